Context: an optimization exercise on an open-source flow, tuned for small area. The choices shown serve that exercise and are no tape-out recipe.
RTL that was checked went through simulation tests only; none was proved equivalent to the original.
Order is by start time. A run may have started before the one above it ended, and the first run may already hold edits.
Some runs may be left out. An edit can pass the tests and still lose a function that they never use.
No functional check of the RTL was part of runs 2 to 4.
Power and IR drop assume default switching activity.

`design/flow/design.v`:
```
package tsdc_pkg;
    localparam int TSDC_QUEUE_DEPTH = 2;
    localparam int CFG_ADDR_W = 5;
    localparam int CFG_DATA_W = 64;
    localparam logic [1:0] CFG_IDX_MAX_PAYLOAD = 2'd0;
    localparam logic [1:0] CFG_IDX_MAJOR       = 2'd1;
    localparam logic [1:0] CFG_IDX_MINOR       = 2'd2;
    localparam logic [34:0] CFG_MAX_PAYLOAD_RST = 35'h4_0000_0000;
    localparam logic [15:0] CFG_MAJOR_RST       = 16'd1;
    localparam logic [15:0] CFG_MINOR_RST       = 16'd0;
    localparam logic [1:0] OUT_REC_HDR = 2'd0;
    localparam logic [1:0] OUT_PAYLOAD = 2'd1;
    localparam logic [1:0] OUT_ERROR   = 2'd2;
    localparam logic [3:0] ERR_MAGIC     = 4'd0;
    localparam logic [3:0] ERR_MAJOR     = 4'd1;
    localparam logic [3:0] ERR_MINOR     = 4'd2;
    localparam logic [3:0] ERR_ENDIAN    = 4'd3;
    localparam logic [3:0] ERR_HDR_SIZE  = 4'd4;
    localparam logic [3:0] ERR_SEQUENCE  = 4'd5;
    localparam logic [3:0] ERR_ZERO_KIND = 4'd6;
    localparam logic [3:0] ERR_SIZE      = 4'd7;
    localparam logic [3:0] ERR_TRUNCATED = 4'd8;
    localparam logic [63:0] STREAM_MAGIC = 64'h4352_5447_4244_5452;
    localparam logic [31:0] ENDIAN_MARK  = 32'h0102_0304;
    localparam logic [63:0] HEADER_BYTES = 64'd24;
    localparam logic [4:0]  HDR_LAST_IDX = 5'd23;
    localparam logic [4:0]  MAGIC_LAST_IDX = 5'd7;
    typedef struct packed {
        logic [7:0] data_byte;
        logic       end_of_stream;
    } src_item_t;
    localparam int RES_ITEM_W = 178;    
    typedef struct packed {
        logic [1:0]  out_type;
        logic [63:0] rec_sequence;
        logic [31:0] rec_kind;
        logic [31:0] rec_flags;
        logic [34:0] rec_size;
        logic [7:0]  payload_value;
        logic        last;
        logic [3:0]  error_code;
    } res_item_t;
    typedef struct packed {
        logic [34:0] max_payload_bytes;
        logic [15:0] supported_major;
        logic [15:0] supported_minor;
    } cfg_t;
endpackage
module tsdc_top
(
    input  logic        clk,
    input  logic        rst_n,
    input  logic        psel,
    input  logic        penable,
    input  logic        pwrite,
    input  logic [4:0]  paddr,
    input  logic [63:0] pwdata,
    output logic [63:0] prdata,
    output logic        pready,
    input  logic        src_valid,
    output logic        src_stall,
    input  logic [7:0]  src_data,
    input  logic        src_eos,
    output logic        res_valid,
    input  logic        res_stall,
    output logic [1:0]  res_type,
    output logic [63:0] res_sequence,
    output logic [31:0] res_kind,
    output logic [31:0] res_flags,
    output logic [34:0] res_size,
    output logic [7:0]  res_payload,
    output logic        res_last,
    output logic [3:0]  res_error
);
    localparam logic [1:0] PH_FILE = 2'd0;
    localparam logic [1:0] PH_REC  = 2'd1;
    localparam logic [1:0] PH_PAY  = 2'd2;
    localparam logic [1:0] PH_HALT = 2'd3;
    localparam logic [1:0] T_HDR = 2'd0;
    localparam logic [1:0] T_PAY = 2'd1;
    localparam logic [1:0] T_ERR = 2'd2;
    localparam logic [63:0] MAGIC  = 64'h4352_5447_4244_5452;
    localparam logic [31:0] ENDIAN = 32'h0102_0304;
    logic [34:0] cfg_max;
    logic [15:0] cfg_major;
    logic [15:0] cfg_minor;
    always_ff @(posedge clk or negedge rst_n)
    begin
        if (!rst_n)
        begin
            cfg_max   <= 35'h4_0000_0000;
            cfg_major <= 16'd1;
            cfg_minor <= 16'd0;
        end
        else if (psel && penable && pwrite)
        begin
            case (paddr[4:3])
                2'd0:    cfg_max   <= pwdata[34:0];
                2'd1:    cfg_major <= pwdata[15:0];
                2'd2:    cfg_minor <= pwdata[15:0];
                default: ;
            endcase
        end
    end
    always_comb
    begin
        case (paddr[4:3])
            2'd0:    prdata = {29'd0, cfg_max};
            2'd1:    prdata = {48'd0, cfg_major};
            2'd2:    prdata = {48'd0, cfg_minor};
            default: prdata = '0;
        endcase
    end
    assign pready = 1'b1;
    logic       v0, v1;
    logic [1:0] t0, t1;
    logic [7:0] d0, d1;
    logic       l0, l1;
    logic       accept;
    logic       pop;
    logic       push;
    logic [1:0] p_type;
    logic [7:0] p_data;
    logic       p_last;
    assign src_stall = v1;
    assign res_valid = v0;
    assign accept    = src_valid && !v1;
    assign pop       = v0 && !res_stall;
    logic [1:0]  ph, ph_n;
    logic [4:0]  idx, idx_n;
    logic        bad;            
    logic        upper;          
    logic [63:0] hseq;           
    logic [31:0] ck, cf;         
    logic [34:0] cs;
    logic [31:0] ok, of;         
    logic [34:0] os;
    logic [31:0] ck_n, cf_n;
    logic [34:0] cs_n;
    logic [7:0]  b;
    logic        eos;
    logic [63:0] exp_seq;
    logic [7:0]  ref_byte;
    logic        cmp_en;
    logic        bad_n;
    logic        up_b;
    logic        upper_all;
    logic        err_push;
    logic [3:0]  err_code;
    logic        lane_wr;
    logic        pay_acc;
    assign b       = src_data;
    assign eos     = src_eos;
    assign exp_seq = hseq + 64'd1;
    always_comb
    begin
        if (ph == PH_FILE)
            ref_byte = idx[3] ? ENDIAN[{idx[1:0], 3'b000} +: 8] : MAGIC[{idx[2:0], 3'b000} +: 8];
        else
            ref_byte = exp_seq[{idx[2:0], 3'b000} +: 8];
    end
    assign cmp_en    = (idx[4:3] == 2'b00) || (ph == PH_FILE && idx[4:2] == 3'b011);
    assign bad_n     = ((idx != 5'd0) && bad) || (cmp_en && (b != ref_byte));
    assign up_b      = (idx == 5'd20) ? (|b[7:3]) : (|b);
    assign upper_all = upper || (|b);
    always_comb
    begin
        ph_n     = ph;
        idx_n    = idx;
        push     = 1'b0;
        err_push = 1'b0;
        err_code = 4'd0;
        p_type   = T_HDR;
        p_last   = 1'b0;
        lane_wr  = 1'b0;
        pay_acc  = 1'b0;
        if (accept)
        begin
            case (ph)
                PH_FILE:
                begin
                    if (eos)
                    begin
                        err_push = 1'b1;
                        err_code = 4'd8;
                    end
                    else
                    begin
                        lane_wr = 1'b1;
                        idx_n   = idx + 5'd1;
                        if (idx == 5'd7 && bad_n)
                        begin
                            err_push = 1'b1;
                            err_code = 4'd0;
                        end
                        else if (idx == 5'd23)
                        begin
                            idx_n = 5'd0;
                            if (ck[15:0] != cfg_major)
                            begin
                                err_push = 1'b1;
                                err_code = 4'd1;
                            end
                            else if (ck[31:16] > cfg_minor)
                            begin
                                err_push = 1'b1;
                                err_code = 4'd2;
                            end
                            else if (bad)
                            begin
                                err_push = 1'b1;
                                err_code = 4'd3;
                            end
                            else if (upper_all || cs != 35'd24)
                            begin
                                err_push = 1'b1;
                                err_code = 4'd4;
                            end
                            else
                            begin
                                ph_n = PH_REC;
                            end
                        end
                    end
                end
                PH_REC:
                begin
                    if (eos)
                    begin
                        ph_n = PH_HALT;
                        if (idx != 5'd0)
                        begin
                            err_push = 1'b1;
                            err_code = 4'd8;
                        end
                    end
                    else
                    begin
                        lane_wr = 1'b1;
                        if (idx != 5'd23)
                        begin
                            idx_n = idx + 5'd1;
                        end
                        else
                        begin
                            idx_n = 5'd0;
                            if (bad)
                            begin
                                err_push = 1'b1;
                                err_code = 4'd5;
                            end
                            else if (ck == 32'd0)
                            begin
                                err_push = 1'b1;
                                err_code = 4'd6;
                            end
                            else if (upper_all || cs > cfg_max)
                            begin
                                err_push = 1'b1;
                                err_code = 4'd7;
                            end
                            else
                            begin
                                push   = 1'b1;
                                p_type = T_HDR;
                                p_last = (cs == 35'd0);
                                ph_n   = (cs != 35'd0) ? PH_PAY : PH_REC;
                            end
                        end
                    end
                end
                PH_PAY:
                begin
                    if (eos)
                    begin
                        err_push = 1'b1;
                        err_code = 4'd8;
                    end
                    else
                    begin
                        pay_acc = 1'b1;
                        push    = 1'b1;
                        p_type  = T_PAY;
                        p_last  = (cs == 35'd1);
                        if (cs == 35'd1)
                            ph_n = PH_REC;
                    end
                end
                default:
                begin
                end
            endcase
        end
        if (err_push)
        begin
            push   = 1'b1;
            p_type = T_ERR;
            ph_n   = PH_HALT;
        end
    end
    assign p_data = err_push ? {4'd0, err_code} : b;
    always_comb
    begin
        ck_n = ck;
        cf_n = cf;
        cs_n = cs;
        if (err_push)
        begin
            ck_n = '0;
            cf_n = '0;
            cs_n = '0;
        end
        else if (lane_wr)
        begin
            case (idx)
                5'd8:  ck_n[7:0]   = b;
                5'd9:  ck_n[15:8]  = b;
                5'd10: ck_n[23:16] = b;
                5'd11: ck_n[31:24] = b;
                5'd12: cf_n[7:0]   = b;
                5'd13: cf_n[15:8]  = b;
                5'd14: cf_n[23:16] = b;
                5'd15: cf_n[31:24] = b;
                5'd16: cs_n[7:0]   = b;
                5'd17: cs_n[15:8]  = b;
                5'd18: cs_n[23:16] = b;
                5'd19: cs_n[31:24] = b;
                5'd20: cs_n[34:32] = b[2:0];
                default: ;
            endcase
        end
        else if (pay_acc)
        begin
            cs_n = cs - 35'd1;
        end
    end
    logic       head_ld;
    logic [1:0] head_type_n;
    assign head_ld     = (pop && v1) || (push && (!v0 || pop));
    assign head_type_n = (pop && v1) ? t1 : p_type;
    always_ff @(posedge clk or negedge rst_n)
    begin
        if (!rst_n)
        begin
            v0   <= 1'b0;
            v1   <= 1'b0;
            ph   <= PH_FILE;
            idx  <= 5'd0;
            hseq <= 64'd0;
        end
        else
        begin
            if (pop)
            begin
                v1 <= 1'b0;
                v0 <= v1 || push;
            end
            else if (push)
            begin
                v0 <= 1'b1;
                v1 <= v0;
            end
            ph  <= ph_n;
            idx <= idx_n;
            if (head_ld && head_type_n == T_HDR)
                hseq <= exp_seq;
        end
    end
    always_ff @(posedge clk)
    begin
        if (head_ld)
        begin
            if (pop && v1)
            begin
                t0 <= t1;
                d0 <= d1;
                l0 <= l1;
            end
            else
            begin
                t0 <= p_type;
                d0 <= p_data;
                l0 <= p_last;
            end
        end
        if (push && v0 && !pop)
        begin
            t1 <= p_type;
            d1 <= p_data;
            l1 <= p_last;
        end
        if (accept)
            bad <= bad_n;
        if (accept && idx[4] && idx[2])
            upper <= (idx == 5'd20) ? up_b : (upper || up_b);
        ck <= ck_n;
        cf <= cf_n;
        cs <= cs_n;
        if (head_ld && head_type_n != T_PAY)
        begin
            ok <= ck_n;
            of <= cf_n;
            os <= cs_n;
        end
    end
    logic h_err;
    assign h_err        = (t0 == T_ERR);
    assign res_type     = t0;
    assign res_sequence = h_err ? 64'd0 : hseq;
    assign res_kind     = ok;
    assign res_flags    = of;
    assign res_size     = os;
    assign res_payload  = (t0 == T_PAY) ? d0 : 8'd0;
    assign res_last     = l0;
    assign res_error    = h_err ? d0[3:0] : 4'd0;
endmodule
```
`design/flow/run.sh`:
```
#!/bin/bash
# synth_recipe.tcl (not shown) runs the flow's synth.tcl, then flattens the netlist and writes it again
# the make line also repeats each setting of config.mk as NAME=value (left out here)
make -C /OpenROAD-flow-scripts/flow DESIGN_CONFIG=/design/flow/config.mk WORK_HOME=/design/flow/orfs CLKGATE_MAP_FILE= SYNTH_SCRIPT=/design/flow/synth_recipe.tcl finish
```
`design/flow/config.mk`:
```
export PLATFORM = sky130hd
export DESIGN_NAME = tsdc_top
export DESIGN_NICKNAME = tsdc_top
export VERILOG_FILES = /design/flow/design.v
export SDC_FILE = /design/flow/constraint.sdc
export NUM_CORES = 4
export LEC_CHECK = 0
export CAP_MARGIN = 20
export CORE_MARGIN = 2
export CORE_UTILIZATION = 40
export SLEW_MARGIN = 20
```
`design/flow/constraint.sdc`:
```
create_clock -name core_clock -period 8.0 [get_ports {clk}]
set_input_delay 1.6000 -clock core_clock [delete_from_list [all_inputs] [get_ports {clk}]]
set_output_delay 1.6000 -clock core_clock [all_outputs]
set_load 0.01 [all_outputs]
```
==> results of run 1 <==
==> metal layers <==
layer  vias up  track usage  share of wire
met3       115       0.0374          0.054
li1       8018            -              -
met5         -            0              0
met2       595        0.440           0.50
met1      8536        0.329           0.42
met4         0       0.0797          0.030
==> registers in the layout, indices dropped and copies added, names as in the netlist, 2 cells and up <==
name       cells
cf            32
cfg_major     16
cfg_max       35
cfg_minor     16
ck            32
cs            35
d0             8
d1             8
hseq          64
idx            5
of            32
ok            32
os            35
ph             2
t0             2
t1             2
==> final timing paths <==
path	from	end	slack [ps]	cells past startpoint
max in group asynchronous	rst_n	hseq[11]$_DFFE_PN0P_	5500	2
setup reg to reg	idx[0]$_DFFE_PN0P_	l1$_DFFE_PP_	1990	14
setup / recovery	idx[0]$_DFFE_PN0P_	l1$_DFFE_PP_	1990	14
min in group asynchronous	rst_n	hseq[18]$_DFFE_PN0P_	1090	1
hold / removal	cf[30]$_DFF_P_	cf[30]$_DFF_P_	460	2
hold reg to reg	cf[30]$_DFF_P_	cf[30]$_DFF_P_	460	2
==> cell families after synthesis <==
logic type	share of synthesized area
AO/OA/AOI/OAI	0.115
XOR/XNOR	0.0492
adder cells (fa/ha/maj)	0.0404
buffers and inverters	0.0590
flip-flops	0.456
multiplexers	0.0500
other	0.000373
AND/OR/NAND/NOR	0.230
==> cells in the final DEF, fill, tap and decap left out, drive strengths merged, types with 83 or more instances in the layout <==
| cell type | synthesis | final |
|---|---|---|
| clkdlybuf4s50 | 0 | 265 |
| nand2 | 202 | 202 |
| nor2 | 162 | 162 |
| dfrtp | 138 | 138 |
| edfxtp | 123 | 123 |
| o21ai | 120 | 120 |
| a21oi | 103 | 103 |
| dfxtp | 99 | 99 |
| nor3 | 88 | 88 |
| inv | 83 | 87 |
| and2 | 85 | 85 |
| xor2 | 83 | 83 |
==> through the flow <==
| step | total power [uW] | utilization | instance area [um^2] | setup slack [ps] | hold WS [ps] |
|---|---|---|---|---|---|
| after floorplan | 3920 | - | 20200 | 1690 | 431 |
| after global placement | 4780 | 0.463 | 23200 | 1500 | 444 |
| after detailed placement | 4830 | 0.463 | 23200 | 1410 | 458 |
| after CTS | 6720 | 0.490 | 24500 | 1850 | 460 |
| after global routing | 7050 | 0.491 | 24500 | 1650 | 479 |
| final | 6700 | 0.491 | 24500 | 1990 | 464 |
==> critical path: stages, from the launching register on <==
cell,delay (ps)
dfrtp_1,1030
clkinv_1,690
ha_1,640
or3b_2,460
o21ai_0,90
a221oi_1,130
o31ai_1,100
a21oi_1,80
a32oi_1,250
xnor2_1,170
nor4_1,120
a31oi_4,200
buf_4,650
nor2b_1,220
nor2_1,790
==> power breakdown <==
part	switching [uW]	internal, uW	leakage, uW
combinational	1270	864	0.00525
sequential	364	2320	0.00373
clock	804	1070	0.000637
total	2440	4260	0.00962
==> layout make-up <==
type,count,area share
multi-input cells,1551,0.406
flip-flops and latches,362,0.375
repair buffers,295,0.118
clock buffers,56,0.0446
well taps,672,0.0343
inverters,85,0.0130
clock inverters,19,0.00939
==> results.txt, run 1 <==
* Status: no timing/DRC/antenna violations
* Pwr Density at 273 nW/um^2
* FMAX at 166 MHz
* Die area at 52100 um^2
* Chip Height at 228 um
* Post-CTS Repair Setup Buffers at 0
* Resized Gates After CTS at 0
* Sink Count at 362
* DRC viols at 0
* RSZ-0062 raised after global routing: false
* Yosys reg bits at 362
* Leak at 0.00962 uW
* CP startpoint kind: register
* Final Skew at 31.3 ps
* Post-synth top area share at 0.183
* Post-route ant nets at 0
* CTS tree: built
* First-pass GRT wire length at 103 mm
* Initial antenna violation count at 0
* Final Instance Count excl. Fillers at 3040
* Storage cell area at 9180 um^2
* Worst setup EP type: register
* Final layout net count at 2486
* Via density at 5.68
* Synth cell types at 85
* Worst-path clk slew at 60 ps
* Share of cells above drive strength 1 at 0.0714
* Clk buf depth at 3
* Placed insts at 2964
* HP Class: register to register
* Final Max Tran Viols at 0
* Slew HR at 0.264
* WL per Instance at 22.4 um
* I/O Buffers at 267
* Top post-synthesis cells by count: 202 x nand2_1, 161 x nor2_1, 138 x dfrtp_1
* Asr flop ratio synth at 0.387
* GRT Resource Usage Total at 0.255
* Critical path peak fanout at 63
* Most numerous cell in the Yosys netlist: nand2_1
* Remaining Overflow, GRT at 0
* Synth top area cells: edfxtp_1 18%, dfrtp_1 17%, dfxtp_1 9.8%, ha_1 4.0%, nand2_1 3.8%
* Drt first pass iters at 5
* Routed WL at 68.0 mm
* Final setup violation count at 0
* Mapped cell area at 20100 um^2
* Synth warn at 1
* Synth area leader: edfxtp_1
* Placer Congestion at 0.935
* Syn Area/Cell at 9.38 um^2
* Final setup TNS at 0 ps
* Clock Latency Late Sink at 580 ps
* Largest net degree at the start of global routing at 78
* Vias in the first global route at 16600
* Cells after synthesis at 2146
* EDFF count, synth at 123
* Num CTS Buffers at 41
* Maximum capacitance violations at 0
* Cts hold-fix bufs at 0
* Starting density of the core at 0.403
* Final Cycle Share at 0.751
* # fillers at 4747
* Min Tclk post-route at 6010 ps
* DR vias at 17300
* Placeable core area at 50000 um^2
* WP data arrival at 6210 ps
* WP data required at 8200 ps
* Antenna cell count at 0
* Worst slew pin tran at 1100 ps
* Footprint of the multi-input gates at 9950 um^2
* Die width at 228 um
* # rows at 82
* DP HPWL at 49.5 mm
* Post-synth top flop: dfrtp_1
* Sequential share of the synthesized area at 0.456
* IO Count at 330
* Worst vdd ir at 0.000166 V
* H-Tree Level Count at 2
* Final hold viol count at 0
* Root Driver: clkbuf_16
* Iteration-0 DRC Markers at 1487
* Kind of critical path: register to register
* Area delta synth->final at 21.7%
==> inputs of run 2 (changes only) <==
--- a/design/flow/design.v
+++ b/design/flow/design.v
@@ -137,7 +137,4 @@
     logic [34:0] os;
-    logic [31:0] ck_n, cf_n;
-    logic [34:0] cs_n;
     logic [7:0]  b;
     logic        eos;
-    logic [63:0] exp_seq;
     logic [7:0]  ref_byte;
@@ -153,3 +150,7 @@
     assign eos     = src_eos;
-    assign exp_seq = hseq + 64'd1;
+    logic        cy;             
+    logic        cy_eff;
+    logic [7:0]  hb;
+    assign cy_eff  = (idx == 5'd0) || cy;
+    assign hb      = hseq[{idx[2:0], 3'b000} +: 8];
     always_comb
@@ -159,3 +160,3 @@
         else
-            ref_byte = exp_seq[{idx[2:0], 3'b000} +: 8];
+            ref_byte = hb + {7'd0, cy_eff};
     end
@@ -301,36 +302,25 @@
     assign p_data = err_push ? {4'd0, err_code} : b;
+    logic        c_shift;
+    logic [34:0] cs_dec;
+    assign c_shift = lane_wr && (idx >= 5'd8) && (idx <= 5'd19);
+    assign cs_dec  = cs - 35'd1;
+    logic [31:0] ck_n, cf_n;
+    logic [34:0] cs_n;
     always_comb
     begin
-        ck_n = ck;
-        cf_n = cf;
-        cs_n = cs;
+        {cs_n, cf_n, ck_n} = {cs, cf, ck};
         if (err_push)
-        begin
-            ck_n = '0;
-            cf_n = '0;
-            cs_n = '0;
-        end
-        else if (lane_wr)
-        begin
-            case (idx)
-                5'd8:  ck_n[7:0]   = b;
-                5'd9:  ck_n[15:8]  = b;
-                5'd10: ck_n[23:16] = b;
-                5'd11: ck_n[31:24] = b;
-                5'd12: cf_n[7:0]   = b;
-                5'd13: cf_n[15:8]  = b;
-                5'd14: cf_n[23:16] = b;
-                5'd15: cf_n[31:24] = b;
-                5'd16: cs_n[7:0]   = b;
-                5'd17: cs_n[15:8]  = b;
-                5'd18: cs_n[23:16] = b;
-                5'd19: cs_n[31:24] = b;
-                5'd20: cs_n[34:32] = b[2:0];
-                default: ;
-            endcase
-        end
+            {cs_n, cf_n, ck_n} = '0;
+        else if (c_shift)
+            {cs_n[31:0], cf_n, ck_n} = {b, cs[31:0], cf, ck[31:8]};
+        else if (lane_wr && idx == 5'd20)
+            cs_n[34:32] = b[2:0];
         else if (pay_acc)
-        begin
-            cs_n = cs - 35'd1;
-        end
+            cs_n = cs_dec;
+    end
+    always_ff @(posedge clk)
+    begin
+        ck <= ck_n;
+        cf <= cf_n;
+        cs <= cs_n;
     end
@@ -364,4 +354,3 @@
             idx <= idx_n;
-            if (head_ld && head_type_n == T_HDR)
-                hseq <= exp_seq;
+            hseq <= hseq + {63'd0, head_ld && head_type_n == T_HDR};
         end
@@ -392,8 +381,8 @@
         if (accept)
+        begin
             bad <= bad_n;
+            cy  <= cy_eff && (hb == 8'hFF);
+        end
         if (accept && idx[4] && idx[2])
             upper <= (idx == 5'd20) ? up_b : (upper || up_b);
-        ck <= ck_n;
-        cf <= cf_n;
-        cs <= cs_n;
         if (head_ld && head_type_n != T_PAY)
--- a/design/flow/config.mk
+++ b/design/flow/config.mk
@@ -10,2 +10,3 @@
 export CORE_UTILIZATION = 40
+export CTS_BUF_LIST = sky130_fd_sc_hd__clkbuf_4
 export SLEW_MARGIN = 20
==> results.txt, run 2 <==
* EDFF count, synth at 124 (+0.81%)
* Top post-synthesis cells by count: 254 x nand2_1, 138 x dfrtp_1, 124 x edfxtp_1
* I/O Buffers at 267 (unchanged)
* IO Count at 330 (unchanged)
* Biggest register: hseq
* Most frequent cells in the layout: 265 x clkdlybuf4s50_1, 254 x nand2_1, 144 x clkbuf_4
* Post-synthesis adder-cell area fraction at 0.0449 (+0.00451)
* WHS Path Cells at 2 (unchanged)
* CP Cell Sequence: buf_4 > mux4_2 > mux2i_1 > inv_1 > ha_1 > xnor2_1 > a32o_1 > a211oi_1 > o2111ai_1 > nand4bb_1 > o221a_4 > nor2_1 > ha_1 > ha_1 > nand3_1 > or3_1 > nor3_1 > nand3_1 > nor3_1 > nand4_1 > nor2_1 > xor2_1
* CP delay by family, top: simple AND/OR/NAND/NOR gates
* Starting density of the core at 0.408 (+0.00486)
* Max FFs per register at 64 (unchanged)
* WP data arrival at 7510 ps (+1300 ps)
* Placer Congestion at 0.883 (-5.5%)
* Die width at 217 um (-5.1%)
* Synth cell types at 80 (-5.9%)
* Root Driver: clkbuf_4
* Final layout net count at 2237 (-10%)
* Leak at 0.00914 uW (-5.0%)
* Area delta synth->final at 24.3%
* Largest family of logic cells by synthesized area: simple AND/OR/NAND/NOR gates
* Remaining Overflow, GRT at 0 (unchanged)
* DP HPWL at 37.5 mm (-24%)
* DR vias at 14400 (-17%)
* GRT Resource Usage Total at 0.223 (-0.0314)
* Asr flop ratio synth at 0.386 (-0.00107)
* Final setup violation count at 0 (unchanged)
* Critical path peak fanout at 12 (-81%)
* Placeable core area at 44400 um^2 (-11%)
* Maximum capacitance violations at 0 (unchanged)
* Num CTS Buffers at 96 (+130%)
* Drt first pass iters at 5 (unchanged)
* R2R Path End: hseq[58]$_DFF_PN0_
* FMAX at 147 MHz (-12%)
* Final Max Tran Viols at 0 (unchanged)
* Most used cell, CP: ha_1
* Storage cell area at 9210 um^2 (+0.33%)
* CP bufs+invs at 2 (unchanged)
* Post-CTS Repair Setup Buffers at 0 (unchanged)
* Iteration-0 DRC Markers at 1071 (-28%)
* Resized Gates After CTS at 0 (unchanged)
* Yosys reg bits at 363 (+0.28%)
* Synth top area cells: edfxtp_1 21%, dfrtp_1 19%, dfxtp_1 11%, nand2_1 5.3%, ha_1 4.5%
* Via density at 5.22 (-8.1%)
* Crit-path slowest cell: dfrtp_1
* Post-route ant nets at 0 (unchanged)
* HP Class: register to register
* # fillers at 4140 (-13%)
* Routed WL at 52.4 mm (-23%)
* Cells after synthesis at 1782 (-17%)
* Sequential share of the synthesized area at 0.509 (+0.0525)
* Cts hold-fix bufs at 0 (unchanged)
* Worst vdd ir at 0.000121 V (-27%)
* Sink Count at 363 (+0.28%)
* Clock Latency Late Sink at 830 ps (+250 ps)
* WL per Instance at 19.0 um (-15%)
* CP startpoint kind: register
* Final hold viol count at 0 (unchanged)
* Hold endpoint: cf[7]$_DFF_P_
* Slew HR at 0.346 (+0.0821)
* Min Tclk post-route at 6790 ps (+783 ps)
* Footprint of the multi-input gates at 8120 um^2 (-18%)
* CTS tree: built
* Status: no timing/DRC/antenna violations
* Post-synth top area share at 0.206 (+0.0221)
* Final setup TNS at 0 ps (unchanged)
* Kind of critical path: register to register
* R2r setup slk at 1210 ps (-780 ps)
* DRC viols at 0 (unchanged)
* Reg2Reg Launch Point: idx[0]$_DFFE_PN0P_
* Post-synthesis compound-gate area fraction at 0.102 (-0.0129)
* WP data required at 8710 ps (+510 ps)
* Worst slew pin tran at 981 ps (-115 ps)
* Hold wc startpoint: cf[15]$_DFF_P_
* Post-synthesis xor/xnor area fraction at 0.0551 (+0.00597)
* Final Skew at 51.3 ps (+20.0 ps)
* Mapped cell area at 18100 um^2 (-10%)
* Worst-path clk slew at 70 ps (about the same)
* Clk buf depth at 3 (unchanged)
* Final Instance Count excl. Fillers at 2758 (-9.3%)
* Largest net degree at the start of global routing at 87 (+12%)
* Max incr delay on CP at 740 ps (-290 ps)
* Initial antenna violation count at 3 (+3)
* Worst r2r path cells at 22 (+8)
* Pwr Density at 266 nW/um^2 (-2.5%)
* H-Tree Level Count at 3 (+1)
* Synth warn at 1 (unchanged)
* RSZ-0062 raised after global routing: false
* Worst setup EP type: register
* Share of cells above drive strength 1 at 0.122 (+0.0502)
* First-pass GRT wire length at 81.9 mm (-21%)
* # rows at 77 (-6.1%)
* Vias in the first global route at 14400 (-13%)
* Synth area leader: edfxtp_1
* Mux cell area share after synthesis at 0.0526 (+0.00261)
* Syn Area/Cell at 10.2 um^2 (+8.3%)
* Post-synth top flop: dfrtp_1
* Most common cell after layout, fill and taps aside: clkdlybuf4s50_1
* Die area at 47000 um^2 (-9.9%)
* Final Cycle Share at 0.849 (+0.0979)
* Placed insts at 2581 (-13%)
* Chip Height at 217 um (-5.1%)
* Simple-gate share of the synthesized area at 0.184 (-0.0452)
* Most numerous cell in the Yosys netlist: nand2_1
## run 2: cell count changes after synthesis, moves of 43 or more
cell / before / now
nand2_1: 202 / 254
clkbuf_1: 103 / 60
mux2i_1: 68 / 23
nor4_1: 74 / 28
nor3_1: 88 / 43
nor2_1: 161 / 114
## run 2: through the flow
| stage | hold WS (ps) | instance area (um^2) | util | power, uW | worst slack, ps |
|---|---|---|---|---|---|
| after global placement | 459 | 21200 | 0.478 | 4310 | 969 |
| after global routing | 503 | 22500 | 0.507 | 6380 | 611 |
| after CTS | 465 | 22500 | 0.507 | 6060 | 1180 |
| after detailed placement | 464 | 21200 | 0.478 | 4340 | 956 |
| after floorplan | 441 | 18200 | - | 3650 | 1640 |
| final | 466 | 22500 | 0.507 | 6000 | 1210 |
## run 2: where the power goes
part / switching [uW] / internal, uW / leakage, uW / total (uW)
Clock: 794 / 894 / 0.000763 / 1690
Combinational: 944 / 748 / 0.00464 / 1690
Sequential: 328 / 2290 / 0.00374 / 2620
Total: 2070 / 3930 / 0.00914 / 6000
## run 2: cell families after synthesis
logic type,Yosys count
buffers and inverters,194
other,2
muxes,70
AOI/OAI and AO/OA,291
and+or+nand+nor,683
adders and majority gates,65
DFF,363
xor gates and xnor gates,114
## run 2: worst max path at each step
stage | start | end | cells after the start
final | idx[0]$_DFFE_PN0P_ | hseq[58]$_DFF_PN0_ | 22
after global routing | idx[0]$_DFFE_PN0P_ | hseq[56]$_DFF_PN0_ | 22
after floorplan | idx[1]$_DFFE_PN0P_ | of[0]$_DFFE_PP_ | 16
after global placement | src_data[1] | hseq[58]$_DFF_PN0_ | 20
after detailed placement | src_data[1] | hseq[62]$_DFF_PN0_ | 20
after CTS | idx[0]$_DFFE_PN0P_ | hseq[58]$_DFF_PN0_ | 22
## run 2: layer usage
metal / part of all wire / GRT usage / routed length, um
met1: 0.47 / 0.314 / 24500
met2: 0.44 / 0.334 / 22900
met3: 0.069 / 0.0553 / 3620
met5: 0.00053 / 0 / 28
met4: 0.024 / 0.0806 / 1280
## run 2: worst reg2reg max path, cell delays in order, from the launching register on
cell and delay [ps]:
dfrtp_1 740, buf_4 340, mux4_2 580, mux2i_1 240, inv_1 140, ha_1 320
xnor2_1 170, a32o_1 210, a211oi_1 400, o2111ai_1 150, nand4bb_1 240, o221a_4 240
nor2_1 210, ha_1 270, ha_1 240, nand3_1 180, or3_1 460, nor3_1 340
nand3_1 270, nor3_1 380, nand4_1 260, nor2_1 180, xor2_1 160
## run 2: layout make-up
class	instances	area share
flip-flops and latches	363	0.409
multi-input cells	1253	0.361
repair buffers	290	0.126
clock buffers	144	0.0480
well taps	592	0.0329
inverters	83	0.0138
clock inverters	31	0.00895
diodes	2	0.000222
==> inputs of run 3 (changes only) <==
==> design/flow/flow/run.sh (new file) <==
#!/bin/bash
# The standard layout, with two changes: the port buffers are buf_1 cells
# instead of the resizer's default pick, and clock tree synthesis adds no
# dummy loads. Each tool's output goes to a log file in this folder.
set -euo pipefail
export BUFFER_PORTS_ARGS="-buffer_cell sky130_fd_sc_hd__buf_1"
export CTS_ARGS="-sink_clustering_enable -repair_clock_nets -dont_use_dummy_load"
bash standard.sh finish > standard.log 2>&1
==> design/flow/standard.sh (new file) <==
#!/bin/bash
# synth_recipe.tcl (not shown) runs the flow's synth.tcl, then flattens the netlist and writes it again
# the make line also repeats each setting of config.mk as NAME=value (left out here)
make -C /OpenROAD-flow-scripts/flow DESIGN_CONFIG=/design/flow/config.mk WORK_HOME=/design/flow/orfs CLKGATE_MAP_FILE= SYNTH_SCRIPT=/design/flow/synth_recipe.tcl "${@:-finish}"
--- a/design/flow/config.mk
+++ b/design/flow/config.mk
@@ -10,3 +10,2 @@
 export CORE_UTILIZATION = 40
-export CTS_BUF_LIST = sky130_fd_sc_hd__clkbuf_4
 export SLEW_MARGIN = 20
removed: design/flow/run.sh
==> results.txt, run 3 <==
* Status: no timing/DRC/antenna violations
* EDFF count, synth at 124 (unchanged)
* H-Tree Level Count at 2 (-1)
* Cells after synthesis at 1782 (unchanged)
* Synth area leader: edfxtp_1
* Worst vdd ir at 0.000126 V (+3.5%)
* CP bufs+invs at 1 (-1)
* Mapped cell area at 18100 um^2 (unchanged)
* Most common cell after layout, fill and taps aside: buf_1
* CTS tree: built
* Worst slew pin tran at 1100 ps (+120 ps)
* DR vias at 14000 (-2.8%)
* Kind of critical path: register to register
* Most numerous cell in the Yosys netlist: nand2_1
* Crit-path slowest cell: dfrtp_1
* Initial antenna violation count at 4 (+1)
* CP Cell Sequence: inv_1 > ha_1 > nor4b_1 > or2_2 > ha_1 > ha_1 > xnor2_1 > a32o_1 > a211oi_1 > o2111ai_1 > nand4bb_1 > o221a_4 > nor2_1 > ha_1 > nand4_1 > nor3_1 > nand2_1 > nor4_1 > and4_1 > and4_1 > nand4_1 > xnor2_1
* Top post-synthesis cells by count: 254 x nand2_1, 138 x dfrtp_1, 124 x edfxtp_1
* Remaining Overflow, GRT at 0 (unchanged)
* DP HPWL at 36.5 mm (-2.8%)
* Die width at 217 um (unchanged)
* HP Class: register to register
* Syn Area/Cell at 10.2 um^2 (unchanged)
* Setup WS pre-CTS at 1030 ps (+77.9 ps)
* Synth cell types at 80 (unchanged)
* Final Skew at 54.7 ps (+3.46 ps)
* Placer Congestion at 0.908 (+2.8%)
* CP startpoint kind: register
* Num CTS Buffers at 40 (-58%)
* DRC viols at 0 (unchanged)
* Yosys reg bits at 363 (unchanged)
* Clk buf depth at 3 (unchanged)
* Final hold viol count at 0 (unchanged)
* Resized Gates After CTS at 0 (unchanged)
* First-pass GRT wire length at 77.1 mm (-5.8%)
* Drt first pass iters at 5 (unchanged)
* Final setup violation count at 0 (unchanged)
* Placeable core area at 44400 um^2 (unchanged)
* Routed WL at 50.4 mm (-3.8%)
* Biggest register: hseq
* Final Cycle Share at 0.869 (+0.0199)
* Pwr Density at 278 nW/um^2 (+4.3%)
* Starting density of the core at 0.408 (unchanged)
* Area delta synth->final at 13.5%
* Leak at 0.00818 uW (-10%)
* Final layout net count at 2178 (-2.6%)
* Iteration-0 DRC Markers at 1238 (+16%)
* FMAX at 144 MHz (-2.3%)
* Synth warn at 1 (unchanged)
* Final Max Tran Viols at 0 (unchanged)
* WP data required at 8400 ps (-310 ps)
* Post-route ant nets at 0 (unchanged)
* Final setup TNS at 0 ps (unchanged)
* IO Count at 330 (unchanged)
* Clock Latency Late Sink at 570 ps (-260 ps)
* Min Tclk post-route at 6950 ps (+159 ps)
* Max incr delay on CP at 870 ps (+130 ps)
* WL per Instance at 19.2 um (+1.3%)
* Worst setup EP type: register
* Post-CTS Repair Setup Buffers at 0 (unchanged)
* Synth top area cells: edfxtp_1 21%, dfrtp_1 19%, dfxtp_1 11%, nand2_1 5.3%, ha_1 4.5%
* Slew HR at 0.266 (-0.0800)
* Via density at 5.34 (+2.3%)
* Chip Height at 217 um (unchanged)
* WP data arrival at 7350 ps (-160 ps)
* Root Driver: clkbuf_16
* I/O Buffers at 267 (unchanged)
* Maximum capacitance violations at 0 (unchanged)
* Vias in the first global route at 13100 (-8.9%)
* RSZ-0062 raised after global routing: false
* Critical path peak fanout at 16 (+4)
* Largest net degree at the start of global routing at 84 (-3.4%)
* Cts hold-fix bufs at 0 (unchanged)
* Sink Count at 363 (unchanged)
* # rows at 77 (unchanged)
* Fin worst setup slack at 1050 ps (-159 ps)
* Sequential share of the synthesized area at 0.509 (unchanged)
* Asr flop ratio synth at 0.386 (unchanged)
* Post-synth top area share at 0.206 (unchanged)
* CP delay by family, top: simple AND/OR/NAND/NOR gates
* Die area at 47000 um^2 (unchanged)
* Max FFs per register at 64 (unchanged)
* Most used cell, CP: ha_1
* Share of cells above drive strength 1 at 0.0701 (-0.0514)
* Post-synth top flop: dfrtp_1
* Most frequent cells in the layout: 265 x buf_1, 254 x nand2_1, 138 x dfrtp_1
* Worst-path clk slew at 50 ps (-20 ps)
* GRT Resource Usage Total at 0.210 (-0.0127)
## run 3: cell counts after synthesis
No cell type changed its count.
## run 3: path summary, 6_finish.rpt
check / from / endpoint / slack (ps) / cells after the start
max: idx[0]$_DFFE_PN0P_ / hseq[59]$_DFF_PN0_ / 1050 / 22
min: cf[31]$_DFF_P_ / cf[23]$_DFF_P_ / 470 / 2
max reg2reg: idx[0]$_DFFE_PN0P_ / hseq[59]$_DFF_PN0_ / 1050 / 22
min reg2reg: cf[31]$_DFF_P_ / cf[23]$_DFF_P_ / 470 / 2
max in group asynchronous: rst_n / hseq[55]$_DFF_PN0_ / 5960 / 2
min in group asynchronous: rst_n / hseq[11]$_DFF_PN0_ / 920 / 1
## run 3: per-layer routing
layer	vias up	GRT usage	part of all wire
li1	6683	-	-
met1	6833	0.308	0.48
met2	415	0.321	0.45
met3	57	0.0415	0.059
met4	4	0.0489	0.016
met5	-	0	0.00046
## run 3: report_power, final
| part | internal, uW | switching [uW] |
|---|---|---|
| sequential | 2290 | 332 |
| combinational | 586 | 944 |
| clock | 876 | 681 |
| total | 3750 | 1960 |
## run 3: cell type report
cell class              count  area (um^2)
clock buffers              40         1000
inverters                  83          312
fillers                  4225        23900
flip-flops and latches    363         9210
well taps                 592          741
diodes                      2         5.00
repair buffers            287         1170
multi-input cells        1253         8120
## run 3: worst reg2reg max path: stages, from the launching register on
cell	delay, ps
dfrtp_1	870
inv_1	210
ha_1	280
nor4b_1	180
or2_2	320
ha_1	260
ha_1	280
xnor2_1	170
a32o_1	230
a211oi_1	310
o2111ai_1	180
nand4bb_1	240
o221a_4	240
nor2_1	230
ha_1	260
nand4_1	160
nor3_1	590
nand2_1	270
nor4_1	600
and4_1	290
and4_1	350
nand4_1	150
xnor2_1	150
## run 3: cells by family (layout without fill, tap and decap cells)
| kind of cell | after synthesis | count (layout) | synth area share |
|---|---|---|---|
| adders and majority gates | 65 | 65 | 0.0449 |
| AOI/OAI and AO/OA | 291 | 291 | 0.102 |
| and+or+nand+nor | 683 | 683 | 0.184 |
| muxes | 70 | 70 | 0.0526 |
| xor gates and xnor gates | 114 | 114 | 0.0551 |
| other | 2 | 32 | 0.000415 |
| DFF | 363 | 363 | 0.509 |
| buffers and inverters | 194 | 410 | 0.0514 |
## run 3: through the flow
step | power (uW) | utilization | instance area (um^2) | instances | hold slack, ps
CTS | 5760 | 0.463 | 20600 | 2618 | 472
global placement | 4140 | 0.440 | 19600 | 2578 | 457
detailed placement | 4180 | 0.440 | 19600 | 2578 | 470
floorplan | 3650 | - | 18200 | 1810 | 441
finish | 5710 | 0.463 | 20600 | 2620 | 474
global route | 6040 | 0.463 | 20600 | 2620 | 486
==> inputs of run 4 (changes only) <==
==> design/flow/flow/run.sh (replaced) <==
#!/bin/bash
# The standard layout, with two changes: the port buffers are buf_1 cells
# instead of the resizer's default pick, and clock tree synthesis uses
# clkbuf_4 cells on small sink clusters without dummy loads. Each tool's
# output goes to a log file in this folder.
set -euo pipefail
export BUFFER_PORTS_ARGS="-buffer_cell sky130_fd_sc_hd__buf_1"
export CTS_ARGS="-sink_clustering_enable -repair_clock_nets -dont_use_dummy_load -buf_list sky130_fd_sc_hd__clkbuf_4 -sink_clustering_size 12 -sink_clustering_max_diameter 40"
bash standard.sh finish > standard.log 2>&1
==> results.txt, run 4 <==
* Synth area leader: edfxtp_1
* Placer Congestion at 0.908 (unchanged)
* Post-synth top area share at 0.206 (unchanged)
* Pwr Density at 253 nW/um^2 (-8.9%)
* Synth top area cells: edfxtp_1 21%, dfrtp_1 19%, dfxtp_1 11%, nand2_1 5.3%, ha_1 4.5%
* Slew HR at 0.275 (+0.00937)
* Asr flop ratio synth at 0.386 (unchanged)
* WL per Instance at 19.1 um (-0.82%)
* WP data arrival at 7640 ps (+290 ps)
* Most common cell after layout, fill and taps aside: buf_1
* Max FFs per register at 64 (unchanged)
* Most used cell, CP: ha_1
* DP HPWL at 36.5 mm (unchanged)
* Routed WL at 50.3 mm (-0.26%)
* IO Count at 330 (unchanged)
* Syn Area/Cell at 10.2 um^2 (unchanged)
* Area delta synth->final at 10.2%
* Clock Latency Late Sink at 830 ps (+260 ps)
* Die area at 47000 um^2 (unchanged)
* Crit-path slowest cell: dfrtp_1
* Drt first pass iters at 8 (+3)
* R2R Path End: hseq[59]$_DFF_PN0_
* Die width at 217 um (unchanged)
* Post-route ant nets at 0 (unchanged)
* CP Cell Sequence: inv_1 > ha_1 > nor4b_1 > or2_2 > ha_1 > ha_1 > xnor2_1 > a32o_1 > a211oi_1 > o2111ai_1 > nand4bb_1 > o221a_4 > nor2_1 > ha_1 > nand4_1 > nor3_1 > nand2_1 > nor4_1 > and4_1 > and4_1 > nand4_1 > xnor2_1
* DRC viols at 0 (unchanged)
* Final hold viol count at 0 (unchanged)
* Vias in the first global route at 13200 (+0.60%)
* Share of the core filled with cells at 0.449 (-0.0135)
* Critical path peak fanout at 16 (unchanged)
* Largest net degree at the start of global routing at 84 (unchanged)
* Leak at 0.00793 uW (-3.0%)
* Mapped cell area at 18100 um^2 (unchanged)
* Final setup violation count at 0 (unchanged)
* Most frequent cells in the layout: 265 x buf_1, 254 x nand2_1, 138 x dfrtp_1
* I/O Buffers at 267 (unchanged)
* Max incr delay on CP at 890 ps (+20 ps)
* H-Tree Level Count at 2 (unchanged)
* Maximum capacitance violations at 0 (unchanged)
* R2r setup slk at 1020 ps (-20 ps)
* Chip Height at 217 um (unchanged)
* CP startpoint kind: register
* Worst-path clk slew at 110 ps (+60 ps)
* HP Class: register to register
* GRT Resource Usage Total at 0.210 (-0.000699)
* Reg2Reg Launch Point: idx[0]$_DFFE_PN0P_
* Sink Count at 363 (unchanged)
* WP data required at 8660 ps (+260 ps)
* EDFF count, synth at 124 (unchanged)
* Biggest register: hseq
* First-pass GRT wire length at 76.9 mm (-0.32%)
* Iteration-0 DRC Markers at 1177 (-4.9%)
* RSZ-0062 raised after global routing: false
* CTS tree: built
* Final layout net count at 2191 (+0.60%)
* Placeable core area at 44400 um^2 (unchanged)
* Final Skew at 100 ps (+45.8 ps)
* Starting density of the core at 0.408 (unchanged)
* Post-CTS Repair Setup Buffers at 0 (unchanged)
* Post-synth top flop: dfrtp_1
* Top post-synthesis cells by count: 254 x nand2_1, 138 x dfrtp_1, 124 x edfxtp_1
* Root Driver: clkbuf_4
* Hold wc startpoint: cf[12]$_DFF_P_
* Cts hold-fix bufs at 0 (unchanged)
* Share of cells above drive strength 1 at 0.0760 (+0.00593)
* Kind of critical path: register to register
* CP delay by family, top: simple AND/OR/NAND/NOR gates
* # rows at 77 (unchanged)
* Final setup TNS at 0 ps (unchanged)
* FMAX at 143 MHz (-0.32%)
* Num CTS Buffers at 53 (+33%)
* Min Tclk post-route at 6980 ps (+22.1 ps)
* Status: no timing/DRC/antenna violations
* Final Cycle Share at 0.872 (+0.00277)
* Final Max Tran Viols at 0 (unchanged)
* Synth cell types at 80 (unchanged)
* Via density at 5.33 (-0.14%)
* Yosys reg bits at 363 (unchanged)
* Most numerous cell in the Yosys netlist: nand2_1
* Worst r2r path cells at 22 (unchanged)
* Initial antenna violation count at 6 (+2)
* Worst vdd ir at 0.000102 V (-19%)
* Worst setup EP type: register
* Hold endpoint: cf[4]$_DFF_P_
* Sequential share of the synthesized area at 0.509 (unchanged)
* Remaining Overflow, GRT at 0 (unchanged)
* Synth warn at 1 (unchanged)
* DR vias at 14100 (+0.44%)
* Cells after synthesis at 1782 (unchanged)
* Resized Gates After CTS at 0 (unchanged)
* Clk buf depth at 3 (unchanged)
* CP bufs+invs at 1 (unchanged)
* Worst slew pin tran at 1090 ps (-14.0 ps)
* WHS Path Cells at 2 (unchanged)
[run 4: cell counts after synthesis]
No cell type changed its count.
[run 4: per-stage QoR]
stage | cells | worst slack, ps | total power (uW) | hold WS (ps) | area, um^2
global placement | 2578 | 1180 | 4140 | 457 | 19600
detailed placement | 2578 | 1030 | 4180 | 470 | 19600
CTS | 2631 | 1050 | 5100 | 462 | 19900
global route | 2635 | 415 | 5380 | 484 | 20000
floorplan | 1810 | 1640 | 3650 | 441 | 18200
finish | 2635 | 1020 | 5050 | 447 | 20000
[run 4: final cells by class]
cell class | count | area, um^2
diodes | 4 | 10.0
clock buffers | 53 | 398
fillers | 4309 | 24500
inverters | 83 | 312
well taps | 592 | 741
repair buffers | 287 | 1170
flip-flops and latches | 363 | 9210
multi-input cells | 1253 | 8120
[run 4: cell families after synthesis]
| logic type | Yosys count | synth area share |
|---|---|---|
| adders and majority gates | 65 | 0.0449 |
| xor gates and xnor gates | 114 | 0.0551 |
| AOI/OAI and AO/OA | 291 | 0.102 |
| buffers and inverters | 194 | 0.0514 |
| muxes | 70 | 0.0526 |
| other | 2 | 0.000415 |
| DFF | 363 | 0.509 |
| and+or+nand+nor | 683 | 0.184 |
[run 4: worst max-delay path by stage]
stage / from / to / slack, ps / cells after the start
floorplan: idx[1]$_DFFE_PN0P_ / of[0]$_DFFE_PP_ / 1640 / 16
global placement: src_data[1] / hseq[59]$_DFF_PN0_ / 1180 / 18
detailed placement: idx[0]$_DFFE_PN0P_ / hseq[59]$_DFF_PN0_ / 1030 / 22
CTS: idx[0]$_DFFE_PN0P_ / hseq[59]$_DFF_PN0_ / 1050 / 22
global route: idx[0]$_DFFE_PN0P_ / hseq[59]$_DFF_PN0_ / 420 / 22
finish: idx[0]$_DFFE_PN0P_ / hseq[59]$_DFF_PN0_ / 1020 / 22
[run 4: worst reg2reg max path, cell delays in order (launching register included)]
cell and delay, ps:
dfrtp_1 890, inv_1 220, ha_1 280, nor4b_1 180, or2_2 320, ha_1 260, ha_1 280, xnor2_1 170
a32o_1 230, a211oi_1 310, o2111ai_1 180, nand4bb_1 240, o221a_4 240, nor2_1 230, ha_1 260, nand4_1 150
nor3_1 580, nand2_1 280, nor4_1 610, and4_1 290, and4_1 350, nand4_1 150, xnor2_1 150
[run 4: layer usage]
| metal | GRT usage | routed length (um) | vias up |
|---|---|---|---|
| met5 | 0 | 23 | - |
| met4 | 0.0546 | 885 | 4 |
| met3 | 0.0430 | 3280 | 73 |
| met2 | 0.318 | 22500 | 481 |
| met1 | 0.305 | 23600 | 6785 |
| li1 | - | - | 6710 |
[run 4: report_power, final]
group          switching [uW]  internal [uW]
sequential                331           2290
combinational             943            586
clock                     605            301
total                    1880           3170
==> inputs of run 5 (changes only) <==
--- a/design/flow/design.v
+++ b/design/flow/design.v
@@ -130,4 +130,2 @@
     logic [4:0]  idx, idx_n;
-    logic        bad;            
-    logic        upper;          
     logic [63:0] hseq;           
@@ -139,7 +137,2 @@
     logic        eos;
-    logic [7:0]  ref_byte;
-    logic        cmp_en;
-    logic        bad_n;
-    logic        up_b;
-    logic        upper_all;
     logic        err_push;
@@ -148,4 +141,6 @@
     logic        pay_acc;
-    assign b       = src_data;
-    assign eos     = src_eos;
+    assign b   = src_data;
+    assign eos = src_eos;
+    logic        fa, fb, fc, fd;
+    logic        fa_n, fb_n, fc_n, fd_n;
     logic        cy;             
@@ -153,15 +148,57 @@
     logic [7:0]  hb;
-    assign cy_eff  = (idx == 5'd0) || cy;
-    assign hb      = hseq[{idx[2:0], 3'b000} +: 8];
+    logic [7:0]  ref_byte;
+    logic        eq, gt;
+    logic        file;
+    assign file   = (ph == PH_FILE);
+    assign cy_eff = (idx == 5'd0) || cy;
+    assign hb     = hseq[{idx[2:0], 3'b000} +: 8];
     always_comb
     begin
-        if (ph == PH_FILE)
-            ref_byte = idx[3] ? ENDIAN[{idx[1:0], 3'b000} +: 8] : MAGIC[{idx[2:0], 3'b000} +: 8];
+        ref_byte = 8'd0;
+        if (file)
+        begin
+            case (idx[4:2])
+                3'b000, 3'b001: ref_byte = MAGIC[{idx[2:0], 3'b000} +: 8];
+                3'b010:         ref_byte = idx[1] ? cfg_minor[{idx[0], 3'b000} +: 8]
+                                                  : cfg_major[{idx[0], 3'b000} +: 8];
+                3'b011:         ref_byte = ENDIAN[{idx[1:0], 3'b000} +: 8];
+                default:        ref_byte = (idx == 5'd16) ? 8'd24 : 8'd0;
+            endcase
+        end
         else
-            ref_byte = hb + {7'd0, cy_eff};
+        begin
+            case (idx[4:2])
+                3'b000, 3'b001: ref_byte = hb + {7'd0, cy_eff};
+                3'b100:         ref_byte = cfg_max[{idx[1:0], 3'b000} +: 8];
+                3'b101:         ref_byte = (idx[1:0] == 2'd0) ? {5'd0, cfg_max[34:32]} : 8'd0;
+                default:        ref_byte = 8'd0;
+            endcase
+        end
+    end
+    assign eq = (b == ref_byte);
+    assign gt = (b > ref_byte);
+    always_comb
+    begin
+        fa_n = fa;
+        fb_n = fb;
+        fc_n = fc;
+        fd_n = fd;
+        if (idx[4:3] == 2'b00)                           
+            fa_n = ((idx != 5'd0) && fa) || !eq;
+        if (file && idx[4:1] == 4'b0100)                 
+            fa_n = ((idx != 5'd8) && fa) || !eq;
+        if (file && idx[4:1] == 4'b0101)                 
+            fb_n = gt || (eq && (idx != 5'd10) && fb);
+        if (!file && idx[4:2] == 3'b010)                 
+            fb_n = ((idx != 5'd8) && fb) || !eq;
+        if (idx[4:2] == 3'b011)                          
+            fc_n = ((idx != 5'd12) && fc) || !eq;
+        if (idx[4])                                      
+        begin
+            if (file)
+                fd_n = ((idx != 5'd16) && fd) || !eq;
+            else
+                fd_n = gt || (eq && (idx != 5'd16) && fd);
+        end
     end
-    assign cmp_en    = (idx[4:3] == 2'b00) || (ph == PH_FILE && idx[4:2] == 3'b011);
-    assign bad_n     = ((idx != 5'd0) && bad) || (cmp_en && (b != ref_byte));
-    assign up_b      = (idx == 5'd20) ? (|b[7:3]) : (|b);
-    assign upper_all = upper || (|b);
     always_comb
@@ -191,3 +228,3 @@
                         idx_n   = idx + 5'd1;
-                        if (idx == 5'd7 && bad_n)
+                        if (idx == 5'd7 && fa_n)
                         begin
@@ -199,3 +236,3 @@
                             idx_n = 5'd0;
-                            if (ck[15:0] != cfg_major)
+                            if (fa)
                             begin
@@ -204,3 +241,3 @@
                             end
-                            else if (ck[31:16] > cfg_minor)
+                            else if (fb)
                             begin
@@ -209,3 +246,3 @@
                             end
-                            else if (bad)
+                            else if (fc)
                             begin
@@ -214,3 +251,3 @@
                             end
-                            else if (upper_all || cs != 35'd24)
+                            else if (fd_n)
                             begin
@@ -247,3 +284,3 @@
                             idx_n = 5'd0;
-                            if (bad)
+                            if (fa)
                             begin
@@ -252,3 +289,3 @@
                             end
-                            else if (ck == 32'd0)
+                            else if (!fb)
                             begin
@@ -257,3 +294,3 @@
                             end
-                            else if (upper_all || cs > cfg_max)
+                            else if (fd_n)
                             begin
@@ -354,3 +391,6 @@
             idx <= idx_n;
-            hseq <= hseq + {63'd0, head_ld && head_type_n == T_HDR};
+            if (head_ld && head_type_n == T_ERR)
+                hseq <= 64'd0;
+            else
+                hseq <= hseq + {63'd0, head_ld && head_type_n == T_HDR};
         end
@@ -382,7 +422,8 @@
         begin
-            bad <= bad_n;
-            cy  <= cy_eff && (hb == 8'hFF);
+            fa <= fa_n;
+            fb <= fb_n;
+            fc <= fc_n;
+            fd <= fd_n;
+            cy <= cy_eff && (b == 8'd0);
         end
-        if (accept && idx[4] && idx[2])
-            upper <= (idx == 5'd20) ? up_b : (upper || up_b);
         if (head_ld && head_type_n != T_PAY)
@@ -397,3 +438,3 @@
     assign res_type     = t0;
-    assign res_sequence = h_err ? 64'd0 : hseq;
+    assign res_sequence = hseq;
     assign res_kind     = ok;
--- a/design/flow/flow/run.sh
+++ b/design/flow/flow/run.sh
@@ -7,3 +7,3 @@
 export BUFFER_PORTS_ARGS="-buffer_cell sky130_fd_sc_hd__buf_1"
-export CTS_ARGS="-sink_clustering_enable -repair_clock_nets -dont_use_dummy_load -buf_list sky130_fd_sc_hd__clkbuf_4 -sink_clustering_size 12 -sink_clustering_max_diameter 40"
+export CTS_ARGS="-sink_clustering_enable -repair_clock_nets -dont_use_dummy_load -buf_list sky130_fd_sc_hd__clkbuf_4 -sink_clustering_size 11 -sink_clustering_max_diameter 40"
 bash standard.sh finish > standard.log 2>&1
==> results.txt, run 5 <==
* Clk buf depth at 3 (unchanged)
* Leak at 0.00698 uW (-12%)
* Routed WL at 44.3 mm (-12%)
* Most used cell, CP: ha_1
* H-Tree Level Count at 2 (unchanged)
* Slew HR at 0.292 (+0.0167)
* Cts hold-fix bufs at 0 (unchanged)
* RSZ-0062 raised after global routing: false
* Synth area leader: edfxtp_1
* Biggest register: hseq
* Worst vdd ir at 0.000144 V (+42%)
* WL met1 at 19.6 mm (-17%)
* Initial antenna violation count at 1 (-5)
* Min Tclk post-route at 7440 ps (+463 ps)
* DR WL met3 at 2.59 mm (-21%)
* Cells after synthesis at 1542 (-13%)
* Final Skew at 88.0 ps (-12.4 ps)
* Chip Height at 210 um (-3.3%)
* # rows at 75 (-2.6%)
* Drt first pass iters at 5 (-3)
* Share of cells above drive strength 1 at 0.119 (+0.0429)
* Share of the core filled with cells at 0.449 (about the same)
* Final Max Tran Viols at 0 (unchanged)
* CTS tree: built
* HP Class: register to register
* IO Count at 330 (unchanged)
* Final hold viol count at 0 (unchanged)
* Post-route ant nets at 0 (unchanged)
* Metal2 WL at 21.0 mm (-6.5%)
* DRC viols at 0 (unchanged)
* Die area at 44000 um^2 (-6.5%)
* Final layout net count at 1909 (-13%)
* Worst setup EP type: register
* Yosys reg bits at 365 (+0.55%)
* Worst-path clk slew at 110 ps (about the same)
* Area delta synth->final at 11.2%
* Syn Area/Cell at 11.0 um^2 (+8.0%)
* Sink Count at 365 (+0.55%)
* Maximum capacitance violations at 0 (unchanged)
* Worst slew pin tran at 1060 ps (-30.9 ps)
* Die width at 210 um (-3.3%)
* Most frequent cells in the layout: 266 x buf_1, 210 x nand2_1, 144 x nor2_1
* Largest net degree at the start of global routing at 100 (+19%)
* Starting density of the core at 0.404 (-0.00354)
* Num CTS Buffers at 53 (unchanged)
* Pwr Density at 282 nW/um^2 (+11%)
* Kind of critical path: register to register
* First-pass GRT wire length at 69.1 mm (-10%)
* Post-synth top area share at 0.224 (+0.0180)
* Max Used Layer: met4
* Synth cell types at 71 (-11%)
* Root Driver: clkbuf_4
* Iteration-0 DRC Markers at 684 (-42%)
* Synth warn at 1 (unchanged)
* Top post-synthesis cells by count: 210 x nand2_1, 145 x nor2_1, 138 x dfrtp_1
* Final setup violation count at 0 (unchanged)
* EDFF count, synth at 126 (+1.6%)
* Sequential share of the synthesized area at 0.548 (+0.0394)
* Placer Congestion at 0.869 (-4.4%)
* Asr flop ratio synth at 0.384 (-0.00211)
* Crit-path slowest cell: dfrtp_2
* Status: no timing/DRC/antenna violations
* Max incr delay on CP at 570 ps (-320 ps)
* GRT Resource Usage Total at 0.199 (-0.0110)
* Critical path peak fanout at 16 (unchanged)
* Max FFs per register at 64 (unchanged)
* Placeable core area at 41900 um^2 (-5.8%)
* Via density at 5.35 (+0.40%)
* Mapped cell area at 16900 um^2 (-6.6%)
* Final setup TNS at 0 ps (unchanged)
* WP data required at 8640 ps (-20 ps)
* FMAX at 134 MHz (-6.2%)
* Synth top area cells: edfxtp_1 22%, dfrtp_1 20%, dfxtp_1 12%, mux2_2 5.2%, nand2_1 4.7%
* WP data arrival at 8080 ps (+440 ps)
* I/O Buffers at 267 (unchanged)
* CP startpoint kind: register
* Remaining Overflow, GRT at 0 (unchanged)
* DR vias at 12500 (-11%)
* WL per Instance at 18.9 um (-0.89%)
* Most numerous cell in the Yosys netlist: nand2_1
* DP HPWL at 30.8 mm (-15%)
* Post-synth top flop: dfrtp_1
* Vias in the first global route at 12500 (-5.6%)
* Most common cell after layout, fill and taps aside: buf_1
* Final Cycle Share at 0.930 (+0.0579)
* Clock Latency Late Sink at 800 ps (-30 ps)
## run 5: power by group
part	leakage (uW)	switching [uW]	internal, uW
logic	0.00293	1030	658
clock network	0.000244	602	302
registers	0.00380	325	2380
## run 5: final timing paths
| kind | slack (ps) | depth (start not counted) | from | end |
|---|---|---|---|---|
| max | 560 | 28 | idx[1]$_DFFE_PN0P_ | hseq[59]$_DFF_PN0_ |
| min | 460 | 2 | cf[25]$_DFF_P_ | cf[17]$_DFF_P_ |
| max reg2reg | 560 | 28 | idx[1]$_DFFE_PN0P_ | hseq[59]$_DFF_PN0_ |
| min reg2reg | 460 | 2 | cf[25]$_DFF_P_ | cf[17]$_DFF_P_ |
| max in group asynchronous | 5390 | 2 | rst_n | cfg_max[27]$_DFFE_PN0P_ |
| min in group asynchronous | 960 | 1 | rst_n | hseq[59]$_DFF_PN0_ |
## run 5: routing by layer
metal | up-vias | GRT usage
li1 | 5900 | -
met1 | 6207 | 0.264
met2 | 359 | 0.325
met3 | 64 | 0.0423
met4 | 0 | 0.0658
met5 | - | 0
## run 5: what timing repair did
item,CTS,global route
gates resized for setup,0,1
endpoints found under the setup margin,0,14
setup buffers,0,0
## run 5: area by class of cell
cell class | count | area (um^2)
Fill cell | 4099 | 23000
Sequential cell | 365 | 9270
Multi-Input combinational cell | 1065 | 7170
Timing Repair Buffer | 288 | 1180
Tap cell | 539 | 674
Clock buffer | 53 | 398
Inverter | 29 | 110
Antenna cell | 1 | 2.50
## run 5: through the flow
stage	hold slack [ps]	instances	power (uW)	worst slack [ps]	instance area, um^2
global placement	446	2285	4410	508	18400
finish	456	2340	5300	561	18800
global route	478	2340	5630	12.0	18800
floorplan	436	1570	3850	19.6	17000
detailed placement	451	2285	4440	425	18400
CTS	455	2338	5360	381	18800
## run 5: kinds of logic after synthesis
logic type      after synthesis  share of synthesized area
buf+inv                     140                     0.0385
simple gates                562                      0.157
compound gates              214                     0.0772
mux                         136                      0.111
flops                       365                      0.548
other cells                   2                   0.000444
xor+xnor                    101                     0.0523
fa+ha+maj                    22                     0.0163
## run 5: critical path, delay by kind of cell, from the launching register on
kind	cells	cell delay [ps]
simple gates	12	2920
compound gates	6	1680
fa+ha+maj	4	1090
buf+inv	4	750
flops	1	570
xor+xnor	2	300
==> inputs of run 6 (changes only) <==
--- a/design/flow/config.mk
+++ b/design/flow/config.mk
@@ -9,3 +9,3 @@
 export CORE_MARGIN = 2
-export CORE_UTILIZATION = 40
+export CORE_UTILIZATION = 65
 export SLEW_MARGIN = 20
==> results.txt, run 6 <==
* Status: no timing/DRC/antenna violations
* Placer Congestion at 0.902 (+3.8%)
* Clock Latency Late Sink at 710 ps (-90 ps)
* Hold endpoint: cf[7]$_DFF_P_
* I/O Buffers at 267 (unchanged)
* IO Count at 330 (unchanged)
* HP Class: register to register
* Fin worst setup slack at 481 ps (-80.3 ps)
* WL per Instance at 18.7 um (-1.2%)
* Routed WL at 39.8 mm (-10%)
* Final setup TNS at 0 ps (unchanged)
* Storage cell area at 9270 um^2 (about the same)
* Area delta synth->final at 9.44%
* DRC viols at 0 (unchanged)
* Synth cell types at 71 (unchanged)
* Iteration-0 DRC Markers at 1142 (+67%)
* Final Max Tran Viols at 0 (unchanged)
* CTS tree: built
* Worst-path clk slew at 110 ps (about the same)
* Maximum capacitance violations at 0 (unchanged)
* Post-Place Cell Area at 18100 um^2 (-1.4%)
* Leak at 0.00695 uW (-0.36%)
* Starting density of the core at 0.655 (+0.251)
* Final setup violation count at 0 (unchanged)
* Post-synth top flop: dfrtp_1
* RSZ-0062 raised after global routing: false
* Initial antenna violation count at 2 (+1)
* Post-synth top area share at 0.224 (unchanged)
* Setup WS pre-CTS at 618 ps (+193 ps)
* Syn Area/Cell at 11.0 um^2 (unchanged)
* Via density at 5.83 (+8.9%)
* Hold wc startpoint: cf[15]$_DFF_P_
* Final Skew at 83.7 ps (-4.31 ps)
* H-Tree Level Count at 2 (unchanged)
* Min Tclk post-route at 7520 ps (+80.3 ps)
* EDFF count, synth at 126 (unchanged)
* Placeable core area at 25800 um^2 (-38%)
* Die width at 165 um (-21%)
* Slew HR at 0.306 (+0.0136)
* First-pass GRT wire length at 62.0 mm (-10%)
* GRT Resource Usage Total at 0.288 (+0.0891)
* Critical path peak fanout at 13 (-3)
* Mapped cell area at 16900 um^2 (unchanged)
* Remaining Overflow, GRT at 0 (unchanged)
* Share of cells above drive strength 1 at 0.118 (-0.00134)
* WP data required at 8530 ps (-110 ps)
* Sequential share of the synthesized area at 0.548 (unchanged)
* Footprint of the multi-input gates at 7190 um^2 (+0.19%)
* Most common cell after layout, fill and taps aside: buf_1
* Most frequent cells in the layout: 266 x buf_1, 210 x nand2_1, 145 x nor2_1
* Worst vdd ir at 0.000171 V (+18%)
* Synth area leader: edfxtp_1
* Largest net degree at the start of global routing at 88 (-12%)
* # rows at 59 (-21%)
* Final layout net count at 1904 (-0.26%)
* Num CTS Buffers at 47 (-11%)
* Reg2Reg Launch Point: idx[0]$_DFFE_PN0P_
* # fillers at 1964 (-52%)
* Asr flop ratio synth at 0.384 (unchanged)
* R2r setup slk at 480 ps (-80 ps)
* Final hold viol count at 0 (unchanged)
* Hold WS at 434 ps (-22.5 ps)
* WP data arrival at 8050 ps (-30 ps)
* Most numerous cell in the Yosys netlist: nand2_1
* Pwr Density at 281 nW/um^2 (-0.24%)
* Biggest register: hseq
* DR vias at 12400 (-0.86%)
* R2R Path End: hseq[59]$_DFF_PN0_
* Vias in the first global route at 11900 (-4.8%)
* Post-route ant nets at 0 (unchanged)
* CP startpoint kind: register
* WHS Path Cells at 2 (unchanged)
* Worst slew pin tran at 1040 ps (-18.5 ps)
* Cts hold-fix bufs at 0 (unchanged)
* FMAX at 133 MHz (-1.1%)
* Synth warn at 1 (unchanged)
* Worst setup EP type: register
* Sink Count at 365 (unchanged)
* Cells after synthesis at 1542 (unchanged)
* Chip Height at 165 um (-21%)
* DP HPWL at 27.5 mm (-11%)
* Die area at 27300 um^2 (-38%)
* Final Cycle Share at 0.940 (+0.0100)
* Worst r2r path cells at 25 (-11%)
* Yosys reg bits at 365 (unchanged)
* Max FFs per register at 64 (unchanged)
* Kind of critical path: register to register
* Drt first pass iters at 7 (+2)
* Fin area at 18500 um^2 (-1.6%)
* Share of the core filled with cells at 0.717 (+0.267)
* Clk buf depth at 3 (unchanged)
* Synth top area cells: edfxtp_1 22%, dfrtp_1 20%, dfxtp_1 12%, mux2_2 5.2%, nand2_1 4.7%
* Root Driver: clkbuf_4
* Top post-synthesis cells by count: 210 x nand2_1, 145 x nor2_1, 138 x dfrtp_1
==> run 6: cell counts after synthesis <==
No cell type changed its count.
==> run 6: area by class of cell <==
class	count	area share
Multi-Input combinational cell	1065	0.388
Antenna cell	1	0.000135
Tap cell	335	0.0226
Timing Repair Buffer	289	0.0633
Clock buffer	47	0.0191
Sequential cell	365	0.501
Inverter	29	0.00595
==> run 6: how the worst max path moves through the flow <==
stage                                   from                 end  cells past startpoint
after floorplan           idx[0]$_DFFE_PN0P_     of[0]$_DFFE_PP_                     23
after global placement    idx[0]$_DFFE_PN0P_  hseq[59]$_DFF_PN0_                     25
after detailed placement  idx[0]$_DFFE_PN0P_  hseq[59]$_DFF_PN0_                     26
after CTS                 idx[0]$_DFFE_PN0P_  hseq[58]$_DFF_PN0_                     26
after global routing      idx[0]$_DFFE_PN0P_  hseq[58]$_DFF_PN0_                     27
final                     idx[0]$_DFFE_PN0P_  hseq[59]$_DFF_PN0_                     25
==> run 6: critical path, stage by stage (launching register included) <==
cell and delay, ps:
dfrtp_2 660, inv_1 170, ha_1 300, nor4b_1 190, or2_2 370, ha_1 230, ha_1 280, a222oi_1 350
nor3_1 90, nor2_1 170, ha_1 260, a2111oi_0 690, o311ai_2 270, a21boi_1 390, o21ba_2 470, clkinv_2 170
a2111oi_0 420, buf_4 200, ha_1 220, nand4_1 210, nor4_4 250, buf_4 200, and2_1 340, and4_1 250
xnor2_1 120, nor2_1 60
==> run 6: stage by stage <==
step | total power, uW | instances
5_1_grt | 5500 | 2131
3_5_place_dp | 4380 | 2083
4_1_cts | 5210 | 2130
2_1_floorplan | 3850 | 1570
6_report | 5200 | 2131
3_3_place_gp | 4340 | 2083
==> run 6: routing by layer <==
metal	share of wire	vias up	GRT usage
li1	-	5882	-
met4	0.025	2	0.0839
met1	0.42	5992	0.398
met3	0.070	84	0.0549
met5	0.00033	-	0
met2	0.48	462	0.468
==> run 6: cell families after synthesis <==
kind of cell,after synthesis,share of synthesized area
adders and majority gates,22,0.0163
DFF,365,0.548
xor gates and xnor gates,101,0.0523
muxes,136,0.111
other,2,0.000444
and+or+nand+nor,562,0.157
AOI/OAI and AO/OA,214,0.0772
buffers and inverters,140,0.0385
==> run 6: power breakdown <==
| group | total, uW | switching, uW | internal, uW |
|---|---|---|---|
| clock | 837 | 567 | 270 |
| combinational | 1670 | 1020 | 650 |
| sequential | 2690 | 310 | 2380 |
==> run 6: repair_timing <==
action,CTS,global route
resized for setup,0,4
setup buffers,0,0
endpoints found under the setup margin,0,25
==> inputs of run 7 (changes only) <==
--- a/design/flow/design.v
+++ b/design/flow/design.v
@@ -375,3 +375,2 @@
             idx  <= 5'd0;
-            hseq <= 64'd0;
         end
@@ -391,8 +390,11 @@
             idx <= idx_n;
-            if (head_ld && head_type_n == T_ERR)
-                hseq <= 64'd0;
-            else
-                hseq <= hseq + {63'd0, head_ld && head_type_n == T_HDR};
         end
     end
+    always_ff @(posedge clk)
+    begin
+        if (ph == PH_FILE || (head_ld && head_type_n == T_ERR))
+            hseq <= 64'd0;
+        else
+            hseq <= hseq + {63'd0, head_ld && head_type_n == T_HDR};
+    end
     always_ff @(posedge clk)
--- a/design/flow/config.mk
+++ b/design/flow/config.mk
@@ -9,3 +9,3 @@
 export CORE_MARGIN = 2
-export CORE_UTILIZATION = 65
+export CORE_UTILIZATION = 40
 export SLEW_MARGIN = 20
==> results.txt, run 7 <==
* Status: no timing/DRC/antenna violations
* Sequential share of the synthesized area at 0.533 (-0.0146)
* EDFF count, synth at 126 (unchanged)
* HP Class: register to register
* Placeable core area at 41700 um^2 (+61%)
* Final setup TNS at 0 ps (unchanged)
* Post-route ant nets at 0 (unchanged)
* Critical path peak fanout at 13 (unchanged)
* Comb power frac at 0.316 (-0.006)
* Die area at 43600 um^2 (+60%)
* Vias in the first global route at 12500 (+5.2%)
* Final Skew at 114 ps (+30.1 ps)
* Yosys reg bits at 365 (unchanged)
* P_int at 3290 uW (-0.26%)
* WP data required at 8640 ps (+110 ps)
* Iteration-0 DRC Markers at 811 (-29%)
* Asr flop ratio synth at 0.208 (-0.175)
* DP HPWL at 31.8 mm (+16%)
* Initial antenna violation count at 5 (+3)
* Routed WL at 44.8 mm (+13%)
* CP startpoint kind: register
* FMAX at 145 MHz (+8.7%)
* Worst setup EP type: register
* Final hold viol count at 0 (unchanged)
* Worst slew pin tran at 1060 ps (+18.0 ps)
* Cts hold-fix bufs at 0 (unchanged)
* Clock group share of total power at 0.177 (+0.016)
* Synth top area cells: edfxtp_1 23%, dfxtp_1 19%, dfrtp_1 11%, nand2_1 5.1%, mux2_2 5.0%
* GRT Resource Usage Total at 0.203 (-0.0849)
* Leak at 0.00664 uW (-4.5%)
* Starting density of the core at 0.403 (-0.252)
* Synth warn at 1 (unchanged)
* Most common cell after layout, fill and taps aside: buf_1
* # fillers at 4054 (+110%)
* IO Count at 330 (unchanged)
* Pwr Density at 281 nW/um^2 (about the same)
* Post-CTS Repair Setup Buffers at 0 (unchanged)
* WP data arrival at 7550 ps (-500 ps)
* RSZ-0062 raised after global routing: false
* Min Tclk post-route at 6920 ps (-604 ps)
* Max FFs per register at 64 (unchanged)
* DRC viols at 0 (unchanged)
* Psw at 1940 uW (+2.1%)
* Kind of critical path: register to register
* Maximum capacitance violations at 0 (unchanged)
* Net Sw Frac at 0.371 (+0.00547)
* Drt first pass iters at 7 (unchanged)
* Worst-path clk slew at 110 ps (about the same)
* WL per Instance at 18.8 um (+0.83%)
* Sink Count at 365 (unchanged)
* Final layout net count at 1944 (+2.1%)
* Post-synth top flop: dfxtp_1
* Mapped cell area at 16800 um^2 (-0.81%)
* Placer Congestion at 0.873 (-3.1%)
* Final Max Tran Viols at 0 (unchanged)
* Chip Height at 209 um (+26%)
* Remaining Overflow, GRT at 0 (unchanged)
* Resized Gates After CTS at 0 (unchanged)
* Num CTS Buffers at 56 (+19%)
* Top post-synthesis cells by count: 227 x nand2_1, 163 x dfxtp_1, 157 x nor2_1
* Share of cells above drive strength 1 at 0.118 (+0.000707)
* Clk buf depth at 3 (unchanged)
* I/O Buffers at 267 (unchanged)
* First-pass GRT wire length at 70.2 mm (+13%)
* Via density at 5.34 (-8.4%)
* Root Driver: clkbuf_4
* DR vias at 12700 (+2.2%)
* Slew HR at 0.296 (-0.00940)
* Final Cycle Share at 0.864 (-0.0755)
* # rows at 75 (+27%)
* Most frequent cells in the layout: 266 x buf_1, 227 x nand2_1, 163 x dfxtp_1
* Area delta synth->final at 11.1%
* CTS tree: built
* Biggest register: hseq
* Synth area leader: edfxtp_1
* Sequential power share at 0.508 (-0.010)
* Worst vdd ir at 0.000140 V (-18%)
* Final setup violation count at 0 (unchanged)
* Cells after synthesis at 1574 (+2.1%)
* Overall power at 5230 uW (+0.61%)
* Die width at 209 um (+26%)
* Largest net degree at the start of global routing at 93 (+5.7%)
* Hold WS at 454 ps (+19.9 ps)
* Post-synth top area share at 0.225 (+0.00183)
* H-Tree Level Count at 2 (unchanged)
* Syn Area/Cell at 10.7 um^2 (-2.8%)
* Synth cell types at 73 (+2.8%)
* Clock Latency Late Sink at 810 ps (+100 ps)
* Most numerous cell in the Yosys netlist: nand2_1
[run 7: worst paths after layout]
path / from / endpoint / slack, ps / cells after the start
max: idx[0]$_DFFE_PN0P_ / hseq[60]$_SDFF_PP0_ / 1080 / 25
min: cf[1]$_DFF_P_ / ck[25]$_DFF_P_ / 450 / 2
max reg2reg: idx[0]$_DFFE_PN0P_ / hseq[60]$_SDFF_PP0_ / 1080 / 25
min reg2reg: cf[1]$_DFF_P_ / ck[25]$_DFF_P_ / 450 / 2
max in group asynchronous: rst_n / idx[0]$_DFFE_PN0P_ / 6290 / 1
min in group asynchronous: rst_n / cfg_major[15]$_DFFE_PN0P_ / 1000 / 1
[run 7: area by class of cell]
cell class	count	area, um^2	area share
Multi-Input combinational cell	1098	7280	0.391
Clock buffer	56	420	0.0226
Timing Repair Buffer	287	1190	0.0640
Tap cell	539	674	0.0362
Antenna cell	4	10.0	0.000537
Inverter	29	109	0.00584
Sequential cell	365	8950	0.480
[run 7: power by group through the flow]
stage	clock network [uW]	registers (uW)	logic [uW]
2_1_floorplan	0	2610	1220
3_3_place_gp	0	2690	1630
3_5_place_dp	0	2700	1640
4_1_cts	963	2660	1660
5_1_grt	1040	2710	1820
6_report	924	2660	1650
[run 7: kinds of logic (layout without fill, tap and decap cells)]
logic type / count (synthesis) / after routing / share of synthesized area
other cells: 2 / 34 / 0.000448
simple gates: 599 / 599 / 0.169
compound gates: 218 / 218 / 0.0792
flops: 365 / 365 / 0.533
fa+ha+maj: 22 / 22 / 0.0164
buf+inv: 139 / 372 / 0.0419
mux: 131 / 131 / 0.108
xor+xnor: 98 / 98 / 0.0512
[run 7: critical path: stages (launching register included)]
cell and delay (ps):
dfrtp_2 550, inv_1 190, ha_1 310, or4b_1 540, nand2b_1 150, ha_1 180, ha_1 230, a222oi_1 330
nand2_1 90, o21ai_0 100, ha_1 280, a2111oi_0 560, o311ai_1 270, a311oi_2 290, buf_4 270, o22ai_1 150
nor2b_1 240, ha_1 220, ha_1 220, nand4_1 110, nor2_1 410, and2_1 410, nand4_1 260, nor2_1 220
xnor2_1 140, nor2_1 50
[run 7: per-stage QoR]
stage          instances  setup slack (ps)  area, um^2   util
6_report            2378              1080       18600  0.447
5_1_grt             2378               305       18600  0.447
4_1_cts             2373              1080       18600  0.447
3_5_place_dp        2317              1110       18200  0.437
3_3_place_gp        2317              1230       18200  0.437
2_1_floorplan       1602              49.1       16900      -
[run 7: routing by layer]
layer  GRT usage  vias to the layer above  wire (um)
met5           0                        -         27
met4      0.0552                        4        876
met3      0.0473                       77       3060
met2       0.333                      397      21500
met1       0.270                     6190      19400
li1            -                     6027          -
==> inputs of run 8 (changes only) <==
==> design/flow/flow/run.sh (replaced) <==
#!/bin/bash
# The standard layout with three changes:
#  - synthesis maps the logic with flow/abc_area.script, an area-oriented
#    version of ORFS's abc_speed.script (more &dch/&nf rounds, &nf with delay
#    relaxation, no buffering or upsizing); everything else in synthesis is
#    the standard synthesis, so the registers are the same;
#  - the port buffers are buf_1 cells instead of the resizer's default pick;
#  - clock tree synthesis uses clkbuf_4 cells on small sink clusters without
#    dummy loads.
# Each step's output goes to a log file of its own in this folder.
set -euo pipefail
W=$(pwd)
rm -rf "$W/scripts_area"
cp -r "$FLOW_HOME/scripts" "$W/scripts_area"
cp "$W/flow/abc_area.script" "$W/scripts_area/abc_speed.script"
export BUFFER_PORTS_ARGS="-buffer_cell sky130_fd_sc_hd__buf_1"
export CTS_ARGS="-sink_clustering_enable -repair_clock_nets -dont_use_dummy_load -buf_list sky130_fd_sc_hd__clkbuf_4 -sink_clustering_size 11 -sink_clustering_max_diameter 40"
bash standard.sh SCRIPTS_DIR="$W/scripts_area" synth > synth.log 2>&1
bash standard.sh finish > layout.log 2>&1
==> design/flow/flow/abc_area.script (new file) <==
&get -n
&st
&dch
&nf -R 1000 -p
&st
&syn2
&if -g -K 6
&synch2
&nf -R 1000 -p
&st
&syn2
&if -g -K 6
&synch2
&nf -R 1000 -p
&st
&syn2
&if -g -K 6
&synch2
&nf -R 1000 -p
&st
&syn2
&if -g -K 6
&synch2
&nf -R 1000 -p
&st
&syn2
&if -g -K 6
&synch2
&nf -R 1000 -p
&st
&dch -f
&nf -R 1000 -p
&st
&dch -f
&nf -R 1000 -p
&st
&dch -f
&nf -R 1000 -p
&st
&dch -f
&nf -R 1000 -p
&st
&dch -f
&nf -R 1000 -p
&st
&dch -f
&nf -R 1000 -p
&st
&dch -f
&nf -R 1000 -p
&st
&dch -f
&nf -R 1000 -p
&put
topo
stime -c
dnsize -c
==> results.txt, run 8 <==
* Final Skew at 120 ps (+6.07 ps)
* IO Count at 330 (unchanged)
* Iteration-0 DRC Markers at 853 (+5.2%)
* Status: no timing/DRC/antenna violations
* Post-CTS Repair Setup Buffers at 0 (unchanged)
* Slew HR at 0.328 (+0.0314)
* Drt first pass iters at 5 (-2)
* Pwr Density at 293 nW/um^2 (+4.3%)
* Kind of critical path: register to register
* Root Driver: clkbuf_4
* Cts hold-fix bufs at 0 (unchanged)
* Share of the core filled with cells at 0.467 (+0.0191)
* Crit-path slowest cell: dfrtp_4
* Worst setup EP type: register
* Most common cell after layout, fill and taps aside: nand2_1
* R2r setup slk at 710 ps (-380 ps)
* Post-synthesis xor/xnor area fraction at 0.0293 (-0.0218)
* Post-synthesis adder-cell area fraction at 0.0174 (+0.000998)
* Hold wc startpoint: cf[9]$_DFF_P_
* Final Max Tran Viols at 0 (unchanged)
* Synth top area cells: edfxtp_1 24%, dfxtp_1 21%, dfrtp_1 12%, nand2_1 6.4%, mux2_1 5.1%
* Routing usage on met2 at 0.326 (-0.00762)
* Sequential share of the synthesized area at 0.566 (+0.0324)
* Area delta synth->final at 14.5%
* GRT Resource Usage Total at 0.208 (+0.00482)
* Routing usage on met3 at 0.0514 (+0.00402)
* Layer with the highest usage: met2
* Placer Congestion at 0.891 (+2.1%)
* Mapped cell area at 15800 um^2 (-5.7%)
* R2R Path End: hseq[58]$_SDFF_PP0_
* Largest net degree at the start of global routing at 100 (+7.5%)
* Synth warn at 1 (unchanged)
* Leak at 0.00653 uW (-1.6%)
* DRC viols at 0 (unchanged)
* Via density at 5.34 (+0.12%)
* WP data required at 8590 ps (-50 ps)
* Hold WS at 447 ps (-7.05 ps)
* DR vias at 12800 (+0.87%)
* Clock Latency Late Sink at 850 ps (+40 ps)
* Synth cell types at 63 (-14%)
* Max incr delay on CP at 510 ps (-50 ps)
* WP data arrival at 7880 ps (+330 ps)
* Num CTS Buffers at 54 (-3.6%)
* RSZ-0062 raised after global routing: false
* Final Cycle Share at 0.912 (+0.0473)
* Most numerous cell in the Yosys netlist: nand2_1
* Biggest register: hseq
* Maximum capacitance violations at 0 (unchanged)
* First-pass GRT wire length at 68.2 mm (-2.8%)
* WHS Path Cells at 2 (unchanged)
* Starting density of the core at 0.407 (+0.00465)
* HP Class: register to register
* FMAX at 137 MHz (-5.2%)
* Final setup TNS at 0 ps (unchanged)
* Final Instance Count excl. Fillers at 2396 (+0.76%)
* Hold endpoint: cf[1]$_DFF_P_
* Grt met1 use at 0.283 (+0.0134)
* CTS tree: built
* Post-synth top flop: dfxtp_1
* Post-synth top area share at 0.239 (+0.0137)
* Post-route ant nets at 0 (unchanged)
* Sink Count at 365 (unchanged)
* Final hold viol count at 0 (unchanged)
* Placeable core area at 38800 um^2 (-6.8%)
* Synth area leader: edfxtp_1
* # rows at 72 (-4.0%)
* H-Tree Level Count at 2 (unchanged)
* Resized Gates After CTS at 0 (unchanged)
* Post-synthesis compound-gate area fraction at 0.124 (+0.0450)
* Largest family of logic cells by synthesized area: simple AND/OR/NAND/NOR gates
* EDFF count, synth at 126 (unchanged)
* Simple-gate share of the synthesized area at 0.173 (+0.00356)
* Routed WL at 43.0 mm (-4.0%)
* Die area at 41200 um^2 (-5.6%)
* WL per Instance at 18.0 um (-4.7%)
* I/O Buffers at 267 (unchanged)
* Min Tclk post-route at 7290 ps (+379 ps)
* Syn Area/Cell at 10.4 um^2 (-2.4%)
* Final setup violation count at 0 (unchanged)
* Mux cell area share after synthesis at 0.0682 (-0.0402)
* Cells after synthesis at 1521 (-3.4%)
* Reg2Reg Launch Point: idx[0]$_DFFE_PN0P_
* Max FFs per register at 64 (unchanged)
* Worst-path clk slew at 100 ps (about the same)
* Die width at 203 um (-2.9%)
* Asr flop ratio synth at 0.208 (unchanged)
* Worst r2r path cells at 34 (+36%)
* Most frequent cells in the layout: 268 x nand2_1, 266 x buf_1, 163 x dfxtp_1
* Placed insts at 2337 (+0.86%)
* Initial antenna violation count at 2 (-3)
* Final layout net count at 1982 (+2.0%)
* Yosys reg bits at 365 (unchanged)
* Worst slew pin tran at 1010 ps (-47.0 ps)
* Share of cells above drive strength 1 at 0.0603 (-0.0579)
* Remaining Overflow, GRT at 0 (unchanged)
* Critical path peak fanout at 22 (+9)
* Worst vdd ir at 0.000132 V (-5.3%)
* Most used cell, CP: ha_1
* CP startpoint kind: register
* Vias in the first global route at 12400 (-0.78%)
* Chip Height at 203 um (-2.9%)
* Clk buf depth at 3 (unchanged)
* Top post-synthesis cells by count: 269 x nand2_1, 163 x dfxtp_1, 131 x a21oi_1
* DP HPWL at 30.0 mm (-5.5%)
==> run 8: per-layer routing <==
metal  share of wire  vias up
met3           0.069       73
met4           0.027        0
met5               0        -
met1            0.45     6139
li1                -     6176
met2            0.45      418
==> run 8: logic make-up (layout without fill, tap and decap cells) <==
family | after synthesis | count (layout)
simple gates | 599 | 599
flops | 365 | 365
compound gates | 328 | 328
mux | 90 | 90
buf+inv | 62 | 386
xor+xnor | 53 | 53
fa+ha+maj | 22 | 22
other cells | 2 | 35
==> run 8: worst max-delay path by stage <==
stage	start	endpoint	slack (ps)	cells after the start
after detailed placement	idx[1]$_DFFE_PN0P_	hseq[58]$_SDFF_PP0_	480	32
final	idx[0]$_DFFE_PN0P_	hseq[58]$_SDFF_PP0_	710	34
after CTS	idx[1]$_DFFE_PN0P_	hseq[58]$_SDFF_PP0_	360	32
after global placement	idx[1]$_DFFE_PN0P_	hseq[58]$_SDFF_PP0_	580	32
after global routing	idx[4]$_DFFE_PN0P_	hseq[58]$_SDFF_PP0_	30	32
after floorplan	idx[0]$_DFFE_PN0P_	hseq[63]$_SDFF_PP0_	130	31
==> run 8: final cells by class <==
cell class	instances	area, um^2
clock buffer	54	405
inverter	32	125
multi-input combinational	1122	6700
sequential	365	8960
fill	3773	20700
antenna	5	12.5
timing repair buffer	300	1270
tap	518	648
==> run 8: critical path: cells and delay by family, from the launching register on <==
kind / cells / cell delay [ps]
simple gates: 17 / 3230
compound gates: 7 / 1540
fa+ha+maj: 4 / 1030
buf+inv: 4 / 610
flops: 1 / 510
xor+xnor: 2 / 240
==> run 8: metrics by stage <==
stage	area (um^2)	setup slack [ps]	total power, uW
CTS	18100	362	5340
detailed placement	17700	480	4420
global route	18100	33.5	5670
floorplan	15900	134	3720
global placement	17700	583	4390
finish	18100	706	5300
==> run 8: power breakdown <==
part	switching (uW)	internal (uW)
combinational	1180	631
clock	608	307
sequential	251	2330
==> inputs of run 9 (changes only) <==
--- a/design/flow/flow/run.sh
+++ b/design/flow/flow/run.sh
@@ -16,3 +16,3 @@
 export BUFFER_PORTS_ARGS="-buffer_cell sky130_fd_sc_hd__buf_1"
-export CTS_ARGS="-sink_clustering_enable -repair_clock_nets -dont_use_dummy_load -buf_list sky130_fd_sc_hd__clkbuf_4 -sink_clustering_size 11 -sink_clustering_max_diameter 40"
+export CTS_ARGS="-sink_clustering_enable -repair_clock_nets -dont_use_dummy_load -buf_list sky130_fd_sc_hd__clkbuf_4 -sink_clustering_size 9 -sink_clustering_max_diameter 40"
 bash standard.sh SCRIPTS_DIR="$W/scripts_area" synth > synth.log 2>&1
==> results.txt, run 9 <==
* R2r setup slk at 690 ps (-20 ps)
* Worst slew pin tran at 1010 ps (+4.01 ps)
* Clock Latency Late Sink at 840 ps (about the same)
* Worst-path clk slew at 100 ps (about the same)
* Iteration-0 DRC Markers at 752 (-12%)
* Clk buf depth at 3 (unchanged)
* Remaining Overflow, GRT at 0 (unchanged)
* Asr flop ratio synth at 0.208 (unchanged)
* Initial antenna violation count at 2 (unchanged)
* Most used cell, CP: ha_1
* Sequential share of the synthesized area at 0.566 (unchanged)
* Sink Count at 365 (unchanged)
* EDFF count, synth at 126 (unchanged)
* Final Cycle Share at 0.914 (+0.00235)
* Pwr Density at 293 nW/um^2 (+0.22%)
* DRC viols at 0 (unchanged)
* Cells after synthesis at 1521 (unchanged)
* Mapped cell area at 15800 um^2 (unchanged)
* Worst setup EP type: register
* Vias in the first global route at 12400 (+0.040%)
* Slew HR at 0.325 (-0.00268)
* Syn Area/Cell at 10.4 um^2 (unchanged)
* GRT Resource Usage Total at 0.208 (about the same)
* CP bufs+invs at 4 (unchanged)
* Max incr delay on CP at 510 ps (about the same)
* Area delta synth->final at 14.6% (about the same)
* Max FFs per register at 64 (unchanged)
* Routed WL at 43.1 mm (+0.12%)
* Share of cells above drive strength 1 at 0.0613 (+0.00100)
* # fillers at 3783 (+0.27%)
* First-pass GRT wire length at 68.1 mm (-0.17%)
* Kind of critical path: register to register
* CP delay by family, top: simple AND/OR/NAND/NOR gates
* Starting density of the core at 0.407 (unchanged)
* Min Tclk post-route at 7310 ps (+18.8 ps)
* Crit-path slowest cell: dfrtp_4
* Maximum capacitance violations at 0 (unchanged)
* Chip Height at 203 um (unchanged)
* Die width at 203 um (unchanged)
* Most numerous cell in the Yosys netlist: nand2_1
* Post-Place Cell Area at 17700 um^2 (unchanged)
* DP HPWL at 30.0 mm (unchanged)
* Yosys reg bits at 365 (unchanged)
* CTS tree: built
* CP startpoint kind: register
* Synth area leader: edfxtp_1
* Die area at 41200 um^2 (unchanged)
* HP Class: register to register
* Final setup TNS at 0 ps (unchanged)
* Final setup violation count at 0 (unchanged)
* Synth warn at 1 (unchanged)
* Placeable core area at 38800 um^2 (unchanged)
* RSZ-0062 raised after global routing: false
* Worst vdd ir at 0.000124 V (-6.5%)
* Synth cell types at 63 (unchanged)
* FMAX at 137 MHz (-0.26%)
* IO Count at 330 (unchanged)
* Post-route ant nets at 0 (unchanged)
* # rows at 72 (unchanged)
* Most frequent cells in the layout: 268 x nand2_1, 266 x buf_1, 163 x dfxtp_1
* Biggest register: hseq
* DR vias at 12800 (+0.094%)
* Critical path peak fanout at 22 (unchanged)
* Fin area at 18100 um^2 (about the same)
* Post-synth top flop: dfxtp_1
* Root Driver: clkbuf_4
* Top post-synthesis cells by count: 269 x nand2_1, 163 x dfxtp_1, 131 x a21oi_1
* WP data required at 8610 ps (+20 ps)
* Drt first pass iters at 5 (unchanged)
* Status: no timing/DRC/antenna violations
* Post-synth top area share at 0.239 (unchanged)
* WL per Instance at 18.0 um (about the same)
* H-Tree Level Count at 2 (unchanged)
* Final Max Tran Viols at 0 (unchanged)
* Via density at 5.35 (about the same)
* Most common cell after layout, fill and taps aside: nand2_1
* Largest net degree at the start of global routing at 100 (unchanged)
* Overall power at 5320 uW (+0.30%)
* Final hold viol count at 0 (unchanged)
* Final Skew at 95.5 ps (-24.4 ps)
* Final layout net count at 1984 (+0.10%)
* I/O Buffers at 267 (unchanged)
* Leak at 0.00654 uW (+0.14%)
* Synth top area cells: edfxtp_1 24%, dfxtp_1 21%, dfrtp_1 12%, nand2_1 6.4%, mux2_1 5.1%
* Num CTS Buffers at 56 (+3.7%)
* Placer Congestion at 0.891 (unchanged)
* WP data arrival at 7920 ps (+40 ps)
## run 9: cell count changes in the layout (fill, tap and decap cells not counted), sizes merged
cell / change
clkbuf: +2
## run 9: stage by stage
step                      std cells  hold WS [ps]  utilization  setup slack, ps
after floorplan                1549           432            -              134
after global placement         2337           440        0.455              583
after detailed placement       2337           450        0.455              480
after CTS                      2393           458        0.466              368
after global routing           2398           484        0.467             37.6
final                          2398           452        0.467              688
## run 9: area by class of cell
class / count / area, um^2 / share of cell area
diodes: 5 / 12.5 / 0.000690
clock buffers: 56 / 420 / 0.0232
inverters: 32 / 125 / 0.00690
multi-input cells: 1122 / 6700 / 0.370
flip-flops and latches: 365 / 8960 / 0.494
well taps: 518 / 648 / 0.0357
repair buffers: 300 / 1270 / 0.0698
## run 9: timing repair
item | in CTS | in global routing
hold buffers | 0 | 0
resized for setup | 0 | 7
endpoints found under the setup margin | 0 | 11
setup buffers | 0 | 0
## run 9: path summary, 6_finish.rpt
kind	end	start	depth (start not counted)
worst max-delay path	hseq[58]$_SDFF_PP0_	idx[0]$_DFFE_PN0P_	34
worst min-delay path	cf[0]$_DFF_P_	cf[8]$_DFF_P_	2
worst max register to register	hseq[58]$_SDFF_PP0_	idx[0]$_DFFE_PN0P_	34
worst min register to register	cf[0]$_DFF_P_	cf[8]$_DFF_P_	2
max in group asynchronous	idx[0]$_DFFE_PN0P_	rst_n	1
min in group asynchronous	ph[0]$_DFFE_PN0P_	rst_n	1
## run 9: power by group
group	switching (uW)	internal, uW	total [uW]
logic	1180	630	1810
registers	251	2330	2580
clock network	614	318	932
## run 9: kinds of logic after synthesis
group	after synthesis	synth area share
multiplexers	90	0.0682
buffers and inverters	62	0.0218
adder cells (fa/ha/maj)	22	0.0174
other	2	0.000475
AND/OR/NAND/NOR	599	0.173
flip-flops	365	0.566
XOR/XNOR	53	0.0293
AO/OA/AOI/OAI	328	0.124
## run 9: worst min-delay path: stages (launching register included)
cell	delay (ps)
dfxtp_1	310
nand2_1	50
a21oi_1	70
## run 9: per-layer routing
| metal | share of wire | vias to the layer above | wire [um] | global-route usage |
|---|---|---|---|---|
| met4 | 0.028 | 0 | 1220 | 0.0699 |
| li1 | - | 6181 | - | - |
| met1 | 0.44 | 6112 | 19000 | 0.281 |
| met5 | 0 | - | 0 | 0 |
| met3 | 0.078 | 84 | 3370 | 0.0544 |
| met2 | 0.45 | 441 | 19500 | 0.325 |
==> inputs of run 10 (changes only) <==
--- a/design/flow/flow/run.sh
+++ b/design/flow/flow/run.sh
@@ -3,5 +3,6 @@
 #  - synthesis maps the logic with flow/abc_area.script, an area-oriented
-#    version of ORFS's abc_speed.script (more &dch/&nf rounds, &nf with delay
-#    relaxation, no buffering or upsizing); everything else in synthesis is
-#    the standard synthesis, so the registers are the same;
+#    replacement for ORFS's abc_speed.script (&deepsyn for 90 s, then
+#    &dch/&nf rounds with delay relaxation, no buffering or upsizing);
+#    everything else in synthesis is the standard synthesis, so the
+#    registers are the same;
 #  - the port buffers are buf_1 cells instead of the resizer's default pick;
==> design/flow/flow/abc_area.script (replaced) <==
&get -n
&st
&deepsyn -T 90
&st
&dch -f
&nf -R 1000 -p
&st
&dch -f
&nf -R 1000 -p
&st
&dch -f
&nf -R 1000 -p
&st
&dch -f
&nf -R 1000 -p
&st
&dch -f
&nf -R 1000 -p
&st
&dch -f
&nf -R 1000 -p
&put
topo
stime -c
dnsize -c
==> results.txt, run 10 <==
* Status: failed layout checks
* Failed Checks: setup timing
* Post-synth top flop: dfxtp_1
* CP startpoint kind: register
* Psw at 2170 uW (+6.3%)
* Most common cell after layout, fill and taps aside: buf_4
* Post-route ant nets at 0 (unchanged)
* Most used cell, CP: and3_4
* Starting density of the core at 0.407 (about the same)
* Sink Count at 365 (unchanged)
* Hold WS at 469 ps (+16.9 ps)
* Synth area leader: edfxtp_1
* Synth cell types at 51 (-19%)
* I/O Buffers at 267 (unchanged)
* Final setup TNS at -41900 ps (-41900 ps)
* Asr flop ratio synth at 0.208 (unchanged)
* Final hold viol count at 0 (unchanged)
* Slew HR at 0.411 (+0.0857)
* Max incr delay on CP at 460 ps (-50 ps)
* Pwr Density at 285 nW/um^2 (-2.7%)
* Drt first pass iters at 5 (unchanged)
* Vias in the first global route at 12700 (+2.7%)
* CTS tree: built
* GRT Resource Usage Total at 0.231 (+0.0227)
* Area delta synth->final at 36.8%
* Min Tclk post-route at 10450 ps (+3140 ps)
* Syn Area/Cell at 11.7 um^2 (+12%)
* Via density at 5.37 (+0.45%)
* Routed WL at 46.0 mm (+6.8%)
* # rows at 70 (-2.8%)
* WL per Instance at 18.9 um (+5.0%)
* Leak at 0.00845 uW (+29%)
* HP Class: register to register
* Cells after synthesis at 1281 (-16%)
* Top post-synthesis cells by count: 163 x dfxtp_1, 126 x edfxtp_1, 93 x a22o_1, 93 x nand2_1, 86 x nor3_1
* Placeable core area at 36800 um^2 (-5.3%)
* Worst-path clk slew at 100 ps (about the same)
* First-pass GRT wire length at 70.6 mm (+3.7%)
* Net Sw Frac at 0.372 (-0.0128)
* DRC viols at 0 (unchanged)
* Synth top area cells: edfxtp_1 25%, dfxtp_1 22%, dfrtp_1 12%, mux2_1 5.5%, a22o_1 5.4%
* DR vias at 13100 (+2.2%)
* Maximum capacitance violations at 0 (unchanged)
* Most numerous cell in the Yosys netlist: dfxtp_1
* Final layout net count at 2076 (+4.6%)
* Clock Latency Late Sink at 820 ps (-20 ps)
* P_int at 3680 uW (+12%)
* Worst setup EP type: register
* Fin worst setup slack at -2450 ps (-3140 ps)
* WP data required at 8620 ps (about the same)
* Clock group share of total power at 0.156 (-0.019)
* Max FFs per register at 64 (unchanged)
* Final setup violation count at 30 (+30)
* FMAX at 95.7 MHz (-30%)
* Clk buf depth at 3 (unchanged)
* Final Max Tran Viols at 0 (unchanged)
* Die width at 198 um (-2.6%)
* Biggest register: hseq
* Mapped cell area at 15000 um^2 (-5.3%)
* Share of cells above drive strength 1 at 0.284 (+0.222)
* Worst slew pin tran at 880 ps (-133 ps)
* Comb power frac at 0.407 (+0.067)
* Synth warn at 1 (unchanged)
* Initial antenna violation count at 6 (+4)
* Root Driver: clkbuf_4
* WP data arrival at 11070 ps (+3150 ps)
* Die area at 39000 um^2 (-5.2%)
* Worst vdd ir at 0.000135 V (+9.6%)
* EDFF count, synth at 126 (unchanged)
* DP HPWL at 32.0 mm (+6.6%)
* Chip Height at 198 um (-2.6%)
* Crit-path slowest cell: dfrtp_2
* Num CTS Buffers at 55 (-1.8%)
* Sequential share of the synthesized area at 0.598 (+0.0318)
* H-Tree Level Count at 2 (unchanged)
* Yosys reg bits at 365 (unchanged)
* Final Skew at 130 ps (+34.9 ps)
* Critical path peak fanout at 6 (-73%)
* IO Count at 330 (unchanged)
* Kind of critical path: register to register
* Final Cycle Share at 1.31 (+0.392)
* Iteration-0 DRC Markers at 699 (-7.0%)
* Most frequent cells in the layout: 327 x buf_4, 266 x buf_1, 163 x dfxtp_1
* RSZ-0062 raised after global routing: true
* Cts hold-fix bufs at 0 (unchanged)
* Placer Congestion at 0.887 (-0.52%)
* Largest net degree at the start of global routing at 77 (-23%)
* Sequential power share at 0.437 (-0.048)
* Remaining Overflow, GRT at 0 (unchanged)
* Post-synth top area share at 0.253 (+0.0134)
run 10: cell types whose count changed after synthesis, sizes merged, moves of 36 or more:
cell | previous run | this run
a21oi | 131 | 80
o21ai | 79 | 43
nor2 | 112 | 64
nand2 | 269 | 93
nor3 | 35 | 86
a22o | 3 | 93
and3 | 11 | 64
run 10: power by group through the flow:
stage	registers [uW]	logic, uW	clock network, uW
6_report	2550	2380	912
5_1_grt	2590	2590	1020
4_1_cts	2550	2280	949
3_5_place_dp	2590	2140	0
3_3_place_gp	2590	2120	0
2_1_floorplan	2630	1080	0
run 10: metrics by stage:
| stage | cells | power (uW) | util | cell area (um^2) | setup slack, ps |
|---|---|---|---|---|---|
| 5_1_grt | 2439 | 6200 | 0.557 | 20500 | -2860 |
| 3_5_place_dp | 2303 | 4730 | 0.514 | 18900 | -3070 |
| 6_report | 2439 | 5850 | 0.557 | 20500 | -2450 |
| 2_1_floorplan | 1309 | 3710 | - | 15300 | -3490 |
| 4_1_cts | 2407 | 5780 | 0.547 | 20100 | -2300 |
| 3_3_place_gp | 2303 | 4710 | 0.514 | 18900 | -2880 |
run 10: worst paths after layout:
kind                                    start                        to  slack (ps)  cells after the start
max                        idx[1]$_DFFE_PN0P_       hseq[62]$_SDFF_PP0_       -2450                     63
max in group asynchronous               rst_n        idx[0]$_DFFE_PN0P_        6340                      2
max reg2reg                idx[1]$_DFFE_PN0P_       hseq[62]$_SDFF_PP0_       -2450                     63
min reg2reg                    cf[23]$_DFF_P_            cf[15]$_DFF_P_         470                      1
min                            cf[23]$_DFF_P_            cf[15]$_DFF_P_         470                      1
min in group asynchronous               rst_n  cfg_major[5]$_DFFE_PN0P_         970                      2
run 10: area by class of cell:
cell class	count	area (um^2)
Fill cell	3263	16300
Sequential cell	365	8950
Multi-Input combinational cell	901	6560
Timing Repair Buffer	633	3920
Tap cell	468	586
Clock buffer	55	413
Inverter	13	60.1
Antenna cell	4	10.0
run 10: worst max-delay path: cells and delay by family, from the launching register on:
| family | cells | cell delay [ps] |
|---|---|---|
| AND/OR/NAND/NOR | 48 | 7840 |
| buffers and inverters | 3 | 390 |
| adder cells (fa/ha/maj) | 4 | 810 |
| flip-flops | 1 | 460 |
| AO/OA/AOI/OAI | 7 | 720 |
| XOR/XNOR | 1 | 140 |
run 10: logic make-up after synthesis:
| family | after synthesis | share of synthesized area |
|---|---|---|
| AO/OA/AOI/OAI | 318 | 0.146 |
| buffers and inverters | 43 | 0.0183 |
| other | 2 | 0.000501 |
| flip-flops | 365 | 0.598 |
| XOR/XNOR | 31 | 0.0181 |
| AND/OR/NAND/NOR | 425 | 0.145 |
| adder cells (fa/ha/maj) | 22 | 0.0184 |
| multiplexers | 75 | 0.0562 |
run 10: layer usage:
metal | vias up | GRT usage | wire length [um] | part of all wire
met5 | - | 0 | 42 | 0.00091
met1 | 6384 | 0.316 | 20600 | 0.45
met4 | 6 | 0.0629 | 1010 | 0.022
met3 | 80 | 0.0529 | 2860 | 0.062
li1 | 6216 | - | - | -
met2 | 410 | 0.368 | 21400 | 0.47
run 10: what timing repair did:
item / in CTS / in global routing
resized for setup: 100 / 31
setup buffers: 50 / 31
pin swaps: 91 / 49
endpoints found under the setup margin: 34 / 35
==> inputs of run 11 (changes only) <==
--- a/design/flow/flow/run.sh
+++ b/design/flow/flow/run.sh
@@ -3,6 +3,5 @@
 #  - synthesis maps the logic with flow/abc_area.script, an area-oriented
-#    replacement for ORFS's abc_speed.script (&deepsyn for 90 s, then
-#    &dch/&nf rounds with delay relaxation, no buffering or upsizing);
-#    everything else in synthesis is the standard synthesis, so the
-#    registers are the same;
+#    version of ORFS's abc_speed.script (more &dch/&syn4/&nf rounds, &nf with
+#    delay relaxation, no buffering or upsizing); everything else in
+#    synthesis is the standard synthesis, so the registers are the same;
 #  - the port buffers are buf_1 cells instead of the resizer's default pick;
==> design/flow/flow/abc_area.script (replaced) <==
&get -n
&st
&dch
&nf -R 1000 -p
&st
&syn2
&if -g -K 6
&synch2
&nf -R 1000 -p
&st
&syn2
&if -g -K 6
&synch2
&nf -R 1000 -p
&st
&syn2
&if -g -K 6
&synch2
&nf -R 1000 -p
&st
&syn2
&if -g -K 6
&synch2
&nf -R 1000 -p
&st
&syn2
&if -g -K 6
&synch2
&nf -R 1000 -p
&st
&dch -f
&nf -R 1000 -p
&st
&dch -f
&nf -R 1000 -p
&st
&dch -f
&nf -R 1000 -p
&st
&dch -f
&nf -R 1000 -p
&st
&dch -f
&nf -R 1000 -p
&st
&dch -f
&nf -R 1000 -p
&st
&dch -f
&nf -R 1000 -p
&st
&dch -f
&nf -R 1000 -p
&st
&syn4
&dch -f
&nf -R 1000 -p
&st
&syn4
&dch -f
&nf -R 1000 -p
&st
&syn4
&dch -f
&nf -R 1000 -p
&st
&syn4
&dch -f
&nf -R 1000 -p
&st
&syn4
&dch -f
&nf -R 1000 -p
&st
&syn4
&dch -f
&nf -R 1000 -p
&st
&syn4
&dch -f
&nf -R 1000 -p
&st
&syn4
&dch -f
&nf -R 1000 -p
&put
topo
stime -c
dnsize -c
==> results.txt, run 11 <==
* Clk buf depth at 3 (unchanged)
* Hold endpoint: ck[4]$_DFF_P_
* Starting density of the core at 0.406 (-0.000780)
* Most numerous cell in the Yosys netlist: dfxtp_1
* DP HPWL at 30.6 mm (-4.3%)
* Worst slew pin tran at 1040 ps (+163 ps)
* Sequential share of the synthesized area at 0.583 (-0.0142)
* DRC viols at 0 (unchanged)
* # fillers at 3636 (+11%)
* CTS tree: built
* Initial antenna violation count at 3 (-3)
* Footprint of the multi-input gates at 6350 um^2 (-3.2%)
* Storage cell area at 8950 um^2 (unchanged)
* Root Driver: clkbuf_4
* Worst-path clk slew at 80 ps (-20 ps)
* EDFF count, synth at 126 (unchanged)
* Top post-synthesis cells by count: 163 x dfxtp_1, 137 x nand2_1, 126 x edfxtp_1
* Post-synth top area share at 0.247 (-0.00602)
* Overall power at 5410 uW (-7.5%)
* Die area at 39900 um^2 (+2.4%)
* Placeable core area at 37800 um^2 (+2.6%)
* # rows at 71 (+1.4%)
* Leak at 0.00681 uW (-19%)
* IO Count at 330 (unchanged)
* Final Cycle Share at 0.940 (-0.366)
* Slew HR at 0.305 (-0.106)
* WL per Instance at 18.8 um (-0.54%)
* Worst setup EP type: register
* Max incr delay on CP at 460 ps (about the same)
* Status: no timing/DRC/antenna violations
* Syn Area/Cell at 11.3 um^2 (-3.4%)
* Final setup violation count at 0 (-100%)
* Biggest register: hseq
* Synth cell types at 58 (+14%)
* Sink Count at 365 (unchanged)
* Worst r2r path cells at 40 (-37%)
* Placed insts at 2218 (-3.7%)
* Worst vdd ir at 0.000126 V (-7.0%)
* Final Instance Count excl. Fillers at 2280 (-6.5%)
* Chip Height at 200 um (+1.2%)
* Num CTS Buffers at 57 (+3.6%)
* Area delta synth->final at 18.2%
* Placer Congestion at 0.937 (+5.6%)
* WHS Path Cells at 1 (unchanged)
* Min Tclk post-route at 7520 ps (-2930 ps)
* Pwr Density at 298 nW/um^2 (+4.6%)
* Share of cells above drive strength 1 at 0.101 (-0.183)
* Crit-path slowest cell: or3_4
* Via density at 5.38 (+0.26%)
* DR vias at 12300 (-6.3%)
* CP startpoint kind: register
* FMAX at 133 MHz (+39%)
* Most frequent cells in the layout: 266 x buf_1, 163 x dfxtp_1, 136 x nand2_1
* Max FFs per register at 64 (unchanged)
* GRT Resource Usage Total at 0.212 (-0.0189)
* Iteration-0 DRC Markers at 671 (-4.0%)
* Post-synth top flop: dfxtp_1
* Final Max Tran Viols at 0 (unchanged)
* Critical path peak fanout at 7 (+1)
* Kind of critical path: register to register
* Fin area at 18100 um^2 (-12%)
* Reg2Reg Launch Point: idx[1]$_DFFE_PN0P_
* Synth area leader: edfxtp_1
* I/O Buffers at 267 (unchanged)
* WP data required at 8680 ps (+60 ps)
* Routed WL at 42.8 mm (-7.0%)
* R2r setup slk at 480 ps (+2930 ps)
* Final hold viol count at 0 (unchanged)
* Synth top area cells: edfxtp_1 25%, dfxtp_1 21%, dfrtp_1 12%, mux2_1 5.2%, a22o_1 3.9%
* Mapped cell area at 15300 um^2 (+2.4%)
* HP Class: register to register
* Clock Latency Late Sink at 840 ps (+20 ps)
* Drt first pass iters at 5 (unchanged)
* H-Tree Level Count at 2 (unchanged)
* Die width at 200 um (+1.2%)
* Vias in the first global route at 11800 (-7.3%)
* Post-Place Cell Area at 17600 um^2 (-7.2%)
* Asr flop ratio synth at 0.208 (unchanged)
* Final layout net count at 1876 (-9.6%)
* Most common cell after layout, fill and taps aside: buf_1
* R2R Path End: hseq[57]$_SDFF_PP0_
* Post-route ant nets at 0 (unchanged)
* Final Skew at 145 ps (+14.4 ps)
* First-pass GRT wire length at 65.7 mm (-7.1%)
* Largest net degree at the start of global routing at 100 (+30%)
* WP data arrival at 8200 ps (-2870 ps)
* Cells after synthesis at 1358 (+6.0%)
* Maximum capacitance violations at 0 (unchanged)
* Hold wc startpoint: ck[4]$_DFF_P_
* Yosys reg bits at 365 (unchanged)
* Remaining Overflow, GRT at 0 (unchanged)
* Synth warn at 1 (unchanged)
-- run 11: what timing repair did --
item                                    CTS  global route
hold buffers                              0             0
resized for setup                         2            25
pin swaps                                 0             1
setup buffers                             0             2
endpoints found under the setup margin    5            22
-- run 11: where the power goes --
group	internal, uW	leakage (uW)	switching (uW)
Clock	323	0.000262	608
Sequential	2310	0.00343	227
Combinational	728	0.00312	1220
-- run 11: worst max-delay path by stage --
| stage | from | end | slack (ps) |
|---|---|---|---|
| after global placement | idx[1]$_DFFE_PN0P_ | hseq[63]$_SDFF_PP0_ | 10 |
| final | idx[1]$_DFFE_PN0P_ | hseq[57]$_SDFF_PP0_ | 480 |
| after detailed placement | idx[1]$_DFFE_PN0P_ | hseq[62]$_SDFF_PP0_ | -40 |
| after global routing | idx[1]$_DFFE_PN0P_ | hseq[57]$_SDFF_PP0_ | -50 |
| after CTS | idx[1]$_DFFE_PN0P_ | hseq[57]$_SDFF_PP0_ | 8 |
| after floorplan | idx[1]$_DFFE_PN0P_ | hseq[63]$_SDFF_PP0_ | 80 |
-- run 11: per-layer routing --
layer,global-route usage,wire (um),vias to the layer above
li1,-,-,5875
met1,0.280,18400,5881
met2,0.339,20100,427
met3,0.0457,2980,89
met4,0.0861,1290,2
met5,0,8,-
-- run 11: cell type report --
cell class              instances  share of cell area
repair buffers                354              0.0935
well taps                     511              0.0353
inverters                      17             0.00373
flip-flops and latches        365               0.494
clock buffers                  57              0.0236
multi-input cells             974               0.350
diodes                          2            0.000276
-- run 11: kinds of logic after synthesis --
logic type	after synthesis	share of synthesized area
AND/OR/NAND/NOR	489	0.155
XOR/XNOR	51	0.0291
multiplexers	72	0.0528
other	2	0.000489
flip-flops	365	0.583
adder cells (fa/ha/maj)	22	0.0179
buffers and inverters	47	0.0188
AO/OA/AOI/OAI	310	0.142
-- run 11: through the flow --
step / setup WS, ps / hold slack (ps) / util / setup TNS, ps
floorplan: 84.3 / 439 / - / 0
global placement: 13.3 / 454 / 0.465 / 0
detailed placement: -35.4 / 457 / 0.465 / -105
CTS: 7.80 / 487 / 0.477 / 0
global route: -49.1 / 506 / 0.480 / -139
finish: 479 / 477 / 0.480 / 0
-- run 11: critical path, delay by kind of cell, from the launching register on --
| family | cells | cell delay, ps |
|---|---|---|
| buffers and inverters | 4 | 590 |
| AO/OA/AOI/OAI | 9 | 1730 |
| AND/OR/NAND/NOR | 23 | 3810 |
| adder cells (fa/ha/maj) | 4 | 910 |
| flip-flops | 1 | 430 |
==> inputs of run 12 (changes only) <==
--- a/design/flow/flow/run.sh
+++ b/design/flow/flow/run.sh
@@ -3,5 +3,5 @@
 #  - synthesis maps the logic with flow/abc_area.script, an area-oriented
-#    version of ORFS's abc_speed.script (more &dch/&syn4/&nf rounds, &nf with
-#    delay relaxation, no buffering or upsizing); everything else in
-#    synthesis is the standard synthesis, so the registers are the same;
+#    version of ORFS's abc_speed.script (more &dch/&nf rounds, &nf with delay
+#    relaxation, no buffering or upsizing); everything else in synthesis is
+#    the standard synthesis, so the registers are the same;
 #  - the port buffers are buf_1 cells instead of the resizer's default pick;
--- a/design/flow/flow/abc_area.script
+++ b/design/flow/flow/abc_area.script
@@ -53,34 +53,2 @@
 &nf -R 1000 -p
-&st
-&syn4
-&dch -f
-&nf -R 1000 -p
-&st
-&syn4
-&dch -f
-&nf -R 1000 -p
-&st
-&syn4
-&dch -f
-&nf -R 1000 -p
-&st
-&syn4
-&dch -f
-&nf -R 1000 -p
-&st
-&syn4
-&dch -f
-&nf -R 1000 -p
-&st
-&syn4
-&dch -f
-&nf -R 1000 -p
-&st
-&syn4
-&dch -f
-&nf -R 1000 -p
-&st
-&syn4
-&dch -f
-&nf -R 1000 -p
 &put
--- a/design/flow/config.mk
+++ b/design/flow/config.mk
@@ -7,5 +7,5 @@
 export LEC_CHECK = 0
-export CAP_MARGIN = 20
+export CAP_MARGIN = 0
 export CORE_MARGIN = 2
 export CORE_UTILIZATION = 40
-export SLEW_MARGIN = 20
+export SLEW_MARGIN = 0
==> results.txt, run 12 <==
* WP data required at 8610 ps (-70 ps)
* Vias in the first global route at 12400 (+5.1%)
* Via density at 5.35 (-0.57%)
* Drt first pass iters at 5 (unchanged)
* Clock Latency Late Sink at 840 ps (about the same)
* # rows at 72 (+1.4%)
* Final Cycle Share at 0.914 (-0.0260)
* Most numerous cell in the Yosys netlist: nand2_1
* Crit-path slowest cell: dfrtp_4
* FMAX at 137 MHz (+2.8%)
* Share of cells above drive strength 1 at 0.0613 (-0.0394)
* Root Driver: clkbuf_4
* Routing usage on met3 at 0.0544 (+0.00872)
* Mapped cell area at 15800 um^2 (+3.1%)
* Leak at 0.00654 uW (-3.9%)
* Sequential power share at 0.484 (+0.016)
* WL per Instance at 18.0 um (-4.2%)
* Worst r2r path cells at 34 (-15%)
* Hold endpoint: cf[0]$_DFF_P_
* Final setup violation count at 0 (unchanged)
* Most used cell, CP: ha_1
* Post-route ant nets at 0 (unchanged)
* Yosys reg bits at 365 (unchanged)
* I/O Buffers at 267 (unchanged)
* IO Count at 330 (unchanged)
* Hold wc startpoint: cf[8]$_DFF_P_
* Starting density of the core at 0.407 (+0.00102)
* Synth top area cells: edfxtp_1 24%, dfxtp_1 21%, dfrtp_1 12%, nand2_1 6.4%, mux2_1 5.1%
* Die area at 41200 um^2 (+3.0%)
* Max incr delay on CP at 510 ps (+50 ps)
* Num CTS Buffers at 56 (-1.8%)
* Psw at 2050 uW (-0.42%)
* Post-synth top flop: dfxtp_1
* Worst slew pin tran at 1080 ps (+38.3 ps)
* R2r setup slk at 690 ps (+210 ps)
* Slew HR at 0.279 (-0.0255)
* Post-synth top area share at 0.239 (-0.00741)
* Synth cell types at 63 (+8.6%)
* Final Skew at 93.7 ps (-51.1 ps)
* Maximum capacitance violations at 0 (unchanged)
* Resized Gates After CTS at 0 (-2)
* Area delta synth->final at 14.6%
* DRC viols at 0 (unchanged)
* Chip Height at 203 um (+1.5%)
* Synth warn at 1 (unchanged)
* DR vias at 12800 (+4.6%)
* Placer Congestion at 0.891 (-4.9%)
* R2R Path End: hseq[58]$_SDFF_PP0_
* Reg2Reg Launch Point: idx[0]$_DFFE_PN0P_
* Max FFs per register at 64 (unchanged)
* Clock group share of total power at 0.175 (+0.003)
* Final Max Tran Viols at 0 (unchanged)
* CTS tree: built
* CP startpoint kind: register
* Most common cell after layout, fill and taps aside: nand2_1
* WHS Path Cells at 2 (+1)
* RSZ-0062 raised after global routing: false
* DP HPWL at 30.0 mm (-2.0%)
* Iteration-0 DRC Markers at 752 (+12%)
* Top post-synthesis cells by count: 269 x nand2_1, 163 x dfxtp_1, 131 x a21oi_1
* Pwr Density at 293 nW/um^2 (-1.7%)
* Critical path peak fanout at 22 (+15)
* Final layout net count at 1984 (+5.8%)
* EDFF count, synth at 126 (unchanged)
* Post-CTS Repair Setup Buffers at 0 (unchanged)
* HP Class: register to register
* First-pass GRT wire length at 68.1 mm (+3.7%)
* Biggest register: hseq
* Remaining Overflow, GRT at 0 (unchanged)
* Status: no timing/DRC/antenna violations
* Cells after synthesis at 1521 (+12%)
* Routed WL at 43.1 mm (+0.80%)
* Routing usage on met2 at 0.325 (-0.0140)
* Sink Count at 365 (unchanged)
* Final setup TNS at 0 ps (unchanged)
* Grt met1 use at 0.281 (+0.00117)
* Layer with the highest usage: met2
* Worst setup EP type: register
* Hold WS at 452 ps (-25.4 ps)
* Die width at 203 um (+1.5%)
* Share of the core filled with cells at 0.467 (-0.0134)
* Synth area leader: edfxtp_1
* Sequential share of the synthesized area at 0.566 (-0.0175)
* Comb power frac at 0.340 (-0.020)
* WP data arrival at 7920 ps (-280 ps)
* GRT Resource Usage Total at 0.208 (-0.00383)
* Placeable core area at 38800 um^2 (+2.8%)
* Initial antenna violation count at 2 (-1)
* Min Tclk post-route at 7310 ps (-208 ps)
* H-Tree Level Count at 2 (unchanged)
* Final hold viol count at 0 (unchanged)
* Worst vdd ir at 0.000123 V (-2.0%)
* Most frequent cells in the layout: 268 x nand2_1, 266 x buf_1, 163 x dfxtp_1
* Asr flop ratio synth at 0.208 (unchanged)
* Cts hold-fix bufs at 0 (unchanged)
* Clk buf depth at 3 (unchanged)
* Net Sw Frac at 0.384 (+0.00498)
* Largest net degree at the start of global routing at 100 (unchanged)
* P_int at 3270 uW (-2.5%)
* Syn Area/Cell at 10.4 um^2 (-7.9%)
* Worst-path clk slew at 100 ps (+20 ps)
* # fillers at 3783 (+4.0%)
* Kind of critical path: register to register
## run 12: changes by cell type in the layout (fill, tap and decap cells not counted), sizes merged, moves of 18 or more
cell	previous run	this run
o22ai	31	5
nand2	137	269
clkinv	14	32
and3	29	11
a31oi	7	26
a21oi	50	131
o21ai	50	79
buf	354	299
a22o	69	3
## run 12: per-layer routing
| metal | wire (um) | up-vias |
|---|---|---|
| li1 | - | 6180 |
| met1 | 19000 | 6121 |
| met2 | 19500 | 451 |
| met3 | 3360 | 84 |
| met4 | 1220 | 0 |
| met5 | 0 | - |
## run 12: worst max-delay path by stage
stage,startpoint,endpoint
floorplan,idx[0]$_DFFE_PN0P_,hseq[63]$_SDFF_PP0_
global placement,idx[1]$_DFFE_PN0P_,hseq[58]$_SDFF_PP0_
detailed placement,idx[1]$_DFFE_PN0P_,hseq[58]$_SDFF_PP0_
CTS,idx[1]$_DFFE_PN0P_,hseq[58]$_SDFF_PP0_
global route,idx[4]$_DFFE_PN0P_,hseq[58]$_SDFF_PP0_
finish,idx[0]$_DFFE_PN0P_,hseq[58]$_SDFF_PP0_
## run 12: power groups by stage
stage	combinational, uW	clock [uW]	sequential (uW)
floorplan	1070	0	2650
global placement	1780	0	2600
detailed placement	1800	0	2620
CTS	1810	974	2580
global route	2020	1050	2620
finish	1810	931	2580
## run 12: through the flow
step | total power [uW] | worst slack (ps) | cells | area [um^2]
finish | 5320 | 687 | 2398 | 18100
global route | 5690 | 37.6 | 2398 | 18100
CTS | 5360 | 368 | 2393 | 18100
detailed placement | 4420 | 480 | 2337 | 17700
global placement | 4390 | 583 | 2337 | 17700
floorplan | 3720 | 134 | 1549 | 15900
## run 12: final cells by class
class                      instances  area [um^2]  share of cell area
antenna                            5         12.5            0.000690
clock buffer                      56          420              0.0232
inverter                          32          125             0.00690
multi-input combinational       1122         6700               0.370
sequential                       365         8960               0.494
tap                              518          648              0.0357
timing repair buffer             300         1270              0.0698
## run 12: kinds of logic after synthesis
group           share of synthesized area
flops                               0.566
other cells                      0.000475
mux                                0.0682
xor+xnor                           0.0293
fa+ha+maj                          0.0174
simple gates                        0.173
compound gates                      0.124
buf+inv                            0.0218
## run 12: worst max-delay path: cells and delay by family, from the launching register on
family	cells	cell delay, ps
AND/OR/NAND/NOR	17	3220
buffers and inverters	4	610
AO/OA/AOI/OAI	7	1560
flip-flops	1	510
adder cells (fa/ha/maj)	4	1030
XOR/XNOR	2	240
==> inputs of run 13 (changes only) <==
--- a/design/flow/flow/run.sh
+++ b/design/flow/flow/run.sh
@@ -3,5 +3,5 @@
 #  - synthesis maps the logic with flow/abc_area.script, an area-oriented
-#    version of ORFS's abc_speed.script (more &dch/&nf rounds, &nf with delay
-#    relaxation, no buffering or upsizing); everything else in synthesis is
-#    the standard synthesis, so the registers are the same;
+#    version of ORFS's abc_speed.script (more &dch/&syn4/&nf rounds, &nf with
+#    delay relaxation, no buffering or upsizing); everything else in
+#    synthesis is the standard synthesis, so the registers are the same;
 #  - the port buffers are buf_1 cells instead of the resizer's default pick;
--- a/design/flow/flow/abc_area.script
+++ b/design/flow/flow/abc_area.script
@@ -53,2 +53,34 @@
 &nf -R 1000 -p
+&st
+&syn4
+&dch -f
+&nf -R 1000 -p
+&st
+&syn4
+&dch -f
+&nf -R 1000 -p
+&st
+&syn4
+&dch -f
+&nf -R 1000 -p
+&st
+&syn4
+&dch -f
+&nf -R 1000 -p
+&st
+&syn4
+&dch -f
+&nf -R 1000 -p
+&st
+&syn4
+&dch -f
+&nf -R 1000 -p
+&st
+&syn4
+&dch -f
+&nf -R 1000 -p
+&st
+&syn4
+&dch -f
+&nf -R 1000 -p
 &put
==> results.txt, run 13 <==
* Reg2Reg Launch Point: idx[1]$_DFFE_PN0P_
* Worst r2r path cells at 40 (+18%)
* Asr flop ratio synth at 0.208 (unchanged)
* Final layout net count at 1875 (-5.5%)
* GRT Resource Usage Total at 0.212 (+0.00383)
* Placed insts at 2218 (-5.1%)
* Worst setup EP type: register
* Final Max Tran Viols at 0 (unchanged)
* Metal2 WL at 20.0 mm (+2.6%)
* Synth area leader: edfxtp_1
* WP data required at 8670 ps (+60 ps)
* Final Cycle Share at 0.942 (+0.0275)
* Iteration-0 DRC Markers at 695 (-7.6%)
* Sequential share of the synthesized area at 0.583 (+0.0175)
* Share of cells above drive strength 1 at 0.100 (+0.0389)
* Post-synthesis adder-cell area fraction at 0.0179 (+0.000539)
* DP HPWL at 30.6 mm (+2.0%)
* Max incr delay on CP at 460 ps (-50 ps)
* Num CTS Buffers at 57 (+1.8%)
* WP data arrival at 8210 ps (+290 ps)
* Slew HR at 0.225 (-0.0543)
* Status: no timing/DRC/antenna violations
* Initial antenna violation count at 3 (+1)
* Clk buf depth at 3 (unchanged)
* Area delta synth->final at 18.0%
* HP Class: register to register
* Sink Count at 365 (unchanged)
* Starting density of the core at 0.406 (-0.00102)
* DRC viols at 0 (unchanged)
* Synth cell types at 58 (-7.9%)
* Max FFs per register at 64 (unchanged)
* Most common cell after layout, fill and taps aside: buf_1
* Mapped cell area at 15300 um^2 (-3.0%)
* Root Driver: clkbuf_4
* Most numerous cell in the Yosys netlist: dfxtp_1
* WL met1 at 18.5 mm (-2.9%)
* Mux cell area share after synthesis at 0.0528 (-0.0154)
* Final Instance Count excl. Fillers at 2279 (-5.0%)
* Syn Area/Cell at 11.3 um^2 (+8.6%)
* Critical path peak fanout at 7 (-68%)
* Routed WL at 42.8 mm (-0.68%)
* Top post-synthesis cells by count: 163 x dfxtp_1, 137 x nand2_1, 126 x edfxtp_1
* Post-synth top area share at 0.247 (+0.00741)
* Simple-gate share of the synthesized area at 0.155 (-0.0177)
* Biggest register: hseq
* Most frequent cells in the layout: 266 x buf_1, 163 x dfxtp_1, 136 x nand2_1
* Pwr Density at 299 nW/um^2 (+1.8%)
* Placer Congestion at 0.937 (+5.1%)
* Share of the core filled with cells at 0.480 (+0.0126)
* Min Tclk post-route at 7530 ps (+220 ps)
* Synth top area cells: edfxtp_1 25%, dfxtp_1 21%, dfrtp_1 12%, mux2_1 5.2%, a22o_1 3.9%
* WL per Instance at 18.8 um (+4.5%)
* # fillers at 3640 (-3.8%)
* Die area at 39900 um^2 (-2.9%)
* Chip Height at 200 um (-1.5%)
* FMAX at 133 MHz (-2.9%)
* Final Skew at 144 ps (+50.8 ps)
* Final setup TNS at 0 ps (unchanged)
* Final setup violation count at 0 (unchanged)
* IO Count at 330 (unchanged)
* Post-route ant nets at 0 (unchanged)
* Largest family of logic cells by synthesized area: simple AND/OR/NAND/NOR gates
* Worst vdd ir at 0.000126 V (+1.7%)
* Worst-path clk slew at 80 ps (-20 ps)
* CP startpoint kind: register
* Vias in the first global route at 11800 (-4.8%)
* Cts hold-fix bufs at 0 (unchanged)
* I/O Buffers at 267 (unchanged)
* CTS tree: built
* Leak at 0.00679 uW (+3.9%)
* Crit-path slowest cell: or3_4
* Via density at 5.38 (+0.57%)
* DR WL met3 at 3.05 mm (-9.3%)
* Yosys reg bits at 365 (unchanged)
* Hold wc startpoint: ck[4]$_DFF_P_
* Post-synthesis xor/xnor area fraction at 0.0291 (-0.000232)
* H-Tree Level Count at 2 (unchanged)
* Largest net degree at the start of global routing at 100 (unchanged)
* Cells after synthesis at 1358 (-11%)
* Clock Latency Late Sink at 840 ps (about the same)
* EDFF count, synth at 126 (unchanged)
* Post-synth top flop: dfxtp_1
* Placeable core area at 37800 um^2 (-2.8%)
* Post-synthesis compound-gate area fraction at 0.142 (+0.0183)
* Hold WS at 477 ps (+25.4 ps)
* Critical path launch point: idx[1]$_DFFE_PN0P_
* DR vias at 12300 (-4.4%)
* Max Used Layer: met5
* Kind of critical path: register to register
* Drt first pass iters at 5 (unchanged)
* Die width at 200 um (-1.5%)
* Overall power at 5410 uW (+1.7%)
* Maximum capacitance violations at 0 (unchanged)
* Final hold viol count at 0 (unchanged)
* First-pass GRT wire length at 65.7 mm (-3.6%)
* Worst slew pin tran at 1160 ps (+81.5 ps)
* Remaining Overflow, GRT at 0 (unchanged)
* WHS Path Cells at 1 (-1)
* # rows at 71 (-1.4%)
* Synth warn at 1 (unchanged)
[run 13: changes by cell type after synthesis, sizes merged, moves of 7 or more]
| cell | change |
|---|---|
| nand2 | -132 |
| a31oi | -19 |
| mux2i | -10 |
| nand4 | -8 |
| mux4 | -7 |
| a21oi | -81 |
| nor2 | -7 |
| a22o | +66 |
| and3 | +18 |
| o22ai | +26 |
| nor3 | +9 |
| o21ai | -29 |
| clkinv | -15 |
| and2 | +10 |
[run 13: per-layer routing]
metal / GRT usage / vias up
met1: 0.280 / 5868
li1: - / 5878
met2: 0.339 / 430
met3: 0.0457 / 90
met5: 0 / -
met4: 0.0861 / 2
[run 13: worst max-delay path: cells and delay by family (launching register included)]
family | cells | cell delay, ps
simple gates | 23 | 3830
compound gates | 9 | 1710
flops | 1 | 430
buf+inv | 4 | 590
fa+ha+maj | 4 | 910
[run 13: kinds of logic after synthesis]
kind of cell,after synthesis
AOI/OAI and AO/OA,310
buffers and inverters,47
muxes,72
xor gates and xnor gates,51
DFF,365
and+or+nand+nor,489
other,2
adders and majority gates,22
[run 13: path summary, 6_finish.rpt]
path | endpoint | slack [ps]
max in group asynchronous | idx[2]$_DFFE_PN0P_ | 6170
min in group asynchronous | ph[0]$_DFFE_PN0P_ | 1030
max reg2reg | hseq[57]$_SDFF_PP0_ | 470
min | ck[4]$_DFF_P_ | 480
max | hseq[57]$_SDFF_PP0_ | 470
min reg2reg | ck[4]$_DFF_P_ | 480
[run 13: area by class of cell]
type	instances	area [um^2]	area share
flip-flops and latches	365	8950	0.495
multi-input cells	974	6350	0.351
repair buffers	353	1660	0.0919
well taps	511	639	0.0353
clock buffers	57	428	0.0236
inverters	17	67.6	0.00373
diodes	2	5.00	0.000276
[run 13: timing repair]
action	in CTS	in global routing
endpoints found under the setup margin	5	22
hold endpoints to repair	0	0
gates resized for setup	2	25
pin swaps	0	1
setup buffers	0	2
[run 13: per-stage QoR]
stage / area, um^2 / setup WS (ps)
after floorplan: 15500 / 84.3
after global placement: 17600 / 13.3
after detailed placement: 17600 / -35.4
after CTS: 18000 / 7.80
after global routing: 18100 / -49.1
final: 18100 / 467
[run 13: where the power goes]
group | switching (uW) | total (uW) | leakage (uW) | internal, uW
clock network | 609 | 932 | 0.000262 | 323
logic | 1220 | 1940 | 0.00311 | 725
registers | 226 | 2530 | 0.00343 | 2310
==> inputs of run 14 (changes only) <==
--- a/design/flow/flow/run.sh
+++ b/design/flow/flow/run.sh
@@ -3,5 +3,5 @@
 #  - synthesis maps the logic with flow/abc_area.script, an area-oriented
-#    version of ORFS's abc_speed.script (more &dch/&syn4/&nf rounds, &nf with
-#    delay relaxation, no buffering or upsizing); everything else in
-#    synthesis is the standard synthesis, so the registers are the same;
+#    version of ORFS's abc_speed.script (more &dch/&nf rounds, &nf with delay
+#    relaxation, no buffering or upsizing); everything else in synthesis is
+#    the standard synthesis, so the registers are the same;
 #  - the port buffers are buf_1 cells instead of the resizer's default pick;
--- a/design/flow/flow/abc_area.script
+++ b/design/flow/flow/abc_area.script
@@ -53,34 +53,2 @@
 &nf -R 1000 -p
-&st
-&syn4
-&dch -f
-&nf -R 1000 -p
-&st
-&syn4
-&dch -f
-&nf -R 1000 -p
-&st
-&syn4
-&dch -f
-&nf -R 1000 -p
-&st
-&syn4
-&dch -f
-&nf -R 1000 -p
-&st
-&syn4
-&dch -f
-&nf -R 1000 -p
-&st
-&syn4
-&dch -f
-&nf -R 1000 -p
-&st
-&syn4
-&dch -f
-&nf -R 1000 -p
-&st
-&syn4
-&dch -f
-&nf -R 1000 -p
 &put
--- a/design/flow/config.mk
+++ b/design/flow/config.mk
@@ -7,5 +7,6 @@
 export LEC_CHECK = 0
-export CAP_MARGIN = 0
+export CAP_MARGIN = 20
 export CORE_MARGIN = 2
 export CORE_UTILIZATION = 40
-export SLEW_MARGIN = 0
+export GPL_TIMING_DRIVEN = 0
+export SLEW_MARGIN = 20
==> results.txt, run 14 <==
* First-pass GRT wire length at 70.4 mm (+7.3%)
* Sequential share of the synthesized area at 0.566 (-0.0175)
* Most used cell, CP: ha_1
* Syn Area/Cell at 10.4 um^2 (-7.9%)
* Vias in the first global route at 12900 (+9.1%)
* Clk buf depth at 3 (unchanged)
* Synth cell types at 63 (+8.6%)
* Clock Latency Late Sink at 840 ps (about the same)
* Sink Count at 365 (unchanged)
* Die width at 203 um (+1.5%)
* Top post-synthesis cells by count: 269 x nand2_1, 163 x dfxtp_1, 131 x a21oi_1
* Slew HR at 0.365 (+0.140)
* Post-synth top flop: dfxtp_1
* I/O Buffers at 267 (unchanged)
* Most frequent cells in the layout: 268 x nand2_1, 266 x buf_1, 163 x dfxtp_1
* Area delta synth->final at 19.4%
* DR vias at 13000 (+6.1%)
* Mapped cell area at 15800 um^2 (+3.1%)
* Share of cells above drive strength 1 at 0.0921 (-0.00808)
* WHS Path Cells at 2 (+1)
* Yosys reg bits at 365 (unchanged)
* Routed WL at 44.5 mm (+3.9%)
* Worst slew pin tran at 949 ps (-213 ps)
* WP data arrival at 7990 ps (-220 ps)
* Most numerous cell in the Yosys netlist: nand2_1
* Fin worst setup slack at 635 ps (+168 ps)
* Max FFs per register at 64 (unchanged)
* Final layout net count at 2019 (+7.7%)
* Crit-path slowest cell: dfrtp_4
* Overall power at 5570 uW (+2.9%)
* Worst r2r path cells at 34 (-15%)
* Final hold viol count at 0 (unchanged)
* Num CTS Buffers at 59 (+3.5%)
* Starting density of the core at 0.407 (+0.00102)
* Synth top area cells: edfxtp_1 24%, dfxtp_1 21%, dfrtp_1 12%, nand2_1 6.4%, mux2_1 5.1%
* Initial antenna violation count at 2 (-1)
* Placeable core area at 38800 um^2 (+2.8%)
* R2r setup slk at 640 ps (+170 ps)
* DRC viols at 0 (unchanged)
* Worst-path clk slew at 100 ps (+20 ps)
* Placer Congestion at 0.875 (-6.6%)
* HP Class: register to register
* Reg2Reg Launch Point: idx[0]$_DFFE_PN0P_
* Via density at 5.35 (-0.60%)
* Status: no timing/DRC/antenna violations
* Biggest register: hseq
* Worst vdd ir at 0.000120 V (-4.4%)
* Setup WS pre-CTS at -3600 ps (-3560 ps)
* Final Max Tran Viols at 0 (unchanged)
* Die area at 41200 um^2 (+3.0%)
* Largest net degree at the start of global routing at 81 (-19%)
* Post-synth top area share at 0.239 (-0.00741)
* DP HPWL at 31.1 mm (+1.6%)
* Pwr Density at 295 nW/um^2 (-1.4%)
* Worst setup EP type: register
* Chip Height at 203 um (+1.5%)
* Hold wc startpoint: cf[28]$_DFF_P_
* Drt first pass iters at 5 (unchanged)
* Root Driver: clkbuf_4
* Min Tclk post-route at 7360 ps (-168 ps)
* Most common cell after layout, fill and taps aside: nand2_1
* Kind of critical path: register to register
* GRT Resource Usage Total at 0.216 (+0.00392)
* R2R Path End: hseq[58]$_SDFF_PP0_
* Leak at 0.00693 uW (+1.9%)
* Post-route ant nets at 0 (unchanged)
* H-Tree Level Count at 2 (unchanged)
* Synth area leader: edfxtp_1
* Final Skew at 103 ps (-41.4 ps)
* IO Count at 330 (unchanged)
* WP data required at 8620 ps (-50 ps)
* Critical path peak fanout at 80 (+73)
* Asr flop ratio synth at 0.208 (unchanged)
* # rows at 72 (+1.4%)
* Final Cycle Share at 0.921 (-0.0210)
* FMAX at 136 MHz (+2.3%)
* CP startpoint kind: register
* WL per Instance at 18.3 um (-2.6%)
* # fillers at 3713 (+2.0%)
* Maximum capacitance violations at 0 (unchanged)
* Hold endpoint: cf[20]$_DFF_P_
* Max incr delay on CP at 600 ps (+140 ps)
* Cells after synthesis at 1521 (+12%)
* CTS tree: built
* Remaining Overflow, GRT at 0 (unchanged)
* EDFF count, synth at 126 (unchanged)
* Iteration-0 DRC Markers at 699 (+0.58%)
* Final setup violation count at 0 (unchanged)
* Synth warn at 1 (unchanged)
-- run 14: what timing repair did --
item / CTS / global route
hold buffers: 0 / 0
setup buffers: 10 / 4
cloned: 1 / 0
endpoints found under the setup margin: 188 / 35
resized for setup: 31 / 13
pin swaps: 0 / 2
-- run 14: metal layers --
| metal | part of all wire | vias to the layer above | GRT usage | wire length, um |
|---|---|---|---|---|
| li1 | - | 6258 | - | - |
| met1 | 0.44 | 6204 | 0.287 | 19400 |
| met2 | 0.46 | 455 | 0.341 | 20400 |
| met3 | 0.075 | 96 | 0.0547 | 3320 |
| met4 | 0.031 | 0 | 0.0769 | 1360 |
| met5 | 0 | - | 0 | 0 |
-- run 14: where the power goes --
part | switching (uW) | internal [uW] | total [uW]
registers | 274 | 2330 | 2600
clock network | 617 | 334 | 951
logic | 1250 | 768 | 2010
total | 2140 | 3430 | 5570
-- run 14: cells by family after synthesis --
kind of cell / synth area share
compound gates: 0.124
xor+xnor: 0.0293
fa+ha+maj: 0.0174
buf+inv: 0.0218
flops: 0.566
mux: 0.0682
other cells: 0.000475
simple gates: 0.173
-- run 14: worst max-delay path by stage --
stage / from / end / slack [ps] / cells past startpoint
2_1_floorplan: idx[0]$_DFFE_PN0P_ / hseq[63]$_SDFF_PP0_ / 130 / 31
3_3_place_gp: idx[0]$_DFFE_PN0P_ / hseq[57]$_SDFF_PP0_ / -3360 / 31
3_5_place_dp: idx[0]$_DFFE_PN0P_ / hseq[63]$_SDFF_PP0_ / -3600 / 32
4_1_cts: idx[0]$_DFFE_PN0P_ / hseq[58]$_SDFF_PP0_ / 20 / 34
5_1_grt: idx[0]$_DFFE_PN0P_ / hseq[58]$_SDFF_PP0_ / -10 / 34
6_report: idx[0]$_DFFE_PN0P_ / hseq[58]$_SDFF_PP0_ / 640 / 34
-- run 14: area by class of cell --
| type | count | area (um^2) | share of cell area |
|---|---|---|---|
| Antenna cell | 4 | 10.0 | 0.000530 |
| Buffer | 30 | 225 | 0.0119 |
| Clock buffer | 59 | 443 | 0.0235 |
| Inverter | 32 | 153 | 0.00809 |
| Multi-Input combinational cell | 1123 | 6850 | 0.363 |
| Sequential cell | 365 | 8960 | 0.475 |
| Tap cell | 518 | 648 | 0.0343 |
| Timing Repair Buffer | 301 | 1590 | 0.0841 |
-- run 14: metrics by stage --
step | instance area (um^2) | instances | setup TNS (ps) | util | hold slack (ps)
3_3_place_gp | 17600 | 2334 | -540250 | 0.453 | 441
6_report | 18900 | 2432 | 0 | 0.486 | 441
3_5_place_dp | 18100 | 2354 | -257810 | 0.466 | 450
5_1_grt | 18900 | 2430 | -19.3 | 0.486 | 471
4_1_cts | 18800 | 2424 | 0 | 0.484 | 447
2_1_floorplan | 15900 | 1549 | 0 | - | 432
-- run 14: worst max-delay path: cells and delay by family (launching register included) --
| kind | cells | cell delay [ps] |
|---|---|---|
| xor gates and xnor gates | 2 | 240 |
| and+or+nand+nor | 18 | 3340 |
| DFF | 1 | 600 |
| AOI/OAI and AO/OA | 7 | 1490 |
| buffers and inverters | 3 | 510 |
| adders and majority gates | 4 | 990 |
==> inputs of run 15 (changes only) <==
--- a/design/flow/flow/run.sh
+++ b/design/flow/flow/run.sh
@@ -3,5 +3,5 @@
 #  - synthesis maps the logic with flow/abc_area.script, an area-oriented
-#    version of ORFS's abc_speed.script (more &dch/&nf rounds, &nf with delay
-#    relaxation, no buffering or upsizing); everything else in synthesis is
-#    the standard synthesis, so the registers are the same;
+#    version of ORFS's abc_speed.script (more &dch/&syn4/&nf rounds, &nf with
+#    delay relaxation, no buffering or upsizing); everything else in
+#    synthesis is the standard synthesis, so the registers are the same;
 #  - the port buffers are buf_1 cells instead of the resizer's default pick;
--- a/design/flow/flow/abc_area.script
+++ b/design/flow/flow/abc_area.script
@@ -53,2 +53,34 @@
 &nf -R 1000 -p
+&st
+&syn4
+&dch -f
+&nf -R 1000 -p
+&st
+&syn4
+&dch -f
+&nf -R 1000 -p
+&st
+&syn4
+&dch -f
+&nf -R 1000 -p
+&st
+&syn4
+&dch -f
+&nf -R 1000 -p
+&st
+&syn4
+&dch -f
+&nf -R 1000 -p
+&st
+&syn4
+&dch -f
+&nf -R 1000 -p
+&st
+&syn4
+&dch -f
+&nf -R 1000 -p
+&st
+&syn4
+&dch -f
+&nf -R 1000 -p
 &put
==> results.txt, run 15 <==
* Status: no timing/DRC/antenna violations
* Remaining Overflow, GRT at 0 (unchanged)
* Worst vdd ir at 0.000126 V (+5.2%)
* HP Class: register to register
* Hold WS at 479 ps (+37.4 ps)
* Min Tclk post-route at 7540 ps (+179 ps)
* Share of the core filled with cells at 0.496 (+0.00973)
* IO Count at 330 (unchanged)
* Num CTS Buffers at 59 (unchanged)
* GRT Resource Usage Total at 0.215 (-0.000229)
* Critical path peak fanout at 9 (-89%)
* Clk buf depth at 3 (unchanged)
* Synth area leader: edfxtp_1
* Via density at 5.46 (+2.0%)
* Largest net degree at the start of global routing at 35 (-57%)
* Die width at 200 um (-1.5%)
* Syn Area/Cell at 11.3 um^2 (+8.6%)
* Cts hold-fix bufs at 0 (unchanged)
* CTS tree: built
* DR vias at 12500 (-4.1%)
* EDFF count, synth at 126 (unchanged)
* Worst-path clk slew at 70 ps (-30 ps)
* Sink Count at 365 (unchanged)
* Most frequent cells in the layout: 266 x buf_1, 163 x dfxtp_1, 131 x nand2_1
* Final Skew at 93.0 ps (-10.1 ps)
* Placer Congestion at 0.882 (+0.83%)
* H-Tree Level Count at 2 (unchanged)
* Yosys reg bits at 365 (unchanged)
* Most numerous cell in the Yosys netlist: dfxtp_1
* Maximum capacitance violations at 0 (unchanged)
* Kind of critical path: register to register
* # fillers at 3553 (-4.3%)
* Routed WL at 43.6 mm (-2.1%)
* Synth warn at 1 (unchanged)
* WP data arrival at 8230 ps (+240 ps)
* Starting density of the core at 0.406 (-0.00102)
* Clock Latency Late Sink at 830 ps (about the same)
* Final layout net count at 1882 (-6.8%)
* Area delta synth->final at 22.1%
* Post-synth top flop: dfxtp_1
* Mapped cell area at 15300 um^2 (-3.0%)
* Post-route ant nets at 0 (unchanged)
* Cells after synthesis at 1358 (-11%)
* Most used cell, CP: ha_1
* Top post-synthesis cells by count: 163 x dfxtp_1, 137 x nand2_1, 126 x edfxtp_1
* Leak at 0.00701 uW (+1.2%)
* Max incr delay on CP at 480 ps (-120 ps)
* Share of cells above drive strength 1 at 0.130 (+0.0376)
* Sequential share of the synthesized area at 0.583 (+0.0175)
* Final Instance Count excl. Fillers at 2286 (-6.0%)
* Max FFs per register at 64 (unchanged)
* Worst slew pin tran at 914 ps (-34.8 ps)
* Worst setup EP type: register
* Asr flop ratio synth at 0.208 (unchanged)
* Overall power at 5580 uW (+0.29%)
* Placed insts at 2188 (-7.1%)
* Root Driver: clkbuf_4
* I/O Buffers at 267 (unchanged)
* First-pass GRT wire length at 67.0 mm (-4.9%)
* Chip Height at 200 um (-1.5%)
* Final setup violation count at 0 (unchanged)
* Die area at 39900 um^2 (-2.9%)
* FMAX at 133 MHz (-2.4%)
* Most common cell after layout, fill and taps aside: buf_1
* Pwr Density at 298 nW/um^2 (+1.1%)
* Final Max Tran Viols at 0 (unchanged)
* Slew HR at 0.389 (+0.0243)
* # rows at 71 (-1.4%)
* Final setup TNS at 0 ps (unchanged)
* Synth cell types at 58 (-7.9%)
* Final Cycle Share at 0.943 (+0.0224)
* CP startpoint kind: register
* DP HPWL at 31.4 mm (+1.0%)
* DRC viols at 0 (unchanged)
* Placeable core area at 37800 um^2 (-2.8%)
* Biggest register: hseq
* Initial antenna violation count at 2 (unchanged)
* Iteration-0 DRC Markers at 711 (+1.7%)
* WP data required at 8690 ps (+70 ps)
* Final hold viol count at 0 (unchanged)
* Synth top area cells: edfxtp_1 25%, dfxtp_1 21%, dfrtp_1 12%, mux2_1 5.2%, a22o_1 3.9%
* Crit-path slowest cell: dfrtp_2
* WL per Instance at 19.1 um (+4.2%)
* Vias in the first global route at 11900 (-7.2%)
* Drt first pass iters at 6 (+1)
* Post-synth top area share at 0.247 (+0.00741)
-- run 15: changes by cell type after synthesis, moves of 8 or more --
cell / before / now
nand2_1: 269 / 137
nand4_1: 20 / 12
a22o_1: 3 / 69
mux2i_1: 11 / 1
clkinv_1: 32 / 17
o22ai_1: 5 / 31
nor3_1: 35 / 44
a31oi_1: 26 / 7
and3_1: 11 / 29
and2_0: 39 / 49
o21ai_0: 79 / 50
a21oi_1: 131 / 50
-- run 15: repair_timing --
item | CTS | global route
resized for setup | 60 | 40
pin swaps | 5 | 12
gates cloned | 0 | 1
setup endpoints to repair | 58 | 17
setup buffers | 22 | 14
-- run 15: area by class of cell --
class                   count  area, um^2  area share
flip-flops and latches    365        8960       0.478
multi-input cells         975        6590       0.352
repair buffers            327        1790      0.0955
well taps                 511         639      0.0341
clock buffers              59         443      0.0237
plain buffers              30         225      0.0120
inverters                  17        77.6     0.00414
diodes                      2        5.00    0.000267
-- run 15: stage by stage --
| stage | setup WS [ps] | instance area [um^2] |
|---|---|---|
| after floorplan | 84.3 | 15500 |
| after global placement | -4060 | 17100 |
| after detailed placement | -2830 | 17700 |
| after CTS | 15.9 | 18500 |
| after global routing | -19.4 | 18700 |
| final | 456 | 18700 |
-- run 15: path summary, 6_finish.rpt --
| check | start | to | slack, ps | cells after the start |
|---|---|---|---|---|
| max in group asynchronous | rst_n | cfg_max[34]$_DFFE_PN1P_ | 6530 | 2 |
| hold reg to reg | ck[4]$_DFF_P_ | ck[4]$_DFF_P_ | 480 | 1 |
| setup / recovery | idx[0]$_DFFE_PN0P_ | hseq[62]$_SDFF_PP0_ | 460 | 38 |
| hold / removal | ck[4]$_DFF_P_ | ck[4]$_DFF_P_ | 480 | 1 |
| setup reg to reg | idx[0]$_DFFE_PN0P_ | hseq[62]$_SDFF_PP0_ | 460 | 38 |
| min in group asynchronous | rst_n | cfg_major[4]$_DFFE_PN0P_ | 800 | 1 |
-- run 15: power by group --
group / leakage [uW] / internal, uW / switching [uW]
Combinational: 0.00332 / 817 / 1260
Sequential: 0.00342 / 2310 / 251
Clock: 0.000271 / 334 / 615
Total: 0.00701 / 3460 / 2120
-- run 15: logic make-up after synthesis --
kind of cell / count (synthesis) / synth area share
buffers and inverters: 47 / 0.0188
multiplexers: 72 / 0.0528
flip-flops: 365 / 0.583
AO/OA/AOI/OAI: 310 / 0.142
AND/OR/NAND/NOR: 489 / 0.155
XOR/XNOR: 51 / 0.0291
other: 2 / 0.000489
adder cells (fa/ha/maj): 22 / 0.0179
-- run 15: per-layer routing --
| layer | GRT usage | wire length (um) | up-vias |
|---|---|---|---|
| li1 | - | - | 5909 |
| met1 | 0.275 | 18200 | 5986 |
| met2 | 0.353 | 20700 | 465 |
| met3 | 0.0467 | 2970 | 122 |
| met4 | 0.0949 | 1650 | 0 |
| met5 | 0 | 0 | - |
-- run 15: worst max-delay path, delay by kind of cell, from the launching register on --
family | cells | cell delay [ps]
AOI/OAI and AO/OA | 8 | 1180
adders and majority gates | 5 | 1120
buffers and inverters | 4 | 510
and+or+nand+nor | 20 | 3940
xor gates and xnor gates | 1 | 210
DFF | 1 | 480
==> inputs of run 16 (changes only) <==
--- a/design/flow/design.v
+++ b/design/flow/design.v
@@ -392,2 +392,5 @@
     end
+    logic hseq_inc;
+    assign hseq_inc = (pop && v1 && t1 == T_HDR)
+                   || (accept && ph == PH_REC && idx == 5'd23 && !eos && (!v0 || pop));
     always_ff @(posedge clk)
@@ -397,3 +400,3 @@
         else
-            hseq <= hseq + {63'd0, head_ld && head_type_n == T_HDR};
+            hseq <= hseq + {63'd0, hseq_inc};
     end
--- a/design/flow/config.mk
+++ b/design/flow/config.mk
@@ -10,3 +10,2 @@
 export CORE_UTILIZATION = 40
-export GPL_TIMING_DRIVEN = 0
 export SLEW_MARGIN = 20
==> results.txt, run 16 <==
* Setup WS pre-CTS at 664 ps (+3500 ps)
* Hold WS at 462 ps (-16.2 ps)
* Die area at 39800 um^2 (-0.31%)
* Synth area leader: edfxtp_1
* CP delay by family, top: simple AND/OR/NAND/NOR gates
* HP Class: register to register
* Worst vdd ir at 0.000122 V (-3.2%)
* Post-synth top area share at 0.247 (+0.000787)
* Cells after synthesis at 1336 (-1.6%)
* Synth top area cells: edfxtp_1 25%, dfxtp_1 21%, dfrtp_1 12%, mux2_1 5.2%, a22o_1 4.0%
* WL per Instance at 19.5 um (+2.4%)
* Leak at 0.00648 uW (-7.6%)
* Via density at 5.44 (-0.29%)
* Min Tclk post-route at 7340 ps (-208 ps)
* Final hold viol count at 0 (unchanged)
* Share of cells above drive strength 1 at 0.0542 (-0.0755)
* Overall power at 4600 uW (-18%)
* Placer Congestion at 0.897 (+1.6%)
* Chip Height at 200 um (-0.16%)
* Iteration-0 DRC Markers at 944 (+33%)
* Post-synth top flop: dfxtp_1
* Slew HR at 0.283 (-0.106)
* Synth warn at 1 (unchanged)
* Worst slew pin tran at 1080 ps (+161 ps)
* WP data arrival at 7810 ps (-420 ps)
* Worst setup EP type: register
* Final Instance Count excl. Fillers at 2191 (-4.2%)
* Placeable core area at 37700 um^2 (-0.24%)
* Starting density of the core at 0.406 (about the same)
* Most numerous cell in the Yosys netlist: dfxtp_1
* Most frequent cells in the layout: 266 x buf_1, 163 x dfxtp_1, 137 x nand2_1
* R2R Path End: ok[5]$_DFFE_PP_
* Clk buf depth at 3 (unchanged)
* Final layout net count at 1787 (-5.0%)
* Mapped cell area at 15300 um^2 (-0.32%)
* Critical path launch point: idx[1]$_DFFE_PN0P_
* Worst-path clk slew at 100 ps (+30 ps)
* DP HPWL at 30.6 mm (-2.8%)
* Largest net degree at the start of global routing at 98 (+180%)
* Asr flop ratio synth at 0.208 (unchanged)
* Sequential share of the synthesized area at 0.585 (+0.00186)
* Reg2Reg Launch Point: idx[1]$_DFFE_PN0P_
* Final Skew at 97.2 ps (+4.18 ps)
* DR vias at 11900 (-4.4%)
* # fillers at 3607 (+1.5%)
* Cts hold-fix bufs at 0 (unchanged)
* Placed insts at 2133 (-2.5%)
* Area delta synth->final at 14.2%
* R2r setup slk at 660 ps (+210 ps)
* Drt first pass iters at 8 (+2)
* First-pass GRT wire length at 65.3 mm (-2.5%)
* Crit-path slowest cell: dfrtp_1
* Most common cell after layout, fill and taps aside: buf_1
* Sink Count at 365 (unchanged)
* Fin worst setup slack at 664 ps (+208 ps)
* EDFF count, synth at 126 (unchanged)
* Max incr delay on CP at 800 ps (+320 ps)
* Final setup violation count at 0 (unchanged)
* CP startpoint kind: register
* Clock Latency Late Sink at 810 ps (-20 ps)
* Num CTS Buffers at 56 (-5.1%)
* H-Tree Level Count at 2 (unchanged)
* Maximum capacitance violations at 0 (unchanged)
* CP bufs+invs at 4 (unchanged)
* Final Max Tran Viols at 0 (unchanged)
* Final setup TNS at 0 ps (unchanged)
* # rows at 71 (unchanged)
* Pwr Density at 263 nW/um^2 (-12%)
* WP data required at 8480 ps (-210 ps)
* Status: no timing/DRC/antenna violations
* Resized Gates After CTS at 0 (-100%)
* I/O Buffers at 267 (unchanged)
* Worst r2r path cells at 27 (-29%)
* Die width at 200 um (-0.16%)
* Post-CTS Repair Setup Buffers at 0 (-100%)
* Critical path peak fanout at 41 (+32)
* Top post-synthesis cells by count: 163 x dfxtp_1, 137 x nand2_1, 126 x edfxtp_1
* GRT Resource Usage Total at 0.212 (-0.00339)
* FMAX at 136 MHz (+2.8%)
* Syn Area/Cell at 11.4 um^2 (+1.3%)
* IO Count at 330 (unchanged)
* CTS tree: built
* Crit path depth at 27 (-29%)
* Critical path endpoint: ok[5]$_DFFE_PP_
* Initial antenna violation count at 2 (unchanged)
* Root Driver: clkbuf_4
* Remaining Overflow, GRT at 0 (unchanged)
* Kind of critical path: register to register
* Synth cell types at 54 (-6.9%)
* Final Cycle Share at 0.917 (-0.0260)
* Vias in the first global route at 11600 (-3.2%)
* Biggest register: hseq
* Yosys reg bits at 365 (unchanged)
* DRC viols at 0 (unchanged)
* Max FFs per register at 64 (unchanged)
* Routed WL at 42.7 mm (-1.9%)
* RSZ-0062 raised after global routing: false
* Post-route ant nets at 0 (unchanged)
run 16: metrics by stage:
step,cell area (um^2),util
after floorplan,15400,-
after global placement,17000,0.452
after detailed placement,17000,0.452
after CTS,17500,0.463
after global routing,17500,0.464
final,17500,0.464
run 16: routing by layer:
layer	share of wire	routed length, um	GRT usage	up-vias
li1	-	-	-	5669
met1	0.43	18600	0.283	5730
met2	0.45	19400	0.331	440
met3	0.077	3290	0.0513	89
met4	0.034	1440	0.0878	0
met5	0	0	0	-
run 16: worst min path at each step:
stage / startpoint / endpoint / slack (ps) / cells after the start
6_report: ck[24]$_DFF_P_ / ck[16]$_DFF_P_ / 460 / 1
5_1_grt: ck[24]$_DFF_P_ / ck[16]$_DFF_P_ / 470 / 1
4_1_cts: ck[24]$_DFF_P_ / ck[16]$_DFF_P_ / 470 / 1
3_5_place_dp: ck[6]$_DFF_P_ / ck[6]$_DFF_P_ / 460 / 1
3_3_place_gp: ck[7]$_DFF_P_ / ck[7]$_DFF_P_ / 460 / 1
2_1_floorplan: ck[0]$_DFF_P_ / ck[0]$_DFF_P_ / 440 / 1
run 16: layout make-up:
class / count / area, um^2 / share of cell area
flip-flops and latches: 365 / 8950 / 0.512
multi-input cells: 948 / 6210 / 0.355
well taps: 511 / 639 / 0.0366
diodes: 2 / 5.00 / 0.000287
clock buffers: 56 / 420 / 0.0241
repair buffers: 288 / 1170 / 0.0668
inverters: 21 / 78.8 / 0.00451
run 16: cells by family after synthesis:
family	count (synthesis)	synth area share
flops	365	0.585
mux	70	0.0515
compound gates	313	0.149
other cells	2	0.000491
buf+inv	51	0.0199
simple gates	459	0.145
xor+xnor	54	0.0309
fa+ha+maj	22	0.0180
run 16: power by group:
group / internal [uW] / total (uW) / switching [uW]
Sequential: 2220 / 2460 / 242
Combinational: 410 / 1220 / 806
Clock: 318 / 926 / 608
==> inputs of run 17 (changes only) <==
--- a/design/flow/design.v
+++ b/design/flow/design.v
@@ -392,2 +392,5 @@
     end
+    logic o_load;
+    assign o_load = (pop && v1 && t1 != T_PAY)
+                 || (accept && (!v0 || pop) && (ph != PH_PAY || eos));
     logic hseq_inc;
@@ -433,3 +436,3 @@
         end
-        if (head_ld && head_type_n != T_PAY)
+        if (o_load)
         begin
==> results.txt, run 17 <==
* Status: no timing/DRC/antenna violations
* Area delta synth->final at 14.6%
* Placed insts at 2166 (+1.5%)
* WL per Instance at 19.0 um (-2.4%)
* Routing usage on met2 at 0.332 (+0.00116)
* # fillers at 3623 (+0.44%)
* Kind of critical path: register to register
* Final setup TNS at 0 ps (unchanged)
* Remaining Overflow, GRT at 0 (unchanged)
* Final Skew at 102 ps (+4.59 ps)
* Synth cell types at 53 (-1.9%)
* Final layout net count at 1823 (+2.0%)
* Synth warn at 1 (unchanged)
* Vias in the first global route at 11600 (-0.043%)
* EDFF count, synth at 126 (unchanged)
* Mapped cell area at 15300 um^2 (about the same)
* Critical path peak fanout at 22 (-46%)
* Worst vdd ir at 0.000132 V (+8.3%)
* DR vias at 12100 (+1.2%)
* Die width at 200 um (about the same)
* Max FFs per register at 64 (unchanged)
* Starting density of the core at 0.406 (about the same)
* GRT Resource Usage Total at 0.210 (-0.00216)
* Final Instance Count excl. Fillers at 2228 (+1.7%)
* Sink Count at 365 (unchanged)
* Maximum capacitance violations at 0 (unchanged)
* H-Tree Level Count at 2 (unchanged)
* Worst-path clk slew at 70 ps (-30 ps)
* Syn Area/Cell at 11.2 um^2 (-2.1%)
* DRC viols at 0 (unchanged)
* Worst slew pin tran at 957 ps (-118 ps)
* I/O Buffers at 267 (unchanged)
* Initial antenna violation count at 2 (unchanged)
* Fin worst setup slack at 790 ps (+127 ps)
* Num CTS Buffers at 58 (+3.6%)
* RSZ-0062 raised after global routing: false
* Most frequent cells in the layout: 266 x buf_1, 163 x dfxtp_1, 140 x nand2_1
* CP startpoint kind: register
* Yosys reg bits at 365 (unchanged)
* Share of cells above drive strength 1 at 0.0554 (+0.00119)
* Drt first pass iters at 8 (unchanged)
* Slew HR at 0.362 (+0.0788)
* Biggest register: hseq
* Routing usage on met3 at 0.0461 (-0.00523)
* Pwr Density at 311 nW/um^2 (+18%)
* WP data arrival at 7890 ps (+80 ps)
* Post-CTS Repair Setup Buffers at 0 (unchanged)
* Setup WS pre-CTS at 918 ps (+254 ps)
* Root Driver: clkbuf_4
* Synth area leader: edfxtp_1
* Post-synth top area share at 0.247 (about the same)
* Cts hold-fix bufs at 0 (unchanged)
* Top post-synthesis cells by count: 163 x dfxtp_1, 140 x nand2_1, 139 x nor2_1
* Most common cell after layout, fill and taps aside: buf_1
* Share of the core filled with cells at 0.465 (+0.00146)
* Asr flop ratio synth at 0.208 (unchanged)
* FMAX at 139 MHz (+1.8%)
* Clock Latency Late Sink at 810 ps (about the same)
* Die area at 39800 um^2 (about the same)
* Layer with the highest usage: met2
* # rows at 71 (unchanged)
* Worst setup EP type: register
* Sequential share of the synthesized area at 0.585 (about the same)
* Chip Height at 200 um (about the same)
* First-pass GRT wire length at 65.3 mm (about the same)
* Post-synth top flop: dfxtp_1
* Clk buf depth at 3 (unchanged)
* Min Tclk post-route at 7210 ps (-127 ps)
* Final hold viol count at 0 (unchanged)
* WP data required at 8680 ps (+200 ps)
* Final Max Tran Viols at 0 (unchanged)
* Via density at 5.42 (-0.52%)
* Final setup violation count at 0 (unchanged)
* Leak at 0.00654 uW (+0.95%)
* Routed WL at 42.4 mm (-0.72%)
* Largest net degree at the start of global routing at 83 (-15%)
* Synth top area cells: edfxtp_1 25%, dfxtp_1 21%, dfrtp_1 12%, mux2_1 5.2%, a22o_1 4.0%
* Most numerous cell in the Yosys netlist: dfxtp_1
* Placer Congestion at 0.883 (-1.5%)
* Cells after synthesis at 1365 (+2.2%)
* Resized Gates After CTS at 0 (unchanged)
* Placeable core area at 37700 um^2 (unchanged)
* CTS tree: built
* IO Count at 330 (unchanged)
* Grt met1 use at 0.282 (-0.000972)
* DP HPWL at 30.0 mm (-1.8%)
* Post-route ant nets at 0 (unchanged)
* HP Class: register to register
* Iteration-0 DRC Markers at 773 (-18%)
* Final Cycle Share at 0.901 (-0.0158)
## run 17: cells by family (layout without fill, tap and decap cells)
group / after synthesis / in the layout / share of synthesized area
compound gates: 300 / 300 / 0.137
xor+xnor: 62 / 62 / 0.0355
fa+ha+maj: 22 / 22 / 0.0180
buf+inv: 45 / 366 / 0.0184
flops: 365 / 365 / 0.585
mux: 72 / 72 / 0.0529
other cells: 2 / 33 / 0.000491
simple gates: 497 / 497 / 0.152
## run 17: worst paths after layout
path	from	to	slack, ps	cells past startpoint
hold / removal	ck[6]$_DFF_P_	ck[6]$_DFF_P_	470	1
min in group asynchronous	rst_n	cfg_max[2]$_DFFE_PN0P_	870	2
setup reg to reg	idx[2]$_DFFE_PN0P_	hseq[48]$_SDFF_PP0_	790	26
setup / recovery	idx[2]$_DFFE_PN0P_	hseq[48]$_SDFF_PP0_	790	26
hold reg to reg	ck[6]$_DFF_P_	ck[6]$_DFF_P_	470	1
max in group asynchronous	rst_n	cfg_major[0]$_DFFE_PN1P_	6460	3
## run 17: per-stage QoR
step	total power [uW]	hold WS, ps	instance area [um^2]
6_report	5450	471	17500
5_1_grt	5820	506	17500
4_1_cts	5500	475	17500
3_5_place_dp	4550	456	17100
3_3_place_gp	4520	455	17100
2_1_floorplan	3810	439	15400
## run 17: layout make-up
type | count | area, um^2 | share of cell area
Timing Repair Buffer | 293 | 1230 | 0.0704
Tap cell | 511 | 639 | 0.0365
Sequential cell | 365 | 8950 | 0.511
Inverter | 15 | 56.3 | 0.00321
Multi-Input combinational cell | 983 | 6200 | 0.354
Clock buffer | 58 | 435 | 0.0248
Antenna cell | 3 | 7.51 | 0.000428
## run 17: where the power goes
part	internal [uW]	switching [uW]	leakage (uW)
clock network	329	612	0.000267
logic	606	1250	0.00280
registers	2390	264	0.00347
## run 17: routing by layer
layer	vias up	routed length (um)
li1	5720	-
met1	5812	18800
met2	435	19500
met3	99	2780
met4	0	1420
met5	-	0
## run 17: worst max-delay path, stage by stage, from the launching register on
cell	delay (ps)
dfrtp_2	610
clkinv_1	380
nand2_1	360
o22ai_1	140
nor4_1	330
ha_1	230
ha_1	180
nand3_1	90
or2_0	250
a21oi_1	150
a31oi_1	50
a2111oi_0	620
buf_4	220
ha_1	230
nand4_1	90
nor2_1	50
a2111oi_0	340
o21ai_0	200
o31a_1	330
nand2b_1	170
or2_0	240
nand3_1	190
and2_2	370
nor3_1	100
or3_2	540
or4_1	530
o21ai_0	150
==> inputs of run 18 (changes only) <==
--- a/design/flow/design.v
+++ b/design/flow/design.v
@@ -86,2 +86,8 @@
     logic [15:0] cfg_minor;
+    logic [34:0] max_q;
+    logic [15:0] major_q;
+    logic [15:0] minor_q;
+    logic        max_w, major_w, minor_w;
+    logic        cfg_wr;
+    assign cfg_wr = psel && penable && pwrite;
     always_ff @(posedge clk or negedge rst_n)
@@ -90,12 +96,12 @@
         begin
-            cfg_max   <= 35'h4_0000_0000;
-            cfg_major <= 16'd1;
-            cfg_minor <= 16'd0;
+            max_w   <= 1'b0;
+            major_w <= 1'b0;
+            minor_w <= 1'b0;
         end
-        else if (psel && penable && pwrite)
+        else if (cfg_wr)
         begin
             case (paddr[4:3])
-                2'd0:    cfg_max   <= pwdata[34:0];
-                2'd1:    cfg_major <= pwdata[15:0];
-                2'd2:    cfg_minor <= pwdata[15:0];
+                2'd0:    max_w   <= 1'b1;
+                2'd1:    major_w <= 1'b1;
+                2'd2:    minor_w <= 1'b1;
                 default: ;
@@ -104,2 +110,17 @@
     end
+    always_ff @(posedge clk)
+    begin
+        if (cfg_wr)
+        begin
+            case (paddr[4:3])
+                2'd0:    max_q   <= pwdata[34:0];
+                2'd1:    major_q <= pwdata[15:0];
+                2'd2:    minor_q <= pwdata[15:0];
+                default: ;
+            endcase
+        end
+    end
+    assign cfg_max   = max_w   ? max_q   : 35'h4_0000_0000;
+    assign cfg_major = major_w ? major_q : 16'd1;
+    assign cfg_minor = minor_w ? minor_q : 16'd0;
     always_comb
@@ -392,5 +413,2 @@
     end
-    logic o_load;
-    assign o_load = (pop && v1 && t1 != T_PAY)
-                 || (accept && (!v0 || pop) && (ph != PH_PAY || eos));
     logic hseq_inc;
@@ -436,3 +454,3 @@
         end
-        if (o_load)
+        if (head_ld && head_type_n != T_PAY)
         begin
==> results.txt, run 18 <==
* GRT Resource Usage Total at 0.204 (-0.00559)
* Share of cells above drive strength 1 at 0.0526 (-0.00283)
* Chip Height at 198 um (-0.55%)
* Synth cell types at 57 (+7.5%)
* Sequential share of the synthesized area at 0.619 (+0.0336)
* Asr flop ratio synth at 0.0326 (-0.176)
* CTS tree: built
* Resized Gates After CTS at 0 (unchanged)
* Status: no timing/DRC/antenna violations
* Placeable core area at 37500 um^2 (-0.47%)
* H-Tree Level Count at 2 (unchanged)
* Post-synth top flop: edfxtp_1
* FMAX at 142 MHz (+2.1%)
* Via density at 5.47 (+1.0%)
* # rows at 71 (unchanged)
* Worst-path clk slew at 90 ps (+20 ps)
* Area delta synth->final at 14.7% (about the same)
* CP bufs+invs at 3 (+1)
* RSZ-0062 raised after global routing: false
* Most common cell after layout, fill and taps aside: buf_1
* DRC viols at 0 (unchanged)
* Post-route ant nets at 0 (unchanged)
* Final Skew at 122 ps (+20.2 ps)
* CP startpoint kind: register
* Sink Count at 368 (+0.82%)
* Die width at 198 um (-0.55%)
* Routed WL at 41.1 mm (-3.2%)
* Share of the core filled with cells at 0.463 (-0.00260)
* Final layout net count at 1744 (-4.3%)
* Max incr delay on CP at 680 ps (+60 ps)
* WHS Path Cells at 1 (unchanged)
* Yosys reg bits at 368 (+0.82%)
* I/O Buffers at 267 (unchanged)
* Crit path depth at 28 (+7.7%)
* Cells after synthesis at 1293 (-5.3%)
* Slew HR at 0.285 (-0.0772)
* Worst vdd ir at 0.000114 V (-14%)
* Largest family of logic cells by synthesized area: simple AND/OR/NAND/NOR gates
* Initial antenna violation count at 3 (+1)
* Iteration-0 DRC Markers at 1012 (+31%)
* Storage cell area at 9360 um^2 (+4.5%)
* Clk buf depth at 3 (unchanged)
* Synth warn at 1 (unchanged)
* First-pass GRT wire length at 62.4 mm (-4.4%)
* Post-CTS Repair Setup Buffers at 0 (unchanged)
* WP data required at 8430 ps (-250 ps)
* Final Cycle Share at 0.883 (-0.0182)
* Vias in the first global route at 11000 (-4.8%)
* Most used cell, CP: nand2_1
* Mux cell area share after synthesis at 0.00364 (-0.0493)
* Clock Latency Late Sink at 820 ps (about the same)
* Final hold viol count at 0 (unchanged)
* CP delay by family, top: simple AND/OR/NAND/NOR gates
* Root Driver: clkbuf_4
* Final setup violation count at 0 (unchanged)
* Top post-synthesis cells by count: 193 x edfxtp_1, 163 x dfxtp_1, 125 x nand2_1
* WP data arrival at 7490 ps (-400 ps)
* Biggest register: hseq
* Syn Area/Cell at 11.7 um^2 (+4.4%)
* Crit-path slowest cell: dfrtp_1
* Leak at 0.00593 uW (-9.3%)
* Remaining Overflow, GRT at 0 (unchanged)
* EDFF count, synth at 193 (+53%)
* Pwr Density at 299 nW/um^2 (-3.8%)
* Max FFs per register at 64 (unchanged)
* Synth top area cells: edfxtp_1 38%, dfxtp_1 22%, a22o_1 3.9%, nand2_1 3.1%, nor2_1 2.8%
* Final Max Tran Viols at 0 (unchanged)
* HP Class: register to register
* WL per Instance at 19.1 um (+0.41%)
* Post-synthesis adder-cell area fraction at 0.0182 (+0.000204)
* Num CTS Buffers at 57 (-1.7%)
* Final setup TNS at 0 ps (unchanged)
* Kind of critical path: register to register
* Placer Congestion at 0.899 (+1.8%)
* DR vias at 11800 (-2.5%)
* Post-synth top area share at 0.383 (+0.136)
* Most numerous cell in the Yosys netlist: edfxtp_1
* Post-synthesis xor/xnor area fraction at 0.0423 (+0.00677)
* Drt first pass iters at 6 (-2)
* IO Count at 330 (unchanged)
* Synth area leader: edfxtp_1
* Post-synthesis compound-gate area fraction at 0.136 (-0.00159)
* Mapped cell area at 15100 um^2 (-1.1%)
* Worst setup EP type: register
* Critical path peak fanout at 32 (+45%)
* Min Tclk post-route at 7060 ps (-146 ps)
* DP HPWL at 29.3 mm (-2.3%)
* Worst slew pin tran at 1060 ps (+108 ps)
* Largest net degree at the start of global routing at 71 (-14%)
* Worst r2r path cells at 28 (+7.7%)
* Most frequent cells in the layout: 267 x buf_1, 193 x edfxtp_1, 163 x dfxtp_1
* Die area at 39400 um^2 (-1.1%)
* Simple-gate share of the synthesized area at 0.159 (+0.00686)
* Footprint of the multi-input gates at 5600 um^2 (-9.6%)
* Starting density of the core at 0.403 (-0.00265)
* Maximum capacitance violations at 0 (unchanged)
* Cts hold-fix bufs at 0 (unchanged)
* # fillers at 3610 (-0.36%)
[run 18: metal layers]
layer  global-route usage  part of all wire  vias up
li1                     -                 -     5525
met1                0.278              0.43     5592
met2                0.323              0.46      550
met3               0.0412             0.080       93
met4               0.0768             0.029        0
met5                    0                 0        -
[run 18: worst paths after layout]
check | start | end | slack [ps]
setup / recovery | idx[1]$_DFFE_PN0P_ | os[28]$_DFFE_PP_ | 940
hold / removal | cf[7]$_DFF_P_ | ck[31]$_DFF_P_ | 440
hold reg to reg | cf[7]$_DFF_P_ | ck[31]$_DFF_P_ | 440
min in group asynchronous | rst_n | idx[2]$_DFFE_PN0P_ | 900
setup reg to reg | idx[1]$_DFFE_PN0P_ | os[28]$_DFFE_PP_ | 940
max in group asynchronous | rst_n | major_w$_DFFE_PN0P_ | 6560
[run 18: kinds of logic (layout without fill, tap and decap cells)]
group	count (synthesis)	after routing
other	2	33
xor gates and xnor gates	73	73
buffers and inverters	58	372
and+or+nand+nor	487	487
adders and majority gates	22	22
muxes	5	5
AOI/OAI and AO/OA	278	278
DFF	368	368
[run 18: report_power, final]
| part | switching, uW | total [uW] | leakage (uW) | internal, uW |
|---|---|---|---|---|
| combinational | 1180 | 1750 | 0.00243 | 573 |
| clock | 611 | 935 | 0.000262 | 324 |
| sequential | 191 | 2510 | 0.00324 | 2320 |
| total | 1980 | 5190 | 0.00593 | 3210 |
[run 18: cell type report]
cell class / instances / area share
diodes: 3 / 0.000433
clock buffers: 57 / 0.0247
inverters: 28 / 0.00606
multi-input cells: 895 / 0.323
flip-flops and latches: 368 / 0.540
well taps: 511 / 0.0369
repair buffers: 287 / 0.0693
[run 18: worst reg2reg max path, delay by kind of cell (launching register included)]
family	cells	cell delay, ps
adders and majority gates	3	600
AOI/OAI and AO/OA	6	1430
xor gates and xnor gates	1	150
and+or+nand+nor	15	2920
buffers and inverters	3	920
DFF	1	680
[run 18: metrics by stage]
stage	worst slack (ps)	total power, uW	hold WS [ps]	cells	cell area, um^2
after floorplan	198	3620	439	1321	15200
after global placement	1080	4250	453	2089	16900
after detailed placement	1060	4280	457	2089	16900
after CTS	1040	5220	446	2146	17300
after global routing	324	5510	443	2149	17300
final	936	5190	438	2149	17300
==> inputs of run 19 (changes only) <==
--- a/design/flow/flow/run.sh
+++ b/design/flow/flow/run.sh
@@ -15,2 +15,3 @@
 cp "$W/flow/abc_area.script" "$W/scripts_area/abc_speed.script"
+export SKIP_REPAIR_TIE_FANOUT=1
 export BUFFER_PORTS_ARGS="-buffer_cell sky130_fd_sc_hd__buf_1"
==> results.txt, run 19 <==
* R2r setup slk at 770 ps (-170 ps)
* Cells after synthesis at 1293 (unchanged)
* Worst r2r path cells at 24 (-14%)
* Worst slew pin tran at 994 ps (-70.3 ps)
* Synth warn at 1 (unchanged)
* Yosys reg bits at 368 (unchanged)
* IO Count at 330 (unchanged)
* Sink Count at 368 (unchanged)
* Reg2Reg Launch Point: idx[1]$_DFFE_PN0P_
* Worst setup EP type: register
* Final hold viol count at 0 (unchanged)
* WL per Instance at 19.3 um (+0.70%)
* Biggest register: hseq
* Critical path peak fanout at 48 (+50%)
* # rows at 71 (unchanged)
* Worst vdd ir at 0.000110 V (-3.6%)
* WHS Path Cells at 1 (unchanged)
* Iteration-0 DRC Markers at 941 (-7.0%)
* Net Sw Frac at 0.381 (about the same)
* Final Max Tran Viols at 0 (unchanged)
* Status: no timing/DRC/antenna violations
* Syn Area/Cell at 11.7 um^2 (unchanged)
* EDFF count, synth at 193 (unchanged)
* Vias in the first global route at 11100 (+0.49%)
* Post-route ant nets at 0 (unchanged)
* Synth cell types at 57 (unchanged)
* Hold endpoint: cf[16]$_DFF_P_
* Clock Latency Late Sink at 820 ps (about the same)
* Sequential share of the synthesized area at 0.619 (unchanged)
* Psw at 1970 uW (-0.63%)
* DR vias at 11600 (-0.99%)
* Comb power frac at 0.338 (about the same)
* P_int at 3190 uW (-0.67%)
* Most common cell after layout, fill and taps aside: buf_1
* Final Skew at 141 ps (+19.5 ps)
* CP Cell Sequence: clkinv_1 > nor2_1 > nand2_1 > o22ai_1 > or4_1 > nor4_1 > nand4_1 > xnor2_1 > a21oi_1 > ha_1 > nand2_1 > nor2_1 > nand4b_1 > nand2_1 > a21boi_0 > o21ai_0 > nor2_1 > nor3_1 > nor3_1 > nand2b_1 > clkinv_1 > nor2_4 > buf_12 > a22o_1
* Area delta synth->final at 13.9%
* Post-synth top area share at 0.383 (unchanged)
* HP Class: register to register
* Final setup violation count at 0 (unchanged)
* Worst-path clk slew at 90 ps (about the same)
* CP startpoint kind: register
* WP data required at 8580 ps (+150 ps)
* Drt first pass iters at 6 (unchanged)
* Die area at 39400 um^2 (unchanged)
* DP HPWL at 28.8 mm (-1.8%)
* Cts hold-fix bufs at 0 (unchanged)
* Remaining Overflow, GRT at 0 (unchanged)
* WP data arrival at 7820 ps (+330 ps)
* Crit-path slowest cell: or4_1
* Sequential power share at 0.485 (+0.002)
* Min Tclk post-route at 7230 ps (+169 ps)
* R2R Path End: ok[1]$_DFFE_PP_
* Placeable core area at 37500 um^2 (unchanged)
* Synth top area cells: edfxtp_1 38%, dfxtp_1 22%, a22o_1 3.9%, nand2_1 3.1%, nor2_1 2.8%
* # fillers at 3627 (+0.47%)
* Final Cycle Share at 0.904 (+0.0212)
* Post-synth top flop: edfxtp_1
* Max FFs per register at 64 (unchanged)
* Asr flop ratio synth at 0.0326 (unchanged)
* Root Driver: clkbuf_4
* Share of the core filled with cells at 0.459 (-0.00314)
* Max incr delay on CP at 590 ps (-90 ps)
* Final setup TNS at 0 ps (unchanged)
* CTS tree: built
* Via density at 5.48 (+0.17%)
* Clock group share of total power at 0.177 (-0.003)
* Hold wc startpoint: cf[24]$_DFF_P_
* Leak at 0.00583 uW (-1.7%)
* Chip Height at 198 um (unchanged)
* Synth area leader: edfxtp_1
* Mapped cell area at 15100 um^2 (unchanged)
* Placer Congestion at 0.925 (+2.9%)
* Most frequent cells in the layout: 267 x buf_1, 193 x edfxtp_1, 163 x dfxtp_1
* Clk buf depth at 3 (unchanged)
* Initial antenna violation count at 5 (+2)
* RSZ-0062 raised after global routing: false
* FMAX at 138 MHz (-2.3%)
* Starting density of the core at 0.403 (unchanged)
* Routed WL at 40.9 mm (-0.47%)
* DRC viols at 0 (unchanged)
* Num CTS Buffers at 55 (-3.5%)
* Top post-synthesis cells by count: 193 x edfxtp_1, 163 x dfxtp_1, 125 x nand2_1
* Kind of critical path: register to register
* Final layout net count at 1716 (-1.6%)
* Maximum capacitance violations at 0 (unchanged)
* Slew HR at 0.336 (+0.0509)
* I/O Buffers at 267 (unchanged)
* Largest net degree at the start of global routing at 71 (unchanged)
* Die width at 198 um (unchanged)
* First-pass GRT wire length at 62.2 mm (-0.43%)
* Share of cells above drive strength 1 at 0.0535 (+0.000916)
* Most numerous cell in the Yosys netlist: edfxtp_1
* Pwr Density at 299 nW/um^2 (about the same)
* GRT Resource Usage Total at 0.203 (-0.00142)
* H-Tree Level Count at 2 (unchanged)
[run 19: cell counts after synthesis]
Identical to the previous run, type by type.
[run 19: final cells by class]
cell class              instances  area (um^2)  share of cell area
repair buffers                288         1180              0.0688
diodes                          6         15.0            0.000872
multi-input cells             868         5510               0.320
flip-flops and latches        368         9360               0.543
well taps                     511          639              0.0371
clock buffers                  55          413              0.0240
inverters                      28          105             0.00610
[run 19: critical path, delay by kind of cell, from the launching register on]
kind	cells	cell delay, ps
XOR/XNOR	1	340
AO/OA/AOI/OAI	5	1090
adder cells (fa/ha/maj)	1	340
AND/OR/NAND/NOR	14	3690
buffers and inverters	3	990
flip-flops	1	570
[run 19: logic make-up (layout without fill, tap and decap cells)]
kind of cell,after synthesis,after routing,share of synthesized area
other,2,8,0.000497
multiplexers,5,5,0.00364
AND/OR/NAND/NOR,487,488,0.159
adder cells (fa/ha/maj),22,22,0.0182
flip-flops,368,368,0.619
XOR/XNOR,73,73,0.0423
AO/OA/AOI/OAI,278,278,0.136
buffers and inverters,58,371,0.0218
[run 19: worst max-delay path by stage]
stage	from	endpoint	slack (ps)
final	idx[1]$_DFFE_PN0P_	ok[1]$_DFFE_PP_	770
after global routing	idx[1]$_DFFE_PN0P_	ok[6]$_DFFE_PP_	140
after CTS	idx[1]$_DFFE_PN0P_	ok[1]$_DFFE_PP_	670
after detailed placement	idx[1]$_DFFE_PN0P_	ok[1]$_DFFE_PP_	660
after global placement	idx[1]$_DFFE_PN0P_	ok[1]$_DFFE_PP_	820
after floorplan	idx[2]$_DFFE_PN0P_	of[0]$_DFFE_PP_	200
[run 19: power by group through the flow]
stage          sequential [uW]  combinational (uW)  clock (uW)
2_1_floorplan             2590                1040           0
3_3_place_gp              2540                1690           0
3_5_place_dp              2540                1710           0
4_1_cts                   2500                1720         948
5_1_grt                   2540                1920        1020
6_report                  2500                1740         912
[run 19: metrics by stage]
stage | setup slack, ps | cell area (um^2) | hold WS [ps] | power [uW] | instances
CTS | 669 | 17200 | 436 | 5170 | 2113
finish | 767 | 17200 | 431 | 5160 | 2124
detailed placement | 662 | 16800 | 457 | 4260 | 2058
global route | 135 | 17200 | 477 | 5470 | 2124
global placement | 822 | 16800 | 455 | 4230 | 2058
floorplan | 198 | 15100 | 439 | 3620 | 1293
[run 19: per-layer routing]
metal | vias up | share of wire | global-route usage
met3 | 86 | 0.073 | 0.0443
li1 | 5512 | - | -
met2 | 485 | 0.44 | 0.309
met4 | 0 | 0.033 | 0.0815
met1 | 5560 | 0.45 | 0.282
met5 | - | 0 | 0
[run 19: repair_timing]
| action | in CTS | in global routing |
|---|---|---|
| hold endpoints to repair | 0 | 0 |
| endpoints found under the setup margin | 0 | 48 |
| gates resized for setup | 0 | 0 |
| setup buffers | 0 | 4 |
==> inputs of run 20 (changes only) <==
--- a/design/flow/flow/run.sh
+++ b/design/flow/flow/run.sh
@@ -1,3 +1,3 @@
 #!/bin/bash
-# The standard layout with three changes:
+# The standard layout with four changes:
 #  - synthesis maps the logic with flow/abc_area.script, an area-oriented
@@ -8,3 +8,5 @@
 #  - clock tree synthesis uses clkbuf_4 cells on small sink clusters without
-#    dummy loads.
+#    dummy loads;
+#  - the floorplan keeps synthesis's single tie-low and tie-high cells instead
+#    of giving each constant output its own (SKIP_REPAIR_TIE_FANOUT).
 # Each step's output goes to a log file of its own in this folder.
==> results.txt, run 20 <==
* CP startpoint kind: register
* Kind of critical path: register to register
* Pwr Density at 299 nW/um^2 (unchanged)
* Final layout net count at 1716 (unchanged)
* Cells after synthesis at 1293 (unchanged)
* Final setup TNS at 0 ps (unchanged)
* Die width at 198 um (unchanged)
* DR vias at 11600 (unchanged)
* Remaining Overflow, GRT at 0 (unchanged)
* WP data arrival at 7820 ps (about the same)
* Via density at 5.48 (unchanged)
* Placer Congestion at 0.925 (unchanged)
* Mapped cell area at 15100 um^2 (unchanged)
* Largest net degree at the start of global routing at 71 (unchanged)
* Sequential share of the synthesized area at 0.619 (unchanged)
* Final Max Tran Viols at 0 (unchanged)
* Post-synth top flop: edfxtp_1
* DP HPWL at 28.8 mm (unchanged)
* Syn Area/Cell at 11.7 um^2 (unchanged)
* IO Count at 330 (unchanged)
* Area delta synth->final at 13.9% (unchanged)
* Iteration-0 DRC Markers at 941 (unchanged)
* Post-Place Cell Area at 16800 um^2 (unchanged)
* Storage cell area at 9360 um^2 (unchanged)
* Asr flop ratio synth at 0.0326 (unchanged)
* EDFF count, synth at 193 (unchanged)
* Chip Height at 198 um (unchanged)
* Synth top area cells: edfxtp_1 38%, dfxtp_1 22%, a22o_1 3.9%, nand2_1 3.1%, nor2_1 2.8%
* WP data required at 8580 ps (about the same)
* Num CTS Buffers at 55 (unchanged)
* Biggest register: hseq
* Clock Latency Late Sink at 820 ps (about the same)
* DRC viols at 0 (unchanged)
* CP Cell Sequence: clkinv_1 > nor2_1 > nand2_1 > o22ai_1 > or4_1 > nor4_1 > nand4_1 > xnor2_1 > a21oi_1 > ha_1 > nand2_1 > nor2_1 > nand4b_1 > nand2_1 > a21boi_0 > o21ai_0 > nor2_1 > nor3_1 > nor3_1 > nand2b_1 > clkinv_1 > nor2_4 > buf_12 > a22o_1
* I/O Buffers at 267 (unchanged)
* Final setup violation count at 0 (unchanged)
* Top post-synthesis cells by count: 193 x edfxtp_1, 163 x dfxtp_1, 125 x nand2_1
* Crit-path slowest cell: or4_1
* First-pass GRT wire length at 62.2 mm (unchanged)
* Final Skew at 141 ps (unchanged)
* Synth area leader: edfxtp_1
* Most frequent cells in the layout: 267 x buf_1, 193 x edfxtp_1, 163 x dfxtp_1
* Leak at 0.00583 uW (unchanged)
* Slew HR at 0.336 (unchanged)
* Post-route ant nets at 0 (unchanged)
* Fin area at 17200 um^2 (unchanged)
* Die area at 39400 um^2 (unchanged)
* Worst setup EP type: register
* Most common cell after layout, fill and taps aside: buf_1
* H-Tree Level Count at 2 (unchanged)
* Root Driver: clkbuf_4
* Worst slew pin tran at 994 ps (unchanged)
* Placeable core area at 37500 um^2 (unchanged)
* Maximum capacitance violations at 0 (unchanged)
* WL per Instance at 19.3 um (unchanged)
* Clk buf depth at 3 (unchanged)
* Worst vdd ir at 0.000110 V (unchanged)
* Synth cell types at 57 (unchanged)
* CTS tree: built
* Final hold viol count at 0 (unchanged)
* Max incr delay on CP at 590 ps (about the same)
* Worst-path clk slew at 90 ps (about the same)
* Status: no timing/DRC/antenna violations
* Footprint of the multi-input gates at 5510 um^2 (unchanged)
* FMAX at 138 MHz (unchanged)
* Routed WL at 40.9 mm (unchanged)
* Final Cycle Share at 0.904 (unchanged)
* Initial antenna violation count at 5 (unchanged)
* Critical path peak fanout at 48 (unchanged)
* RSZ-0062 raised after global routing: false
* HP Class: register to register
* Sink Count at 368 (unchanged)
* Share of cells above drive strength 1 at 0.0535 (unchanged)
* Synth warn at 1 (unchanged)
* # rows at 71 (unchanged)
* Max FFs per register at 64 (unchanged)
* Vias in the first global route at 11100 (unchanged)
* Starting density of the core at 0.403 (unchanged)
* # fillers at 3627 (unchanged)
* Post-synth top area share at 0.383 (unchanged)
* GRT Resource Usage Total at 0.203 (unchanged)
* Drt first pass iters at 6 (unchanged)
* Most numerous cell in the Yosys netlist: edfxtp_1
* Fin worst setup slack at 767 ps (unchanged)
* Setup WS pre-CTS at 662 ps (unchanged)
* Yosys reg bits at 368 (unchanged)
* Min Tclk post-route at 7230 ps (unchanged)
==> run 20: cell counts after synthesis <==
Identical to the previous run, type by type.
==> run 20: per-stage QoR <==
step	total power (uW)	instances	util	hold WS (ps)
3_3_place_gp	4230	2058	0.447	455
5_1_grt	5470	2124	0.459	477
3_5_place_dp	4260	2058	0.447	457
2_1_floorplan	3620	1293	-	439
6_report	5160	2124	0.459	431
4_1_cts	5170	2113	0.458	436
==> run 20: cell type report <==
cell class	instances	share of cell area
flip-flops and latches	368	0.543
multi-input cells	868	0.320
repair buffers	288	0.0688
well taps	511	0.0371
clock buffers	55	0.0240
inverters	28	0.00610
diodes	6	0.000872
==> run 20: path summary, 6_finish.rpt <==
| path | slack (ps) | end | cells after the start | startpoint |
|---|---|---|---|---|
| worst max register to register | 770 | ok[1]$_DFFE_PP_ | 24 | idx[1]$_DFFE_PN0P_ |
| worst min register to register | 430 | cf[16]$_DFF_P_ | 1 | cf[24]$_DFF_P_ |
| worst min-delay path | 430 | cf[16]$_DFF_P_ | 1 | cf[24]$_DFF_P_ |
| max in group asynchronous | 6510 | v1$_DFFE_PN0P_ | 1 | rst_n |
| worst max-delay path | 770 | ok[1]$_DFFE_PP_ | 24 | idx[1]$_DFFE_PN0P_ |
| min in group asynchronous | 850 | ph[0]$_DFFE_PN0P_ | 1 | rst_n |
==> run 20: power by group <==
part | total (uW) | switching [uW] | internal [uW] | leakage, uW
Clock | 912 | 599 | 313 | 0.000253
Sequential | 2500 | 185 | 2320 | 0.00324
Combinational | 1740 | 1180 | 561 | 0.00234
==> run 20: layer usage <==
metal,part of all wire,vias up,wire length (um),GRT usage
met4,0.033,0,1360,0.0815
met3,0.073,86,3010,0.0443
met5,0,-,0,0
met1,0.45,5560,18300,0.282
met2,0.44,485,18200,0.309
li1,-,5512,-,-
==> run 20: timing repair <==
action                     4_1_cts  5_1_grt
setup buffers                    0        4
setup endpoints to repair        0       48
hold buffers                     0        0
gates resized for setup          0        0
==> run 20: critical path, delay by kind of cell, from the launching register on <==
kind                       cells  cell delay, ps
and+or+nand+nor               14            3690
AOI/OAI and AO/OA              5            1090
buffers and inverters          3             990
DFF                            1             570
xor gates and xnor gates       1             340
adders and majority gates      1             340
==> run 20: kinds of logic after synthesis <==
group / Yosys count / synth area share
simple gates: 487 / 0.159
flops: 368 / 0.619
compound gates: 278 / 0.136
xor+xnor: 73 / 0.0423
buf+inv: 58 / 0.0218
fa+ha+maj: 22 / 0.0182
mux: 5 / 0.00364
other cells: 2 / 0.000497

-- afterwards: timing with drivers on the ports --
The results above use ideal ports. As a check the final layouts listed here were re-extracted and re-timed, cells and wires unchanged. Step 1: set_driving_cell puts a clkbuf_16 on clk and a buf_2 on each other input, an assumption about the parent block. Step 2 adds t to the input delays and takes it off the output delays; t is the mean of the earliest and latest rising clock arrival at the registers after step 1. Input paths then give back, and output paths get back, about the clock's delay inside the block. Three values: ideal, step 1, step 2; two values: the first two.
run | t, ns | setup slack, ns | worst register clock-pin slew, ns | worst data-port slew with drivers (ns)
run 1 | 0.627 | 1.988 / 1.988 / 1.533 | 0.06 / 0.06 | 0.07
run 2 | 0.849 | 1.205 / 1.205 / 0.855 | 0.07 / 0.07 | 0.08
run 3 | 0.600 | 1.046 / 1.046 / 0.966 | 0.06 / 0.06 | 0.09
run 4 | 0.831 | 1.024 / 1.024 / 1.012 | 0.12 / 0.12 | 0.09
run 5 | 0.804 | 0.561 / 0.561 / 0.561 | 0.11 / 0.11 | 0.09
run 6 | 0.717 | 0.481 / 0.481 / 0.481 | 0.12 / 0.12 | 0.06
run 7 | 0.809 | 1.085 / 1.085 / 1.085 | 0.11 / 0.11 | 0.09
run 8 | 0.835 | 0.706 / 0.706 / 0.706 | 0.12 / 0.12 | 0.05
run 9 | 0.840 | 0.688 / 0.688 / 0.688 | 0.11 / 0.11 | 0.05
run 10 | 0.800 | -2.450 / -2.450 / -2.450 | 0.11 / 0.11 | 0.08
run 11 | 0.812 | 0.479 / 0.479 / 0.479 | 0.10 / 0.10 | 0.11
run 12 | 0.838 | 0.687 / 0.687 / 0.687 | 0.11 / 0.11 | 0.05
run 13 | 0.810 | 0.467 / 0.467 / 0.467 | 0.10 / 0.10 | 0.11
run 14 | 0.842 | 0.635 / 0.635 / 0.635 | 0.10 / 0.10 | 0.05
run 15 | 0.825 | 0.456 / 0.456 / 0.456 | 0.11 / 0.11 | 0.09
run 16 | 0.810 | 0.664 / 0.664 / 0.664 | 0.10 / 0.10 | 0.08
run 17 | 0.813 | 0.790 / 0.790 / 0.790 | 0.10 / 0.10 | 0.05
run 18 | 0.800 | 0.936 / 0.936 / 0.936 | 0.10 / 0.10 | 0.08
run 19 | 0.797 | 0.767 / 0.766 / 0.766 | 0.10 / 0.10 | 0.08
run 20 | 0.797 | 0.767 / 0.766 / 0.766 | 0.10 / 0.10 | 0.08
The setup slack of run 1, which loses most, moves by 0.000 ns with the drivers and by -0.455 ns with both steps.
